What follows belongs to an exercise in optimizing a design on an open flow for small area, a short achievable clock period and few clock cycles per item; a production flow would make more cautious choices.
RTL that was checked went through simulation tests only; none was proved equivalent to the original.
Runs are listed by start time; runs that overlapped did not see each other's results, and the first one shown may already differ from the original design.
The series may have gaps, and a smaller design here may also do less where the tests do not look.
For runs 3 and 4, only the layout was checked, not whether the RTL still works.
No activity file was given, so power comes from the tool's default toggle rates.

## design/flow/config.mk

```make
export PLATFORM = sky130hd
export DESIGN_NAME = rational_arithmetic_unit
export DESIGN_NICKNAME = rational_arithmetic_unit
export VERILOG_FILES = /design/flow/design.v
export SDC_FILE = /design/flow/constraint.sdc
export NUM_CORES = 4
export LEC_CHECK = 0
export CAP_MARGIN = 20
export CORE_MARGIN = 2
export CORE_UTILIZATION = 40
export SLEW_MARGIN = 20
```

## design/flow/constraint.sdc

```tcl
create_clock -name core_clock -period 10.0 [get_ports {aclk}]
set_input_delay 2.0000 -clock core_clock [delete_from_list [all_inputs] [get_ports {aclk}]]
set_output_delay 2.0000 -clock core_clock [all_outputs]
set_load 0.01 [all_outputs]
```

## design/flow/design.v

```verilog
package rau_pkg;
    localparam int OPERAND_WIDTH = 32;
    localparam int MAG_W = 64;
    localparam logic [2:0] MODE_ADD = 3'd0;
    localparam logic [2:0] MODE_SUB = 3'd1;
    localparam logic [2:0] MODE_MUL = 3'd2;
    localparam logic [2:0] MODE_DIV = 3'd3;
    localparam logic [2:0] MODE_NEG = 3'd4;
    localparam logic [2:0] MODE_INC = 3'd5;
    localparam logic [2:0] MODE_DEC = 3'd6;
    localparam logic [2:0] MODE_RED = 3'd7;
    localparam logic [1:0] ERR_OK       = 2'd0;
    localparam logic [1:0] ERR_ZERO_DEN = 2'd1;
    localparam logic [1:0] ERR_DIV_ZERO = 2'd2;
    localparam logic [1:0] ERR_OVERFLOW = 2'd3;
    typedef struct packed {
        logic load;
        logic prep;
        logic mul;
        logic comb;
        logic gcd_step;
        logic div_start;
        logic div_step;
        logic fin;
    } rau_cmd_t;
    typedef struct packed {
        logic early_err;
        logic gcd_done;
        logic div_done;
    } rau_sts_t;
endpackage
module rau_ctrl (
    input  logic              aclk,
    input  logic              aresetn,
    input  logic              in_fire,
    output logic              in_ready,
    output logic              out_valid,
    input  logic              out_ready,
    output rau_pkg::rau_cmd_t cmd,
    input  rau_pkg::rau_sts_t sts
);
    typedef enum logic [8:0] {
        S_IDLE = 9'b000000001,
        S_PREP = 9'b000000010,
        S_MUL  = 9'b000000100,
        S_COMB = 9'b000001000,
        S_GCD  = 9'b000010000,
        S_DST  = 9'b000100000,
        S_DIV  = 9'b001000000,
        S_FIN  = 9'b010000000,
        S_OUT  = 9'b100000000
    } state_t;
    state_t state_reg, state_next;
    logic   pass_reg, pass_next;
    always_comb begin
        state_next = state_reg;
        pass_next = pass_reg;
        cmd = '0;
        case (state_reg)
            S_IDLE: begin
                cmd.load = in_fire;
                if (in_fire) state_next = S_PREP;
            end
            S_PREP: begin
                cmd.prep = 1'b1;
                state_next = sts.early_err ? S_FIN : S_MUL;
            end
            S_MUL: begin
                cmd.mul = 1'b1; state_next = S_COMB;
            end
            S_COMB: begin
                cmd.comb = 1'b1; state_next = S_GCD; pass_next = 1'b0;
            end
            S_GCD: begin
                cmd.gcd_step = 1'b1;
                if (sts.gcd_done && pass_reg) begin
                    cmd.gcd_step = 1'b0; state_next = S_DST;
                end
                pass_next = 1'b1;
            end
            S_DST: begin
                cmd.div_start = 1'b1; state_next = S_DIV;
            end
            S_DIV: begin
                cmd.div_step = 1'b1;
                if (sts.div_done) begin
                    cmd.div_step = 1'b0;
                    state_next = pass_reg ? S_DST : S_FIN;
                    pass_next = 1'b0;
                end
            end
            S_FIN: begin
                cmd.fin = 1'b1; state_next = S_OUT;
            end
            S_OUT: begin
                if (out_ready) state_next = S_IDLE;
            end
            default: state_next = S_IDLE;
        endcase
    end
    always_ff @(posedge aclk) begin
        if (!aresetn) begin
            state_reg <= S_IDLE;
            pass_reg <= 1'b0;
        end else begin
            state_reg <= state_next;
            pass_reg <= pass_next;
        end
    end
    assign in_ready = (state_reg == S_IDLE);
    assign out_valid = (state_reg == S_OUT);
endmodule
module rau_datapath (
    input  logic                       aclk,
    input  rau_pkg::rau_cmd_t          cmd,
    output rau_pkg::rau_sts_t          sts,
    input  logic [2:0]                 in_mode,
    input  logic [31:0]                in_an,
    input  logic [31:0]                in_ad,
    input  logic [31:0]                in_bn,
    input  logic [31:0]                in_bd,
    output logic [31:0]                res_num,
    output logic [30:0]                res_den,
    output logic [1:0]                 res_err
);
    localparam int W = rau_pkg::OPERAND_WIDTH;
    localparam int M = rau_pkg::MAG_W;
    logic [2:0]   mode_reg;
    logic [W-1:0] an_reg, ad_reg, bn_reg, bd_reg;
    logic         ann_reg, bnn_reg;
    logic [W:0]   anm, adm, bnm, bdm;
    logic [W:0]   anm_reg, adm_reg, bnm_reg, bdm_reg;
    logic [M-1:0] p1_reg, p2_reg, p3_reg;
    logic [M-1:0] num_reg, den_reg;
    logic         neg_reg;
    logic [M-1:0] x_reg, y_reg;
    logic [6:0]   sh_reg;
    logic [M-1:0] g_reg;
    logic [M-1:0] q_reg, r_reg;
    logic [6:0]   cnt_reg;
    logic         divsel_reg;
    logic [M-1:0] nq_reg;
    logic [1:0]   err_reg;
    logic [31:0]  rn_reg;
    logic [30:0]  rd_reg;
    function automatic logic [W:0] mag_of(input logic [W-1:0] v);
        mag_of = v[W-1] ? ({1'b0, ~v} + {{W{1'b0}}, 1'b1}) : {1'b0, v};
    endfunction
    assign anm = mag_of(an_reg);
    assign adm = mag_of(ad_reg);
    assign bnm = mag_of(bn_reg);
    assign bdm = mag_of(bd_reg);
    logic two;
    assign two = (mode_reg == rau_pkg::MODE_ADD) || (mode_reg == rau_pkg::MODE_SUB)
              || (mode_reg == rau_pkg::MODE_MUL) || (mode_reg == rau_pkg::MODE_DIV);
    always_comb begin
        sts.early_err = (adm == '0) || (two && bdm == '0)
                     || (mode_reg == rau_pkg::MODE_DIV && bnm == '0);
        sts.gcd_done  = (x_reg == '0);
        sts.div_done  = (cnt_reg == '0);
    end
    logic [M-1:0] t1, t2, sum_mag;
    logic         t1n, t2n, sum_neg;
    always_comb begin
        t1 = p1_reg; t2 = p2_reg;
        t1n = ann_reg; t2n = bnn_reg;
        case (mode_reg)
            rau_pkg::MODE_SUB: t2n = ~bnn_reg;
            rau_pkg::MODE_INC: begin
                t1 = {{(M-W-1){1'b0}}, anm_reg}; t2 = {{(M-W-1){1'b0}}, adm_reg};
                t2n = 1'b0;
            end
            rau_pkg::MODE_DEC: begin
                t1 = {{(M-W-1){1'b0}}, anm_reg}; t2 = {{(M-W-1){1'b0}}, adm_reg};
                t2n = 1'b1;
            end
            default: ;
        endcase
        if (t1 == '0) t1n = 1'b0;
        if (t2 == '0) t2n = 1'b0;
        if (t1n == t2n) begin
            sum_mag = t1 + t2; sum_neg = t1n;
        end else if (t1 >= t2) begin
            sum_mag = t1 - t2; sum_neg = t1n;
        end else begin
            sum_mag = t2 - t1; sum_neg = t2n;
        end
    end
    logic [M-1:0] rw;
    logic [M:0]   rs;
    always_comb begin
        rw = {r_reg[M-2:0], q_reg[M-1]};
        rs = {r_reg, q_reg[M-1]} - {1'b0, g_reg};
    end
    logic [M-1:0] num_sel, den_sel, gdiff;
    logic         neg_sel;
    always_comb begin
        case (mode_reg)
            rau_pkg::MODE_ADD, rau_pkg::MODE_SUB, rau_pkg::MODE_INC,
            rau_pkg::MODE_DEC: begin
                num_sel = sum_mag; neg_sel = sum_neg;
            end
            rau_pkg::MODE_MUL, rau_pkg::MODE_DIV: begin
                num_sel = p1_reg; neg_sel = ann_reg ^ bnn_reg;
            end
            rau_pkg::MODE_NEG: begin
                num_sel = M'(anm_reg); neg_sel = ~ann_reg;
            end
            default: begin
                num_sel = M'(anm_reg); neg_sel = ann_reg;
            end
        endcase
        case (mode_reg)
            rau_pkg::MODE_ADD, rau_pkg::MODE_SUB, rau_pkg::MODE_MUL,
            rau_pkg::MODE_DIV: den_sel = p3_reg;
            default: den_sel = M'(adm_reg);
        endcase
        gdiff = (x_reg >= y_reg) ? (x_reg - y_reg) : (y_reg - x_reg);
    end
    always_ff @(posedge aclk) begin
        if (cmd.load) begin
            mode_reg <= in_mode;
            an_reg <= in_an[W-1:0]; ad_reg <= in_ad[W-1:0];
            bn_reg <= in_bn[W-1:0]; bd_reg <= in_bd[W-1:0];
        end
        if (cmd.prep) begin
            anm_reg <= anm; adm_reg <= adm; bnm_reg <= bnm; bdm_reg <= bdm;
            ann_reg <= (an_reg[W-1] ^ ad_reg[W-1]) && (anm != '0);
            bnn_reg <= (bn_reg[W-1] ^ bd_reg[W-1]) && (bnm != '0);
        end
        if (cmd.mul) begin
            p1_reg <= M'(anm_reg) * M'(mode_reg == rau_pkg::MODE_MUL ? bnm_reg : bdm_reg);
            p2_reg <= M'(bnm_reg) * M'(adm_reg);
            p3_reg <= M'(adm_reg) * M'(mode_reg == rau_pkg::MODE_DIV ? bnm_reg : bdm_reg);
        end
        if (cmd.comb) begin
            num_reg <= num_sel; neg_reg <= neg_sel; den_reg <= den_sel;
            x_reg <= num_sel; y_reg <= den_sel; sh_reg <= '0;
            divsel_reg <= 1'b0;
        end
        if (cmd.gcd_step && x_reg != '0) begin
            if (!x_reg[0] && !y_reg[0]) begin
                x_reg <= x_reg >> 1; y_reg <= y_reg >> 1; sh_reg <= sh_reg + 7'd1;
            end else if (!x_reg[0]) begin
                x_reg <= x_reg >> 1;
            end else if (!y_reg[0]) begin
                y_reg <= y_reg >> 1;
            end else if (x_reg >= y_reg) begin
                x_reg <= gdiff >> 1;
            end else begin
                y_reg <= gdiff >> 1;
            end
        end
        if (cmd.div_start) begin
            g_reg <= y_reg << sh_reg;
            q_reg <= divsel_reg ? den_reg : num_reg;
            r_reg <= '0;
            cnt_reg <= 7'(M);
        end
        if (cmd.div_step) begin
            if (!rs[M]) begin
                r_reg <= rs[M-1:0];
                q_reg <= {q_reg[M-2:0], 1'b1};
            end else begin
                r_reg <= rw;
                q_reg <= {q_reg[M-2:0], 1'b0};
            end
            cnt_reg <= cnt_reg - 7'd1;
        end
        if (cmd.div_step && cnt_reg == 7'd1) begin
            if (!divsel_reg) nq_reg <= rs[M] ? {q_reg[M-2:0], 1'b0}
                                             : {q_reg[M-2:0], 1'b1};
            divsel_reg <= ~divsel_reg;
        end
        if (cmd.fin) begin
            if (sts.early_err) begin
                rn_reg <= '0; rd_reg <= 31'd1;
                err_reg <= (adm == '0 || (two && bdm == '0)) ? rau_pkg::ERR_ZERO_DEN
                                                            : rau_pkg::ERR_DIV_ZERO;
            end else if (nq_reg > M'((64'd1 << (W-1)) - 64'd1)
                      || q_reg > M'((64'd1 << (W-1)) - 64'd1) || q_reg == '0) begin
                rn_reg <= '0; rd_reg <= 31'd1; err_reg <= rau_pkg::ERR_OVERFLOW;
            end else begin
                rn_reg <= neg_reg && nq_reg != '0 ? 32'(-nq_reg) : 32'(nq_reg);
                rd_reg <= q_reg[30:0];
                err_reg <= rau_pkg::ERR_OK;
            end
        end
    end
    assign res_num = rn_reg;
    assign res_den = rd_reg;
    assign res_err = err_reg;
endmodule
module rational_arithmetic_unit (
    input  logic         aclk,
    input  logic         aresetn,
    input  logic         s_axis_tvalid,
    output logic         s_axis_tready,
    input  logic [135:0] s_axis_tdata,
    output logic         m_axis_tvalid,
    input  logic         m_axis_tready,
    output logic [71:0]  m_axis_tdata
);
    rau_pkg::rau_cmd_t cmd;
    rau_pkg::rau_sts_t sts;
    logic [31:0] rn;
    logic [30:0] rd;
    logic [1:0]  re;
    rau_ctrl u_ctrl (
        .aclk      (aclk),
        .aresetn   (aresetn),
        .in_fire   (s_axis_tvalid && s_axis_tready),
        .in_ready  (s_axis_tready),
        .out_valid (m_axis_tvalid),
        .out_ready (m_axis_tready),
        .cmd       (cmd),
        .sts       (sts)
    );
    rau_datapath u_dp (
        .aclk    (aclk),
        .cmd     (cmd),
        .sts     (sts),
        .in_mode (s_axis_tdata[2:0]),
        .in_an   (s_axis_tdata[34:3]),
        .in_ad   (s_axis_tdata[66:35]),
        .in_bn   (s_axis_tdata[98:67]),
        .in_bd   (s_axis_tdata[130:99]),
        .res_num (rn),
        .res_den (rd),
        .res_err (re)
    );
    assign m_axis_tdata = {7'd0, re, rd, rn};
endmodule
```

## design/flow/run.sh

```bash
#!/bin/bash
# synth_recipe.tcl (not shown) runs the flow's synth.tcl, then flattens the netlist and writes it again
# the make line also repeats each setting of config.mk as NAME=value (left out here)
make -C /OpenROAD-flow-scripts/flow DESIGN_CONFIG=/design/flow/config.mk WORK_HOME=/design/flow/orfs CLKGATE_MAP_FILE= SYNTH_SCRIPT=/design/flow/synth_recipe.tcl finish
```

==> results of run 1 <==
==> worst register-to-register path: cells and delay by family (launching register included) <==
kind | cells | cell delay [ns]
buffers and inverters | 10 | 1.46
flip-flops | 1 | 0.55
adder cells (fa/ha/maj) | 9 | 3.89
XOR/XNOR | 1 | 0.14
AND/OR/NAND/NOR | 3 | 0.45
AO/OA/AOI/OAI | 11 | 2.31
multiplexers | 1 | 0.68
==> cells by family (layout without fill, tap and decap cells) <==
family | after synthesis | in the layout | synth area share (%)
simple gates | 6081 | 6081 | 16.2
compound gates | 2884 | 2884 | 10.3
fa+ha+maj | 4020 | 4020 | 40.5
buf+inv | 4706 | 4460 | 10.1
other cells | 1 | 30 | 0.00211
mux | 444 | 444 | 2.90
xor+xnor | 587 | 587 | 2.91
flops | 1060 | 1060 | 17.1
==> worst paths after layout <==
check                                            endpoint  slack, ns                  startpoint
worst min-delay path            u_dp.anm_reg[0]$_DFFE_PN_       0.48    u_dp.an_reg[0]$_DFFE_PP_
worst min register to register  u_dp.anm_reg[0]$_DFFE_PN_       0.48    u_dp.an_reg[0]$_DFFE_PP_
worst max register to register  u_dp.p1_reg[59]$_DFFE_PP_       0.30  u_dp.mode_reg[1]$_DFFE_PP_
worst max-delay path            u_dp.p1_reg[59]$_DFFE_PP_       0.30  u_dp.mode_reg[1]$_DFFE_PP_
==> repair_timing <==
action / 4_1_cts / 5_1_grt
resized for setup: 0 / 18
endpoints found under the setup margin: 0 / 10
hold buffers: 0 / 0
==> Yosys cell counts (165+ instances only) <==
| master | instances |
|---|---|
| sky130_fd_sc_hd__ha_1 | 1143 |
| sky130_fd_sc_hd__and2_1 | 1158 |
| sky130_fd_sc_hd__fa_1 | 2877 |
| sky130_fd_sc_hd__a21o_1 | 261 |
| sky130_fd_sc_hd__mux2i_1 | 283 |
| sky130_fd_sc_hd__nor2_1 | 803 |
| sky130_fd_sc_hd__a21oi_1 | 832 |
| sky130_fd_sc_hd__xnor2_1 | 440 |
| sky130_fd_sc_hd__nor3_1 | 165 |
| sky130_fd_sc_hd__nor2b_1 | 283 |
| sky130_fd_sc_hd__clkbuf_1 | 1071 |
| sky130_fd_sc_hd__inv_1 | 3498 |
| sky130_fd_sc_hd__edfxtp_1 | 915 |
| sky130_fd_sc_hd__nand2_1 | 2866 |
| sky130_fd_sc_hd__o21ai_0 | 689 |
==> layer usage <==
layer	GRT usage, %	up-vias	share of wire [%]
met5	0	-	0.020
met4	12.9	20	5.5
met3	4.99	1095	8.7
met2	43.2	6001	44
met1	38.1	72400	42
li1	-	62000	-
==> final cells by class <==
class / instances / share of cell area, %
Antenna cell: 19 / 0.0248
Clock buffer: 164 / 1.89
Clock inverter: 76 / 0.453
Inverter: 3506 / 6.87
Multi-Input combinational cell: 14000 / 67.6
Sequential cell: 1060 / 15.8
Tap cell: 5904 / 3.85
Timing Repair Buffer: 714 / 3.44
==> per-stage QoR <==
stage	area [um2]	std cells	util [%]	setup slack (ns)	hold WS (ns)
3_3_place_gp	187000	25200	42.4	0.331	0.460
5_1_grt	192000	25500	43.4	0.00884	0.494
3_5_place_dp	187000	25200	42.4	0.251	0.465
4_1_cts	192000	25400	43.4	0.270	0.463
2_1_floorplan	178000	19800	-	0.521	0.441
6_report	192000	25500	43.4	0.298	0.482
==> flow_metrics.py, run 1 <==
metrics = {
    "clock_tree": {
        "htreeDepth": 4,
        "worst_skew_pair.late_latency_ns": 0.91,
        "cts_buffer_depth": 4,
        "cts-root-buf": "sky130_fd_sc_hd__clkbuf_16",
        "cts_buffers": 136,
        "post-cts-setup-buffers": 0,
        "cts_num_sinks": 1060,
        "tritoncts": "done",
        "clk_pin_slew_ns": 0.06,
    },
    "synth": {
        "synthesis.yosys.warnings": 2,
        "netlist_area_mm2": 0.178,
        "synth.area.top_cells": "sky130_fd_sc_hd__fa_1, sky130_fd_sc_hd__edfxtp_1, sky130_fd_sc_hd__ha_1, sky130_fd_sc_hd__inv_1, sky130_fd_sc_hd__nand2_1",
        "synth_cell_types": 112,
        "synth-async-reset-ratio_pct": 0,
        "synth_top_flop_cell": "sky130_fd_sc_hd__edfxtp_1",
        "synth.yosys.seq_area_share_pct": 17.1,
        "yosys.area.top_type": "sky130_fd_sc_hd__fa_1",
        "yosys_register_bits": 1060,
        "syn_area_cell_um2": 8.97,
        "synth_largest_type_area_fraction_pct": 32.4,
        "post_synth_edffs": 915,
        "synthCells": 19800,
    },
    "global_routing": {
        "antenna_found_initial": 45,
        "grt_first_pass_wirelength_um": 945000,
        "vias_in_the_first_global_route": 145000,
        "gr-total-overflow": 0,
        "grt_use_total_pct": 27.9,
        "pin_count_of_the_biggest_net_entering_global_routing": 100,
    },
    "floorplanning": {
        "effective_utilization_at_floorplan_pct": 40.2,
        "num_io_pins": 214,
        "die_h_um": 670,
        "die_width_um": 670,
        "core_area_mm2": 0.442,
        "dieArea_mm2": 0.449,
        "num_rows": 244,
    },
    "final_layout": {
        "final_cell_mix": "sky130_fd_sc_hd__inv_1, sky130_fd_sc_hd__fa_1, sky130_fd_sc_hd__nand2_1",
        "multi_input_area_mm2": 0.130,
        "layout.filler_cells": 43400,
        "final_common_cell": "sky130_fd_sc_hd__inv_1",
        "syn2layout_area_growth_pct": 8.05,
        "nets_finish": 23600,
        "drive_gt1_share_pct": 5.45,
        "sequential_cell_area_mm2": 0.0304,
    },
    "worst_setup_path": {
        "worst-r2r-cell-count": 35,
        "cp-start-kind": "flop",
        "critical_path_class": "flop to flop",
        "cp_bufs_invs": 10,
        "critPathMostFrequentCell": "sky130_fd_sc_hd__fa_1",
        "master_of_the_slowest_instance_on_the_critical_path": "sky130_fd_sc_hd__mux2i_4",
        "critical-path-max-stage-delay_ns": 0.64,
        "critical_path.max_fanout": 18,
        "timing.critical_path.required_ns": 10.60,
        "critical_path_cell_count": 35,
        "delay_heaviest_family_cp": "adder cells",
        "critical_path.endpoint_type": "flop",
        "arrival_time_at_the_worst_endpoint_ns": 10.31,
    },
    "placement": {
        "hpwl_um": 505000,
        "routabilityCongestion": 1.02,
        "port_buffers": 201,
    },
    "run_status": {
        "outcome": "no timing/DRC/antenna violations",
    },
    "sta": {
        "setup_total_negative_slack_ns": 0,
        "post-route-period-util_pct": 97.0,
        "worstMarginPinSlew_ns": 1.25,
        "rsz0062_at_grt": "false",
        "hold_violations": 0,
        "maxSlewHeadroom_pct": 16.4,
        "drv_slew": 0,
        "clock.fmax_mhz": 103,
        "min_period_ns": 9.70,
        "skew_ns": 0.108,
        "timing.final.setup_violations": 0,
    },
    "route": {
        "route.detailed.wl_per_inst_um": 24.7,
        "postRouteAntennaNets": 0,
        "drc": 0,
        "drtIter0Drc": 13100,
        "drt_first_pass_iters": 6,
        "dr_total_vias": 142000,
        "avgViaCountPerCell": 5.56,
        "total_wire_length_um": 629000,
    },
    "hold_path": {
        "hold-path-cell-count": 0,
        "hp-class": "flop to flop",
    },
    "flow_run": {
        "max_cap_viol_count": 0,
    },
}
Testbench counts, summed over its fixed seeds: cycles 396,836, items 2,400.
Power of run 1 is left out: the tool's default activity adds up to more than one toggle a clock period on the data nets, which glitch-free logic cannot reach.
==> run 2, diff against run 1 <==
==> design/flow/design.v (replaced) <==
package rau_pkg;
    localparam logic [2:0] MODE_ADD = 3'd0;
    localparam logic [2:0] MODE_SUB = 3'd1;
    localparam logic [2:0] MODE_MUL = 3'd2;
    localparam logic [2:0] MODE_DIV = 3'd3;
    localparam logic [2:0] MODE_NEG = 3'd4;
    localparam logic [2:0] MODE_INC = 3'd5;
    localparam logic [2:0] MODE_DEC = 3'd6;
    localparam logic [2:0] MODE_RED = 3'd7;
    localparam logic [1:0] ERR_OK       = 2'd0;
    localparam logic [1:0] ERR_ZERO_DEN = 2'd1;
    localparam logic [1:0] ERR_DIV_ZERO = 2'd2;
    localparam logic [1:0] ERR_OVERFLOW = 2'd3;
endpackage
module rational_arithmetic_unit (
    input  logic         aclk,
    input  logic         aresetn,
    input  logic         s_axis_tvalid,
    output logic         s_axis_tready,
    input  logic [135:0] s_axis_tdata,
    output logic         m_axis_tvalid,
    input  logic         m_axis_tready,
    output logic [71:0]  m_axis_tdata
);
    localparam logic [1:0] S_IDLE = 2'd0;
    localparam logic [1:0] S_MUL  = 2'd1;
    localparam logic [1:0] S_GCD  = 2'd2;
    logic [2:0]  mode;
    logic [31:0] an, ad, bn, bd;
    assign mode = s_axis_tdata[2:0];
    assign an = s_axis_tdata[34:3];
    assign ad = s_axis_tdata[66:35];
    assign bn = s_axis_tdata[98:67];
    assign bd = s_axis_tdata[130:99];
    logic m_add, m_sub, m_mul, m_div, m_neg, m_inc, m_dec, two;
    assign m_add = (mode == rau_pkg::MODE_ADD);
    assign m_sub = (mode == rau_pkg::MODE_SUB);
    assign m_mul = (mode == rau_pkg::MODE_MUL);
    assign m_div = (mode == rau_pkg::MODE_DIV);
    assign m_neg = (mode == rau_pkg::MODE_NEG);
    assign m_inc = (mode == rau_pkg::MODE_INC);
    assign m_dec = (mode == rau_pkg::MODE_DEC);
    assign two   = ~mode[2];
    logic [1:0]  state;
    logic        ovalid;
    logic [4:0]  cnt;
    logic        first_r, swap_r;
    logic        bit_an, bit_ad, bit_bn, bit_bd;
    logic [64:0] x;
    logic [63:0] y;
    logic signed [31:0] p1, p2;
    logic [30:0] q1, q2;
    logic        ovf_r;
    logic [1:0]  err_r;
    logic zd, dz;
    assign zd = (ad == 32'd0) || (two && bd == 32'd0);
    assign dz = m_div && (bn == 32'd0);
    logic [5:0] l_an, l_ad, l_bn, l_bd;
    integer j;
    always_comb begin
        l_an = 6'd1; l_ad = 6'd1; l_bn = 6'd1; l_bd = 6'd1;
        for (j = 0; j < 31; j = j + 1) begin
            if (an[j] != an[31]) l_an = 6'(j + 2);
            if (ad[j] != ad[31]) l_ad = 6'(j + 2);
            if (bn[j] != bn[31]) l_bn = 6'(j + 2);
            if (bd[j] != bd[31]) l_bd = 6'(j + 2);
        end
    end
    logic       swap;
    logic [5:0] l_min_ab, l_max_d, m_len;
    always_comb begin
        swap = (l_an < l_bn);
        l_min_ab = swap ? l_an : l_bn;
        l_max_d = (l_ad > l_bd) ? l_ad : l_bd;
        if (!two) m_len = 6'd1;
        else if (m_mul) m_len = (l_min_ab > l_bd) ? l_min_ab : l_bd;
        else m_len = l_max_d;
    end
    logic        en1, en2, neg1, neg2;
    logic [31:0] a2, a3;
    logic        f;
    logic        c1, c2, c3;      
    logic        w1, w2, w3;      
    always_comb begin
        en1  = !(m_mul && swap_r);
        en2  = m_add || m_sub || m_inc || m_dec || (m_mul && swap_r);
        neg1 = m_neg;
        neg2 = m_sub || m_dec;
        a2   = (m_inc || m_dec) ? ad : bn;
        a3   = m_div ? bn : ad;
        f    = a3[31] ^ (two && (m_div ? ad[31] : bd[31]));
        if (two) begin
            c1 = m_mul ? bit_bn : bit_bd;
            c2 = m_mul ? bit_an : bit_ad;
            c3 = m_div ? bit_ad : bit_bd;
        end else begin
            c1 = 1'b1; c2 = 1'b1; c3 = 1'b1;
        end
        w1 = neg1 ^ f ^ (first_r && two);
        w2 = neg2 ^ f ^ (first_r && two);
        w3 = f ^ (first_r && two);
    end
    logic [64:0] t1, t2, xs, cs_s, cs_c, x_mul;
    logic [63:0] t3, ys, y_mul;
    logic        u1, u2, u3;
    always_comb begin
        u1 = en1 && c1;
        u2 = en2 && c2;
        u3 = c3;
        t1 = u1 ? ({{33{an[31]}}, an} ^ {65{w1}}) : 65'd0;
        t2 = u2 ? ({{33{a2[31]}}, a2} ^ {65{w2}}) : 65'd0;
        t3 = u3 ? ({{32{a3[31]}}, a3} ^ {64{w3}}) : 64'd0;
        xs = first_r ? {64'd0, u1 && w1} : {x[63:0], u1 && w1};
        ys = first_r ? {63'd0, u3 && w3} : {y[62:0], u3 && w3};
        cs_s = xs ^ t1 ^ t2;
        cs_c = {(xs[63:0] & t1[63:0]) | (xs[63:0] & t2[63:0]) | (t1[63:0] & t2[63:0]), u2 && w2};
        x_mul = cs_s + cs_c;
        y_mul = ys + t3;
    end
    logic [4:0] nidx;
    assign nidx = cnt - 5'd1;
    logic        x_zero, x_odd, y_odd, x_eq_y, x_neg;
    logic [64:0] d1, d2, dsel;
    logic        ge;
    logic [2:0]  lowv;
    logic [1:0]  k;
    always_comb begin
        x_neg  = x[64];
        x_zero = (x == 65'd0);
        x_odd  = x[0];
        y_odd  = y[0];
        x_eq_y = (x == {1'b0, y});
        d1 = x - {1'b0, y};
        d2 = {1'b0, y} - x;
        ge = !d1[64];
        dsel = ge ? d1 : d2;
        if (!x_odd && !y_odd) lowv = x[2:0] | y[2:0];
        else if (!x_odd) lowv = x[2:0];
        else if (!y_odd) lowv = y[2:0];
        else lowv = x[2:0] ^ y[2:0];
        if (lowv[0]) k = 2'd0;
        else if (lowv[1]) k = 2'd1;
        else if (lowv[2]) k = 2'd2;
        else k = 2'd3;
    end
    logic        sub_step, xev, yev, both_ev;
    assign both_ev  = !x_odd && !y_odd;
    assign xev      = !x_odd && y_odd;
    assign yev      = x_odd && !y_odd;
    assign sub_step = x_odd && y_odd;
    logic [64:0] xsrc, x_gcd;
    logic [63:0] y_gcd;
    logic signed [34:0] p1n, p2n, psum, pbase;
    logic [33:0] q1n, q2n, qsum, qbase;
    always_comb begin
        xsrc  = sub_step ? dsel : x;
        x_gcd = yev ? x : (xsrc >> k);
        if (sub_step) y_gcd = ge ? y : x[63:0];
        else if (xev) y_gcd = y;
        else y_gcd = y >> k;
        psum  = 35'(p1) + 35'(p2);
        qsum  = 34'(q1) + 34'(q2);
        pbase = (sub_step && !ge) ? 35'(p2) : 35'(p1);
        qbase = (sub_step && !ge) ? 34'(q2) : 34'(q1);
        p1n   = pbase <<< k;
        q1n   = qbase << k;
        if (sub_step) begin
            p2n = psum; q2n = qsum;
        end else begin
            p2n = 35'(p2) <<< k;
            q2n = 34'(q2) << k;
        end
    end
    function automatic logic p_bad(input logic signed [34:0] v);
        p_bad = (v > 35'sd2147483647) || (v < -35'sd2147483647);
    endfunction
    function automatic logic q_bad(input logic [33:0] v);
        q_bad = (v > 34'd2147483647);
    endfunction
    logic gcd_done, fin_eq;
    assign fin_eq   = sub_step && x_eq_y;
    assign gcd_done = ovf_r || x_zero || fin_eq;
    logic out_free, start, mul_last, to_gcd, take;
    assign out_free = !ovalid || m_axis_tready;
    assign mul_last = (state == S_MUL) && (cnt == 5'd0);
    assign to_gcd   = mul_last && out_free;
    assign take     = ((state == S_IDLE) && s_axis_tvalid && (zd || dz) && out_free)
                   || ((state == S_GCD) && gcd_done && !x_neg);
    assign s_axis_tready = take;
    assign m_axis_tvalid = ovalid;
    always_ff @(posedge aclk) begin
        if (!aresetn) begin
            state  <= S_IDLE;
            ovalid <= 1'b0;
        end else begin
            if (m_axis_tready) ovalid <= 1'b0;
            if (take) ovalid <= 1'b1;
            case (state)
                S_IDLE: if (s_axis_tvalid && !(zd || dz)) state <= S_MUL;
                S_MUL:  if (to_gcd) state <= S_GCD;
                S_GCD:  if (take) state <= S_IDLE;
                default: state <= S_IDLE;
            endcase
        end
    end
    always_ff @(posedge aclk) begin
        case (state)
            S_IDLE: begin
                cnt     <= 5'(m_len - 6'd1);
                first_r <= 1'b1;
                swap_r  <= swap;
                bit_an  <= an[31];
                bit_ad  <= ad[31];
                bit_bn  <= bn[31];
                bit_bd  <= bd[31];
                if (take) begin
                    err_r <= zd ? rau_pkg::ERR_ZERO_DEN : rau_pkg::ERR_DIV_ZERO;
                end
            end
            S_MUL: begin
                if (!mul_last || out_free) begin
                    x <= x_mul;
                    y <= y_mul;
                    first_r <= 1'b0;
                    cnt <= nidx;
                    bit_an <= an[nidx];
                    bit_ad <= ad[nidx];
                    bit_bn <= bn[nidx];
                    bit_bd <= bd[nidx];
                end
                if (to_gcd) begin
                    p1 <= 32'sd1; p2 <= 32'sd0;
                    q1 <= 31'd0;  q2 <= 31'd1;
                    ovf_r <= 1'b0;
                end
            end
            S_GCD: begin
                if (gcd_done) begin
                    if (fin_eq && !ovf_r) begin
                        p2 <= psum[31:0];
                        q2 <= qsum[30:0];
                    end
                    err_r <= (ovf_r || (fin_eq && (p_bad(psum) || q_bad(qsum))))
                             ? rau_pkg::ERR_OVERFLOW : rau_pkg::ERR_OK;
                end else if (x_neg) begin
                    x  <= 65'd0 - x;
                    p1 <= -32'sd1;
                end else begin
                    x <= x_gcd;
                    y <= y_gcd;
                    if (sub_step || xev) begin
                        p1 <= p1n[31:0];
                        q1 <= q1n[30:0];
                    end
                    if (sub_step || yev) begin
                        p2 <= p2n[31:0];
                        q2 <= q2n[30:0];
                    end
                    ovf_r <= ((sub_step || xev) && (p_bad(p1n) || q_bad(q1n)))
                          || ((sub_step || yev) && (p_bad(p2n) || q_bad(q2n)));
                end
            end
            default: ;
        endcase
    end
    logic ok;
    assign ok = (err_r == rau_pkg::ERR_OK);
    assign m_axis_tdata = {7'd0, err_r, ok ? q2 : 31'd1, ok ? p2 : 32'd0};
endmodule
==> flow_metrics.py, run 2 <==
metrics = {
    "final_layout": {
        "drive_gt1_share_pct": 5.34,
        "final_cell_mix": "sky130_fd_sc_hd__nor2_1, sky130_fd_sc_hd__a21oi_1, sky130_fd_sc_hd__nand2_1",
        "syn2layout_area_growth_pct": 9.69,
        "nets_finish": 6818,
        "reg_top3": "x (65), y (64)",
        "registers.top_by_ff_count": "x",
        "final_common_cell": "sky130_fd_sc_hd__nor2_1",
        "layout.cell_area.non_filler_mm2": 0.0521,
        "largest_reg_flops": 65,
    },
    "worst_setup_path": {
        "cp-start-kind": "input port",
        "arrival_time_at_the_worst_endpoint_ns": 9.25,
        "timing.critical_path.required_ns": 10.32,
        "critical-path-max-stage-delay_ns": 0.60,
        "critical_path.endpoint_type": "flop",
        "master_of_the_slowest_instance_on_the_critical_path": "sky130_fd_sc_hd__clkdlybuf4s50_1",
        "critical_path.max_fanout": 8,
        "delay_heaviest_family_cp": "compound AO/OA/AOI/OAI gates",
        "cp_bufs_invs": 5,
        "critical_path_class": "input port to flop",
    },
    "floorplanning": {
        "die_width_um": 349,
        "die_h_um": 349,
        "core_area_mm2": 0.118,
        "effective_utilization_at_floorplan_pct": 40.3,
        "dieArea_mm2": 0.122,
        "num_rows": 126,
        "num_io_pins": 214,
    },
    "clock_tree": {
        "cts-root-buf": "sky130_fd_sc_hd__clkbuf_16",
        "cts_buffers": 38,
        "post-cts-setup-buffers": 0,
        "post_cts_hold_buffer_count": 0,
        "htreeDepth": 2,
        "cts_buffer_depth": 3,
        "cts_num_sinks": 272,
        "tritoncts": "done",
        "worst_skew_pair.late_latency_ns": 0.64,
        "clk_pin_slew_ns": 0.05,
        "cts_resized": 0,
    },
    "synth": {
        "syn_area_cell_um2": 7.53,
        "netlist_area_mm2": 0.0475,
        "yosys_register_bits": 272,
        "synth-async-reset-ratio_pct": 0,
        "synth.area.top_cells": "sky130_fd_sc_hd__edfxtp_1, sky130_fd_sc_hd__ha_1, sky130_fd_sc_hd__mux2i_1, sky130_fd_sc_hd__a21oi_1, sky130_fd_sc_hd__nor2_1",
        "synthesis.yosys.warnings": 1,
        "yosysMostFrequentCell": "sky130_fd_sc_hd__nor2_1",
        "synth_cell_types": 104,
        "synth_largest_type_area_fraction_pct": 17.0,
        "synth_top_flop_cell": "sky130_fd_sc_hd__edfxtp_1",
        "yosys.area.top_type": "sky130_fd_sc_hd__edfxtp_1",
        "synthCells": 6313,
        "synth_cell_count_leaders": "sky130_fd_sc_hd__nor2_1, sky130_fd_sc_hd__a21oi_1, sky130_fd_sc_hd__nand2_1, sky130_fd_sc_hd__mux2i_1, sky130_fd_sc_hd__o21ai_0",
        "post_synth_edffs": 269,
        "synth.yosys.seq_area_share_pct": 17.1,
    },
    "placement": {
        "routabilityCongestion": 0.974,
        "placed_inst_area_mm2": 0.0508,
        "port_buffers": 201,
        "hpwl_um": 141000,
        "place_ws_ns": 0.505,
    },
    "hold_path": {
        "hp-class": "flop to flop",
    },
    "global_routing": {
        "busiest_layer_in_global_routing": "met2",
        "gr-total-overflow": 0,
        "vias_in_the_first_global_route": 46000,
        "pin_count_of_the_biggest_net_entering_global_routing": 149,
        "met1_usage_pct": 40.7,
        "grtUsageMet2_pct": 47.2,
        "grt_use_total_pct": 29.3,
        "grt_first_pass_wirelength_um": 281000,
        "antenna_found_initial": 3,
        "grt_use_met3_pct": 4.12,
    },
    "route": {
        "total_wire_length_um": 185000,
        "postRouteAntennaNets": 0,
        "avgViaCountPerCell": 6.25,
        "drc": 0,
        "drt_first_pass_iters": 8,
        "route.detailed.wl_per_inst_um": 23.6,
        "drtIter0Drc": 5313,
        "dr_total_vias": 48900,
    },
    "flow_run": {
        "max_cap_viol_count": 0,
    },
    "sta": {
        "skew_ns": 0.0368,
        "hold_violations": 0,
        "final_critical_path_setup_slack_ns": 1.07,
        "drv_slew": 0,
        "timing.final.setup_violations": 0,
        "min_period_ns": 8.93,
        "rsz0062_at_grt": "false",
        "clock.fmax_mhz": 112,
        "worstMarginPinSlew_ns": 1.23,
        "setup_total_negative_slack_ns": 0,
        "post-route-period-util_pct": 89.3,
        "maxSlewHeadroom_pct": 17.5,
    },
    "run_status": {
        "outcome": "no timing/DRC/antenna violations",
    },
}
==> run 2: cell types whose count changed after synthesis, sizes merged, moves of 794 or more <==
cell    previous run  this run
nand2           2868       653
ha              1143       349
fa              2877        70
clkbuf          1073       262
inv             3501       264
and2            1189       101
==> run 2: worst register-to-register path: stages, from the launching register on <==
cell	delay, ns
sky130_fd_sc_hd__edfxtp_1	0.58
sky130_fd_sc_hd__nor2_1	0.18
sky130_fd_sc_hd__a21oi_1	0.05
sky130_fd_sc_hd__o31ai_1	0.43
sky130_fd_sc_hd__nor3_4	0.15
sky130_fd_sc_hd__xnor2_2	0.31
sky130_fd_sc_hd__buf_4	0.48
sky130_fd_sc_hd__xor2_1	0.22
sky130_fd_sc_hd__nor2_4	0.22
sky130_fd_sc_hd__buf_4	0.37
sky130_fd_sc_hd__fa_1	0.49
sky130_fd_sc_hd__ha_1	0.38
sky130_fd_sc_hd__a21o_1	0.20
sky130_fd_sc_hd__a21o_1	0.18
sky130_fd_sc_hd__a21oi_1	0.33
sky130_fd_sc_hd__nor2_1	0.20
sky130_fd_sc_hd__a221oi_1	0.32
sky130_fd_sc_hd__o31ai_1	0.13
sky130_fd_sc_hd__a41oi_1	0.57
sky130_fd_sc_hd__o41ai_2	0.15
sky130_fd_sc_hd__buf_4	0.18
sky130_fd_sc_hd__a41oi_1	0.37
sky130_fd_sc_hd__o21ai_1	0.16
sky130_fd_sc_hd__xnor2_1	0.34
sky130_fd_sc_hd__mux2i_1	0.16
==> run 2: kinds of logic after synthesis <==
kind of cell,Yosys count,share of synthesized area [%]
compound gates,1935,25.7
xor+xnor,373,6.95
fa+ha+maj,419,12.1
buf+inv,667,5.73
flops,272,17.1
mux,461,11.3
other cells,1,0.00789
simple gates,2185,21.0
==> run 2: final timing paths <==
kind | from | endpoint | slack (ns) | cells past startpoint
max | s_axis_tdata[1] | x[64]$_DFFE_PP_ | 1.07 | 30
min | state[0]$_SDFFE_PN0P_ | state[0]$_SDFFE_PN0P_ | 0.57 | 2
max reg2reg | first_r$_DFFE_PP_ | x[64]$_DFFE_PP_ | 2.57 | 24
min reg2reg | state[0]$_SDFFE_PN0P_ | state[0]$_SDFFE_PN0P_ | 0.57 | 2
==> run 2: through the flow <==
stage                     hold WS, ns  instances  util (%)
after floorplan                 0.476       6319         -
after global placement          0.568       7753      43.1
after detailed placement        0.572       7753      43.1
after CTS                       0.579       7822      44.1
after global routing            0.598       7825      44.2
final                           0.570       7825      44.2
==> run 2: routing by layer <==
metal  vias up  part of all wire [%]
li1      23000                     -
met1     23500                    44
met2      2188                    45
met3       284                   8.1
met4         2                   2.8
met5         -                0.0038
==> run 2: area by class of cell <==
class | count | area, um2
fillers | 12000 | 65800
multi-input cells | 5380 | 36900
flip-flops and latches | 272 | 8140
repair buffers | 300 | 2840
well taps | 1536 | 1920
inverters | 267 | 1010
clock buffers | 40 | 958
clock inverters | 29 | 333
diodes | 1 | 2.50
Testbench counts for the RTL of run 2, summed over its fixed seeds: cycles 55,577, items 2,400.
Power of run 2 is not shown: the default activity estimate is doubtful for this run.
==> run 3, diff against run 2 <==
==> design/flow/design.v (replaced) <==
package rau_pkg;
    localparam logic [2:0] MODE_ADD = 3'd0;
    localparam logic [2:0] MODE_SUB = 3'd1;
    localparam logic [2:0] MODE_MUL = 3'd2;
    localparam logic [2:0] MODE_DIV = 3'd3;
    localparam logic [2:0] MODE_NEG = 3'd4;
    localparam logic [2:0] MODE_INC = 3'd5;
    localparam logic [2:0] MODE_DEC = 3'd6;
    localparam logic [2:0] MODE_RED = 3'd7;
    localparam logic [1:0] ERR_OK       = 2'd0;
    localparam logic [1:0] ERR_ZERO_DEN = 2'd1;
    localparam logic [1:0] ERR_DIV_ZERO = 2'd2;
    localparam logic [1:0] ERR_OVERFLOW = 2'd3;
endpackage
module rational_arithmetic_unit (
    input  logic         aclk,
    input  logic         aresetn,
    input  logic         s_axis_tvalid,
    output logic         s_axis_tready,
    input  logic [135:0] s_axis_tdata,
    output logic         m_axis_tvalid,
    input  logic         m_axis_tready,
    output logic [71:0]  m_axis_tdata
);
    localparam logic [3:0] S_IDLE = 4'b0001;
    localparam logic [3:0] S_ERR  = 4'b0010;
    localparam logic [3:0] S_MUL  = 4'b0100;
    localparam logic [3:0] S_GCD  = 4'b1000;
    logic [2:0]  mode;
    logic [31:0] an, ad, bn, bd;
    assign mode = s_axis_tdata[2:0];
    assign an = s_axis_tdata[34:3];
    assign ad = s_axis_tdata[66:35];
    assign bn = s_axis_tdata[98:67];
    assign bd = s_axis_tdata[130:99];
    logic m_add, m_sub, m_mul, m_div, m_neg, m_inc, m_dec, two;
    assign m_add = (mode == rau_pkg::MODE_ADD);
    assign m_sub = (mode == rau_pkg::MODE_SUB);
    assign m_mul = (mode == rau_pkg::MODE_MUL);
    assign m_div = (mode == rau_pkg::MODE_DIV);
    assign m_neg = (mode == rau_pkg::MODE_NEG);
    assign m_inc = (mode == rau_pkg::MODE_INC);
    assign m_dec = (mode == rau_pkg::MODE_DEC);
    assign two   = ~mode[2];
    logic [3:0]  state;
    logic        ovalid;
    logic [4:0]  cnt;
    logic        first_r;
    logic        u1, w1, u2, w2, u3, w3;    
    logic        h1, h2, h3;                
    logic [64:0] x;
    logic [63:0] y;
    logic signed [31:0] p1, p2;
    logic [30:0] q1, q2;
    logic        ovf_r;
    logic [1:0]  err_r;
    logic [1:0]  ecode_r;
    logic zd, dz;
    assign zd = (ad == 32'd0) || (two && bd == 32'd0);
    assign dz = m_div && (bn == 32'd0);
    logic [30:0] sig;
    logic [4:0]  top;
    integer j;
    always_comb begin
        sig = (bd[30:0] ^ {31{bd[31]}})
            | (m_mul ? (bn[30:0] ^ {31{bn[31]}}) : (ad[30:0] ^ {31{ad[31]}}));
        top = 5'd0;
        for (j = 0; j < 31; j = j + 1)
            if (sig[j]) top = 5'(j + 1);
    end
    logic [31:0] a2, a3;
    logic        en2, neg1, neg2, f;
    assign a2   = (m_inc || m_dec) ? ad : bn;
    assign a3   = m_div ? bn : ad;
    assign en2  = m_add || m_sub || m_inc || m_dec;
    assign neg1 = m_neg;
    assign neg2 = m_sub || m_dec;
    assign f    = a3[31] ^ (two && (m_div ? ad[31] : bd[31]));
    logic [3:0]  nidx, didx;
    logic [32:0] ade, bne, bde;
    logic [2:0]  wad, wbn, wbd, nb1, nb2, nb3;
    assign nidx = cnt[3:0] - 4'd1;
    assign didx = state[0] ? top[4:1] : nidx;
    assign ade = {ad, 1'b0};
    assign bne = {bn, 1'b0};
    assign bde = {bd, 1'b0};
    always_comb begin
        wad = ade[{didx, 1'b0} +: 3];
        wbn = bne[{didx, 1'b0} +: 3];
        wbd = bde[{didx, 1'b0} +: 3];
        nb1 = m_mul ? wbn : wbd;
        nb2 = wad;
        nb3 = m_div ? wad : wbd;
    end
    logic        in_mul, in_abs;
    logic [31:0] ra3;
    logic [64:0] t1, t2, xs, cs_s, cs_c, x_add;
    logic [63:0] t3, ys, y_add;
    logic        cy;
    assign in_mul = state[2];
    assign in_abs = x[64];
    assign ra3 = {q2[0], q1};
    always_comb begin
        if (in_mul) begin
            t1 = u1 ? ((h1 ? {{32{p1[31]}}, p1, 1'b0} : {{33{p1[31]}}, p1}) ^ {65{w1}}) : 65'd0;
            t2 = u2 ? ((h2 ? {{32{p2[31]}}, p2, 1'b0} : {{33{p2[31]}}, p2}) ^ {65{w2}}) : 65'd0;
            xs = first_r ? {64'd0, u1 && w1} : {x[62:0], 1'b0, u1 && w1};
            cy = u2 && w2;
            t3 = u3 ? ((h3 ? {{31{ra3[31]}}, ra3, 1'b0} : {{32{ra3[31]}}, ra3}) ^ {64{w3}}) : 64'd0;
            ys = first_r ? {63'd0, u3 && w3} : {y[61:0], 1'b0, u3 && w3};
        end else if (in_abs) begin
            t1 = 65'd0;
            t2 = 65'd0;
            xs = ~x;
            cy = 1'b1;
            t3 = 64'd0;
            ys = y;
        end else begin
            t1 = ~{1'b0, y};
            t2 = 65'd0;
            xs = x;
            cy = 1'b1;
            t3 = {~x[63:1], 1'b1};
            ys = y;
        end
        cs_s = xs ^ t1 ^ t2;
        cs_c = {(xs[63:0] & t1[63:0]) | (xs[63:0] & t2[63:0]) | (t1[63:0] & t2[63:0]), cy};
        x_add = cs_s + cs_c;
        y_add = ys + t3;
    end
    logic        x_zero, x_odd, y_odd, x_eq_y;
    logic [64:0] dsel;
    logic        ge;
    logic [2:0]  lowv;
    logic [1:0]  k;
    always_comb begin
        x_zero = (x == 65'd0);
        x_odd  = x[0];
        y_odd  = y[0];
        x_eq_y = (x == {1'b0, y});
        ge = !x_add[64];
        dsel = ge ? x_add : {1'b0, y_add};
        if (!x_odd && !y_odd) lowv = x[2:0] | y[2:0];
        else if (!x_odd) lowv = x[2:0];
        else if (!y_odd) lowv = y[2:0];
        else lowv = x[2:0] ^ y[2:0];
        if (lowv[0]) k = 2'd0;
        else if (lowv[1]) k = 2'd1;
        else if (lowv[2]) k = 2'd2;
        else k = 2'd3;
    end
    logic        sub_step, xev, yev;
    assign xev      = !x_odd && y_odd;
    assign yev      = x_odd && !y_odd;
    assign sub_step = x_odd && y_odd;
    function automatic logic p_bad(input logic signed [34:0] v);
        p_bad = (v > 35'sd2147483647) || (v < -35'sd2147483647);
    endfunction
    function automatic logic q_bad(input logic [33:0] v);
        q_bad = (v > 34'd2147483647);
    endfunction
    logic [64:0] xsrc, x_gcd;
    logic [63:0] y_gcd;
    logic signed [34:0] p1s, p2s, psum, p2n;
    logic [33:0] q1s, q2s, qsum, q2n;
    logic        bad1, bad2, bad_sum, bad1n, bad2n;
    always_comb begin
        xsrc  = sub_step ? dsel : x;
        x_gcd = yev ? x : (xsrc >> k);
        if (sub_step) y_gcd = ge ? y : x[63:0];
        else if (xev) y_gcd = y;
        else y_gcd = y >> k;
        psum  = 35'(p1) + 35'(p2);
        qsum  = 34'(q1) + 34'(q2);
        p1s   = 35'(p1) <<< k;
        q1s   = 34'(q1) << k;
        p2s   = 35'(p2) <<< k;
        q2s   = 34'(q2) << k;
        bad1  = p_bad(p1s) || q_bad(q1s);
        bad2  = p_bad(p2s) || q_bad(q2s);
        bad_sum = p_bad(psum) || q_bad(qsum);
        bad1n = (sub_step && !ge) ? bad2 : bad1;
        p2n   = sub_step ? psum : p2s;
        q2n   = sub_step ? qsum : q2s;
        bad2n = sub_step ? bad_sum : bad2;
    end
    logic gcd_done, fin_eq;
    assign fin_eq   = sub_step && x_eq_y;
    assign gcd_done = ovf_r || x_zero || fin_eq;
    logic take, start;
    assign take  = state[1] || (state[3] && gcd_done && !in_abs);
    assign start = state[0] && s_axis_tvalid && (!ovalid || m_axis_tready);
    assign s_axis_tready = take;
    assign m_axis_tvalid = ovalid;
    always_ff @(posedge aclk) begin
        if (!aresetn) begin
            state  <= S_IDLE;
            ovalid <= 1'b0;
        end else begin
            if (m_axis_tready) ovalid <= 1'b0;
            if (take) ovalid <= 1'b1;
            if (start) state <= (zd || dz) ? S_ERR : S_MUL;
            if (state[1]) state <= S_IDLE;
            if (state[2] && cnt == 5'd0) state <= S_GCD;
            if (state[3] && take) state <= S_IDLE;
        end
    end
    always_ff @(posedge aclk) begin
        case (1'b1)
            state[0]: begin
                cnt     <= two ? {1'b0, top[4:1]} : 5'd0;
                first_r <= 1'b1;
                ecode_r <= zd ? rau_pkg::ERR_ZERO_DEN : rau_pkg::ERR_DIV_ZERO;
                if (start) begin
                    p1 <= an;
                    p2 <= a2;
                    q1 <= a3[30:0];
                    q2 <= {30'd0, a3[31]};
                end
            end
            state[1]: begin
                err_r <= ecode_r;
            end
            state[2]: begin
                x <= x_add;
                y <= y_add;
                first_r <= 1'b0;
                cnt <= {1'b0, nidx};
                if (cnt == 5'd0) begin
                    p1 <= 32'sd1; p2 <= 32'sd0;
                    q1 <= 31'd0;  q2 <= 31'd1;
                    ovf_r <= 1'b0;
                end
            end
            state[3]: begin
                if (gcd_done) begin
                    if (fin_eq && !ovf_r) begin
                        p2 <= psum[31:0];
                        q2 <= qsum[30:0];
                    end
                    err_r <= (ovf_r || (fin_eq && bad_sum))
                             ? rau_pkg::ERR_OVERFLOW : rau_pkg::ERR_OK;
                end else if (in_abs) begin
                    x  <= x_add;
                    p1 <= -32'sd1;
                end else begin
                    x <= x_gcd;
                    y <= y_gcd;
                    if (sub_step || xev) begin
                        p1 <= (sub_step && !ge) ? p2s[31:0] : p1s[31:0];
                        q1 <= (sub_step && !ge) ? q2s[30:0] : q1s[30:0];
                    end
                    if (sub_step || yev) begin
                        p2 <= p2n[31:0];
                        q2 <= q2n[30:0];
                    end
                    ovf_r <= ((sub_step || xev) && bad1n) || ((sub_step || yev) && bad2n);
                end
            end
            default: ;
        endcase
    end
    function automatic logic bz(input logic [2:0] d);
        bz = (d != 3'b000) && (d != 3'b111);
    endfunction
    function automatic logic bh(input logic [2:0] d);
        bh = (d == 3'b011) || (d == 3'b100);
    endfunction
    always_ff @(posedge aclk) begin
        u1 <= two ? bz(nb1) : 1'b1;
        u2 <= en2 && (two ? bz(nb2) : 1'b1);
        u3 <= two ? bz(nb3) : 1'b1;
        h1 <= two && bh(nb1);
        h2 <= two && bh(nb2);
        h3 <= two && bh(nb3);
        w1 <= neg1 ^ f ^ (two && nb1[2]);
        w2 <= neg2 ^ f ^ (two && nb2[2]);
        w3 <= f ^ (two && nb3[2]);
    end
    logic ok;
    assign ok = (err_r == rau_pkg::ERR_OK);
    assign m_axis_tdata = {7'd0, err_r, ok ? q2 : 31'd1, ok ? p2 : 32'd0};
endmodule
--- a/design/flow/config.mk
+++ b/design/flow/config.mk
@@ -8,4 +8,5 @@
 export CAP_MARGIN = 20
 export CORE_MARGIN = 2
 export CORE_UTILIZATION = 40
+export SETUP_SLACK_MARGIN = 4
 export SLEW_MARGIN = 20
==> flow_metrics.py, run 3 <==
metrics = {
    "synth": {
        "syn_area_cell_um2": 7.70,
        "netlist_area_mm2": 0.0426,
        "synth_cell_types": 102,
        "synth.yosys.seq_area_share_pct": 19.3,
        "post_synth_edffs": 264,
        "synthCells": 5531,
        "yosysMostFrequentCell": "sky130_fd_sc_hd__nand2_1",
        "yosys_register_bits": 279,
        "synth-async-reset-ratio_pct": 0,
        "synth_largest_type_area_fraction_pct": 18.6,
        "synth_cell_count_leaders": "sky130_fd_sc_hd__nand2_1, sky130_fd_sc_hd__a21oi_1, sky130_fd_sc_hd__mux2i_1, sky130_fd_sc_hd__nor2_1",
        "yosys.area.top_type": "sky130_fd_sc_hd__edfxtp_1",
        "synth_top_flop_cell": "sky130_fd_sc_hd__edfxtp_1",
        "synthesis.yosys.warnings": 1,
        "synth.area.top_cells": "sky130_fd_sc_hd__edfxtp_1, sky130_fd_sc_hd__mux2i_1, sky130_fd_sc_hd__ha_1, sky130_fd_sc_hd__nand2_1, sky130_fd_sc_hd__a21oi_1",
    },
    "global_routing": {
        "grt_first_pass_wirelength_um": 290000,
        "grt_use_total_pct": 35.2,
        "antenna_found_initial": 4,
        "gr-total-overflow": 0,
        "pin_count_of_the_biggest_net_entering_global_routing": 161,
        "vias_in_the_first_global_route": 43200,
    },
    "floorplanning": {
        "die_h_um": 330,
        "num_io_pins": 214,
        "die_width_um": 330,
        "effective_utilization_at_floorplan_pct": 40.4,
        "num_rows": 119,
        "core_area_mm2": 0.105,
        "dieArea_mm2": 0.109,
    },
    "sta": {
        "clock.fmax_mhz": 165,
        "maxSlewHeadroom_pct": 11.8,
        "timing.final.setup_violations": 0,
        "drv_slew": 0,
        "min_period_ns": 6.06,
        "skew_ns": 0.0548,
        "post-route-period-util_pct": 60.6,
        "setup_total_negative_slack_ns": 0,
        "hold_violations": 0,
        "hold_slack_ns": 0.534,
        "worstMarginPinSlew_ns": 1.32,
        "rsz0062_at_grt": "true",
    },
    "hold_path": {
        "hp-class": "flop to flop",
        "hold-path-cell-count": 2,
    },
    "worst_setup_path": {
        "critical-path-max-stage-delay_ns": 0.50,
        "master_of_the_slowest_instance_on_the_critical_path": "sky130_fd_sc_hd__ha_2",
        "critical_path.max_fanout": 37,
        "critPathMostFrequentCell": "sky130_fd_sc_hd__buf_4",
        "worst-r2r-cell-count": 21,
        "arrival_time_at_the_worst_endpoint_ns": 6.49,
        "critical_path.endpoint_type": "flop",
        "critical_path_class": "flop to flop",
        "timing.critical_path.required_ns": 10.44,
        "crit_chain": "clkinvlp_4, buf_4, buf_12, ha_1, a22o_1, fa_1, ha_2, inv_1, nor2_1, nand2_1, nor4b_1, buf_4, o211ai_1, nand3_2, a31oi_1, o21ai_0, xnor2_1, mux2_2, a211oi_1, a21oi_1, o221ai_1",
        "cp-start-kind": "flop",
        "r2r_setup_slack_ns": 3.94,
    },
    "final_layout": {
        "final_common_cell": "sky130_fd_sc_hd__nand2_1",
        "largest_reg_flops": 65,
        "utilization_pct": 47.8,
        "drive_gt1_share_pct": 10.3,
        "reg_top3": "x (65), y (64)",
        "layout.filler_cells": 10400,
        "nets_finish": 6097,
        "registers.top_by_ff_count": "x",
        "syn2layout_area_growth_pct": 18.4,
        "final_cell_mix": "sky130_fd_sc_hd__nand2_1, sky130_fd_sc_hd__a21oi_1, sky130_fd_sc_hd__mux2i_1",
        "layout.cells.non_filler": 7049,
    },
    "route": {
        "drc": 0,
        "dr_total_vias": 46700,
        "avgViaCountPerCell": 6.62,
        "total_wire_length_um": 205000,
        "route.detailed.wl_per_inst_um": 29.1,
        "postRouteAntennaNets": 0,
        "drtIter0Drc": 5997,
        "drt_first_pass_iters": 7,
    },
    "pwr": {
        "pwr_density_cell_mw_per_mm2": 204,
        "total_leakage_power_nw": 20.4,
        "vdd_ir_drop_max_mv": 0.118,
    },
    "placement": {
        "port_buffers": 201,
        "routabilityCongestion": 1.00,
        "number_of_instances_in_the_placed_design": 6807,
        "hpwl_um": 143000,
    },
    "run_status": {
        "outcome": "no timing/DRC/antenna violations",
    },
    "clock_tree": {
        "cts-root-buf": "sky130_fd_sc_hd__clkbuf_16",
        "clk_pin_slew_ns": 0.06,
        "htreeDepth": 2,
        "worst_skew_pair.late_latency_ns": 0.67,
        "cts_buffer_depth": 3,
        "cts_num_sinks": 279,
        "tritoncts": "done",
        "cts_buffers": 42,
    },
    "flow_run": {
        "max_cap_viol_count": 0,
    },
}
==> run 3: cell types whose count changed after synthesis, moves of 48 or more <==
cell,previous run,this run
sky130_fd_sc_hd__nor2_1,747,373
sky130_fd_sc_hd__a21oi_1,691,457
sky130_fd_sc_hd__ha_1,349,264
sky130_fd_sc_hd__a211oi_1,70,149
sky130_fd_sc_hd__and3_1,55,114
sky130_fd_sc_hd__o21ai_0,356,301
sky130_fd_sc_hd__mux4_2,58,7
sky130_fd_sc_hd__nor3_1,114,66
==> run 3: final cells by class <==
class | instances | area (um2) | share of cell area [%]
diodes | 1 | 2.50 | 0.00496
clock buffers | 56 | 1140 | 2.27
clock inverters | 20 | 215 | 0.427
inverters | 255 | 987 | 1.96
multi-input cells | 4605 | 33400 | 66.1
flip-flops and latches | 279 | 8250 | 16.4
well taps | 1391 | 1740 | 3.45
repair buffers | 440 | 4710 | 9.33
repair inverters | 2 | 22.5 | 0.0447
==> run 3: repair_timing <==
action                                  CTS  global route
hold buffers                              0             0
setup buffers                            43            95
resized for setup                       124           186
gates cloned                             10            17
endpoints found under the setup margin  216           196
pin swaps                                18            65
==> run 3: cells by family after synthesis <==
group | after synthesis | synth area share (%)
AO/OA/AOI/OAI | 1698 | 26.3
XOR/XNOR | 339 | 6.97
other | 1 | 0.00881
flip-flops | 279 | 19.3
AND/OR/NAND/NOR | 1778 | 19.6
buffers and inverters | 660 | 6.15
adder cells (fa/ha/maj) | 332 | 11.0
multiplexers | 444 | 10.7
==> run 3: worst max-delay path, delay by kind of cell, from the launching register on <==
| kind | cells | cell delay (ns) |
|---|---|---|
| flip-flops | 1 | 0.42 |
| adder cells (fa/ha/maj) | 3 | 1.29 |
| AND/OR/NAND/NOR | 4 | 1.15 |
| XOR/XNOR | 1 | 0.11 |
| buffers and inverters | 5 | 0.93 |
| multiplexers | 1 | 0.28 |
| AO/OA/AOI/OAI | 7 | 1.60 |
==> run 3: per-stage QoR <==
step | worst slack (ns) | instance area [um2] | power, mW
2_1_floorplan | 2.13 | 42800 | 5.87
3_3_place_gp | 2.19 | 45800 | 7.57
3_5_place_dp | 2.15 | 45800 | 7.62
4_1_cts | 3.92 | 48400 | 9.51
5_1_grt | 3.89 | 50400 | 10.8
6_report | 3.94 | 50400 | 10.3
==> run 3: power breakdown <==
part | leakage, nW | total (mW) | internal, mW | switching [mW]
Combinational | 17.2 | 6.89 | 2.70 | 4.19
Sequential | 2.61 | 1.83 | 1.52 | 0.315
Clock | 0.657 | 1.58 | 0.885 | 0.693
==> run 3: final timing paths <==
| path | from | end |
|---|---|---|
| setup / recovery | x[64]$_DFFE_PP_ | x[58]$_DFFE_PP_ |
| hold / removal | ovalid$_SDFFE_PN0P_ | ovalid$_SDFFE_PN0P_ |
| setup reg to reg | x[64]$_DFFE_PP_ | x[58]$_DFFE_PP_ |
| hold reg to reg | ovalid$_SDFFE_PN0P_ | ovalid$_SDFFE_PN0P_ |
==> run 3: per-layer routing <==
layer	up-vias	GRT usage [%]	wire length (um)
li1	20600	-	-
met1	22500	45.5	79100
met2	2943	55.5	89400
met3	632	6.26	21300
met4	4	19.8	15000
met5	-	0	27
==> run 4, diff against run 3 <==
--- a/design/flow/config.mk
+++ b/design/flow/config.mk
@@ -8,5 +8,4 @@
 export CAP_MARGIN = 20
 export CORE_MARGIN = 2
 export CORE_UTILIZATION = 40
-export SETUP_SLACK_MARGIN = 4
 export SLEW_MARGIN = 20
==> flow_metrics.py, run 4 <==
metrics = {
    "run_status": {
        "outcome": "no timing/DRC/antenna violations",
    },
    "synth": {
        "synth_cell_count_leaders": "sky130_fd_sc_hd__nand2_1, sky130_fd_sc_hd__a21oi_1, sky130_fd_sc_hd__mux2i_1, sky130_fd_sc_hd__nor2_1",
        "synthCells": 5531,
        "post_synth_edffs": 264,
        "netlist_area_mm2": 0.0426,
        "synthesis.yosys.warnings": 1,
        "synth-async-reset-ratio_pct": 0,
        "yosys.area.top_type": "sky130_fd_sc_hd__edfxtp_1",
        "syn_area_cell_um2": 7.70,
        "synth_cell_types": 102,
        "yosysMostFrequentCell": "sky130_fd_sc_hd__nand2_1",
        "synth_largest_type_area_fraction_pct": 18.6,
        "synth.area.top_cells": "sky130_fd_sc_hd__edfxtp_1, sky130_fd_sc_hd__mux2i_1, sky130_fd_sc_hd__ha_1, sky130_fd_sc_hd__nand2_1, sky130_fd_sc_hd__a21oi_1",
        "synth.yosys.seq_area_share_pct": 19.3,
        "synth_top_flop_cell": "sky130_fd_sc_hd__edfxtp_1",
        "yosys_register_bits": 279,
    },
    "route": {
        "dr_total_vias": 45100,
        "total_wire_length_um": 189000,
        "avgViaCountPerCell": 6.55,
        "drtIter0Drc": 5251,
        "drt_first_pass_iters": 6,
        "postRouteAntennaNets": 0,
        "route.detailed.wl_per_inst_um": 27.5,
        "drc": 0,
    },
    "floorplanning": {
        "core_area_mm2": 0.105,
        "dieArea_mm2": 0.109,
        "effective_utilization_at_floorplan_pct": 40.4,
        "die_h_um": 330,
        "die_width_um": 330,
        "num_io_pins": 214,
        "num_rows": 119,
    },
    "placement": {
        "place_ws_ns": 2.18,
        "routabilityCongestion": 1.03,
        "port_buffers": 201,
        "hpwl_um": 143000,
    },
    "worst_setup_path": {
        "critical_path.endpoint_type": "flop",
        "critical-path-max-stage-delay_ns": 0.90,
        "critical_path_class": "flop to flop",
        "timing.critical_path.required_ns": 10.49,
        "master_of_the_slowest_instance_on_the_critical_path": "sky130_fd_sc_hd__o311ai_1",
        "arrival_time_at_the_worst_endpoint_ns": 8.48,
        "crit_chain": "inv_4, nor2_4, buf_4, a22oi_1, fa_1, inv_1, ha_1, nand4_1, or3_1, a2111o_1, a2111oi_2, o21ai_1, o311ai_1, a21oi_1, xnor2_1, mux2i_1, mux2_2, o21ai_0, a32o_1",
        "cp_bufs_invs": 3,
        "delay_heaviest_family_cp": "compound AO/OA/AOI/OAI gates",
        "cp-start-kind": "flop",
        "critical_path.max_fanout": 49,
    },
    "final_layout": {
        "drive_gt1_share_pct": 4.68,
        "registers.top_by_ff_count": "x",
        "final_common_cell": "sky130_fd_sc_hd__nand2_1",
        "largest_reg_flops": 65,
        "nets_finish": 5934,
        "syn2layout_area_growth_pct": 10.5,
        "final_cell_mix": "sky130_fd_sc_hd__nand2_1, sky130_fd_sc_hd__a21oi_1, sky130_fd_sc_hd__mux2i_1",
        "layout.filler_cells": 10700,
        "reg_top3": "x (65), y (64)",
    },
    "sta": {
        "rsz0062_at_grt": "false",
        "clock.fmax_mhz": 125,
        "worstMarginPinSlew_ns": 1.23,
        "min_period_ns": 7.99,
        "drv_slew": 0,
        "setup_total_negative_slack_ns": 0,
        "final_critical_path_setup_slack_ns": 2.01,
        "timing.final.setup_violations": 0,
        "hold_violations": 0,
        "maxSlewHeadroom_pct": 18.3,
        "skew_ns": 0.0335,
        "post-route-period-util_pct": 79.9,
    },
    "pwr": {
        "total_leakage_power_nw": 19.2,
        "vdd_ir_drop_max_mv": 0.131,
        "pwr_density_cell_mw_per_mm2": 200,
    },
    "clock_tree": {
        "cts_resized": 0,
        "cts_buffer_depth": 3,
        "post-cts-setup-buffers": 0,
        "clk_pin_slew_ns": 0.06,
        "cts_num_sinks": 279,
        "htreeDepth": 2,
        "post_cts_hold_buffer_count": 0,
        "tritoncts": "done",
        "worst_skew_pair.late_latency_ns": 0.62,
        "cts_buffers": 42,
        "cts-root-buf": "sky130_fd_sc_hd__clkbuf_16",
    },
    "global_routing": {
        "grt_use_total_pct": 33.5,
        "grt_first_pass_wirelength_um": 278000,
        "pin_count_of_the_biggest_net_entering_global_routing": 147,
        "gr-total-overflow": 0,
        "antenna_found_initial": 4,
        "vias_in_the_first_global_route": 42200,
    },
    "flow_run": {
        "max_cap_viol_count": 0,
    },
    "hold_path": {
        "hp-class": "flop to flop",
    },
}
==> run 4: cell counts after synthesis <==
Identical to the previous run, type by type.
==> run 4: layout make-up <==
| cell class | count | area [um2] | share of cell area [%] |
|---|---|---|---|
| antenna | 1 | 2.50 | 0.00532 |
| sequential | 279 | 8240 | 17.5 |
| clock inverter | 21 | 320 | 0.681 |
| clock buffer | 52 | 1110 | 2.36 |
| inverter | 255 | 960 | 2.04 |
| timing repair buffer | 286 | 2690 | 5.72 |
| multi-input combinational | 4598 | 32000 | 68.0 |
| tap | 1391 | 1740 | 3.70 |
==> run 4: cell families after synthesis <==
logic type / share of synthesized area [%]
AOI/OAI and AO/OA: 26.3
DFF: 19.3
and+or+nand+nor: 19.6
adders and majority gates: 11.0
xor gates and xnor gates: 6.97
buffers and inverters: 6.15
other: 0.00881
muxes: 10.7
==> run 4: worst register-to-register path, cell delays in order, from the launching register on <==
cell                        delay [ns]
sky130_fd_sc_hd__dfxtp_4          0.48
sky130_fd_sc_hd__inv_4            0.27
sky130_fd_sc_hd__nor2_4           0.40
sky130_fd_sc_hd__buf_4            0.49
sky130_fd_sc_hd__a22oi_1          0.28
sky130_fd_sc_hd__fa_1             0.59
sky130_fd_sc_hd__inv_1            0.04
sky130_fd_sc_hd__ha_1             0.45
sky130_fd_sc_hd__nand4_1          0.20
sky130_fd_sc_hd__or3_1            0.45
sky130_fd_sc_hd__a2111o_1         0.54
sky130_fd_sc_hd__a2111oi_2        0.77
sky130_fd_sc_hd__o21ai_1          0.43
sky130_fd_sc_hd__o311ai_1         0.90
sky130_fd_sc_hd__a21oi_1          0.27
sky130_fd_sc_hd__xnor2_1          0.34
sky130_fd_sc_hd__mux2i_1          0.15
sky130_fd_sc_hd__mux2_2           0.30
sky130_fd_sc_hd__o21ai_0          0.31
sky130_fd_sc_hd__a32o_1           0.22
==> run 4: path summary, 6_finish.rpt <==
check | from | endpoint | slack, ns | cells past startpoint
min reg2reg | ovalid$_SDFFE_PN0P_ | ovalid$_SDFFE_PN0P_ | 0.56 | 2
max | state[2]$_SDFFE_PP0P_ | x[55]$_DFFE_PP_ | 2.01 | 19
max reg2reg | state[2]$_SDFFE_PP0P_ | x[55]$_DFFE_PP_ | 2.01 | 19
min | ovalid$_SDFFE_PN0P_ | ovalid$_SDFFE_PN0P_ | 0.56 | 2
==> run 4: metrics by stage <==
stage               util, %  hold WS [ns]  cell area (um2)  power (mW)  instances
floorplan                 -         0.444            42600        5.83       5537
global placement       43.3         0.546            45600        7.56       6807
detailed placement     43.3         0.564            45600        7.61       6808
CTS                    44.6         0.573            47000        9.26       6881
global route           44.6         0.583            47100        9.93       6882
finish                 44.6         0.564            47100        9.40       6883
==> run 4: power by group <==
group          internal [mW]  switching [mW]
registers               1.52           0.326
clock network          0.970           0.667
logic                   2.18            3.74
total                   4.67            4.74
==> run 4: layer usage <==
| layer | vias up | part of all wire [%] | global-route usage (%) |
|---|---|---|---|
| li1 | 20300 | - | - |
| met1 | 21700 | 41 | 44.6 |
| met2 | 2547 | 44 | 52.2 |
| met3 | 504 | 9.3 | 5.48 |
| met4 | 6 | 6.2 | 17.6 |
| met5 | - | 0.021 | 0 |
==> run 5, diff against run 4 <==
--- a/design/flow/design.v
+++ b/design/flow/design.v
@@ -53,6 +53,8 @@
     logic signed [31:0] p1, p2;
     logic [30:0] q1, q2;
     logic        ovf_r;
+    logic        abs_r;      
+    logic        sgn_r;      
     logic [1:0]  err_r;
     logic [1:0]  ecode_r;
     logic zd, dz;
@@ -76,6 +78,9 @@
     assign neg1 = m_neg;
     assign neg2 = m_sub || m_dec;
     assign f    = a3[31] ^ (two && (m_div ? ad[31] : bd[31]));
+    logic sp;
+    assign sp = (m_mul || m_div || m_neg || mode == rau_pkg::MODE_RED)
+             && (an[31] ^ (m_mul ? bn[31] : (m_div ? bd[31] : 1'b0)) ^ m_neg ^ f);
     logic [3:0]  nidx, didx;
     logic [32:0] ade, bne, bde;
     logic [2:0]  wad, wbn, wbd, nb1, nb2, nb3;
@@ -94,38 +99,32 @@
     end
     logic        in_mul, in_abs;
     logic [31:0] ra3;
-    logic [64:0] t1, t2, xs, cs_s, cs_c, x_add;
+    logic [64:0] t1, t2, xs, cs_s, cs_c, xa, xb, x_add;
     logic [63:0] t3, ys, y_add;
-    logic        cy;
     assign in_mul = state[2];
-    assign in_abs = x[64];
+    assign in_abs = abs_r;
     assign ra3 = {q2[0], q1};
     always_comb begin
+        t1 = u1 ? ((h1 ? {{32{p1[31]}}, p1, 1'b0} : {{33{p1[31]}}, p1}) ^ {65{w1}}) : 65'd0;
+        t2 = u2 ? ((h2 ? {{32{p2[31]}}, p2, 1'b0} : {{33{p2[31]}}, p2}) ^ {65{w2}}) : 65'd0;
+        xs = first_r ? {64'd0, u1 && w1} : {x[62:0], 1'b0, u1 && w1};
+        cs_s = xs ^ t1 ^ t2;
+        cs_c = {(xs[63:0] & t1[63:0]) | (xs[63:0] & t2[63:0]) | (t1[63:0] & t2[63:0]), u2 && w2};
         if (in_mul) begin
-            t1 = u1 ? ((h1 ? {{32{p1[31]}}, p1, 1'b0} : {{33{p1[31]}}, p1}) ^ {65{w1}}) : 65'd0;
-            t2 = u2 ? ((h2 ? {{32{p2[31]}}, p2, 1'b0} : {{33{p2[31]}}, p2}) ^ {65{w2}}) : 65'd0;
-            xs = first_r ? {64'd0, u1 && w1} : {x[62:0], 1'b0, u1 && w1};
-            cy = u2 && w2;
+            xa = cs_s; xb = cs_c;
+        end else if (in_abs) begin
+            xa = ~x;   xb = 65'd1;
+        end else begin
+            xa = x;    xb = {1'b1, ~y[63:1], 1'b1};
+        end
+        x_add = xa + xb;
+        if (in_mul) begin
             t3 = u3 ? ((h3 ? {{31{ra3[31]}}, ra3, 1'b0} : {{32{ra3[31]}}, ra3}) ^ {64{w3}}) : 64'd0;
             ys = first_r ? {63'd0, u3 && w3} : {y[61:0], 1'b0, u3 && w3};
-        end else if (in_abs) begin
-            t1 = 65'd0;
-            t2 = 65'd0;
-            xs = ~x;
-            cy = 1'b1;
-            t3 = 64'd0;
-            ys = y;
         end else begin
-            t1 = ~{1'b0, y};
-            t2 = 65'd0;
-            xs = x;
-            cy = 1'b1;
             t3 = {~x[63:1], 1'b1};
             ys = y;
         end
-        cs_s = xs ^ t1 ^ t2;
-        cs_c = {(xs[63:0] & t1[63:0]) | (xs[63:0] & t2[63:0]) | (t1[63:0] & t2[63:0]), cy};
-        x_add = cs_s + cs_c;
         y_add = ys + t3;
     end
     logic        x_zero, x_odd, y_odd, x_eq_y;
@@ -149,40 +148,59 @@
         else if (lowv[2]) k = 2'd2;
         else k = 2'd3;
     end
-    logic        sub_step, xev, yev;
+    logic        sub_step, xev, yev, both, swap;
+    logic [1:0]  kk;
+    assign both     = !x_odd && !y_odd;
     assign xev      = !x_odd && y_odd;
     assign yev      = x_odd && !y_odd;
     assign sub_step = x_odd && y_odd;
+    assign swap     = (sub_step && !ge) || yev;
+    assign kk       = both ? 2'd1 : k;
     function automatic logic p_bad(input logic signed [34:0] v);
         p_bad = (v > 35'sd2147483647) || (v < -35'sd2147483647);
     endfunction
     function automatic logic q_bad(input logic [33:0] v);
         q_bad = (v > 34'd2147483647);
     endfunction
+    function automatic logic p_bad_sh(input logic signed [31:0] v, input logic [1:0] sh);
+        case (sh)
+            2'd0: p_bad_sh = 1'b0;
+            2'd1: p_bad_sh = (v >= 32'sh40000000) || (v <= -32'sh40000000);
+            2'd2: p_bad_sh = (v >= 32'sh20000000) || (v <= -32'sh20000000);
+            default: p_bad_sh = (v >= 32'sh10000000) || (v <= -32'sh10000000);
+        endcase
+    endfunction
+    function automatic logic q_bad_sh(input logic [30:0] v, input logic [1:0] sh);
+        case (sh)
+            2'd0: q_bad_sh = 1'b0;
+            2'd1: q_bad_sh = v[30];
+            2'd2: q_bad_sh = |v[30:29];
+            default: q_bad_sh = |v[30:28];
+        endcase
+    endfunction
     logic [64:0] xsrc, x_gcd;
     logic [63:0] y_gcd;
-    logic signed [34:0] p1s, p2s, psum, p2n;
-    logic [33:0] q1s, q2s, qsum, q2n;
-    logic        bad1, bad2, bad_sum, bad1n, bad2n;
-    always_comb begin
-        xsrc  = sub_step ? dsel : x;
-        x_gcd = yev ? x : (xsrc >> k);
-        if (sub_step) y_gcd = ge ? y : x[63:0];
-        else if (xev) y_gcd = y;
-        else y_gcd = y >> k;
+    logic signed [31:0] p1src;
+    logic [30:0] q1src;
+    logic signed [34:0] psum, p1n;
+    logic [33:0] qsum, q1n;
+    logic        bad1, bad2, bad_sum, bad1n;
+    always_comb begin
+        xsrc  = sub_step ? dsel : (yev ? {1'b0, y} : x);
+        x_gcd = xsrc >> kk;
+        if (both) y_gcd = y >> 1;
+        else if (swap) y_gcd = x[63:0];
+        else y_gcd = y;
         psum  = 35'(p1) + 35'(p2);
         qsum  = 34'(q1) + 34'(q2);
-        p1s   = 35'(p1) <<< k;
-        q1s   = 34'(q1) << k;
-        p2s   = 35'(p2) <<< k;
-        q2s   = 34'(q2) << k;
-        bad1  = p_bad(p1s) || q_bad(q1s);
-        bad2  = p_bad(p2s) || q_bad(q2s);
+        p1src = swap ? p2 : p1;
+        q1src = swap ? q2 : q1;
+        p1n   = 35'(p1src) <<< k;
+        q1n   = 34'(q1src) << k;
+        bad1  = p_bad_sh(p1, k) || q_bad_sh(q1, k);
+        bad2  = p_bad_sh(p2, k) || q_bad_sh(q2, k);
         bad_sum = p_bad(psum) || q_bad(qsum);
-        bad1n = (sub_step && !ge) ? bad2 : bad1;
-        p2n   = sub_step ? psum : p2s;
-        q2n   = sub_step ? qsum : q2s;
-        bad2n = sub_step ? bad_sum : bad2;
+        bad1n = swap ? bad2 : bad1;
     end
     logic gcd_done, fin_eq;
     assign fin_eq   = sub_step && x_eq_y;
@@ -209,6 +227,7 @@
         case (1'b1)
             state[0]: begin
                 cnt     <= two ? {1'b0, top[4:1]} : 5'd0;
+                sgn_r   <= sp;
                 first_r <= 1'b1;
                 ecode_r <= zd ? rau_pkg::ERR_ZERO_DEN : rau_pkg::ERR_DIV_ZERO;
                 if (start) begin
@@ -227,7 +246,8 @@
                 first_r <= 1'b0;
                 cnt <= {1'b0, nidx};
                 if (cnt == 5'd0) begin
-                    p1 <= 32'sd1; p2 <= 32'sd0;
+                    p1 <= sgn_r ? -32'sd1 : 32'sd1; p2 <= 32'sd0;
+                    abs_r <= x_add[64];
                     q1 <= 31'd0;  q2 <= 31'd1;
                     ovf_r <= 1'b0;
                 end
@@ -243,18 +263,22 @@
                 end else if (in_abs) begin
                     x  <= x_add;
                     p1 <= -32'sd1;
+                    abs_r <= 1'b0;
                 end else begin
                     x <= x_gcd;
                     y <= y_gcd;
-                    if (sub_step || xev) begin
-                        p1 <= (sub_step && !ge) ? p2s[31:0] : p1s[31:0];
-                        q1 <= (sub_step && !ge) ? q2s[30:0] : q1s[30:0];
+                    if (!both) begin
+                        p1 <= p1n[31:0];
+                        q1 <= q1n[30:0];
                     end
-                    if (sub_step || yev) begin
-                        p2 <= p2n[31:0];
-                        q2 <= q2n[30:0];
+                    if (sub_step) begin
+                        p2 <= psum[31:0];
+                        q2 <= qsum[30:0];
+                    end else if (yev) begin
+                        p2 <= p1;
+                        q2 <= q1;
                     end
-                    ovf_r <= ((sub_step || xev) && bad1n) || ((sub_step || yev) && bad2n);
+                    ovf_r <= (!both && bad1n) || (sub_step && bad_sum);
                 end
             end
             default: ;
@@ -273,8 +297,8 @@
         h1 <= two && bh(nb1);
         h2 <= two && bh(nb2);
         h3 <= two && bh(nb3);
-        w1 <= neg1 ^ f ^ (two && nb1[2]);
-        w2 <= neg2 ^ f ^ (two && nb2[2]);
+        w1 <= neg1 ^ f ^ sp ^ (two && nb1[2]);
+        w2 <= neg2 ^ f ^ sp ^ (two && nb2[2]);
         w3 <= f ^ (two && nb3[2]);
     end
     logic ok;
--- a/design/flow/config.mk
+++ b/design/flow/config.mk
@@ -8,4 +8,5 @@
 export CAP_MARGIN = 20
 export CORE_MARGIN = 2
 export CORE_UTILIZATION = 40
+export SETUP_SLACK_MARGIN = 4
 export SLEW_MARGIN = 20
==> flow_metrics.py, run 5 <==
metrics = {
    "global_routing": {
        "antenna_found_initial": 4,
        "gr-total-overflow": 0,
        "vias_in_the_first_global_route": 41500,
        "pin_count_of_the_biggest_net_entering_global_routing": 164,
        "grt_first_pass_wirelength_um": 276000,
        "grt_use_total_pct": 33.8,
    },
    "worst_setup_path": {
        "worst-r2r-cell-count": 20,
        "critical_path.max_fanout": 27,
        "arrival_time_at_the_worst_endpoint_ns": 6.49,
        "critical-path-max-stage-delay_ns": 0.54,
        "timing.rr.end": "x[60]$_DFFE_PP_",
        "timing.critical_path.required_ns": 10.53,
        "critical_path.endpoint_type": "flop",
        "r2r_setup_slack_ns": 4.13,
        "delay_heaviest_family_cp": "compound AO/OA/AOI/OAI gates",
        "master_of_the_slowest_instance_on_the_critical_path": "sky130_fd_sc_hd__mux4_2",
        "critical_path_cell_count": 16,
        "crit_chain": "clkdlybuf4s50_1, buf_4, nor3b_2, buf_6, nor3_1, a211oi_2, o21ai_1, a2111oi_4, a2bb2oi_4, buf_12, mux2i_1, mux4_2, a211oi_4, mux2i_1, or3_1, a21o_1",
        "critical_path_class": "input port to flop",
        "critPathMostFrequentCell": "sky130_fd_sc_hd__mux2i_1",
        "cp-start-kind": "input port",
        "cp_bufs_invs": 4,
        "r2r_start": "first_r$_SDFFE_PP1P_",
    },
    "placement": {
        "port_buffers": 201,
        "hpwl_um": 139000,
        "routabilityCongestion": 1.05,
    },
    "route": {
        "top_signal_layer_used": "met5",
        "routedLengthMet1_um": 75800,
        "wl_met3_um": 16300,
        "total_wire_length_um": 192000,
        "drc": 0,
        "met2_length_um": 85800,
        "drtIter0Drc": 5360,
        "postRouteAntennaNets": 0,
        "dr_total_vias": 44600,
        "route.detailed.wl_per_inst_um": 28.0,
        "avgViaCountPerCell": 6.52,
        "drt_first_pass_iters": 9,
    },
    "synth": {
        "yosysMostFrequentCell": "sky130_fd_sc_hd__nand2_1",
        "synth.area.top_cells": "sky130_fd_sc_hd__edfxtp_1, sky130_fd_sc_hd__mux2i_1, sky130_fd_sc_hd__nand2_1, sky130_fd_sc_hd__ha_1, sky130_fd_sc_hd__xnor2_1",
        "synth.yosys.seq_area_share_pct": 19.7,
        "yosys_register_bits": 281,
        "syn_area_cell_um2": 7.77,
        "post_synth_edffs": 266,
        "synth_cell_types": 97,
        "synth_cell_count_leaders": "sky130_fd_sc_hd__nand2_1, sky130_fd_sc_hd__mux2i_1, sky130_fd_sc_hd__a21oi_1, sky130_fd_sc_hd__clkbuf_1, sky130_fd_sc_hd__o21ai_0",
        "synth_largest_type_area_fraction_pct": 19.0,
        "synth-async-reset-ratio_pct": 0,
        "synthCells": 5413,
        "synth_top_flop_cell": "sky130_fd_sc_hd__edfxtp_1",
        "netlist_area_mm2": 0.0421,
        "yosys.area.top_type": "sky130_fd_sc_hd__edfxtp_1",
        "synthesis.yosys.warnings": 1,
    },
    "final_layout": {
        "layout.filler_cells": 10400,
        "drive_gt1_share_pct": 9.54,
        "reg_top3": "x (65), y (64)",
        "final_cell_mix": "sky130_fd_sc_hd__nand2_1, sky130_fd_sc_hd__mux2i_1, sky130_fd_sc_hd__a21oi_1",
        "n_antenna_cell": 0,
        "registers.top_by_ff_count": "x",
        "final_common_cell": "sky130_fd_sc_hd__nand2_1",
        "sequential_cell_area_mm2": 0.00831,
        "multi_input_area_mm2": 0.0326,
        "syn2layout_area_growth_pct": 15.1,
        "largest_reg_flops": 65,
        "nets_finish": 5838,
    },
    "clock_tree": {
        "cts_buffer_depth": 3,
        "worst_skew_pair.late_latency_ns": 0.65,
        "clk_pin_slew_ns": 0.06,
        "tritoncts": "done",
        "post_cts_hold_buffer_count": 0,
        "cts-root-buf": "sky130_fd_sc_hd__clkbuf_16",
        "cts_buffers": 40,
        "cts_num_sinks": 281,
        "htreeDepth": 2,
    },
    "sta": {
        "setup_total_negative_slack_ns": 0,
        "worstMarginPinSlew_ns": 1.18,
        "hold_slack_ns": 0.585,
        "skew_ns": 0.0384,
        "timing.final.setup_violations": 0,
        "clock.fmax_mhz": 168,
        "post-route-period-util_pct": 59.6,
        "maxSlewHeadroom_pct": 21.0,
        "drv_slew": 0,
        "hold_violations": 0,
        "min_period_ns": 5.96,
        "rsz0062_at_grt": "true",
    },
    "pwr": {
        "total_leakage_power_nw": 19.0,
        "vdd_ir_drop_max_mv": 0.120,
        "pwr_density_cell_mw_per_mm2": 187,
    },
    "hold_path": {
        "whs_endpoint": "state[0]$_SDFFE_PP1P_",
        "hold-path-cell-count": 2,
        "hp-start": "state[3]$_SDFFE_PP0P_",
        "hp-class": "flop to flop",
    },
    "flow_run": {
        "max_cap_viol_count": 0,
    },
    "floorplanning": {
        "die_h_um": 328,
        "effective_utilization_at_floorplan_pct": 40.5,
        "num_rows": 118,
        "core_area_mm2": 0.104,
        "num_io_pins": 214,
        "dieArea_mm2": 0.108,
        "die_width_um": 328,
    },
    "run_status": {
        "outcome": "no timing/DRC/antenna violations",
    },
}
## run 5: changes by cell type after synthesis, sizes merged, moves of 41 or more
| cell | change |
|---|---|
| inv | -154 |
| nor2b | +87 |
| nor2 | -84 |
| a21oi | -78 |
| and2 | +71 |
| and3 | -70 |
| ha | -63 |
| o31ai | +63 |
| a22oi | -56 |
| clkbuf | +51 |
| a31oi | +41 |
## run 5: cell type report
type	instances	share of cell area [%]
inverter	100	0.785
clock inverter	19	0.529
sequential	281	17.2
tap	1380	3.56
clock buffer	53	2.40
multi-input combinational	4605	67.3
timing repair buffer	402	8.32
## run 5: tightest hold or removal path, stage by stage (launching register included)
cell and delay (ns):
sky130_fd_sc_hd__dfxtp_1 0.36, sky130_fd_sc_hd__nand2_1 0.10, sky130_fd_sc_hd__o211ai_1 0.08
## run 5: repair_timing
| action | CTS | global route |
|---|---|---|
| pin swaps | 21 | 21 |
| endpoints found under the hold margin | 0 | 0 |
| cloned | 6 | 5 |
| setup buffers | 57 | 55 |
| endpoints found under the setup margin | 213 | 199 |
| resized for setup | 101 | 87 |
## run 5: worst max-delay path by stage
stage | from | slack (ns) | endpoint
5_1_grt | s_axis_tdata[2] | 3.89 | u3$_SDFF_PP1_
3_3_place_gp | p2[31]$_DFFE_PP_ | 2.36 | q1[19]$_DFFE_PP_
3_5_place_dp | p2[31]$_DFFE_PP_ | 2.28 | q1[28]$_DFFE_PP_
6_report | s_axis_tdata[2] | 4.04 | u3$_SDFF_PP1_
4_1_cts | y[0]$_DFFE_PP_ | 4.00 | s_axis_tready
2_1_floorplan | h2$_DFF_P_ | 4.01 | y[0]$_DFFE_PP_
## run 5: stage by stage
step                instances  cell area, um2  util (%)  total power [mW]  setup WS (ns)
floorplan                5419           42100         -              5.32           4.01
global placement         6644           45000      43.3              6.80           2.36
detailed placement       6645           45000      43.3              6.84           2.28
CTS                      6780           47500      45.7              8.70           4.00
global route             6840           48500      46.6              9.54           3.89
finish                   6840           48500      46.6              9.06           4.04
## run 5: cells by family after synthesis
logic type               Yosys count  share of synthesized area, %
AO/OA/AOI/OAI                   1625                          25.4
AND/OR/NAND/NOR                 1855                          21.3
XOR/XNOR                         379                          7.89
adder cells (fa/ha/maj)          268                          9.16
multiplexers                     465                          11.4
flip-flops                       281                          19.7
buffers and inverters            539                          5.10
other                              1                       0.00891
## run 5: per-layer routing
| layer | vias to the layer above | GRT usage [%] |
|---|---|---|
| li1 | 20000 | - |
| met4 | 4 | 20.2 |
| met2 | 2596 | 53.9 |
| met1 | 21300 | 43.0 |
| met5 | - | 0 |
| met3 | 644 | 5.07 |
## run 5: power breakdown
part           switching [mW]  internal (mW)  total, mW  leakage (nW)
clock                   0.668          0.953       1.62         0.700
sequential              0.322           1.50       1.82          2.62
combinational            3.40           2.22       5.62          15.7
Testbench counts for the RTL of run 5, summed over its fixed seeds: cycles 49,017, items 2,400.
==> run 6, diff against run 5 <==
--- a/design/flow/config.mk
+++ b/design/flow/config.mk
@@ -7,6 +7,6 @@
 export LEC_CHECK = 0
 export CAP_MARGIN = 20
 export CORE_MARGIN = 2
-export CORE_UTILIZATION = 40
-export SETUP_SLACK_MARGIN = 4
+export CORE_UTILIZATION = 55
+export SETUP_SLACK_MARGIN = 5
 export SLEW_MARGIN = 20
==> flow_metrics.py, run 6 <==
metrics = {
    "route": {
        "drt_first_pass_iters": 9,
        "drtIter0Drc": 7418,
        "dr_total_vias": 48900,
        "total_wire_length_um": 209000,
        "postRouteAntennaNets": 0,
        "avgViaCountPerCell": 7.19,
        "route.detailed.wl_per_inst_um": 30.7,
        "drc": 0,
    },
    "worst_setup_path": {
        "crit_chain": "inv_1, nor2_1, fa_1, nand2_1, o21ai_1, ha_2, a21oi_4, o21ai_4, buf_12, a211o_4, o2111a_2, a21oi_4, a21oi_4, buf_4, a21oi_4, o21ai_2, xnor2_2, a211o_1, a2bb2o_1, o21bai_1, o31a_1",
        "master_of_the_slowest_instance_on_the_critical_path": "sky130_fd_sc_hd__edfxtp_1",
        "critical-path-max-stage-delay_ns": 0.54,
        "cp-start-kind": "flop",
        "r2r_setup_slack_ns": 4.28,
        "arrival_time_at_the_worst_endpoint_ns": 6.07,
        "critical_path_class": "flop to flop",
        "critical_path.max_fanout": 6,
        "timing.critical_path.required_ns": 10.35,
        "critPathMostFrequentCell": "sky130_fd_sc_hd__a21oi_4",
        "critical_path.endpoint_type": "flop",
    },
    "pwr": {
        "switching_share_pct": 48.5,
        "p_switching_mw": 5.14,
        "combinationalPowerShare_pct": 69.1,
        "clock_power_share_pct": 13.7,
        "vdd_ir_drop_max_mv": 0.158,
        "p_int_mw": 5.45,
        "total_leakage_power_nw": 21.9,
        "pwr_density_cell_mw_per_mm2": 193,
        "seqPwrFrac_pct": 17.3,
    },
    "global_routing": {
        "pin_count_of_the_biggest_net_entering_global_routing": 166,
        "grt_first_pass_wirelength_um": 294000,
        "gr-total-overflow": 0,
        "vias_in_the_first_global_route": 44900,
        "grt_use_total_pct": 50.0,
        "antenna_found_initial": 2,
    },
    "sta": {
        "post-route-period-util_pct": 57.2,
        "hold_violations": 0,
        "skew_ns": 0.0330,
        "clock.fmax_mhz": 175,
        "rsz0062_at_grt": "true",
        "drv_slew": 0,
        "setup_total_negative_slack_ns": 0,
        "final_critical_path_setup_slack_ns": 4.28,
        "worstMarginPinSlew_ns": 1.27,
        "timing.final.setup_violations": 0,
        "min_period_ns": 5.72,
        "maxSlewHeadroom_pct": 15.1,
    },
    "hold_path": {
        "hp-class": "flop to flop",
    },
    "floorplanning": {
        "core_area_mm2": 0.0758,
        "die_h_um": 281,
        "dieArea_mm2": 0.0787,
        "num_io_pins": 214,
        "effective_utilization_at_floorplan_pct": 55.5,
        "die_width_um": 281,
        "num_rows": 101,
    },
    "placement": {
        "place_ws_ns": 2.01,
        "port_buffers": 201,
        "number_of_instances_in_the_placed_design": 6229,
        "routabilityCongestion": 1.05,
        "hpwl_um": 132000,
    },
    "clock_tree": {
        "htreeDepth": 2,
        "cts_buffer_depth": 3,
        "cts-root-buf": "sky130_fd_sc_hd__clkbuf_16",
        "tritoncts": "done",
        "clk_pin_slew_ns": 0.06,
        "cts_num_sinks": 281,
        "cts_buffers": 40,
        "worst_skew_pair.late_latency_ns": 0.60,
    },
    "final_layout": {
        "syn2layout_area_growth_pct": 30.2,
        "final_cell_mix": "sky130_fd_sc_hd__nand2_1, sky130_fd_sc_hd__buf_4, sky130_fd_sc_hd__mux2i_1",
        "largest_reg_flops": 65,
        "layout.cells.non_filler": 6801,
        "drive_gt1_share_pct": 22.9,
        "final_common_cell": "sky130_fd_sc_hd__nand2_1",
        "reg_top3": "x (65), y (64)",
        "registers.top_by_ff_count": "x",
        "nets_finish": 6201,
    },
    "synth": {
        "synth_top_flop_cell": "sky130_fd_sc_hd__edfxtp_1",
        "synth_largest_type_area_fraction_pct": 19.0,
        "synth_cell_count_leaders": "sky130_fd_sc_hd__nand2_1, sky130_fd_sc_hd__mux2i_1, sky130_fd_sc_hd__a21oi_1, sky130_fd_sc_hd__clkbuf_1, sky130_fd_sc_hd__o21ai_0",
        "synthesis.yosys.warnings": 1,
        "synth_cell_types": 97,
        "synth.area.top_cells": "sky130_fd_sc_hd__edfxtp_1, sky130_fd_sc_hd__mux2i_1, sky130_fd_sc_hd__nand2_1, sky130_fd_sc_hd__ha_1, sky130_fd_sc_hd__xnor2_1",
        "yosys.area.top_type": "sky130_fd_sc_hd__edfxtp_1",
        "yosys_register_bits": 281,
        "post_synth_edffs": 266,
        "synth-async-reset-ratio_pct": 0,
        "synth.yosys.seq_area_share_pct": 19.7,
        "syn_area_cell_um2": 7.77,
        "synthCells": 5413,
        "netlist_area_mm2": 0.0421,
        "yosysMostFrequentCell": "sky130_fd_sc_hd__nand2_1",
    },
    "flow_run": {
        "max_cap_viol_count": 0,
    },
    "run_status": {
        "outcome": "no timing/DRC/antenna violations",
    },
}
[run 6: cell counts after synthesis]
No cell type changed its count.
[run 6: critical path: cells and delay by family (launching register included)]
family	cells	cell delay, ns
XOR/XNOR	1	0.22
flip-flops	1	0.54
adder cells (fa/ha/maj)	2	0.87
AND/OR/NAND/NOR	2	0.17
AO/OA/AOI/OAI	13	2.92
buffers and inverters	3	0.73
[run 6: path summary, 6_finish.rpt]
path / from / depth (start not counted) / endpoint
setup / recovery: x[35]$_DFFE_PP_ / 21 / x[60]$_DFFE_PP_
hold / removal: state[3]$_SDFFE_PP0P_ / 2 / state[0]$_SDFFE_PP1P_
setup reg to reg: x[35]$_DFFE_PP_ / 21 / x[60]$_DFFE_PP_
hold reg to reg: state[3]$_SDFFE_PP0P_ / 2 / state[0]$_SDFFE_PP1P_
[run 6: logic make-up (layout without fill, tap and decap cells)]
group | Yosys count | in the layout | share of synthesized area [%]
AOI/OAI and AO/OA | 1625 | 1626 | 25.4
muxes | 465 | 465 | 11.4
buffers and inverters | 539 | 930 | 5.10
xor gates and xnor gates | 379 | 379 | 7.89
adders and majority gates | 268 | 268 | 9.16
other | 1 | 9 | 0.00891
DFF | 281 | 281 | 19.7
and+or+nand+nor | 1855 | 1865 | 21.3
[run 6: routing by layer]
metal / up-vias / part of all wire (%) / global-route usage (%) / routed length (um)
met5: - / 0.032 / 0 / 67
met4: 4 / 11 / 44.5 / 23700
met3: 1354 / 13 / 14.2 / 27300
met2: 3943 / 41 / 74.1 / 86700
met1: 22800 / 34 / 58.8 / 71200
li1: 20800 / - / - / -
[run 6: power groups by stage]
stage,Sequential (mW),Combinational (mW),Clock (mW)
floorplan,1.61,3.78,0
global placement,1.86,4.92,0
detailed placement,1.86,4.97,0
CTS,1.80,6.32,1.44
global route,1.82,7.67,1.47
finish,1.83,7.32,1.45
[run 6: stage by stage]
step	total power [mW]	hold WS [ns]	utilization, %	cell area [um2]
2_1_floorplan	5.40	0.513	-	42600
3_3_place_gp	6.78	0.573	58.9	44700
3_5_place_dp	6.84	0.572	58.9	44700
4_1_cts	9.55	0.609	68.2	51700
5_1_grt	11.0	0.648	72.2	54800
6_report	10.6	0.616	72.2	54800
[run 6: final cells by class]
| cell class | instances | area, um2 |
|---|---|---|
| Sequential cell | 281 | 8320 |
| Multi-Input combinational cell | 4610 | 35600 |
| Clock inverter | 19 | 151 |
| Clock buffer | 51 | 1090 |
| Inverter | 100 | 405 |
| Tap cell | 978 | 1220 |
| Antenna cell | 2 | 5.00 |
| Fill cell | 5844 | 21000 |
| Timing Repair Buffer | 760 | 7970 |
[run 6: what timing repair did]
action                     in CTS  in global routing
hold buffers                    0                  0
setup buffers                 294                153
pin swaps                     187                190
gates cloned                   44                  8
resized for setup             656                425
setup endpoints to repair     265                213
==> run 7, diff against run 6 <==
--- a/design/flow/design.v
+++ b/design/flow/design.v
@@ -48,6 +48,7 @@
     logic        first_r;
     logic        u1, w1, u2, w2, u3, w3;    
     logic        h1, h2, h3;                
+    logic        se1, se2, se3;             
     logic [64:0] x;
     logic [63:0] y;
     logic signed [31:0] p1, p2;
@@ -107,6 +108,8 @@
     always_comb begin
         t1 = u1 ? ((h1 ? {{32{p1[31]}}, p1, 1'b0} : {{33{p1[31]}}, p1}) ^ {65{w1}}) : 65'd0;
         t2 = u2 ? ((h2 ? {{32{p2[31]}}, p2, 1'b0} : {{33{p2[31]}}, p2}) ^ {65{w2}}) : 65'd0;
+        t1[64:34] = {31{se1}};
+        t2[64:34] = {31{se2}};
         xs = first_r ? {64'd0, u1 && w1} : {x[62:0], 1'b0, u1 && w1};
         cs_s = xs ^ t1 ^ t2;
         cs_c = {(xs[63:0] & t1[63:0]) | (xs[63:0] & t2[63:0]) | (t1[63:0] & t2[63:0]), u2 && w2};
@@ -120,6 +123,7 @@
         x_add = xa + xb;
         if (in_mul) begin
             t3 = u3 ? ((h3 ? {{31{ra3[31]}}, ra3, 1'b0} : {{32{ra3[31]}}, ra3}) ^ {64{w3}}) : 64'd0;
+            t3[63:34] = {30{se3}};
             ys = first_r ? {63'd0, u3 && w3} : {y[61:0], 1'b0, u3 && w3};
         end else begin
             t3 = {~x[63:1], 1'b1};
@@ -241,7 +245,6 @@
                 err_r <= ecode_r;
             end
             state[2]: begin
-                x <= x_add;
                 y <= y_add;
                 first_r <= 1'b0;
                 cnt <= {1'b0, nidx};
@@ -261,11 +264,9 @@
                     err_r <= (ovf_r || (fin_eq && bad_sum))
                              ? rau_pkg::ERR_OVERFLOW : rau_pkg::ERR_OK;
                 end else if (in_abs) begin
-                    x  <= x_add;
                     p1 <= -32'sd1;
                     abs_r <= 1'b0;
                 end else begin
-                    x <= x_gcd;
                     y <= y_gcd;
                     if (!both) begin
                         p1 <= p1n[31:0];
@@ -291,6 +292,24 @@
         bh = (d == 3'b011) || (d == 3'b100);
     endfunction
     always_ff @(posedge aclk) begin
+        x <= (in_mul || in_abs) ? x_add : x_gcd;
+    end
+    logic nu1, nu2, nu3, nw1, nw2, nw3;
+    logic [31:0] na3;
+    always_comb begin
+        nu1 = two ? bz(nb1) : 1'b1;
+        nu2 = en2 && (two ? bz(nb2) : 1'b1);
+        nu3 = two ? bz(nb3) : 1'b1;
+        nw1 = neg1 ^ f ^ sp ^ (two && nb1[2]);
+        nw2 = neg2 ^ f ^ sp ^ (two && nb2[2]);
+        nw3 = f ^ (two && nb3[2]);
+    end
+    always_ff @(posedge aclk) begin
+        se1 <= nu1 && ((state[0] ? an[31] : p1[31]) ^ nw1);
+        se2 <= nu2 && ((state[0] ? a2[31] : p2[31]) ^ nw2);
+        se3 <= nu3 && ((state[0] ? a3[31] : ra3[31]) ^ nw3);
+    end
+    always_ff @(posedge aclk) begin
         u1 <= two ? bz(nb1) : 1'b1;
         u2 <= en2 && (two ? bz(nb2) : 1'b1);
         u3 <= two ? bz(nb3) : 1'b1;
--- a/design/flow/config.mk
+++ b/design/flow/config.mk
@@ -7,6 +7,6 @@
 export LEC_CHECK = 0
 export CAP_MARGIN = 20
 export CORE_MARGIN = 2
-export CORE_UTILIZATION = 55
-export SETUP_SLACK_MARGIN = 5
+export CORE_UTILIZATION = 40
+export SETUP_SLACK_MARGIN = 4
 export SLEW_MARGIN = 20
==> flow_metrics.py, run 7 <==
metrics = {
    "final_layout": {
        "layout.cell_area.non_filler_mm2": 0.0478,
        "largest_reg_flops": 65,
        "drive_gt1_share_pct": 8.41,
        "reg_top3": "x (65), y (64)",
        "nets_finish": 5797,
        "final_cell_mix": "sky130_fd_sc_hd__nand2_1, sky130_fd_sc_hd__mux2i_1, sky130_fd_sc_hd__a21oi_1",
        "syn2layout_area_growth_pct": 13.9,
        "registers.top_by_ff_count": "x",
        "final_common_cell": "sky130_fd_sc_hd__nand2_1",
        "layout.filler_cells": 10300,
    },
    "pwr": {
        "total_leakage_power_nw": 18.8,
        "pwr_density_cell_mw_per_mm2": 292,
        "vdd_ir_drop_max_mv": 0.211,
    },
    "floorplanning": {
        "effective_utilization_at_floorplan_pct": 40.5,
        "die_width_um": 328,
        "num_rows": 118,
        "die_h_um": 328,
        "core_area_mm2": 0.104,
        "num_io_pins": 214,
        "dieArea_mm2": 0.108,
    },
    "route": {
        "top_signal_layer_used": "met5",
        "dr_total_vias": 44200,
        "total_wire_length_um": 185000,
        "wl_met3_um": 16100,
        "drt_first_pass_iters": 8,
        "met2_length_um": 82600,
        "route.detailed.wl_per_inst_um": 27.3,
        "postRouteAntennaNets": 0,
        "drtIter0Drc": 4729,
        "avgViaCountPerCell": 6.49,
        "drc": 0,
        "routedLengthMet1_um": 75600,
    },
    "worst_setup_path": {
        "cp-start-kind": "input port",
        "timing.critical_path.required_ns": 10.53,
        "critical_path.endpoint_type": "flop",
        "arrival_time_at_the_worst_endpoint_ns": 6.52,
        "critical-path-max-stage-delay_ns": 0.59,
        "crit_chain": "dlygate4sd2_1, inv_1, ha_1, nor3_1, o21ai_2, or4_4, o32a_4, mux2i_1, mux4_2, and2_1, a311oi_2, a21oi_4, mux2_4, or3_1, a22oi_1",
        "critical_path_class": "input port to flop",
        "master_of_the_slowest_instance_on_the_critical_path": "sky130_fd_sc_hd__or4_4",
        "critical_path.max_fanout": 11,
    },
    "synth": {
        "yosys_register_bits": 284,
        "synth.area.top_cells": "sky130_fd_sc_hd__edfxtp_1, sky130_fd_sc_hd__mux2i_1, sky130_fd_sc_hd__nand2_1, sky130_fd_sc_hd__ha_1, sky130_fd_sc_hd__xnor2_1",
        "synthesis.yosys.warnings": 1,
        "synth_cell_count_leaders": "sky130_fd_sc_hd__nand2_1, sky130_fd_sc_hd__mux2i_1, sky130_fd_sc_hd__clkbuf_1, sky130_fd_sc_hd__a21oi_1, sky130_fd_sc_hd__o21ai_0",
        "synth-async-reset-ratio_pct": 0,
        "synth.yosys.seq_area_share_pct": 18.3,
        "synth_largest_type_area_fraction_pct": 14.4,
        "yosysMostFrequentCell": "sky130_fd_sc_hd__nand2_1",
        "syn_area_cell_um2": 7.74,
        "synthCells": 5429,
        "synth_top_flop_cell": "sky130_fd_sc_hd__edfxtp_1",
        "post_synth_edffs": 202,
        "synth_cell_types": 104,
        "yosys.area.top_type": "sky130_fd_sc_hd__edfxtp_1",
        "netlist_area_mm2": 0.0420,
    },
    "clock_tree": {
        "htreeDepth": 2,
        "worst_skew_pair.late_latency_ns": 0.62,
        "cts_buffer_depth": 3,
        "clk_pin_slew_ns": 0.06,
        "cts_num_sinks": 284,
        "cts-root-buf": "sky130_fd_sc_hd__clkbuf_16",
        "tritoncts": "done",
        "cts_buffers": 41,
    },
    "sta": {
        "rsz0062_at_grt": "true",
        "skew_ns": 0.0286,
        "timing.final.setup_violations": 0,
        "drv_slew": 0,
        "post-route-period-util_pct": 59.9,
        "maxSlewHeadroom_pct": 20.8,
        "worstMarginPinSlew_ns": 1.19,
        "hold_violations": 0,
        "final_critical_path_setup_slack_ns": 4.01,
        "setup_total_negative_slack_ns": 0,
        "min_period_ns": 5.99,
        "clock.fmax_mhz": 167,
    },
    "placement": {
        "place_ws_ns": 2.07,
        "port_buffers": 201,
        "hpwl_um": 133000,
        "placed_inst_area_mm2": 0.0449,
        "routabilityCongestion": 0.993,
    },
    "global_routing": {
        "vias_in_the_first_global_route": 41400,
        "grt_first_pass_wirelength_um": 271000,
        "pin_count_of_the_biggest_net_entering_global_routing": 131,
        "grt_use_total_pct": 32.8,
        "gr-total-overflow": 0,
        "antenna_found_initial": 4,
    },
    "hold_path": {
        "hp-class": "flop to flop",
    },
    "run_status": {
        "outcome": "no timing/DRC/antenna violations",
    },
    "flow_run": {
        "max_cap_viol_count": 0,
    },
}
==> run 7: cell types whose count changed after synthesis, moves of 26 or more <==
cell / delta
sky130_fd_sc_hd__nor2b_1: -33
sky130_fd_sc_hd__clkbuf_1: +63
sky130_fd_sc_hd__dfxtp_1: +67
sky130_fd_sc_hd__a21oi_1: -69
sky130_fd_sc_hd__a311oi_1: +37
sky130_fd_sc_hd__and3_1: +29
sky130_fd_sc_hd__mux2i_1: +145
sky130_fd_sc_hd__mux2_2: -52
sky130_fd_sc_hd__o31ai_1: +26
sky130_fd_sc_hd__nor2_1: -44
sky130_fd_sc_hd__xnor2_1: +33
sky130_fd_sc_hd__edfxtp_1: -64
==> run 7: repair_timing <==
item	4_1_cts	5_1_grt
resized for setup	62	99
hold buffers	0	0
setup endpoints to repair	217	187
setup buffers	40	42
pin swaps	9	18
gates cloned	5	5
==> run 7: worst max-delay path, delay by kind of cell <==
family / cells / cell delay (ns)
AOI/OAI and AO/OA: 5 / 1.14
adders and majority gates: 1 / 0.31
buffers and inverters: 2 / 0.76
muxes: 3 / 0.98
and+or+nand+nor: 4 / 1.32
==> run 7: power by group <==
part	switching, mW	total [mW]	internal (mW)
combinational	6.08	10.0	3.95
clock	0.668	1.53	0.861
sequential	0.770	2.41	1.64
total	7.52	14.0	6.45
==> run 7: worst paths after layout <==
path,startpoint,slack (ns),to,cells past startpoint
min reg2reg,first_r$_SDFFE_PP1P_,0.52,first_r$_SDFFE_PP1P_,2
max reg2reg,p2[20]$_DFFE_PP_,4.08,p1[3]$_DFFE_PP_,21
min,first_r$_SDFFE_PP1P_,0.52,first_r$_SDFFE_PP1P_,2
max,s_axis_tdata[130],4.01,se1$_DFF_P_,15
==> run 7: per-layer routing <==
metal	up-vias	GRT usage, %
li1	20000	-
met1	21300	42.7
met2	2356	52.2
met3	528	5.56
met4	6	17.0
met5	-	0
==> run 7: logic make-up (layout without fill, tap and decap cells) <==
| group | count (synthesis) | count (layout) | synth area share [%] |
|---|---|---|---|
| muxes | 568 | 568 | 14.0 |
| xor gates and xnor gates | 396 | 396 | 8.26 |
| and+or+nand+nor | 1762 | 1763 | 20.1 |
| AOI/OAI and AO/OA | 1549 | 1553 | 24.5 |
| buffers and inverters | 601 | 583 | 5.63 |
| DFF | 284 | 284 | 18.3 |
| adders and majority gates | 268 | 268 | 9.18 |
| other | 1 | 8 | 0.00893 |
==> run 7: metrics by stage <==
step / hold WS [ns] / util, % / instances / power, mW
floorplan: 0.504 / - / 5435 / 9.06
global placement: 0.508 / 43.3 / 6633 / 11.6
detailed placement: 0.513 / 43.3 / 6633 / 11.7
CTS: 0.521 / 45.3 / 6754 / 13.5
global route: 0.545 / 46.1 / 6802 / 14.8
finish: 0.521 / 46.1 / 6803 / 14.0
==> run 7: cell type report <==
type | instances | area, um2 | share of cell area (%)
repair buffers | 398 | 3920 | 8.20
well taps | 1380 | 1730 | 3.61
clock inverters | 22 | 238 | 0.497
diodes | 1 | 2.50 | 0.00523
clock buffers | 54 | 1090 | 2.29
flip-flops and latches | 284 | 7750 | 16.2
multi-input cells | 4555 | 32700 | 68.4
inverters | 109 | 412 | 0.860
Testbench counts for the RTL of run 7, summed over its fixed seeds: cycles 49,017, items 2,400.
==> run 8, diff against run 7 <==
--- a/design/flow/design.v
+++ b/design/flow/design.v
@@ -56,6 +56,8 @@
     logic        ovf_r;
     logic        abs_r;      
     logic        sgn_r;      
+    logic        xz_r;       
+    logic        go_r;       
     logic [1:0]  err_r;
     logic [1:0]  ecode_r;
     logic zd, dz;
@@ -100,8 +102,11 @@
     end
     logic        in_mul, in_abs;
     logic [31:0] ra3;
-    logic [64:0] t1, t2, xs, cs_s, cs_c, xa, xb, x_add;
-    logic [63:0] t3, ys, y_add;
+    logic [64:0] t1, t2, xs, cs_s, cs_c, x_add, x_sh;
+    logic [65:0] xa, xb, xsum;
+    logic [63:0] t3, ys, y_add, y_sh;
+    logic [64:0] ya, yb, ysum;
+    logic [1:0]  k;
     assign in_mul = state[2];
     assign in_abs = abs_r;
     assign ra3 = {q2[0], q1};
@@ -113,35 +118,43 @@
         xs = first_r ? {64'd0, u1 && w1} : {x[62:0], 1'b0, u1 && w1};
         cs_s = xs ^ t1 ^ t2;
         cs_c = {(xs[63:0] & t1[63:0]) | (xs[63:0] & t2[63:0]) | (t1[63:0] & t2[63:0]), u2 && w2};
+        x_sh = x >> k;
+        y_sh = y >> k;
         if (in_mul) begin
-            xa = cs_s; xb = cs_c;
+            xa = {cs_s, 1'b0}; xb = {cs_c, 1'b0};
         end else if (in_abs) begin
-            xa = ~x;   xb = 65'd1;
+            xa = {~x, 1'b1};   xb = 66'd1;
         end else begin
-            xa = x;    xb = {1'b1, ~y[63:1], 1'b1};
+            xa = {x_sh, 1'b1}; xb = {1'b1, ~y_sh, 1'b1};
         end
-        x_add = xa + xb;
+        xsum  = xa + xb;
+        x_add = xsum[65:1];
         if (in_mul) begin
             t3 = u3 ? ((h3 ? {{31{ra3[31]}}, ra3, 1'b0} : {{32{ra3[31]}}, ra3}) ^ {64{w3}}) : 64'd0;
             t3[63:34] = {30{se3}};
             ys = first_r ? {63'd0, u3 && w3} : {y[61:0], 1'b0, u3 && w3};
         end else begin
-            t3 = {~x[63:1], 1'b1};
-            ys = y;
+            t3 = 64'd0;
+            ys = 64'd0;
+        end
+        if (in_mul) begin
+            ya = {ys, 1'b0};     yb = {t3, 1'b0};
+        end else begin
+            ya = {y_sh, 1'b1};   yb = {~x_sh[63:0], 1'b1};
         end
-        y_add = ys + t3;
+        ysum  = ya + yb;
+        y_add = ysum[64:1];
     end
     logic        x_zero, x_odd, y_odd, x_eq_y;
     logic [64:0] dsel;
     logic        ge;
     logic [2:0]  lowv;
-    logic [1:0]  k;
     always_comb begin
         x_zero = (x == 65'd0);
         x_odd  = x[0];
         y_odd  = y[0];
         x_eq_y = (x == {1'b0, y});
-        ge = !x_add[64];
+        ge = (x >= {1'b0, y});
         dsel = ge ? x_add : {1'b0, y_add};
         if (!x_odd && !y_odd) lowv = x[2:0] | y[2:0];
         else if (!x_odd) lowv = x[2:0];
@@ -153,13 +166,11 @@
         else k = 2'd3;
     end
     logic        sub_step, xev, yev, both, swap;
-    logic [1:0]  kk;
     assign both     = !x_odd && !y_odd;
     assign xev      = !x_odd && y_odd;
     assign yev      = x_odd && !y_odd;
     assign sub_step = x_odd && y_odd;
     assign swap     = (sub_step && !ge) || yev;
-    assign kk       = both ? 2'd1 : k;
     function automatic logic p_bad(input logic signed [34:0] v);
         p_bad = (v > 35'sd2147483647) || (v < -35'sd2147483647);
     endfunction
@@ -182,7 +193,7 @@
             default: q_bad_sh = |v[30:28];
         endcase
     endfunction
-    logic [64:0] xsrc, x_gcd;
+    logic [64:0] x_gcd;
     logic [63:0] y_gcd;
     logic signed [31:0] p1src;
     logic [30:0] q1src;
@@ -190,9 +201,8 @@
     logic [33:0] qsum, q1n;
     logic        bad1, bad2, bad_sum, bad1n;
     always_comb begin
-        xsrc  = sub_step ? dsel : (yev ? {1'b0, y} : x);
-        x_gcd = xsrc >> kk;
-        if (both) y_gcd = y >> 1;
+        x_gcd = sub_step ? dsel : (yev ? {1'b0, y_sh} : x_sh);
+        if (both) y_gcd = y_sh;
         else if (swap) y_gcd = x[63:0];
         else y_gcd = y;
         psum  = 35'(p1) + 35'(p2);
@@ -208,9 +218,9 @@
     end
     logic gcd_done, fin_eq;
     assign fin_eq   = sub_step && x_eq_y;
-    assign gcd_done = ovf_r || x_zero || fin_eq;
+    assign gcd_done = ovf_r || xz_r || fin_eq;
     logic take, start;
-    assign take  = state[1] || (state[3] && gcd_done && !in_abs);
+    assign take  = state[1] || (go_r && gcd_done);
     assign start = state[0] && s_axis_tvalid && (!ovalid || m_axis_tready);
     assign s_axis_tready = take;
     assign m_axis_tvalid = ovalid;
@@ -292,6 +302,12 @@
         bh = (d == 3'b011) || (d == 3'b100);
     endfunction
     always_ff @(posedge aclk) begin
+        xz_r <= state[3] && x_zero;
+        if (!aresetn) go_r <= 1'b0;
+        else go_r <= (state[2] && cnt == 5'd0 && !x_add[64])
+                  || (state[3] && in_abs) || (go_r && !take);
+    end
+    always_ff @(posedge aclk) begin
         x <= (in_mul || in_abs) ? x_add : x_gcd;
     end
     logic nu1, nu2, nu3, nw1, nw2, nw3;
==> flow_metrics.py, run 8 <==
metrics = {
    "worst_setup_path": {
        "critical_path_class": "flop to flop",
        "cp-start-kind": "flop",
        "r2r_setup_slack_ns": 3.62,
        "timing.rr.end": "y[60]$_DFFE_PP_",
        "critical-path-max-stage-delay_ns": 0.41,
        "worst-r2r-cell-count": 31,
        "timing.critical_path.required_ns": 10.35,
        "arrival_time_at_the_worst_endpoint_ns": 6.73,
        "critical_path.max_fanout": 6,
        "critical_path.endpoint_type": "flop",
        "master_of_the_slowest_instance_on_the_critical_path": "sky130_fd_sc_hd__edfxtp_1",
        "r2r_start": "y[2]$_DFFE_PP_",
        "critPathMostFrequentCell": "sky130_fd_sc_hd__buf_4",
    },
    "sta": {
        "min_period_ns": 6.38,
        "skew_ns": 0.0346,
        "post-route-period-util_pct": 63.8,
        "clock.fmax_mhz": 157,
        "final_critical_path_setup_slack_ns": 3.62,
        "setup_total_negative_slack_ns": 0,
        "drv_slew": 0,
        "hold_violations": 0,
        "maxSlewHeadroom_pct": 27.1,
        "timing.final.setup_violations": 0,
        "hold_slack_ns": 0.513,
        "rsz0062_at_grt": "true",
        "worstMarginPinSlew_ns": 1.09,
    },
    "floorplanning": {
        "die_h_um": 326,
        "num_rows": 118,
        "die_width_um": 326,
        "num_io_pins": 214,
        "dieArea_mm2": 0.107,
        "core_area_mm2": 0.103,
        "effective_utilization_at_floorplan_pct": 40.2,
    },
    "global_routing": {
        "antenna_found_initial": 4,
        "met1_usage_pct": 41.0,
        "vias_in_the_first_global_route": 41000,
        "pin_count_of_the_biggest_net_entering_global_routing": 156,
        "grtUsageMet2_pct": 50.2,
        "busiest_layer_in_global_routing": "met2",
        "gr-total-overflow": 0,
        "grt_use_total_pct": 31.8,
        "grt_use_met3_pct": 5.28,
        "grt_first_pass_wirelength_um": 262000,
    },
    "final_layout": {
        "final_cell_mix": "sky130_fd_sc_hd__mux2i_1, sky130_fd_sc_hd__nand2_1, sky130_fd_sc_hd__a21oi_1",
        "drive_gt1_share_pct": 11.6,
        "nets_finish": 5789,
        "final_common_cell": "sky130_fd_sc_hd__mux2i_1",
        "syn2layout_area_growth_pct": 18.1,
        "utilization_pct": 47.5,
        "registers.top_by_ff_count": "x",
        "reg_top3": "x (65), y (64)",
        "layout.filler_cells": 10100,
        "largest_reg_flops": 65,
    },
    "synth": {
        "synth_cell_types": 108,
        "yosysMostFrequentCell": "sky130_fd_sc_hd__mux2i_1",
        "yosys_register_bits": 286,
        "synth_largest_type_area_fraction_pct": 16.4,
        "synth_cell_count_leaders": "sky130_fd_sc_hd__mux2i_1, sky130_fd_sc_hd__nand2_1, sky130_fd_sc_hd__a21oi_1, sky130_fd_sc_hd__o21ai_0, sky130_fd_sc_hd__nor2_1",
        "synth.area.top_cells": "sky130_fd_sc_hd__mux2i_1, sky130_fd_sc_hd__edfxtp_1, sky130_fd_sc_hd__ha_1, sky130_fd_sc_hd__nand2_1, sky130_fd_sc_hd__a21oi_1",
        "synthesis.yosys.warnings": 1,
        "syn_area_cell_um2": 8.01,
        "yosys.area.top_type": "sky130_fd_sc_hd__mux2i_1",
        "synth_top_flop_cell": "sky130_fd_sc_hd__edfxtp_1",
        "post_synth_edffs": 201,
        "synth-async-reset-ratio_pct": 0,
        "netlist_area_mm2": 0.0416,
        "synth.yosys.seq_area_share_pct": 18.6,
        "synthCells": 5192,
    },
    "clock_tree": {
        "worst_skew_pair.late_latency_ns": 0.63,
        "cts_num_sinks": 286,
        "cts_buffer_depth": 3,
        "tritoncts": "done",
        "htreeDepth": 2,
        "clk_pin_slew_ns": 0.07,
        "cts_buffers": 40,
        "cts-root-buf": "sky130_fd_sc_hd__clkbuf_16",
    },
    "placement": {
        "port_buffers": 201,
        "hpwl_um": 129000,
        "place_ws_ns": 1.52,
        "routabilityCongestion": 1.04,
    },
    "flow_run": {
        "max_cap_viol_count": 0,
    },
    "route": {
        "drc": 0,
        "drtIter0Drc": 4860,
        "avgViaCountPerCell": 6.45,
        "drt_first_pass_iters": 12,
        "route.detailed.wl_per_inst_um": 26.6,
        "postRouteAntennaNets": 0,
        "dr_total_vias": 43400,
        "total_wire_length_um": 179000,
    },
    "hold_path": {
        "hp-start": "ovalid$_SDFFE_PN0P_",
        "hold-path-cell-count": 2,
        "whs_endpoint": "ovalid$_SDFFE_PN0P_",
        "hp-class": "flop to flop",
    },
    "run_status": {
        "outcome": "no timing/DRC/antenna violations",
    },
}
==> run 8: worst max path at each step <==
stage | startpoint | to | slack (ns) | cells after the start
after floorplan | y[0]$_DFFE_PP_ | y[63]$_DFFE_PP_ | 4.09 | 25
after global placement | y[0]$_DFFE_PP_ | y[62]$_DFFE_PP_ | 1.55 | 22
after detailed placement | y[0]$_DFFE_PP_ | y[62]$_DFFE_PP_ | 1.52 | 23
after CTS | y[1]$_DFFE_PP_ | y[62]$_DFFE_PP_ | 3.76 | 32
after global routing | y[2]$_DFFE_PP_ | y[60]$_DFFE_PP_ | 3.55 | 31
final | y[2]$_DFFE_PP_ | y[60]$_DFFE_PP_ | 3.62 | 31
==> run 8: metal layers <==
layer  vias up  wire length, um
met5         -               40
met4         6            12100
met3       608            17000
met2      2552            79300
met1     20800            70500
li1      19500                -
==> run 8: layout make-up <==
type	instances	area (um2)	share of cell area (%)
Clock buffer	46	1020	2.08
Clock inverter	28	388	0.790
Tap cell	1380	1730	3.52
Sequential cell	286	7760	15.8
Antenna cell	1	2.50	0.00510
Multi-Input combinational cell	4332	33200	67.6
Timing Repair Buffer	428	4160	8.46
Inverter	228	863	1.76
==> run 8: per-stage QoR <==
step	cell area (um2)	cells
4_1_cts	47400	6649
3_3_place_gp	44700	6504
3_5_place_dp	44700	6504
2_1_floorplan	41600	5198
5_1_grt	49100	6728
6_report	49100	6729
==> run 8: critical path, delay by kind of cell (launching register included) <==
family,cells,cell delay (ns)
flip-flops,1,0.41
AND/OR/NAND/NOR,7,1.18
multiplexers,3,0.41
adder cells (fa/ha/maj),2,0.53
XOR/XNOR,1,0.20
AO/OA/AOI/OAI,10,2.21
buffers and inverters,8,1.16
==> run 8: kinds of logic after synthesis <==
logic type	after synthesis	share of synthesized area (%)
adders and majority gates	333	11.2
xor gates and xnor gates	287	6.08
DFF	286	18.6
buffers and inverters	583	5.58
AOI/OAI and AO/OA	1492	23.9
and+or+nand+nor	1509	17.6
muxes	701	17.0
other	1	0.00902
==> run 8: what timing repair did <==
action / 4_1_cts / 5_1_grt
setup buffers: 65 / 75
cloned: 6 / 4
gates resized for setup: 140 / 220
hold buffers: 0 / 0
pin swaps: 42 / 67
endpoints found under the setup margin: 128 / 74
Testbench counts for the RTL of run 8, summed over its fixed seeds: cycles 48,675, items 2,400.
Power of run 8 is not shown: the default activity estimate is doubtful for this run.
==> run 9, diff against run 8 <==
--- a/design/flow/design.v
+++ b/design/flow/design.v
@@ -57,6 +57,8 @@
     logic        abs_r;      
     logic        sgn_r;      
     logic        xz_r;       
+    logic        fin_r;      
+    logic [1:0]  k_r;        
     logic        go_r;       
     logic [1:0]  err_r;
     logic [1:0]  ecode_r;
@@ -156,14 +158,7 @@
         x_eq_y = (x == {1'b0, y});
         ge = (x >= {1'b0, y});
         dsel = ge ? x_add : {1'b0, y_add};
-        if (!x_odd && !y_odd) lowv = x[2:0] | y[2:0];
-        else if (!x_odd) lowv = x[2:0];
-        else if (!y_odd) lowv = y[2:0];
-        else lowv = x[2:0] ^ y[2:0];
-        if (lowv[0]) k = 2'd0;
-        else if (lowv[1]) k = 2'd1;
-        else if (lowv[2]) k = 2'd2;
-        else k = 2'd3;
+        k = k_r;
     end
     logic        sub_step, xev, yev, both, swap;
     assign both     = !x_odd && !y_odd;
@@ -218,7 +213,7 @@
     end
     logic gcd_done, fin_eq;
     assign fin_eq   = sub_step && x_eq_y;
-    assign gcd_done = ovf_r || xz_r || fin_eq;
+    assign gcd_done = ovf_r || xz_r || fin_r;
     logic take, start;
     assign take  = state[1] || (go_r && gcd_done);
     assign start = state[0] && s_axis_tvalid && (!ovalid || m_axis_tready);
@@ -255,7 +250,6 @@
                 err_r <= ecode_r;
             end
             state[2]: begin
-                y <= y_add;
                 first_r <= 1'b0;
                 cnt <= {1'b0, nidx};
                 if (cnt == 5'd0) begin
@@ -267,17 +261,11 @@
             end
             state[3]: begin
                 if (gcd_done) begin
-                    if (fin_eq && !ovf_r) begin
-                        p2 <= psum[31:0];
-                        q2 <= qsum[30:0];
-                    end
-                    err_r <= (ovf_r || (fin_eq && bad_sum))
-                             ? rau_pkg::ERR_OVERFLOW : rau_pkg::ERR_OK;
+                    err_r <= ovf_r ? rau_pkg::ERR_OVERFLOW : rau_pkg::ERR_OK;
                 end else if (in_abs) begin
                     p1 <= -32'sd1;
                     abs_r <= 1'b0;
                 end else begin
-                    y <= y_gcd;
                     if (!both) begin
                         p1 <= p1n[31:0];
                         q1 <= q1n[30:0];
@@ -289,7 +277,7 @@
                         p2 <= p1;
                         q2 <= q1;
                     end
-                    ovf_r <= (!both && bad1n) || (sub_step && bad_sum);
+                    ovf_r <= (!both && !fin_eq && bad1n) || (sub_step && bad_sum);
                 end
             end
             default: ;
@@ -303,12 +291,34 @@
     endfunction
     always_ff @(posedge aclk) begin
         xz_r <= state[3] && x_zero;
+        fin_r <= state[3] && !in_abs && !gcd_done && fin_eq;
         if (!aresetn) go_r <= 1'b0;
         else go_r <= (state[2] && cnt == 5'd0 && !x_add[64])
                   || (state[3] && in_abs) || (go_r && !take);
     end
+    function automatic logic [1:0] k_of(input logic [2:0] xl, input logic [2:0] yl);
+        logic [2:0] lv;
+        if (!xl[0] && !yl[0]) lv = xl | yl;
+        else if (!xl[0]) lv = xl;
+        else if (!yl[0]) lv = yl;
+        else lv = xl ^ yl;
+        if (lv[0]) k_of = 2'd0;
+        else if (lv[1]) k_of = 2'd1;
+        else if (lv[2]) k_of = 2'd2;
+        else k_of = 2'd3;
+    endfunction
+    logic [64:0] x_d;
+    logic [63:0] y_d;
+    logic        y_we;
+    always_comb begin
+        x_d  = (in_mul || in_abs) ? x_add : x_gcd;
+        y_we = in_mul || (state[3] && !gcd_done && !in_abs);
+        y_d  = in_mul ? y_add : y_gcd;
+    end
     always_ff @(posedge aclk) begin
-        x <= (in_mul || in_abs) ? x_add : x_gcd;
+        x <= x_d;
+        if (y_we) y <= y_d;
+        k_r <= k_of(x_d[2:0], y_we ? y_d[2:0] : y[2:0]);
     end
     logic nu1, nu2, nu3, nw1, nw2, nw3;
     logic [31:0] na3;
==> flow_metrics.py, run 9 <==
metrics = {
    "run_status": {
        "outcome": "no timing/DRC/antenna violations",
    },
    "floorplanning": {
        "dieArea_mm2": 0.109,
        "die_h_um": 330,
        "effective_utilization_at_floorplan_pct": 40.4,
        "num_io_pins": 214,
        "core_area_mm2": 0.105,
        "num_rows": 119,
        "die_width_um": 330,
    },
    "final_layout": {
        "final_common_cell": "sky130_fd_sc_hd__nand2_1",
        "reg_top3": "x (65), y (64)",
        "final_cell_mix": "sky130_fd_sc_hd__nand2_1, sky130_fd_sc_hd__o21ai_0, sky130_fd_sc_hd__a21oi_1",
        "layout.cells.non_filler": 6740,
        "multi_input_area_mm2": 0.0328,
        "largest_reg_flops": 65,
        "layout.filler_cells": 10400,
        "nets_finish": 5782,
        "drive_gt1_share_pct": 9.52,
        "registers.top_by_ff_count": "x",
        "sequential_cell_area_mm2": 0.00784,
        "syn2layout_area_growth_pct": 13.3,
    },
    "sta": {
        "skew_ns": 0.0445,
        "timing.final.setup_violations": 0,
        "worstMarginPinSlew_ns": 1.07,
        "setup_total_negative_slack_ns": 0,
        "hold_violations": 0,
        "min_period_ns": 5.97,
        "clock.fmax_mhz": 167,
        "post-route-period-util_pct": 59.7,
        "rsz0062_at_grt": "true",
        "drv_slew": 0,
        "maxSlewHeadroom_pct": 28.2,
    },
    "clock_tree": {
        "worst_skew_pair.late_latency_ns": 0.64,
        "htreeDepth": 2,
        "clk_pin_slew_ns": 0.06,
        "cts-root-buf": "sky130_fd_sc_hd__clkbuf_16",
        "cts_buffer_depth": 3,
        "cts_num_sinks": 289,
        "cts_buffers": 44,
        "tritoncts": "done",
    },
    "synth": {
        "yosys_register_bits": 289,
        "synth_cell_count_leaders": "sky130_fd_sc_hd__nand2_1, sky130_fd_sc_hd__o21ai_0, sky130_fd_sc_hd__a21oi_1, sky130_fd_sc_hd__mux2i_1, sky130_fd_sc_hd__nor2_1",
        "yosysMostFrequentCell": "sky130_fd_sc_hd__nand2_1",
        "post_synth_edffs": 201,
        "synth_largest_type_area_fraction_pct": 14.2,
        "synthCells": 5295,
        "synth_top_flop_cell": "sky130_fd_sc_hd__edfxtp_1",
        "synth.yosys.seq_area_share_pct": 18.3,
        "syn_area_cell_um2": 8.03,
        "synthesis.yosys.warnings": 1,
        "netlist_area_mm2": 0.0425,
        "synth.area.top_cells": "sky130_fd_sc_hd__edfxtp_1, sky130_fd_sc_hd__mux2i_1, sky130_fd_sc_hd__ha_1, sky130_fd_sc_hd__mux4_2, sky130_fd_sc_hd__o21ai_0",
        "synth-async-reset-ratio_pct": 0,
        "yosys.area.top_type": "sky130_fd_sc_hd__edfxtp_1",
        "synth_cell_types": 98,
    },
    "global_routing": {
        "pin_count_of_the_biggest_net_entering_global_routing": 101,
        "antenna_found_initial": 6,
        "grt_use_total_pct": 33.5,
        "vias_in_the_first_global_route": 41300,
        "grt_first_pass_wirelength_um": 275000,
        "gr-total-overflow": 0,
    },
    "worst_setup_path": {
        "r2r_setup_slack_ns": 4.15,
        "critPathMostFrequentCell": "sky130_fd_sc_hd__a2111o_1",
        "critical_path.max_fanout": 11,
        "arrival_time_at_the_worst_endpoint_ns": 6.47,
        "timing.critical_path.required_ns": 10.50,
        "master_of_the_slowest_instance_on_the_critical_path": "sky130_fd_sc_hd__clkdlybuf4s50_1",
        "cp-start-kind": "input port",
        "critical-path-max-stage-delay_ns": 0.75,
        "crit_chain": "clkdlybuf4s50_1, or3_1, nand3_1, o211ai_1, a2111o_1, a221oi_4, buf_8, nor3b_1, o211a_1, a2111o_1, a211o_1, or3b_1, a21oi_2, nor3_1, mux2_2",
        "delay_heaviest_family_cp": "compound AO/OA/AOI/OAI gates",
        "cp_bufs_invs": 2,
        "critical_path_class": "input port to flop",
        "critical_path.endpoint_type": "flop",
        "critical_path_cell_count": 15,
        "worst-r2r-cell-count": 24,
    },
    "route": {
        "route.detailed.wl_per_inst_um": 28.2,
        "routedLengthMet1_um": 75500,
        "drt_first_pass_iters": 7,
        "wl_met3_um": 17700,
        "postRouteAntennaNets": 0,
        "top_signal_layer_used": "met5",
        "met2_length_um": 84400,
        "drtIter0Drc": 5173,
        "total_wire_length_um": 190000,
        "avgViaCountPerCell": 6.60,
        "drc": 0,
        "dr_total_vias": 44500,
    },
    "placement": {
        "hpwl_um": 138000,
        "routabilityCongestion": 1.05,
        "port_buffers": 201,
        "number_of_instances_in_the_placed_design": 6598,
    },
    "hold_path": {
        "hp-class": "flop to flop",
        "hold-path-cell-count": 2,
    },
    "flow_run": {
        "max_cap_viol_count": 0,
    },
}
run 9: cell count changes in the layout (fill, tap and decap cells not counted), moves of 27 or more:
cell and change:
sky130_fd_sc_hd__a21o_1 +32, sky130_fd_sc_hd__nor2_1 +36, sky130_fd_sc_hd__o21ai_0 +111, sky130_fd_sc_hd__and3_1 +45
sky130_fd_sc_hd__a31oi_1 +27, sky130_fd_sc_hd__inv_1 -27, sky130_fd_sc_hd__buf_4 -75, sky130_fd_sc_hd__mux2_2 +67
sky130_fd_sc_hd__mux4_2 +103, sky130_fd_sc_hd__mux2i_1 -262, sky130_fd_sc_hd__mux2i_2 -51, sky130_fd_sc_hd__mux2i_4 -33
sky130_fd_sc_hd__o21a_1 +48
run 9: worst paths after layout:
kind | startpoint | endpoint
setup / recovery | s_axis_tdata[53] | se2$_DFF_P_
hold / removal | ecode_r[0]$_DFFE_PP_ | err_r[0]$_DFFE_PP_
setup reg to reg | p2[3]$_DFFE_PP_ | go_r$_SDFF_PN0_
hold reg to reg | ecode_r[0]$_DFFE_PP_ | err_r[0]$_DFFE_PP_
run 9: cells by family after synthesis:
logic type	synth area share (%)
compound gates	25.2
xor+xnor	6.02
fa+ha+maj	11.0
buf+inv	5.32
flops	18.3
mux	15.6
other cells	0.00882
simple gates	18.5
run 9: what timing repair did:
item | CTS | global route
gates cloned | 2 | 2
setup buffers | 22 | 30
pin swaps | 8 | 5
resized for setup | 62 | 68
hold buffers | 0 | 0
endpoints found under the setup margin | 64 | 30
run 9: cell type report:
class                           instances  area share (%)
Antenna cell                            3          0.0156
Clock buffer                           62            2.64
Clock inverter                         20           0.403
Inverter                              200            1.58
Multi-Input combinational cell       4429            68.2
Sequential cell                       289            16.3
Tap cell                             1391            3.62
Timing Repair Buffer                  346            7.23
run 9: routing by layer:
metal	GRT usage [%]	vias up
met5	0	-
met4	17.8	8
met3	6.23	586
met2	52.7	2592
met1	43.6	21500
li1	-	19800
run 9: worst reg2reg max path, delay by kind of cell (launching register included):
| kind | cells | cell delay (ns) |
|---|---|---|
| multiplexers | 1 | 0.28 |
| AND/OR/NAND/NOR | 3 | 0.41 |
| buffers and inverters | 4 | 0.78 |
| XOR/XNOR | 2 | 0.30 |
| AO/OA/AOI/OAI | 12 | 2.56 |
| flip-flops | 1 | 0.60 |
| adder cells (fa/ha/maj) | 2 | 0.82 |
run 9: through the flow:
step / hold slack [ns] / setup slack [ns] / util, % / cell area, um2
floorplan: 0.492 / 4.00 / - / 42500
global placement: 0.506 / 2.03 / 43.3 / 45600
detailed placement: 0.516 / 2.06 / 43.3 / 45600
CTS: 0.526 / 4.00 / 45.2 / 47600
global route: 0.541 / 3.98 / 45.7 / 48100
finish: 0.538 / 4.03 / 45.7 / 48100
Testbench counts for the RTL of run 9, summed over its fixed seeds: cycles 50,636, items 2,400.
Power of run 9 is not shown: the default activity estimate is doubtful for this run.
==> run 10, diff against run 9 <==
--- a/design/flow/design.v
+++ b/design/flow/design.v
@@ -127,7 +127,7 @@
         end else if (in_abs) begin
             xa = {~x, 1'b1};   xb = 66'd1;
         end else begin
-            xa = {x_sh, 1'b1}; xb = {1'b1, ~y_sh, 1'b1};
+            xa = {x, 1'b1};    xb = {1'b1, ~y, 1'b1};
         end
         xsum  = xa + xb;
         x_add = xsum[65:1];
@@ -142,7 +142,7 @@
         if (in_mul) begin
             ya = {ys, 1'b0};     yb = {t3, 1'b0};
         end else begin
-            ya = {y_sh, 1'b1};   yb = {~x_sh[63:0], 1'b1};
+            ya = {y, 1'b1};      yb = {~x[63:0], 1'b1};
         end
         ysum  = ya + yb;
         y_add = ysum[64:1];
@@ -196,7 +196,7 @@
     logic [33:0] qsum, q1n;
     logic        bad1, bad2, bad_sum, bad1n;
     always_comb begin
-        x_gcd = sub_step ? dsel : (yev ? {1'b0, y_sh} : x_sh);
+        x_gcd = sub_step ? (dsel >> k) : (yev ? {1'b0, y_sh} : x_sh);
         if (both) y_gcd = y_sh;
         else if (swap) y_gcd = x[63:0];
         else y_gcd = y;
==> flow_metrics.py, run 10 <==
metrics = {
    "worst_setup_path": {
        "r2r_setup_slack_ns": 4.06,
        "timing.critical_path.required_ns": 10.51,
        "critical_path_class": "flop to flop",
        "critical_path.max_fanout": 13,
        "arrival_time_at_the_worst_endpoint_ns": 6.46,
        "worst-r2r-cell-count": 19,
        "timing.rr.end": "x[57]$_DFF_P_",
        "r2r_start": "h3$_DFF_P_",
        "cp-start-kind": "flop",
        "critical_path.endpoint_type": "flop",
    },
    "hold_path": {
        "hp-class": "flop to flop",
        "whs_endpoint": "err_r[0]$_DFFE_PP_",
        "hold-path-cell-count": 2,
        "hp-start": "ecode_r[0]$_DFFE_PP_",
    },
    "synth": {
        "synthesis.yosys.warnings": 1,
        "post_synth_edffs": 201,
        "netlist_area_mm2": 0.0438,
        "synth_cell_types": 93,
        "synth-async-reset-ratio_pct": 0,
        "syn_area_cell_um2": 8.05,
        "synth.yosys.seq_area_share_pct": 17.8,
        "synth_largest_type_area_fraction_pct": 13.8,
        "synthCells": 5446,
        "synth_cell_count_leaders": "sky130_fd_sc_hd__mux2i_1, sky130_fd_sc_hd__nand2_1, sky130_fd_sc_hd__o21ai_0, sky130_fd_sc_hd__a21oi_1, sky130_fd_sc_hd__clkbuf_1",
        "synth_top_flop_cell": "sky130_fd_sc_hd__edfxtp_1",
        "synth.area.top_cells": "sky130_fd_sc_hd__edfxtp_1, sky130_fd_sc_hd__mux2i_1, sky130_fd_sc_hd__ha_1, sky130_fd_sc_hd__o21ai_0, sky130_fd_sc_hd__xnor2_1",
        "yosys.area.top_type": "sky130_fd_sc_hd__edfxtp_1",
        "yosys_register_bits": 289,
        "yosysMostFrequentCell": "sky130_fd_sc_hd__mux2i_1",
    },
    "clock_tree": {
        "htreeDepth": 2,
        "cts_buffers": 44,
        "cts_buffer_depth": 3,
        "cts_num_sinks": 289,
        "clk_pin_slew_ns": 0.06,
        "worst_skew_pair.late_latency_ns": 0.64,
        "tritoncts": "done",
        "cts-root-buf": "sky130_fd_sc_hd__clkbuf_16",
    },
    "placement": {
        "placed_inst_area_mm2": 0.0467,
        "place_ws_ns": 2.33,
        "routabilityCongestion": 0.995,
        "port_buffers": 201,
        "number_of_instances_in_the_placed_design": 6694,
        "hpwl_um": 137000,
    },
    "pwr": {
        "seqPwrFrac_pct": 16.8,
        "vdd_ir_drop_max_mv": 0.211,
        "total_leakage_power_nw": 20.2,
        "switching_share_pct": 53.0,
        "clock_power_share_pct": 10.6,
        "p_int_mw": 7.84,
        "design_power_total_mw": 16.7,
        "combinationalPowerShare_pct": 72.6,
        "pwr_density_cell_mw_per_mm2": 338,
        "p_switching_mw": 8.83,
    },
    "final_layout": {
        "layout.cell_area.non_filler_mm2": 0.0493,
        "largest_reg_flops": 65,
        "sequential_cell_area_mm2": 0.00783,
        "nets_finish": 5860,
        "layout.cells.non_filler": 6842,
        "final_cell_mix": "sky130_fd_sc_hd__mux2i_1, sky130_fd_sc_hd__nand2_1, sky130_fd_sc_hd__o21ai_0",
        "layout.filler_cells": 10900,
        "utilization_pct": 45.4,
        "syn2layout_area_growth_pct": 12.6,
        "multi_input_area_mm2": 0.0343,
        "drive_gt1_share_pct": 8.83,
        "registers.top_by_ff_count": "x",
        "final_common_cell": "sky130_fd_sc_hd__mux2i_1",
        "reg_top3": "x (65), y (64)",
    },
    "route": {
        "postRouteAntennaNets": 0,
        "dr_total_vias": 44400,
        "drt_first_pass_iters": 8,
        "avgViaCountPerCell": 6.49,
        "route.detailed.wl_per_inst_um": 27.7,
        "drtIter0Drc": 5193,
        "drc": 0,
        "total_wire_length_um": 190000,
    },
    "sta": {
        "post-route-period-util_pct": 59.4,
        "hold_violations": 0,
        "drv_slew": 0,
        "skew_ns": 0.0465,
        "min_period_ns": 5.94,
        "hold_slack_ns": 0.525,
        "worstMarginPinSlew_ns": 1.14,
        "clock.fmax_mhz": 168,
        "final_critical_path_setup_slack_ns": 4.06,
        "maxSlewHeadroom_pct": 24.2,
        "rsz0062_at_grt": "false",
        "timing.final.setup_violations": 0,
        "setup_total_negative_slack_ns": 0,
    },
    "global_routing": {
        "grt_first_pass_wirelength_um": 278000,
        "pin_count_of_the_biggest_net_entering_global_routing": 135,
        "vias_in_the_first_global_route": 41700,
        "antenna_found_initial": 1,
        "gr-total-overflow": 0,
        "grt_use_total_pct": 32.5,
    },
    "floorplanning": {
        "die_h_um": 335,
        "effective_utilization_at_floorplan_pct": 40.3,
        "die_width_um": 335,
        "num_io_pins": 214,
        "core_area_mm2": 0.109,
        "dieArea_mm2": 0.112,
        "num_rows": 121,
    },
    "flow_run": {
        "max_cap_viol_count": 0,
    },
    "run_status": {
        "outcome": "no timing/DRC/antenna violations",
    },
}
run 10: cell families after synthesis:
kind of cell,after synthesis,synth area share (%)
simple gates,1575,17.5
buf+inv,585,5.13
flops,289,17.8
mux,701,18.9
fa+ha+maj,331,10.6
xor+xnor,354,7.07
compound gates,1610,23.0
other cells,1,0.00856
run 10: metal layers:
layer,vias to the layer above,routed length (um),global-route usage (%)
li1,20100,-,-
met3,561,15300,4.28
met1,21400,75600,42.1
met4,0,13200,19.7
met5,-,0,0
met2,2377,85500,51.4
run 10: how the worst max path moves through the flow:
stage                                     start       endpoint
after global placement          s_axis_tdata[1]    se3$_DFF_P_
after floorplan                     se1$_DFF_P_  x[54]$_DFF_P_
after CTS                   abs_r$_SDFFCE_PN0P_  x[62]$_DFF_P_
after detailed placement  state[2]$_SDFFE_PP0P_  x[61]$_DFF_P_
final                                h3$_DFF_P_  x[57]$_DFF_P_
after global routing                 h1$_DFF_P_  x[42]$_DFF_P_
run 10: area by class of cell:
class	count	share of cell area, %
multi-input combinational	4582	69.6
sequential	289	15.9
timing repair buffer	336	6.61
tap	1414	3.59
clock buffer	49	2.33
inverter	136	1.04
clock inverter	33	0.913
antenna	3	0.0152
run 10: what timing repair did:
item                                    in CTS  in global routing
pin swaps                                    5                 11
setup buffers                               24                 34
endpoints found under the setup margin      78                 46
gates resized for setup                     60                 49
hold buffers                                 0                  0
cloned                                       2                  2
run 10: power by group through the flow:
stage / clock [mW] / sequential (mW) / combinational [mW]
after global placement: 0 / 2.80 / 11.4
after floorplan: 0 / 2.02 / 9.01
after CTS: 1.78 / 2.74 / 11.8
after global routing: 1.82 / 2.79 / 13.1
final: 1.77 / 2.80 / 12.1
after detailed placement: 0 / 2.79 / 11.5
run 10: critical path: stages (launching register included):
cell,delay [ns]
sky130_fd_sc_hd__dfxtp_4,0.53
sky130_fd_sc_hd__mux2i_2,0.32
sky130_fd_sc_hd__xor2_2,0.45
sky130_fd_sc_hd__o22ai_1,0.19
sky130_fd_sc_hd__ha_1,0.37
sky130_fd_sc_hd__o21a_1,0.13
sky130_fd_sc_hd__o31a_1,0.14
sky130_fd_sc_hd__o41a_1,0.39
sky130_fd_sc_hd__or4_1,0.53
sky130_fd_sc_hd__o21a_2,0.21
sky130_fd_sc_hd__a41oi_4,0.26
sky130_fd_sc_hd__buf_12,0.15
sky130_fd_sc_hd__o32a_2,0.23
sky130_fd_sc_hd__a31o_4,0.21
sky130_fd_sc_hd__o221ai_1,0.24
sky130_fd_sc_hd__a221o_1,0.49
sky130_fd_sc_hd__xor2_1,0.22
sky130_fd_sc_hd__mux2i_2,0.29
sky130_fd_sc_hd__a21oi_1,0.11
sky130_fd_sc_hd__o32a_1,0.31
Testbench counts for the RTL of run 10, summed over its fixed seeds: cycles 50,636, items 2,400.
==> run 11, diff against run 10 <==
--- a/design/flow/design.v
+++ b/design/flow/design.v
@@ -56,10 +56,7 @@
     logic        ovf_r;
     logic        abs_r;      
     logic        sgn_r;      
-    logic        xz_r;       
-    logic        fin_r;      
     logic [1:0]  k_r;        
-    logic        go_r;       
     logic [1:0]  err_r;
     logic [1:0]  ecode_r;
     logic zd, dz;
@@ -104,11 +101,8 @@
     end
     logic        in_mul, in_abs;
     logic [31:0] ra3;
-    logic [64:0] t1, t2, xs, cs_s, cs_c, x_add, x_sh;
-    logic [65:0] xa, xb, xsum;
-    logic [63:0] t3, ys, y_add, y_sh;
-    logic [64:0] ya, yb, ysum;
-    logic [1:0]  k;
+    logic [64:0] t1, t2, xs, cs_s, cs_c, xa, xb, x_add;
+    logic [63:0] t3, ys, y_add;
     assign in_mul = state[2];
     assign in_abs = abs_r;
     assign ra3 = {q2[0], q1};
@@ -120,37 +114,28 @@
         xs = first_r ? {64'd0, u1 && w1} : {x[62:0], 1'b0, u1 && w1};
         cs_s = xs ^ t1 ^ t2;
         cs_c = {(xs[63:0] & t1[63:0]) | (xs[63:0] & t2[63:0]) | (t1[63:0] & t2[63:0]), u2 && w2};
-        x_sh = x >> k;
-        y_sh = y >> k;
         if (in_mul) begin
-            xa = {cs_s, 1'b0}; xb = {cs_c, 1'b0};
+            xa = cs_s; xb = cs_c;
         end else if (in_abs) begin
-            xa = {~x, 1'b1};   xb = 66'd1;
+            xa = ~x;   xb = 65'd1;
         end else begin
-            xa = {x, 1'b1};    xb = {1'b1, ~y, 1'b1};
+            xa = x;    xb = {1'b1, ~y[63:1], 1'b1};
         end
-        xsum  = xa + xb;
-        x_add = xsum[65:1];
+        x_add = xa + xb;
         if (in_mul) begin
             t3 = u3 ? ((h3 ? {{31{ra3[31]}}, ra3, 1'b0} : {{32{ra3[31]}}, ra3}) ^ {64{w3}}) : 64'd0;
             t3[63:34] = {30{se3}};
             ys = first_r ? {63'd0, u3 && w3} : {y[61:0], 1'b0, u3 && w3};
         end else begin
-            t3 = 64'd0;
-            ys = 64'd0;
+            t3 = {~x[63:1], 1'b1};
+            ys = y;
         end
-        if (in_mul) begin
-            ya = {ys, 1'b0};     yb = {t3, 1'b0};
-        end else begin
-            ya = {y, 1'b1};      yb = {~x[63:0], 1'b1};
-        end
-        ysum  = ya + yb;
-        y_add = ysum[64:1];
+        y_add = ys + t3;
     end
     logic        x_zero, x_odd, y_odd, x_eq_y;
     logic [64:0] dsel;
     logic        ge;
-    logic [2:0]  lowv;
+    logic [1:0]  k;
     always_comb begin
         x_zero = (x == 65'd0);
         x_odd  = x[0];
@@ -161,11 +146,13 @@
         k = k_r;
     end
     logic        sub_step, xev, yev, both, swap;
+    logic [1:0]  kk;
     assign both     = !x_odd && !y_odd;
     assign xev      = !x_odd && y_odd;
     assign yev      = x_odd && !y_odd;
     assign sub_step = x_odd && y_odd;
     assign swap     = (sub_step && !ge) || yev;
+    assign kk       = both ? 2'd1 : k;
     function automatic logic p_bad(input logic signed [34:0] v);
         p_bad = (v > 35'sd2147483647) || (v < -35'sd2147483647);
     endfunction
@@ -188,7 +175,7 @@
             default: q_bad_sh = |v[30:28];
         endcase
     endfunction
-    logic [64:0] x_gcd;
+    logic [64:0] xsrc, x_gcd;
     logic [63:0] y_gcd;
     logic signed [31:0] p1src;
     logic [30:0] q1src;
@@ -196,8 +183,9 @@
     logic [33:0] qsum, q1n;
     logic        bad1, bad2, bad_sum, bad1n;
     always_comb begin
-        x_gcd = sub_step ? (dsel >> k) : (yev ? {1'b0, y_sh} : x_sh);
-        if (both) y_gcd = y_sh;
+        xsrc  = sub_step ? dsel : (yev ? {1'b0, y} : x);
+        x_gcd = xsrc >> kk;
+        if (both) y_gcd = y >> 1;
         else if (swap) y_gcd = x[63:0];
         else y_gcd = y;
         psum  = 35'(p1) + 35'(p2);
@@ -213,9 +201,9 @@
     end
     logic gcd_done, fin_eq;
     assign fin_eq   = sub_step && x_eq_y;
-    assign gcd_done = ovf_r || xz_r || fin_r;
+    assign gcd_done = ovf_r || x_zero || fin_eq;
     logic take, start;
-    assign take  = state[1] || (go_r && gcd_done);
+    assign take  = state[1] || (state[3] && gcd_done && !in_abs);
     assign start = state[0] && s_axis_tvalid && (!ovalid || m_axis_tready);
     assign s_axis_tready = take;
     assign m_axis_tvalid = ovalid;
@@ -250,6 +238,7 @@
                 err_r <= ecode_r;
             end
             state[2]: begin
+                y <= y_add;
                 first_r <= 1'b0;
                 cnt <= {1'b0, nidx};
                 if (cnt == 5'd0) begin
@@ -261,11 +250,17 @@
             end
             state[3]: begin
                 if (gcd_done) begin
-                    err_r <= ovf_r ? rau_pkg::ERR_OVERFLOW : rau_pkg::ERR_OK;
+                    if (fin_eq && !ovf_r) begin
+                        p2 <= psum[31:0];
+                        q2 <= qsum[30:0];
+                    end
+                    err_r <= (ovf_r || (fin_eq && bad_sum))
+                             ? rau_pkg::ERR_OVERFLOW : rau_pkg::ERR_OK;
                 end else if (in_abs) begin
                     p1 <= -32'sd1;
                     abs_r <= 1'b0;
                 end else begin
+                    y <= y_gcd;
                     if (!both) begin
                         p1 <= p1n[31:0];
                         q1 <= q1n[30:0];
@@ -277,7 +272,7 @@
                         p2 <= p1;
                         q2 <= q1;
                     end
-                    ovf_r <= (!both && !fin_eq && bad1n) || (sub_step && bad_sum);
+                    ovf_r <= (!both && bad1n) || (sub_step && bad_sum);
                 end
             end
             default: ;
@@ -289,13 +284,6 @@
     function automatic logic bh(input logic [2:0] d);
         bh = (d == 3'b011) || (d == 3'b100);
     endfunction
-    always_ff @(posedge aclk) begin
-        xz_r <= state[3] && x_zero;
-        fin_r <= state[3] && !in_abs && !gcd_done && fin_eq;
-        if (!aresetn) go_r <= 1'b0;
-        else go_r <= (state[2] && cnt == 5'd0 && !x_add[64])
-                  || (state[3] && in_abs) || (go_r && !take);
-    end
     function automatic logic [1:0] k_of(input logic [2:0] xl, input logic [2:0] yl);
         logic [2:0] lv;
         if (!xl[0] && !yl[0]) lv = xl | yl;
@@ -308,17 +296,16 @@
         else k_of = 2'd3;
     endfunction
     logic [64:0] x_d;
-    logic [63:0] y_d;
-    logic        y_we;
+    logic [63:0] y_nx;
     always_comb begin
         x_d  = (in_mul || in_abs) ? x_add : x_gcd;
-        y_we = in_mul || (state[3] && !gcd_done && !in_abs);
-        y_d  = in_mul ? y_add : y_gcd;
+        if (in_mul) y_nx = y_add;
+        else if (state[3] && !gcd_done && !in_abs) y_nx = y_gcd;
+        else y_nx = y;
     end
     always_ff @(posedge aclk) begin
         x <= x_d;
-        if (y_we) y <= y_d;
-        k_r <= k_of(x_d[2:0], y_we ? y_d[2:0] : y[2:0]);
+        k_r <= k_of(x_d[2:0], y_nx[2:0]);
     end
     logic nu1, nu2, nu3, nw1, nw2, nw3;
     logic [31:0] na3;
==> flow_metrics.py, run 11 <==
metrics = {
    "run_status": {
        "outcome": "no timing/DRC/antenna violations",
    },
    "sta": {
        "drv_slew": 0,
        "clock.fmax_mhz": 169,
        "timing.final.setup_violations": 0,
        "rsz0062_at_grt": "true",
        "min_period_ns": 5.93,
        "maxSlewHeadroom_pct": 28.2,
        "worstMarginPinSlew_ns": 1.08,
        "hold_slack_ns": 0.522,
        "skew_ns": 0.0432,
        "post-route-period-util_pct": 59.3,
        "setup_total_negative_slack_ns": 0,
        "hold_violations": 0,
    },
    "synth": {
        "yosys.area.top_type": "sky130_fd_sc_hd__edfxtp_1",
        "netlist_area_mm2": 0.0415,
        "synth_top_flop_cell": "sky130_fd_sc_hd__edfxtp_1",
        "synth_largest_type_area_fraction_pct": 14.5,
        "yosysMostFrequentCell": "sky130_fd_sc_hd__nand2_1",
        "synth_cell_types": 102,
        "synthCells": 5344,
        "post_synth_edffs": 201,
        "synth-async-reset-ratio_pct": 0,
        "yosys_register_bits": 286,
        "synth.area.top_cells": "sky130_fd_sc_hd__edfxtp_1, sky130_fd_sc_hd__mux2i_1, sky130_fd_sc_hd__ha_1, sky130_fd_sc_hd__o21ai_0, sky130_fd_sc_hd__nand2_1",
        "synthesis.yosys.warnings": 1,
        "synth.yosys.seq_area_share_pct": 18.6,
        "syn_area_cell_um2": 7.77,
        "synth_cell_count_leaders": "sky130_fd_sc_hd__nand2_1, sky130_fd_sc_hd__o21ai_0, sky130_fd_sc_hd__mux2i_1, sky130_fd_sc_hd__a21oi_1, sky130_fd_sc_hd__clkbuf_1",
    },
    "pwr": {
        "p_switching_mw": 6.87,
        "seqPwrFrac_pct": 18.7,
        "vdd_ir_drop_max_mv": 0.246,
        "combinationalPowerShare_pct": 69.4,
        "pwr_density_cell_mw_per_mm2": 278,
        "clock_power_share_pct": 11.9,
        "p_int_mw": 6.09,
        "total_leakage_power_nw": 18.6,
        "switching_share_pct": 53.0,
    },
    "worst_setup_path": {
        "cp-start-kind": "flop",
        "critical_path.endpoint_type": "output port",
        "crit_chain": "inv_1, ha_1, and4_1, nand3_1, or4_1, nor4_4, buf_4, a211o_2, a31oi_2, inv_1, clkdlybuf4s50_1",
        "critical_path.max_fanout": 7,
        "critPathMostFrequentCell": "sky130_fd_sc_hd__inv_1",
        "timing.critical_path.required_ns": 8.00,
        "arrival_time_at_the_worst_endpoint_ns": 3.93,
        "critical_path_class": "flop to output port",
        "cp_bufs_invs": 4,
        "master_of_the_slowest_instance_on_the_critical_path": "sky130_fd_sc_hd__clkdlybuf4s50_1",
        "delay_heaviest_family_cp": "simple AND/OR/NAND/NOR gates",
        "critical-path-max-stage-delay_ns": 0.53,
    },
    "placement": {
        "port_buffers": 201,
        "placed_inst_area_mm2": 0.0444,
        "hpwl_um": 126000,
        "routabilityCongestion": 0.994,
    },
    "clock_tree": {
        "tritoncts": "done",
        "cts_buffer_depth": 3,
        "clk_pin_slew_ns": 0.06,
        "cts_buffers": 40,
        "htreeDepth": 2,
        "cts-root-buf": "sky130_fd_sc_hd__clkbuf_16",
        "cts_num_sinks": 286,
        "worst_skew_pair.late_latency_ns": 0.64,
    },
    "route": {
        "total_wire_length_um": 171000,
        "dr_total_vias": 42900,
        "postRouteAntennaNets": 0,
        "drtIter0Drc": 4834,
        "avgViaCountPerCell": 6.38,
        "route.detailed.wl_per_inst_um": 25.4,
        "drt_first_pass_iters": 6,
        "drc": 0,
    },
    "hold_path": {
        "hp-class": "flop to flop",
    },
    "final_layout": {
        "layout.cell_area.non_filler_mm2": 0.0465,
        "reg_top3": "x (65), y (64)",
        "syn2layout_area_growth_pct": 12.1,
        "final_cell_mix": "sky130_fd_sc_hd__nand2_1, sky130_fd_sc_hd__o21ai_0, sky130_fd_sc_hd__mux2i_1",
        "utilization_pct": 45.1,
        "drive_gt1_share_pct": 6.15,
        "layout.filler_cells": 10400,
        "nets_finish": 5786,
        "largest_reg_flops": 65,
        "final_common_cell": "sky130_fd_sc_hd__nand2_1",
        "registers.top_by_ff_count": "x",
    },
    "floorplanning": {
        "effective_utilization_at_floorplan_pct": 40.2,
        "core_area_mm2": 0.103,
        "die_width_um": 326,
        "die_h_um": 326,
        "dieArea_mm2": 0.106,
        "num_io_pins": 214,
        "num_rows": 118,
    },
    "global_routing": {
        "grt_use_total_pct": 30.5,
        "gr-total-overflow": 0,
        "pin_count_of_the_biggest_net_entering_global_routing": 175,
        "antenna_found_initial": 5,
        "grt_first_pass_wirelength_um": 253000,
        "vias_in_the_first_global_route": 40200,
    },
    "flow_run": {
        "max_cap_viol_count": 0,
    },
}
[run 11: changes by cell type after synthesis, moves of 21 or more]
cell / previous run / this run
sky130_fd_sc_hd__nand2_1: 492 / 601
sky130_fd_sc_hd__mux2i_1: 551 / 461
sky130_fd_sc_hd__mux4_2: 97 / 10
sky130_fd_sc_hd__a21o_1: 159 / 104
sky130_fd_sc_hd__clkbuf_1: 353 / 298
sky130_fd_sc_hd__nor2_1: 324 / 282
sky130_fd_sc_hd__a21oi_1: 410 / 370
sky130_fd_sc_hd__mux2_2: 53 / 21
sky130_fd_sc_hd__buf_1: 67 / 38
sky130_fd_sc_hd__nor2b_1: 110 / 138
sky130_fd_sc_hd__o31ai_1: 22 / 46
sky130_fd_sc_hd__xnor2_1: 263 / 242
[run 11: power by group through the flow]
stage | registers, mW | logic, mW | clock network [mW]
final | 2.42 | 8.99 | 1.55
after global routing | 2.43 | 9.81 | 1.59
after CTS | 2.40 | 8.68 | 1.56
after detailed placement | 2.43 | 8.58 | 0
after global placement | 2.43 | 8.50 | 0
after floorplan | 1.96 | 6.55 | 0
[run 11: logic make-up (layout without fill, tap and decap cells)]
family | count (synthesis) | count (layout) | share of synthesized area, %
AND/OR/NAND/NOR | 1732 | 1734 | 20.5
AO/OA/AOI/OAI | 1624 | 1624 | 24.9
buffers and inverters | 530 | 524 | 5.11
multiplexers | 495 | 495 | 12.3
XOR/XNOR | 344 | 344 | 7.29
adder cells (fa/ha/maj) | 332 | 332 | 11.2
flip-flops | 286 | 286 | 18.6
other | 1 | 8 | 0.00903
[run 11: final cells by class]
| class | count | area [um2] | area share, % |
|---|---|---|---|
| Sequential cell | 286 | 7780 | 16.7 |
| Multi-Input combinational cell | 4536 | 32100 | 69.0 |
| Clock inverter | 20 | 204 | 0.438 |
| Clock buffer | 54 | 1170 | 2.51 |
| Inverter | 149 | 563 | 1.21 |
| Tap cell | 1380 | 1730 | 3.71 |
| Timing Repair Buffer | 301 | 2970 | 6.39 |
| Antenna cell | 1 | 2.50 | 0.00538 |
[run 11: worst reg2reg max path, cell delays in order (launching register included)]
cell                         delay (ns)
sky130_fd_sc_hd__dfxtp_4           0.66
sky130_fd_sc_hd__clkinvlp_4        0.30
sky130_fd_sc_hd__nor2_4            0.44
sky130_fd_sc_hd__nand2_1           0.10
sky130_fd_sc_hd__o21ai_0           0.13
sky130_fd_sc_hd__ha_1              0.28
sky130_fd_sc_hd__a211oi_1          0.12
sky130_fd_sc_hd__o21ai_1           0.38
sky130_fd_sc_hd__a2111oi_4         0.18
sky130_fd_sc_hd__o41ai_4           0.51
sky130_fd_sc_hd__nand4_1           0.29
sky130_fd_sc_hd__a211oi_2          0.48
sky130_fd_sc_hd__nor3b_1           0.17
sky130_fd_sc_hd__or3_1             0.43
sky130_fd_sc_hd__a2111oi_1         0.78
sky130_fd_sc_hd__o31ai_1           0.20
sky130_fd_sc_hd__o31ai_1           0.12
sky130_fd_sc_hd__nand2_1           0.10
sky130_fd_sc_hd__o211ai_1          0.14
[run 11: worst paths after layout]
kind                                            start             endpoint  slack [ns]  cells past startpoint
worst max-delay path                  y[29]$_DFFE_PP_        s_axis_tready        4.07                     11
worst max register to register  state[2]$_SDFFE_PP0P_        x[60]$_DFF_P_        4.12                     18
worst min-delay path              ovalid$_SDFFE_PN0P_  ovalid$_SDFFE_PN0P_        0.52                      2
worst min register to register    ovalid$_SDFFE_PN0P_  ovalid$_SDFFE_PN0P_        0.52                      2
[run 11: timing repair]
item,4_1_cts,5_1_grt
gates cloned,1,4
endpoints found under the setup margin,58,48
setup buffers,8,30
resized for setup,44,44
hold buffers,0,0
pin swaps,2,7
[run 11: per-stage QoR]
stage / std cells / setup WS, ns / power [mW]
floorplan: 5350 / 4.43 / 8.51
global placement: 6609 / 2.74 / 10.9
detailed placement: 6609 / 2.78 / 11.0
CTS: 6692 / 4.00 / 12.6
global route: 6726 / 3.94 / 13.8
finish: 6727 / 4.07 / 13.0
[run 11: metal layers]
| layer | vias to the layer above | track usage (%) | share of wire [%] |
|---|---|---|---|
| met5 | - | 0 | 0.027 |
| met4 | 6 | 14.8 | 5.4 |
| met1 | 20700 | 40.5 | 42 |
| li1 | 19700 | - | - |
| met2 | 2096 | 47.8 | 44 |
| met3 | 459 | 5.17 | 8.6 |
Testbench counts for the RTL of run 11, summed over its fixed seeds: cycles 49,017, items 2,400.
==> run 12, diff against run 11 <==
--- a/design/flow/config.mk
+++ b/design/flow/config.mk
@@ -5,6 +5,7 @@
 export SDC_FILE = /design/flow/constraint.sdc
 export NUM_CORES = 4
 export LEC_CHECK = 0
+export ABC_AREA = 1
 export CAP_MARGIN = 20
 export CORE_MARGIN = 2
 export CORE_UTILIZATION = 40
==> flow_metrics.py, run 12 <==
metrics = {
    "worst_setup_path": {
        "worst-r2r-cell-count": 25,
        "critical_path.endpoint_type": "flop",
        "critPathMostFrequentCell": "sky130_fd_sc_hd__nand2_1",
        "critical-path-max-stage-delay_ns": 0.87,
        "timing.critical_path.required_ns": 10.49,
        "critical_path.max_fanout": 13,
        "critical_path_class": "flop to flop",
        "master_of_the_slowest_instance_on_the_critical_path": "sky130_fd_sc_hd__nand2_1",
        "cp-start-kind": "flop",
        "arrival_time_at_the_worst_endpoint_ns": 6.31,
    },
    "synth": {
        "synth_cell_count_leaders": "sky130_fd_sc_hd__nand2_1, sky130_fd_sc_hd__inv_1, sky130_fd_sc_hd__o21ai_0, sky130_fd_sc_hd__a21oi_1, sky130_fd_sc_hd__nor2_1",
        "yosys.area.top_type": "sky130_fd_sc_hd__edfxtp_1",
        "yosys.area_share.xor_xnor_pct": 4.16,
        "synth_fa_ha_area_share_pct": 11.4,
        "syn_area_cell_um2": 6.29,
        "synth_comb_area_leader": "compound AO/OA/AOI/OAI gates",
        "netlist_area_mm2": 0.0409,
        "yosysMostFrequentCell": "sky130_fd_sc_hd__nand2_1",
        "synth_cell_types": 66,
        "synthesis.yosys.warnings": 1,
        "post_synth_mux_area_share_pct": 0.245,
        "synth_top_flop_cell": "sky130_fd_sc_hd__edfxtp_1",
        "synth.yosys.seq_area_share_pct": 18.9,
        "yosys_register_bits": 286,
        "synth-async-reset-ratio_pct": 0,
        "synth_simple_gate_area_share_pct": 25.7,
        "synthesized_area_fraction_occupied_by_ao_oa_aoi_and_oai_cells_pct": 28.6,
        "synthCells": 6494,
        "synth_largest_type_area_fraction_pct": 14.8,
        "post_synth_edffs": 201,
        "synth.area.top_cells": "sky130_fd_sc_hd__edfxtp_1, sky130_fd_sc_hd__nand2_1, sky130_fd_sc_hd__o21ai_0, sky130_fd_sc_hd__ha_1, sky130_fd_sc_hd__a21oi_1",
    },
    "global_routing": {
        "grt_first_pass_wirelength_um": 296000,
        "vias_in_the_first_global_route": 44800,
        "antenna_found_initial": 7,
        "gr-total-overflow": 0,
        "grt_use_total_pct": 38.0,
        "pin_count_of_the_biggest_net_entering_global_routing": 104,
    },
    "sta": {
        "min_period_ns": 5.82,
        "hold_violations": 0,
        "maxSlewHeadroom_pct": 18.5,
        "setup_total_negative_slack_ns": 0,
        "worstMarginPinSlew_ns": 1.21,
        "clock.fmax_mhz": 172,
        "final_critical_path_setup_slack_ns": 4.18,
        "timing.final.setup_violations": 0,
        "drv_slew": 0,
        "post-route-period-util_pct": 58.2,
        "rsz0062_at_grt": "true",
        "skew_ns": 0.0234,
    },
    "floorplanning": {
        "num_io_pins": 214,
        "dieArea_mm2": 0.105,
        "effective_utilization_at_floorplan_pct": 40.2,
        "die_width_um": 324,
        "core_area_mm2": 0.102,
        "die_h_um": 324,
        "num_rows": 117,
    },
    "pwr": {
        "vdd_ir_drop_max_mv": 0.117,
        "pwr_density_cell_mw_per_mm2": 293,
        "total_leakage_power_nw": 19.5,
    },
    "hold_path": {
        "hold-path-cell-count": 2,
        "hp-class": "flop to flop",
    },
    "run_status": {
        "outcome": "no timing/DRC/antenna violations",
    },
    "final_layout": {
        "reg_top3": "x (65), y (64)",
        "multi_input_area_mm2": 0.0290,
        "syn2layout_area_growth_pct": 12.5,
        "layout.cell_area.non_filler_mm2": 0.0460,
        "drive_gt1_share_pct": 5.17,
        "sequential_cell_area_mm2": 0.00776,
        "registers.top_by_ff_count": "x",
        "layout.cells.non_filler": 7913,
        "final_common_cell": "sky130_fd_sc_hd__nand2_1",
        "final_cell_mix": "sky130_fd_sc_hd__nand2_1, sky130_fd_sc_hd__inv_1, sky130_fd_sc_hd__o21ai_0",
        "largest_reg_flops": 65,
        "layout.filler_cells": 11000,
        "nets_finish": 6982,
    },
    "route": {
        "avgViaCountPerCell": 6.09,
        "total_wire_length_um": 204000,
        "drc": 0,
        "postRouteAntennaNets": 0,
        "drtIter0Drc": 5533,
        "route.detailed.wl_per_inst_um": 25.8,
        "dr_total_vias": 48200,
        "drt_first_pass_iters": 10,
    },
    "flow_run": {
        "max_cap_viol_count": 0,
    },
    "placement": {
        "hpwl_um": 156000,
        "place_ws_ns": 2.39,
        "number_of_instances_in_the_placed_design": 7792,
        "placed_inst_area_mm2": 0.0438,
        "routabilityCongestion": 1.05,
        "port_buffers": 201,
    },
    "clock_tree": {
        "cts_num_sinks": 286,
        "htreeDepth": 2,
        "post_cts_hold_buffer_count": 0,
        "worst_skew_pair.late_latency_ns": 0.61,
        "clk_pin_slew_ns": 0.06,
        "cts_buffer_depth": 3,
        "tritoncts": "done",
        "cts_buffers": 41,
        "cts-root-buf": "sky130_fd_sc_hd__clkbuf_16",
    },
}
-- run 12: cell type report --
type	count	share of cell area, %
multi-input cells	5071	63.1
clock buffers	53	2.60
flip-flops and latches	286	16.9
diodes	3	0.0163
repair buffers	315	6.55
clock inverters	22	0.541
well taps	1368	3.72
inverters	795	6.59
-- run 12: worst max-delay path: cells and delay by family, from the launching register on --
kind,cells,cell delay (ns)
flops,1,0.44
fa+ha+maj,2,0.65
buf+inv,4,0.90
simple gates,19,3.70
-- run 12: power by group --
| part | leakage (nW) | switching [mW] | internal [mW] |
|---|---|---|---|
| Clock | 0.723 | 0.644 | 0.976 |
| Sequential | 2.63 | 0.563 | 1.64 |
| Combinational | 16.2 | 6.73 | 2.93 |
| Total | 19.5 | 7.94 | 5.54 |
-- run 12: cell families after synthesis --
family / count (synthesis)
and+or+nand+nor: 2496
AOI/OAI and AO/OA: 2029
xor gates and xnor gates: 194
buffers and inverters: 1146
muxes: 10
adders and majority gates: 332
other: 1
DFF: 286
-- run 12: through the flow --
step	power, mW	hold WS (ns)	utilization, %
finish	13.5	0.505	45.3
global route	14.3	0.525	45.3
CTS	13.0	0.506	44.8
detailed placement	11.3	0.501	43.1
global placement	11.3	0.491	43.1
floorplan	8.07	0.471	-
-- run 12: timing repair --
item | in CTS | in global routing
resized for setup | 28 | 62
cloned | 2 | 1
setup buffers | 12 | 28
endpoints found under the setup margin | 65 | 85
pin swaps | 6 | 7
-- run 12: final timing paths --
check	slack (ns)	to	startpoint
max	4.18	k_r[0]$_SDFF_PP0_	y[19]$_DFFE_PP_
min	0.51	state[0]$_SDFFE_PP1P_	state[3]$_SDFFE_PP0P_
max reg2reg	4.18	k_r[0]$_SDFF_PP0_	y[19]$_DFFE_PP_
min reg2reg	0.51	state[0]$_SDFFE_PP1P_	state[3]$_SDFFE_PP0P_
-- run 12: routing by layer --
metal	share of wire, %	up-vias	track usage [%]
met1	37	22200	44.1
met4	10	10	32.3
li1	-	22500	-
met2	44	2682	59.8
met5	0.032	-	0
met3	9.2	807	8.29
==> run 13, diff against run 12 <==
--- a/design/flow/config.mk
+++ b/design/flow/config.mk
@@ -5,9 +5,8 @@
 export SDC_FILE = /design/flow/constraint.sdc
 export NUM_CORES = 4
 export LEC_CHECK = 0
-export ABC_AREA = 1
 export CAP_MARGIN = 20
 export CORE_MARGIN = 2
 export CORE_UTILIZATION = 40
-export SETUP_SLACK_MARGIN = 4
+export SETUP_SLACK_MARGIN = 4.5
 export SLEW_MARGIN = 20
==> flow_metrics.py, run 13 <==
metrics = {
    "final_layout": {
        "nets_finish": 5905,
        "final_common_cell": "sky130_fd_sc_hd__nand2_1",
        "reg_top3": "x (65), y (64)",
        "layout.cell_area.non_filler_mm2": 0.0484,
        "layout.filler_cells": 10300,
        "layout.cells.non_filler": 6843,
        "final_cell_mix": "sky130_fd_sc_hd__nand2_1, sky130_fd_sc_hd__o21ai_0, sky130_fd_sc_hd__mux2i_1",
        "drive_gt1_share_pct": 10.4,
        "syn2layout_area_growth_pct": 16.5,
        "registers.top_by_ff_count": "x",
        "largest_reg_flops": 65,
    },
    "pwr": {
        "vdd_ir_drop_max_mv": 0.200,
        "p_int_mw": 6.33,
        "combinationalPowerShare_pct": 70.6,
        "pwr_density_cell_mw_per_mm2": 276,
        "seqPwrFrac_pct": 18.0,
        "switching_share_pct": 52.6,
        "total_leakage_power_nw": 19.6,
        "clock_power_share_pct": 11.4,
        "p_switching_mw": 7.03,
        "design_power_total_mw": 13.4,
    },
    "route": {
        "total_wire_length_um": 175000,
        "drtIter0Drc": 4912,
        "route.detailed.wl_per_inst_um": 25.6,
        "postRouteAntennaNets": 0,
        "dr_total_vias": 43700,
        "drc": 0,
        "drt_first_pass_iters": 6,
        "avgViaCountPerCell": 6.39,
    },
    "global_routing": {
        "vias_in_the_first_global_route": 41100,
        "grt_first_pass_wirelength_um": 259000,
        "grt_use_total_pct": 31.3,
        "antenna_found_initial": 4,
        "gr-total-overflow": 0,
        "pin_count_of_the_biggest_net_entering_global_routing": 99,
    },
    "flow_run": {
        "max_cap_viol_count": 0,
    },
    "floorplanning": {
        "dieArea_mm2": 0.106,
        "die_h_um": 326,
        "num_rows": 118,
        "num_io_pins": 214,
        "die_width_um": 326,
        "effective_utilization_at_floorplan_pct": 40.2,
        "core_area_mm2": 0.103,
    },
    "placement": {
        "routabilityCongestion": 1.02,
        "number_of_instances_in_the_placed_design": 6607,
        "hpwl_um": 126000,
        "port_buffers": 201,
        "placed_inst_area_mm2": 0.0443,
    },
    "clock_tree": {
        "htreeDepth": 2,
        "cts_buffers": 40,
        "cts_buffer_depth": 3,
        "tritoncts": "done",
        "cts-root-buf": "sky130_fd_sc_hd__clkbuf_16",
        "post_cts_hold_buffer_count": 0,
        "worst_skew_pair.late_latency_ns": 0.59,
        "clk_pin_slew_ns": 0.07,
        "cts_num_sinks": 286,
    },
    "worst_setup_path": {
        "worstSetupStartpoint": "s_axis_tdata[50]",
        "critical_path_class": "input port to flop",
        "r2r_start": "p2[6]$_DFFE_PP_",
        "critical_path.endpoint_type": "flop",
        "arrival_time_at_the_worst_endpoint_ns": 5.96,
        "worst-r2r-cell-count": 21,
        "timing.critical_path.required_ns": 10.47,
        "cp-start-kind": "input port",
        "critical_path.max_fanout": 17,
    },
    "sta": {
        "drv_slew": 0,
        "post-route-period-util_pct": 54.9,
        "worstMarginPinSlew_ns": 1.10,
        "setup_total_negative_slack_ns": 0,
        "maxSlewHeadroom_pct": 26.6,
        "skew_ns": 0.0200,
        "hold_slack_ns": 0.542,
        "hold_violations": 0,
        "min_period_ns": 5.49,
        "clock.fmax_mhz": 182,
        "rsz0062_at_grt": "false",
        "timing.final.setup_violations": 0,
    },
    "hold_path": {
        "hp-start": "ovalid$_SDFFE_PN0P_",
        "hold-path-cell-count": 2,
        "hp-class": "flop to flop",
    },
    "synth": {
        "synthesis.yosys.warnings": 1,
        "synth.area.top_cells": "sky130_fd_sc_hd__edfxtp_1, sky130_fd_sc_hd__mux2i_1, sky130_fd_sc_hd__ha_1, sky130_fd_sc_hd__o21ai_0, sky130_fd_sc_hd__nand2_1",
        "synth_cell_types": 102,
        "yosys_register_bits": 286,
        "yosysMostFrequentCell": "sky130_fd_sc_hd__nand2_1",
        "synth_largest_type_area_fraction_pct": 14.5,
        "synth-async-reset-ratio_pct": 0,
        "synth_top_flop_cell": "sky130_fd_sc_hd__edfxtp_1",
        "synth.yosys.seq_area_share_pct": 18.6,
        "netlist_area_mm2": 0.0415,
        "synthCells": 5344,
        "syn_area_cell_um2": 7.77,
        "post_synth_edffs": 201,
        "synth_cell_count_leaders": "sky130_fd_sc_hd__nand2_1, sky130_fd_sc_hd__o21ai_0, sky130_fd_sc_hd__mux2i_1, sky130_fd_sc_hd__a21oi_1, sky130_fd_sc_hd__clkbuf_1",
        "yosys.area.top_type": "sky130_fd_sc_hd__edfxtp_1",
    },
    "run_status": {
        "outcome": "no timing/DRC/antenna violations",
    },
}
==> run 13: changes by cell type in the layout (fill, tap and decap cells not counted), moves of 272 or more <==
| cell | change |
|---|---|
| sky130_fd_sc_hd__mux2i_1 | +435 |
| sky130_fd_sc_hd__nor2_1 | -272 |
| sky130_fd_sc_hd__nand2_1 | -669 |
| sky130_fd_sc_hd__o21ai_0 | -274 |
| sky130_fd_sc_hd__nand3_1 | -319 |
| sky130_fd_sc_hd__inv_1 | -620 |
==> run 13: path summary, 6_finish.rpt <==
kind	end	slack, ns
hold / removal	ovalid$_SDFFE_PN0P_	0.54
setup / recovery	h1$_DFF_P_	4.51
setup reg to reg	x[39]$_DFF_P_	4.65
hold reg to reg	ovalid$_SDFFE_PN0P_	0.54
==> run 13: worst max-delay path, cell delays in order <==
cell,delay (ns)
sky130_fd_sc_hd__clkdlybuf4s50_1,0.65
sky130_fd_sc_hd__or3_1,0.45
sky130_fd_sc_hd__nand3_1,0.09
sky130_fd_sc_hd__o2111ai_1,0.14
sky130_fd_sc_hd__nor2_2,0.23
sky130_fd_sc_hd__a41oi_4,0.25
sky130_fd_sc_hd__buf_8,0.25
sky130_fd_sc_hd__mux2i_2,0.20
sky130_fd_sc_hd__mux4_2,0.54
sky130_fd_sc_hd__mux4_2,0.53
sky130_fd_sc_hd__or3b_1,0.39
sky130_fd_sc_hd__a21oi_1,0.24
==> run 13: cell type report <==
type                            instances  area, um2  share of cell area, %
Clock buffer                           55       1110                   2.29
Tap cell                             1380       1730                   3.57
Multi-Input combinational cell       4539      32800                   67.8
Antenna cell                            1       2.50                0.00517
Clock inverter                         16        210                  0.435
Sequential cell                       286       7790                   16.1
Timing Repair Buffer                  417       4180                   8.63
Inverter                              149        559                   1.16
==> run 13: metal layers <==
layer	wire (um)	global-route usage, %	vias up
met5	13	0	-
met4	10800	16.4	2
met3	16200	5.61	519
met2	76800	48.8	2245
met1	71600	41.1	21100
li1	-	-	19900
==> run 13: power groups by stage <==
stage	registers, mW	logic [mW]	clock network, mW
floorplan	1.96	6.55	0
global placement	2.47	8.44	0
detailed placement	2.47	8.52	0
CTS	2.39	8.85	1.53
global route	2.42	10.3	1.57
finish	2.41	9.44	1.52
==> run 13: metrics by stage <==
stage / utilization [%] / worst slack (ns)
after global routing: 46.9 / 4.44
after global placement: 43.0 / 2.55
final: 46.9 / 4.51
after CTS: 45.5 / 4.49
after detailed placement: 43.0 / 2.47
after floorplan: - / 4.60
==> run 13: cells by family after synthesis <==
group                    share of synthesized area [%]
XOR/XNOR                                          7.29
other                                          0.00903
multiplexers                                      12.3
buffers and inverters                             5.11
flip-flops                                        18.6
adder cells (fa/ha/maj)                           11.2
AO/OA/AOI/OAI                                     24.9
AND/OR/NAND/NOR                                   20.5
==> run 13: repair_timing <==
item / CTS / global route
resized for setup: 114 / 195
endpoints found under the setup margin: 167 / 110
setup buffers: 72 / 80
gates cloned: 9 / 3
pin swaps: 21 / 54
==> run 14, diff against run 13 <==
--- a/design/flow/config.mk
+++ b/design/flow/config.mk
@@ -5,8 +5,9 @@
 export SDC_FILE = /design/flow/constraint.sdc
 export NUM_CORES = 4
 export LEC_CHECK = 0
+export ABC_AREA = 1
 export CAP_MARGIN = 20
 export CORE_MARGIN = 2
 export CORE_UTILIZATION = 40
-export SETUP_SLACK_MARGIN = 4.5
+export SETUP_SLACK_MARGIN = 5
 export SLEW_MARGIN = 20
==> flow_metrics.py, run 14 <==
metrics = {
    "clock_tree": {
        "clk_pin_slew_ns": 0.06,
        "htreeDepth": 2,
        "post_cts_hold_buffer_count": 0,
        "cts_num_sinks": 286,
        "cts_buffers": 40,
        "tritoncts": "done",
        "worst_skew_pair.late_latency_ns": 0.65,
        "cts_buffer_depth": 3,
        "cts-root-buf": "sky130_fd_sc_hd__clkbuf_16",
    },
    "synth": {
        "synthesized_area_fraction_occupied_by_ao_oa_aoi_and_oai_cells_pct": 28.6,
        "synth_fa_ha_area_share_pct": 11.4,
        "synth_cell_types": 66,
        "synth_largest_type_area_fraction_pct": 14.8,
        "synth.yosys.seq_area_share_pct": 18.9,
        "post_synth_edffs": 201,
        "synthCells": 6494,
        "synth-async-reset-ratio_pct": 0,
        "yosys.area.top_type": "sky130_fd_sc_hd__edfxtp_1",
        "synth_comb_area_leader": "compound AO/OA/AOI/OAI gates",
        "syn_area_cell_um2": 6.29,
        "synthesis.yosys.warnings": 1,
        "yosys.area_share.xor_xnor_pct": 4.16,
        "synth_top_flop_cell": "sky130_fd_sc_hd__edfxtp_1",
        "synth_cell_count_leaders": "sky130_fd_sc_hd__nand2_1, sky130_fd_sc_hd__inv_1, sky130_fd_sc_hd__o21ai_0, sky130_fd_sc_hd__a21oi_1, sky130_fd_sc_hd__nor2_1",
        "synth_simple_gate_area_share_pct": 25.7,
        "yosysMostFrequentCell": "sky130_fd_sc_hd__nand2_1",
        "synth.area.top_cells": "sky130_fd_sc_hd__edfxtp_1, sky130_fd_sc_hd__nand2_1, sky130_fd_sc_hd__o21ai_0, sky130_fd_sc_hd__ha_1, sky130_fd_sc_hd__a21oi_1",
        "netlist_area_mm2": 0.0409,
        "post_synth_mux_area_share_pct": 0.245,
        "yosys_register_bits": 286,
    },
    "worst_setup_path": {
        "critical_path.max_fanout": 6,
        "cp_bufs_invs": 3,
        "master_of_the_slowest_instance_on_the_critical_path": "sky130_fd_sc_hd__nor4_2",
        "critical_path.endpoint_type": "output port",
        "timing.critical_path.required_ns": 8.00,
        "crit_chain": "nor4_2, nand4_1, nor4_4, nand3_1, nand2_1, inv_2, o31ai_4, buf_6, buf_6",
        "cp-start-kind": "flop",
        "critical_path_class": "flop to output port",
        "arrival_time_at_the_worst_endpoint_ns": 3.42,
        "critPathMostFrequentCell": "sky130_fd_sc_hd__buf_6",
        "critical-path-max-stage-delay_ns": 0.54,
        "delay_heaviest_family_cp": "simple AND/OR/NAND/NOR gates",
    },
    "sta": {
        "post-route-period-util_pct": 54.2,
        "final_critical_path_setup_slack_ns": 4.58,
        "rsz0062_at_grt": "true",
        "min_period_ns": 5.42,
        "timing.final.setup_violations": 0,
        "maxSlewHeadroom_pct": 21.1,
        "drv_slew": 0,
        "setup_total_negative_slack_ns": 0,
        "clock.fmax_mhz": 184,
        "worstMarginPinSlew_ns": 1.17,
        "skew_ns": 0.0513,
        "hold_violations": 0,
    },
    "final_layout": {
        "final_common_cell": "sky130_fd_sc_hd__nand2_1",
        "final_cell_mix": "sky130_fd_sc_hd__nand2_1, sky130_fd_sc_hd__inv_1, sky130_fd_sc_hd__o21ai_0",
        "registers.top_by_ff_count": "x",
        "largest_reg_flops": 65,
        "drive_gt1_share_pct": 10.9,
        "nets_finish": 7132,
        "utilization_pct": 48.2,
        "reg_top3": "x (65), y (64)",
        "syn2layout_area_growth_pct": 19.8,
    },
    "pwr": {
        "combinationalPowerShare_pct": 73.6,
        "switching_share_pct": 58.4,
        "total_leakage_power_nw": 20.9,
        "clock_power_share_pct": 11.2,
        "p_int_mw": 5.96,
        "design_power_total_mw": 14.3,
        "pwr_density_cell_mw_per_mm2": 293,
        "p_switching_mw": 8.38,
        "seqPwrFrac_pct": 15.2,
        "vdd_ir_drop_max_mv": 0.182,
    },
    "run_status": {
        "outcome": "no timing/DRC/antenna violations",
    },
    "route": {
        "postRouteAntennaNets": 0,
        "total_wire_length_um": 210000,
        "route.detailed.wl_per_inst_um": 26.0,
        "drt_first_pass_iters": 7,
        "dr_total_vias": 49800,
        "drc": 0,
        "drtIter0Drc": 6072,
        "avgViaCountPerCell": 6.18,
    },
    "floorplanning": {
        "effective_utilization_at_floorplan_pct": 40.2,
        "dieArea_mm2": 0.105,
        "num_io_pins": 214,
        "core_area_mm2": 0.102,
        "num_rows": 117,
        "die_width_um": 324,
        "die_h_um": 324,
    },
    "placement": {
        "port_buffers": 201,
        "routabilityCongestion": 1.06,
        "place_ws_ns": 2.36,
        "hpwl_um": 154000,
    },
    "global_routing": {
        "gr-total-overflow": 0,
        "grt_first_pass_wirelength_um": 301000,
        "vias_in_the_first_global_route": 46200,
        "grt_use_total_pct": 38.8,
        "antenna_found_initial": 11,
        "pin_count_of_the_biggest_net_entering_global_routing": 120,
    },
    "hold_path": {
        "hp-class": "flop to flop",
    },
    "flow_run": {
        "max_cap_viol_count": 0,
    },
}
-- run 14: cell count changes after synthesis, sizes merged, moves of 138 or more --
cell / before / now
xnor2: 242 / 86
nor2b: 138 / 0
o211ai: 43 / 195
nor2: 289 / 554
inv: 148 / 789
nand3: 121 / 437
mux2i: 462 / 10
and2: 159 / 3
a21oi: 370 / 621
o21ai: 482 / 752
nand2: 602 / 1276
-- run 14: metal layers --
layer | up-vias | track usage (%) | wire length, um
met5 | - | 0 | 42
met4 | 6 | 34.0 | 22800
met3 | 964 | 8.66 | 20000
met2 | 2995 | 60.5 | 91000
met1 | 23100 | 44.8 | 76000
li1 | 22800 | - | -
-- run 14: worst reg2reg max path: stages, from the launching register on --
cell and delay [ns]:
sky130_fd_sc_hd__edfxtp_1 0.48, sky130_fd_sc_hd__inv_2 0.15, sky130_fd_sc_hd__nand2_1 0.06, sky130_fd_sc_hd__o21ai_1 0.15, sky130_fd_sc_hd__o21ai_0 0.14, sky130_fd_sc_hd__a21oi_2 0.21, sky130_fd_sc_hd__fa_1 0.44, sky130_fd_sc_hd__nor2_1 0.11
sky130_fd_sc_hd__a21oi_1 0.06, sky130_fd_sc_hd__ha_1 0.39, sky130_fd_sc_hd__a21oi_1 0.19, sky130_fd_sc_hd__nand2_2 0.11, sky130_fd_sc_hd__a21oi_4 0.19, sky130_fd_sc_hd__o21ai_4 0.09, sky130_fd_sc_hd__a21boi_2 0.16, sky130_fd_sc_hd__buf_6 0.14
sky130_fd_sc_hd__o21ai_4 0.08, sky130_fd_sc_hd__a21oi_2 0.21, sky130_fd_sc_hd__inv_1 0.09, sky130_fd_sc_hd__nand2_1 0.09, sky130_fd_sc_hd__nand2_2 0.10, sky130_fd_sc_hd__a21oi_4 0.21, sky130_fd_sc_hd__o21ai_1 0.13, sky130_fd_sc_hd__xor2_1 0.23
sky130_fd_sc_hd__nand2_1 0.12, sky130_fd_sc_hd__nand3_1 0.11, sky130_fd_sc_hd__o211ai_1 0.24, sky130_fd_sc_hd__nand3_1 0.14
-- run 14: power groups by stage --
stage                     clock, mW  sequential [mW]  combinational [mW]
after CTS                      1.60             2.16                9.52
final                          1.61             2.17                10.6
after floorplan                   0             1.94                6.13
after global placement            0             2.19                9.09
after global routing           1.65             2.17                11.3
after detailed placement          0             2.19                9.14
-- run 14: path summary, 6_finish.rpt --
| check | startpoint | end | slack, ns | cells past startpoint |
|---|---|---|---|---|
| hold reg to reg | state[3]$_SDFFE_PP0P_ | state[3]$_SDFFE_PP0P_ | 0.50 | 2 |
| setup / recovery | x[15]$_DFF_P_ | s_axis_tready | 4.58 | 9 |
| hold / removal | state[3]$_SDFFE_PP0P_ | state[3]$_SDFFE_PP0P_ | 0.50 | 2 |
| setup reg to reg | p2[2]$_DFFE_PP_ | x[39]$_DFF_P_ | 5.09 | 27 |
-- run 14: through the flow --
stage	hold slack, ns	area (um2)	instances
3_3_place_gp	0.497	43800	7795
6_report	0.497	49000	8068
5_1_grt	0.534	48900	8060
4_1_cts	0.499	46800	7947
3_5_place_dp	0.493	43800	7795
2_1_floorplan	0.471	40900	6500
-- run 14: logic make-up after synthesis --
kind of cell | after synthesis
AND/OR/NAND/NOR | 2496
AO/OA/AOI/OAI | 2029
buffers and inverters | 1146
adder cells (fa/ha/maj) | 332
flip-flops | 286
XOR/XNOR | 194
multiplexers | 10
other | 1
-- run 14: layout make-up --
type	count	area [um2]
clock inverters	14	198
clock buffers	60	1220
diodes	8	20.0
well taps	1368	1710
repair buffers	462	4580
inverters	795	3080
fillers	10800	52600
multi-input cells	5075	30400
flip-flops and latches	286	7780
-- run 14: repair_timing --
item,CTS,global route
setup buffers,69,107
resized for setup,210,354
pin swaps,27,54
gates cloned,9,5
setup endpoints to repair,231,221
==> run 15, diff against run 14 <==
--- a/design/flow/config.mk
+++ b/design/flow/config.mk
@@ -9,5 +9,5 @@
 export CAP_MARGIN = 20
 export CORE_MARGIN = 2
 export CORE_UTILIZATION = 40
-export SETUP_SLACK_MARGIN = 5
+export SETUP_SLACK_MARGIN = 4.5
 export SLEW_MARGIN = 20
==> flow_metrics.py, run 15 <==
metrics = {
    "synth": {
        "synthCells": 6494,
        "yosys.area.top_type": "sky130_fd_sc_hd__edfxtp_1",
        "yosysMostFrequentCell": "sky130_fd_sc_hd__nand2_1",
        "netlist_area_mm2": 0.0409,
        "synth.yosys.seq_area_share_pct": 18.9,
        "synth.area.top_cells": "sky130_fd_sc_hd__edfxtp_1, sky130_fd_sc_hd__nand2_1, sky130_fd_sc_hd__o21ai_0, sky130_fd_sc_hd__ha_1, sky130_fd_sc_hd__a21oi_1",
        "syn_area_cell_um2": 6.29,
        "synth_cell_count_leaders": "sky130_fd_sc_hd__nand2_1, sky130_fd_sc_hd__inv_1, sky130_fd_sc_hd__o21ai_0, sky130_fd_sc_hd__a21oi_1, sky130_fd_sc_hd__nor2_1",
        "yosys_register_bits": 286,
        "synth_largest_type_area_fraction_pct": 14.8,
        "synth-async-reset-ratio_pct": 0,
        "synthesis.yosys.warnings": 1,
        "synth_cell_types": 66,
        "post_synth_edffs": 201,
        "synth_top_flop_cell": "sky130_fd_sc_hd__edfxtp_1",
    },
    "sta": {
        "rsz0062_at_grt": "true",
        "final_critical_path_setup_slack_ns": 4.45,
        "drv_slew": 0,
        "min_period_ns": 5.55,
        "skew_ns": 0.0210,
        "worstMarginPinSlew_ns": 1.17,
        "post-route-period-util_pct": 55.5,
        "hold_violations": 0,
        "maxSlewHeadroom_pct": 22.0,
        "setup_total_negative_slack_ns": 0,
        "timing.final.setup_violations": 0,
        "hold_slack_ns": 0.510,
        "clock.fmax_mhz": 180,
    },
    "pwr": {
        "total_leakage_power_nw": 19.9,
        "pwr_density_cell_mw_per_mm2": 293,
        "vdd_ir_drop_max_mv": 0.118,
    },
    "final_layout": {
        "registers.top_by_ff_count": "x",
        "reg_top3": "x (65), y (64)",
        "nets_finish": 7040,
        "largest_reg_flops": 65,
        "layout.filler_cells": 10900,
        "syn2layout_area_growth_pct": 15.2,
        "drive_gt1_share_pct": 7.32,
        "final_cell_mix": "sky130_fd_sc_hd__nand2_1, sky130_fd_sc_hd__inv_1, sky130_fd_sc_hd__o21ai_0",
        "final_common_cell": "sky130_fd_sc_hd__nand2_1",
        "layout.cells.non_filler": 7972,
    },
    "clock_tree": {
        "cts-root-buf": "sky130_fd_sc_hd__clkbuf_16",
        "post_cts_hold_buffer_count": 0,
        "tritoncts": "done",
        "htreeDepth": 2,
        "worst_skew_pair.late_latency_ns": 0.61,
        "cts_buffer_depth": 3,
        "cts_buffers": 41,
        "cts_num_sinks": 286,
        "clk_pin_slew_ns": 0.06,
    },
    "floorplanning": {
        "effective_utilization_at_floorplan_pct": 40.2,
        "die_h_um": 324,
        "dieArea_mm2": 0.105,
        "die_width_um": 324,
        "core_area_mm2": 0.102,
        "num_io_pins": 214,
        "num_rows": 117,
    },
    "worst_setup_path": {
        "arrival_time_at_the_worst_endpoint_ns": 3.55,
        "critical_path.max_fanout": 3,
        "timing.critical_path.required_ns": 8.00,
        "delay_heaviest_family_cp": "buffers and inverters",
        "critical_path_cell_count": 13,
        "worst-r2r-cell-count": 24,
        "critical_path_class": "flop to output port",
        "cp-endpoint": "s_axis_tready",
        "critical-path-max-stage-delay_ns": 0.48,
        "timing.rr.end": "x[53]$_DFF_P_",
        "worstSetupStartpoint": "y[22]$_DFFE_PP_",
        "critPathMostFrequentCell": "sky130_fd_sc_hd__nand4_1",
        "master_of_the_slowest_instance_on_the_critical_path": "sky130_fd_sc_hd__edfxtp_1",
        "critical_path.endpoint_type": "output port",
        "crit_chain": "clkinvlp_4, ha_4, nand4_1, nor3_2, nand4_1, nor4_2, buf_4, a21oi_1, nand2_1, inv_2, o31ai_4, buf_6, clkbuf_2",
        "cp_bufs_invs": 5,
        "r2r_setup_slack_ns": 4.61,
        "r2r_start": "p2[1]$_DFFE_PP_",
        "cp-start-kind": "flop",
    },
    "route": {
        "avgViaCountPerCell": 6.12,
        "route.detailed.wl_per_inst_um": 26.1,
        "total_wire_length_um": 208000,
        "postRouteAntennaNets": 0,
        "drt_first_pass_iters": 9,
        "drc": 0,
        "drtIter0Drc": 5580,
        "dr_total_vias": 48800,
    },
    "placement": {
        "hpwl_um": 156000,
        "number_of_instances_in_the_placed_design": 7792,
        "port_buffers": 201,
        "routabilityCongestion": 1.05,
        "place_ws_ns": 2.39,
    },
    "global_routing": {
        "grt_use_total_pct": 38.2,
        "vias_in_the_first_global_route": 45100,
        "gr-total-overflow": 0,
        "antenna_found_initial": 4,
        "grt_first_pass_wirelength_um": 297000,
        "pin_count_of_the_biggest_net_entering_global_routing": 104,
    },
    "run_status": {
        "outcome": "no timing/DRC/antenna violations",
    },
    "hold_path": {
        "hp-class": "flop to flop",
    },
    "flow_run": {
        "max_cap_viol_count": 0,
    },
}
==> run 15: changes by cell type in the layout (fill, tap and decap cells not counted), moves of 12 or more <==
cell                              previous run  this run
sky130_fd_sc_hd__buf_4                     209       141
sky130_fd_sc_hd__a21oi_1                   551       601
sky130_fd_sc_hd__clkdlybuf4s50_1           161       197
sky130_fd_sc_hd__dlymetal6s2s_1             31         1
sky130_fd_sc_hd__o21ai_0                   662       722
sky130_fd_sc_hd__ha_2                       15         3
sky130_fd_sc_hd__nand2_1                  1235      1248
sky130_fd_sc_hd__a21oi_2                    58        14
sky130_fd_sc_hd__inv_2                      32        15
sky130_fd_sc_hd__inv_1                     740       753
sky130_fd_sc_hd__o21ai_2                    35        10
sky130_fd_sc_hd__o21ai_1                    44        18
==> run 15: cell type report <==
type                    instances  area [um2]  area share [%]
flip-flops and latches        286        7770            16.5
clock buffers                  53        1200            2.54
clock inverters                22         249           0.529
diodes                          4        10.0          0.0213
multi-input cells            5075       29600            62.8
well taps                    1368        1710            3.64
inverters                     795        3060            6.50
repair buffers                369        3530            7.50
==> run 15: report_power, final <==
group / internal [mW] / switching, mW / leakage (nW)
sequential: 1.64 / 0.570 / 2.63
combinational: 3.08 / 6.86 / 16.6
clock: 0.976 / 0.650 / 0.723
==> run 15: what timing repair did <==
| item | CTS | global route |
|---|---|---|
| endpoints found under the setup margin | 109 | 125 |
| cloned | 3 | 6 |
| hold endpoints to repair | 0 | 0 |
| gates resized for setup | 84 | 158 |
| setup buffers | 30 | 61 |
| pin swaps | 10 | 20 |
==> run 15: layer usage <==
metal  GRT usage (%)  share of wire [%]  up-vias
li1                -                  -    22600
met1            44.5                 37    22500
met2            60.3                 44     2869
met3            7.79                9.1      828
met4            32.3                 10        6
met5               0              0.020        -
==> run 15: tightest hold or removal path: cells and delay by family, from the launching register on <==
kind / cells / cell delay [ns]
simple gates: 2 / 0.14
flops: 1 / 0.32
==> run 15: logic make-up (layout without fill, tap and decap cells) <==
group,count (synthesis),count (layout),share of synthesized area (%)
flip-flops,286,286,18.9
buffers and inverters,1146,1239,10.9
AO/OA/AOI/OAI,2029,2029,28.6
AND/OR/NAND/NOR,2496,2503,25.7
other,1,11,0.00917
XOR/XNOR,194,194,4.16
multiplexers,10,10,0.245
adder cells (fa/ha/maj),332,332,11.4
==> run 15: how the worst min path moves through the flow <==
stage	startpoint	end	slack [ns]	cells past startpoint
final	state[3]$_SDFFE_PP0P_	state[0]$_SDFFE_PP1P_	0.51	2
after detailed placement	state[3]$_SDFFE_PP0P_	state[0]$_SDFFE_PP1P_	0.50	2
after CTS	state[3]$_SDFFE_PP0P_	state[0]$_SDFFE_PP1P_	0.51	2
after floorplan	state[3]$_SDFFE_PP0P_	state[0]$_SDFFE_PP1P_	0.47	2
after global placement	state[3]$_SDFFE_PP0P_	state[3]$_SDFFE_PP0P_	0.49	2
after global routing	state[3]$_SDFFE_PP0P_	state[3]$_SDFFE_PP0P_	0.52	2
==> run 15: stage by stage <==
| step | util (%) | cell area [um2] | power [mW] |
|---|---|---|---|
| after floorplan | - | 40900 | 8.07 |
| after global placement | 43.1 | 43800 | 11.3 |
| after detailed placement | 43.1 | 43800 | 11.3 |
| after CTS | 45.1 | 45900 | 13.1 |
| after global routing | 46.3 | 47100 | 14.6 |
| final | 46.3 | 47100 | 13.8 |
==> run 16, diff against run 15 <==
--- a/design/flow/config.mk
+++ b/design/flow/config.mk
@@ -9,5 +9,5 @@
 export CAP_MARGIN = 20
 export CORE_MARGIN = 2
 export CORE_UTILIZATION = 40
-export SETUP_SLACK_MARGIN = 4.5
+export SETUP_SLACK_MARGIN = 4.7
 export SLEW_MARGIN = 20
==> flow_metrics.py, run 16 <==
metrics = {
    "clock_tree": {
        "cts_buffers": 41,
        "post_cts_hold_buffer_count": 0,
        "cts-root-buf": "sky130_fd_sc_hd__clkbuf_16",
        "clk_pin_slew_ns": 0.06,
        "cts_num_sinks": 286,
        "htreeDepth": 2,
        "worst_skew_pair.late_latency_ns": 0.61,
        "cts_buffer_depth": 3,
        "tritoncts": "done",
    },
    "final_layout": {
        "final_cell_mix": "sky130_fd_sc_hd__nand2_1, sky130_fd_sc_hd__inv_1, sky130_fd_sc_hd__o21ai_0",
        "drive_gt1_share_pct": 8.00,
        "final_common_cell": "sky130_fd_sc_hd__nand2_1",
        "utilization_pct": 46.8,
        "reg_top3": "x (65), y (64)",
        "layout.filler_cells": 10800,
        "nets_finish": 7063,
        "layout.cell_area.non_filler_mm2": 0.0475,
        "largest_reg_flops": 65,
        "syn2layout_area_growth_pct": 16.2,
        "registers.top_by_ff_count": "x",
    },
    "worst_setup_path": {
        "critical_path.max_fanout": 6,
        "critical_path.endpoint_type": "output port",
        "worstSetupStartpoint": "x[52]$_DFF_P_",
        "critical_path_class": "flop to output port",
        "r2r_start": "y[23]$_DFFE_PP_",
        "critPathMostFrequentCell": "sky130_fd_sc_hd__buf_6",
        "timing.critical_path.required_ns": 8.00,
        "master_of_the_slowest_instance_on_the_critical_path": "sky130_fd_sc_hd__nor4_1",
        "critical-path-max-stage-delay_ns": 0.56,
        "crit_chain": "nor4_1, nand4_1, nor4_4, nand3_1, nand2_1, inv_2, o31ai_4, buf_6, buf_6",
        "arrival_time_at_the_worst_endpoint_ns": 3.35,
        "cp-start-kind": "flop",
    },
    "pwr": {
        "total_leakage_power_nw": 20.2,
        "vdd_ir_drop_max_mv": 0.117,
        "pwr_density_cell_mw_per_mm2": 292,
    },
    "synth": {
        "synth_largest_type_area_fraction_pct": 14.8,
        "post_synth_edffs": 201,
        "yosysMostFrequentCell": "sky130_fd_sc_hd__nand2_1",
        "synthCells": 6494,
        "synthesis.yosys.warnings": 1,
        "synth-async-reset-ratio_pct": 0,
        "synth.area.top_cells": "sky130_fd_sc_hd__edfxtp_1, sky130_fd_sc_hd__nand2_1, sky130_fd_sc_hd__o21ai_0, sky130_fd_sc_hd__ha_1, sky130_fd_sc_hd__a21oi_1",
        "netlist_area_mm2": 0.0409,
        "synth_cell_count_leaders": "sky130_fd_sc_hd__nand2_1, sky130_fd_sc_hd__inv_1, sky130_fd_sc_hd__o21ai_0, sky130_fd_sc_hd__a21oi_1, sky130_fd_sc_hd__nor2_1",
        "syn_area_cell_um2": 6.29,
        "synth_top_flop_cell": "sky130_fd_sc_hd__edfxtp_1",
        "synth_cell_types": 66,
        "yosys_register_bits": 286,
        "yosys.area.top_type": "sky130_fd_sc_hd__edfxtp_1",
        "synth.yosys.seq_area_share_pct": 18.9,
    },
    "route": {
        "dr_total_vias": 49000,
        "drt_first_pass_iters": 12,
        "drtIter0Drc": 5672,
        "route.detailed.wl_per_inst_um": 26.1,
        "postRouteAntennaNets": 0,
        "total_wire_length_um": 209000,
        "drc": 0,
        "avgViaCountPerCell": 6.13,
    },
    "global_routing": {
        "grt_first_pass_wirelength_um": 298000,
        "pin_count_of_the_biggest_net_entering_global_routing": 104,
        "vias_in_the_first_global_route": 45200,
        "grt_use_total_pct": 38.4,
        "gr-total-overflow": 0,
        "antenna_found_initial": 5,
    },
    "sta": {
        "rsz0062_at_grt": "true",
        "hold_violations": 0,
        "post-route-period-util_pct": 53.5,
        "timing.final.setup_violations": 0,
        "skew_ns": 0.0227,
        "maxSlewHeadroom_pct": 19.1,
        "clock.fmax_mhz": 187,
        "setup_total_negative_slack_ns": 0,
        "final_critical_path_setup_slack_ns": 4.65,
        "worstMarginPinSlew_ns": 1.20,
        "drv_slew": 0,
        "min_period_ns": 5.35,
    },
    "hold_path": {
        "hp-class": "flop to flop",
        "hp-start": "state[3]$_SDFFE_PP0P_",
    },
    "placement": {
        "routabilityCongestion": 1.05,
        "hpwl_um": 156000,
        "port_buffers": 201,
        "placed_inst_area_mm2": 0.0438,
        "place_ws_ns": 2.39,
    },
    "floorplanning": {
        "num_io_pins": 214,
        "dieArea_mm2": 0.105,
        "die_h_um": 324,
        "num_rows": 117,
        "die_width_um": 324,
        "effective_utilization_at_floorplan_pct": 40.2,
        "core_area_mm2": 0.102,
    },
    "run_status": {
        "outcome": "no timing/DRC/antenna violations",
    },
    "flow_run": {
        "max_cap_viol_count": 0,
    },
}
## run 16: timing repair
| action | CTS | global route |
|---|---|---|
| setup buffers | 42 | 69 |
| gates cloned | 5 | 8 |
| pin swaps | 16 | 34 |
| endpoints found under the setup margin | 144 | 118 |
| gates resized for setup | 133 | 159 |
## run 16: routing by layer
metal,wire length [um],share of wire [%],global-route usage [%]
met1,76600,37,44.9
met2,91200,44,60.6
met3,18900,9.0,7.40
met4,22100,11,32.5
met5,14,0.0067,0
## run 16: final cells by class
class                      instances  area (um2)  share of cell area (%)
sequential                       286        7780                    16.4
antenna                            3        7.51                  0.0158
timing repair buffer             391        3800                    7.99
multi-input combinational       5076       29700                    62.6
tap                             1368        1710                    3.60
clock buffer                      53        1200                    2.52
inverter                         795        3050                    6.42
clock inverter                    22         249                   0.524
## run 16: path summary, 6_finish.rpt
check,to,cells after the start,slack (ns)
worst max-delay path,s_axis_tready,9,4.65
worst min-delay path,state[0]$_SDFFE_PP1P_,2,0.51
worst max register to register,k_r[0]$_SDFF_PP0_,27,4.75
worst min register to register,state[0]$_SDFFE_PP1P_,2,0.51
## run 16: where the power goes
group | internal [mW] | total (mW) | switching, mW
combinational | 3.13 | 10.0 | 6.90
sequential | 1.65 | 2.21 | 0.563
clock | 0.976 | 1.62 | 0.647
## run 16: stage by stage
stage | hold slack [ns] | instances | total power, mW
floorplan | 0.471 | 6500 | 8.07
detailed placement | 0.501 | 7792 | 11.3
global placement | 0.491 | 7792 | 11.3
global route | 0.525 | 7991 | 14.7
CTS | 0.506 | 7914 | 13.2
finish | 0.507 | 7994 | 13.9
## run 16: kinds of logic after synthesis
| logic type | share of synthesized area [%] |
|---|---|
| AND/OR/NAND/NOR | 25.7 |
| AO/OA/AOI/OAI | 28.6 |
| buffers and inverters | 10.9 |
| adder cells (fa/ha/maj) | 11.4 |
| flip-flops | 18.9 |
| XOR/XNOR | 4.16 |
| multiplexers | 0.245 |
| other | 0.00917 |
## run 16: worst max-delay path: cells and delay by family (launching register included)
kind | cells | cell delay [ns]
compound gates | 1 | 0.17
simple gates | 5 | 1.85
buf+inv | 3 | 0.32
flops | 1 | 0.41
==> run 17, diff against run 16 <==
--- a/design/flow/config.mk
+++ b/design/flow/config.mk
@@ -6,8 +6,8 @@
 export NUM_CORES = 4
 export LEC_CHECK = 0
 export ABC_AREA = 1
-export CAP_MARGIN = 20
+export CAP_MARGIN = 10
 export CORE_MARGIN = 2
 export CORE_UTILIZATION = 40
-export SETUP_SLACK_MARGIN = 4.7
-export SLEW_MARGIN = 20
+export SETUP_SLACK_MARGIN = 4.5
+export SLEW_MARGIN = 10
==> flow_metrics.py, run 17 <==
metrics = {
    "worst_setup_path": {
        "critical_path.endpoint_type": "output port",
        "cp-start-kind": "flop",
        "timing.critical_path.required_ns": 8.00,
        "arrival_time_at_the_worst_endpoint_ns": 3.50,
        "critical_path_class": "flop to output port",
        "critical_path.max_fanout": 3,
    },
    "clock_tree": {
        "cts_buffer_depth": 3,
        "tritoncts": "done",
        "post_cts_hold_buffer_count": 0,
        "clk_pin_slew_ns": 0.06,
        "htreeDepth": 2,
        "cts-root-buf": "sky130_fd_sc_hd__clkbuf_16",
        "cts_buffers": 41,
        "worst_skew_pair.late_latency_ns": 0.61,
        "cts_num_sinks": 286,
    },
    "sta": {
        "worstMarginPinSlew_ns": 1.29,
        "hold_violations": 0,
        "min_period_ns": 5.50,
        "clock.fmax_mhz": 182,
        "hold_slack_ns": 0.511,
        "rsz0062_at_grt": "true",
        "setup_total_negative_slack_ns": 0,
        "maxSlewHeadroom_pct": 13.4,
        "final_critical_path_setup_slack_ns": 4.50,
        "drv_slew": 0,
        "post-route-period-util_pct": 55.0,
        "skew_ns": 0.0223,
        "timing.final.setup_violations": 0,
    },
    "global_routing": {
        "grt_first_pass_wirelength_um": 297000,
        "gr-total-overflow": 0,
        "grt_use_total_pct": 38.2,
        "vias_in_the_first_global_route": 45100,
        "antenna_found_initial": 5,
        "pin_count_of_the_biggest_net_entering_global_routing": 104,
    },
    "final_layout": {
        "final_common_cell": "sky130_fd_sc_hd__nand2_1",
        "reg_top3": "x (65), y (64)",
        "registers.top_by_ff_count": "x",
        "layout.filler_cells": 10900,
        "final_cell_mix": "sky130_fd_sc_hd__nand2_1, sky130_fd_sc_hd__inv_1, sky130_fd_sc_hd__o21ai_0",
        "utilization_pct": 46.4,
        "largest_reg_flops": 65,
        "nets_finish": 7040,
        "layout.cells.non_filler": 7971,
        "drive_gt1_share_pct": 7.30,
        "sequential_cell_area_mm2": 0.00777,
        "multi_input_area_mm2": 0.0296,
        "syn2layout_area_growth_pct": 15.2,
    },
    "route": {
        "total_wire_length_um": 207000,
        "drtIter0Drc": 5497,
        "drt_first_pass_iters": 7,
        "postRouteAntennaNets": 0,
        "dr_total_vias": 49000,
        "drc": 0,
        "avgViaCountPerCell": 6.15,
        "route.detailed.wl_per_inst_um": 26.0,
    },
    "synth": {
        "synthCells": 6494,
        "synth.yosys.seq_area_share_pct": 18.9,
        "synth_cell_count_leaders": "sky130_fd_sc_hd__nand2_1, sky130_fd_sc_hd__inv_1, sky130_fd_sc_hd__o21ai_0, sky130_fd_sc_hd__a21oi_1, sky130_fd_sc_hd__nor2_1",
        "netlist_area_mm2": 0.0409,
        "yosysMostFrequentCell": "sky130_fd_sc_hd__nand2_1",
        "synth-async-reset-ratio_pct": 0,
        "post_synth_edffs": 201,
        "synth_cell_types": 66,
        "synth_largest_type_area_fraction_pct": 14.8,
        "syn_area_cell_um2": 6.29,
        "synth_top_flop_cell": "sky130_fd_sc_hd__edfxtp_1",
        "yosys_register_bits": 286,
        "yosys.area.top_type": "sky130_fd_sc_hd__edfxtp_1",
        "synth.area.top_cells": "sky130_fd_sc_hd__edfxtp_1, sky130_fd_sc_hd__nand2_1, sky130_fd_sc_hd__o21ai_0, sky130_fd_sc_hd__ha_1, sky130_fd_sc_hd__a21oi_1",
        "synthesis.yosys.warnings": 1,
    },
    "placement": {
        "port_buffers": 201,
        "routabilityCongestion": 1.05,
        "place_ws_ns": 2.39,
        "hpwl_um": 156000,
        "number_of_instances_in_the_placed_design": 7792,
    },
    "floorplanning": {
        "core_area_mm2": 0.102,
        "die_h_um": 324,
        "num_io_pins": 214,
        "dieArea_mm2": 0.105,
        "num_rows": 117,
        "die_width_um": 324,
        "effective_utilization_at_floorplan_pct": 40.2,
    },
    "run_status": {
        "outcome": "no timing/DRC/antenna violations",
    },
    "pwr": {
        "total_leakage_power_nw": 19.9,
        "vdd_ir_drop_max_mv": 0.117,
        "pwr_density_cell_mw_per_mm2": 292,
    },
    "flow_run": {
        "max_cap_viol_count": 0,
    },
    "hold_path": {
        "hp-class": "flop to flop",
    },
}
[run 17: changes by cell type in the layout (fill, tap and decap cells not counted), sizes merged]
cell           previous run  this run
buf                     186       166
clkinvlp                 11        12
clkdlybuf4s50           189       197
nand2                  1283      1282
clkdlybuf4s15             0         1
inv                     781       780
clkbuf                   60        57
dlymetal6s2s              9         1
[run 17: worst max-delay path, stage by stage (launching register included)]
cell                         delay (ns)
sky130_fd_sc_hd__edfxtp_1          0.48
sky130_fd_sc_hd__clkinvlp_4        0.32
sky130_fd_sc_hd__ha_4              0.37
sky130_fd_sc_hd__nand4_1           0.16
sky130_fd_sc_hd__nor3_2            0.15
sky130_fd_sc_hd__nand4_1           0.12
sky130_fd_sc_hd__nor4_2            0.29
sky130_fd_sc_hd__buf_4             0.19
sky130_fd_sc_hd__a21oi_1           0.08
sky130_fd_sc_hd__nand2_1           0.10
sky130_fd_sc_hd__inv_2             0.08
sky130_fd_sc_hd__o31ai_4           0.25
sky130_fd_sc_hd__buf_6             0.16
sky130_fd_sc_hd__clkbuf_2          0.14
[run 17: final cells by class]
type	instances	area share, %
Timing Repair Buffer	369	7.50
Antenna cell	3	0.0159
Sequential cell	286	16.5
Clock buffer	53	2.54
Tap cell	1368	3.63
Multi-Input combinational cell	5075	62.8
Inverter	795	6.50
Clock inverter	22	0.529
[run 17: worst paths after layout]
kind / cells past startpoint / to / slack, ns / from
worst max-delay path: 13 / s_axis_tready / 4.50 / y[22]$_DFFE_PP_
worst min-delay path: 2 / state[0]$_SDFFE_PP1P_ / 0.51 / state[3]$_SDFFE_PP0P_
worst max register to register: 26 / x[58]$_DFF_P_ / 4.69 / p2[5]$_DFFE_PP_
worst min register to register: 2 / state[0]$_SDFFE_PP1P_ / 0.51 / state[3]$_SDFFE_PP0P_
[run 17: stage by stage]
step                cell area, um2  power (mW)
floorplan                    40900        8.07
global route                 47100        14.6
CTS                          45900        13.1
global placement             43800        11.3
finish                       47100        13.8
detailed placement           43800        11.3
[run 17: logic make-up after synthesis]
kind of cell | synth area share [%]
buf+inv | 10.9
xor+xnor | 4.16
simple gates | 25.7
mux | 0.245
compound gates | 28.6
other cells | 0.00917
flops | 18.9
fa+ha+maj | 11.4
[run 17: where the power goes]
| group | leakage (nW) | switching, mW | internal (mW) |
|---|---|---|---|
| Clock | 0.723 | 0.642 | 0.976 |
| Sequential | 2.63 | 0.565 | 1.64 |
| Combinational | 16.6 | 6.86 | 3.08 |
[run 17: per-layer routing]
metal | global-route usage (%) | up-vias | wire length (um)
li1 | - | 22600 | -
met1 | 44.5 | 22700 | 76800
met2 | 60.3 | 2789 | 90600
met3 | 7.79 | 869 | 18300
met4 | 32.3 | 6 | 21800
met5 | 0 | - | 41
[run 17: timing repair]
action                                  4_1_cts  5_1_grt
pin swaps                                    10       19
setup buffers                                30       62
endpoints found under the setup margin      109      127
resized for setup                            84      162
cloned                                        3        6

[what the ideal ports hide]
The flow's constraints put no driver on any port. The routed layouts listed below were extracted and timed again, unchanged, in two steps.
Step 1 sets driving cells, clkbuf_16 on the clock port and buf_2 on the other inputs (assumed; they add their load-dependent delay and slew).
Step 2, shift: input delay + t, output delay - t, t = (earliest + latest rising clock arrival at the registers) / 2. This alone moves slack from input paths to output paths.
a / b / c = no drivers / after step 1 / after step 2; a / b = the first two.
| run | shift t [ns] | setup WS [ns] | hold slack, ns | worst data-port slew with drivers (ns) |
|---|---|---|---|---|
| run 1 | 0.984 | 0.298 / 0.298 / 0.298 | 0.482 / 0.482 / 0.482 | 0.18 |
| run 2 | 0.697 | 1.072 / 1.077 / 0.380 | 0.570 / 0.570 / 0.570 | 0.09 |
| run 3 | 0.724 | 3.944 / 3.944 / 3.444 | 0.534 / 0.534 / 0.534 | 0.05 |
| run 4 | 0.677 | 2.011 / 2.011 / 2.011 | 0.564 / 0.564 / 0.564 | 0.08 |
| run 5 | 0.697 | 4.043 / 3.987 / 3.393 | 0.585 / 0.585 / 0.585 | 0.08 |
| run 6 | 0.659 | 4.279 / 4.279 / 4.134 | 0.616 / 0.616 / 0.616 | 0.08 |
| run 7 | 0.674 | 4.007 / 3.959 / 3.383 | 0.521 / 0.521 / 0.521 | 0.11 |
| run 8 | 0.682 | 3.618 / 3.618 / 3.404 | 0.513 / 0.513 / 0.513 | 0.06 |
| run 9 | 0.701 | 4.028 / 4.082 / 3.382 | 0.538 / 0.538 / 0.538 | 0.10 |
| run 10 | 0.694 | 4.059 / 4.059 / 3.545 | 0.525 / 0.525 / 0.525 | 0.04 |
| run 11 | 0.681 | 4.068 / 4.001 / 3.457 | 0.522 / 0.522 / 0.522 | 0.09 |
| run 12 | 0.677 | 4.176 / 4.176 / 3.595 | 0.505 / 0.505 / 0.505 | 0.10 |
| run 13 | 0.650 | 4.505 / 4.557 / 3.907 | 0.542 / 0.542 / 0.542 | 0.10 |
| run 14 | 0.706 | 4.575 / 4.494 / 4.457 | 0.497 / 0.497 / 0.497 | 0.11 |
| run 15 | 0.678 | 4.454 / 4.378 / 4.117 | 0.510 / 0.510 / 0.510 | 0.10 |
| run 16 | 0.676 | 4.647 / 4.569 / 4.239 | 0.507 / 0.507 / 0.507 | 0.11 |
| run 17 | 0.675 | 4.503 / 4.427 / 4.125 | 0.511 / 0.511 / 0.511 | 0.10 |
After both steps every run listed still meets setup and hold. For run 2, which loses most, drivers alone change the setup slack by +0.005 ns; drivers and shift together by -0.692 ns.
